What follows belongs to an exercise in optimizing a design on an open flow for small area, a short achievable clock period and few clock cycles per item; a production flow would make more cautious choices. RTL that was checked went through simulation tests only; none was proved equivalent to the original. The runs stand in the order in which they began. Some may have run side by side, so a run need not build on the results above it, and the first need not be the original design. Not every run is shown, and edits may drop behaviour that the tests do not exercise. No functional check of the RTL was part of runs 2 to 5, 10 and 11.

===== design/flow/run.sh =====
#!/bin/bash
# synth_recipe.tcl (not shown) runs the flow's synth.tcl, then flattens the netlist and writes it again
# the make line also repeats each setting of config.mk as NAME=value (left out here)
make -C /OpenROAD-flow-scripts/flow DESIGN_CONFIG=/design/flow/config.mk WORK_HOME=/design/flow/orfs CLKGATE_MAP_FILE= SYNTH_SCRIPT=/design/flow/synth_recipe.tcl finish

===== design/flow/config.mk =====
export PLATFORM = sky130hd
export DESIGN_NAME = window_level_to_rgb8
export DESIGN_NICKNAME = window_level_to_rgb8
export VERILOG_FILES = /design/flow/design.v
export SDC_FILE = /design/flow/constraint.sdc
export NUM_CORES = 4
export LEC_CHECK = 0
export CAP_MARGIN = 20
export CORE_MARGIN = 2
export CORE_UTILIZATION = 40
export PLACE_DENSITY = 0.6
export SLEW_MARGIN = 20

===== design/flow/constraint.sdc =====
create_clock -name core_clock -period 5.0 [get_ports {clk}]
set_input_delay 1.0000 -clock core_clock [delete_from_list [all_inputs] [get_ports {clk}]]
set_output_delay 1.0000 -clock core_clock [all_outputs]
set_load 0.01 [all_outputs]

===== design/flow/design.v =====
`default_nettype none
package wl_pkg;
  localparam logic [1:0] FMT_GRAY  = 2'd0;
  localparam logic [1:0] FMT_RGB16 = 2'd1;
  localparam logic [1:0] FMT_RGB8  = 2'd2;
  localparam logic [1:0] FMT_RGBA8 = 2'd3;
  localparam logic [1:0] REG_FORMAT = 2'd0;
  localparam logic [1:0] REG_LOW    = 2'd1;
  localparam logic [1:0] REG_HIGH   = 2'd2;
  localparam int NUM_BITS = 41;
  localparam int DEN_BITS = 33;
  localparam int Q_BITS   = 9;
  typedef struct packed {
    logic         force_mid;
    logic         force_zero;
    logic [NUM_BITS-1:0] num;
  } chan_t;
endpackage
`default_nettype wire
`default_nettype none
module wl_div_stage #(
  parameter int BIT = 0
) (
  input  wire logic clk,
  input  wire logic en,
  input  wire logic [wl_pkg::DEN_BITS-1:0] den,
  input  wire logic [3*(wl_pkg::DEN_BITS+1)-1:0] rem_in,
  input  wire logic [3*wl_pkg::NUM_BITS-1:0] num_in,
  input  wire logic [3*wl_pkg::Q_BITS-1:0] q_in,
  output logic [3*(wl_pkg::DEN_BITS+1)-1:0] rem_out,
  output logic [3*wl_pkg::Q_BITS-1:0] q_out
);
  localparam int RW = wl_pkg::DEN_BITS + 1;
  localparam int QW = wl_pkg::Q_BITS;
  localparam int NW = wl_pkg::NUM_BITS;
  logic [3*RW-1:0] rem_next;
  logic [3*QW-1:0] q_next;
  always_comb begin
    logic [RW:0] t;
    rem_next = rem_in;
    q_next = q_in;
    for (int c = 0; c < 3; c++) begin
      t = {rem_in[c*RW +: RW], num_in[c*NW + BIT]};
      if (t >= {2'b00, den}) begin
        t = t - {2'b00, den};
        q_next[c*QW + BIT] = 1'b1;
      end
      rem_next[c*RW +: RW] = t[RW-1:0];
    end
  end
  always_ff @(posedge clk) begin
    if (en) begin
      rem_out <= rem_next;
      q_out <= q_next;
    end
  end
endmodule
`default_nettype wire
`default_nettype none
module window_level_to_rgb8 #(
  parameter int SAMPLE_BITS = 32
) (
  input  wire logic clk,
  input  wire logic rst,
  input  wire logic cfg_we,
  input  wire logic [1:0] cfg_index,
  input  wire logic [31:0] cfg_data,
  input  wire logic pix_in_valid,
  output logic pix_in_ready,
  input  wire logic [32+16*3+8-1:0] pix_in_data,
  output logic pix_out_valid,
  input  wire logic pix_out_ready,
  output logic [31:0] pix_out_data
);
  localparam int NW = wl_pkg::NUM_BITS;
  localparam int DW = wl_pkg::DEN_BITS;
  localparam int RW = DW + 1;
  localparam int QW = wl_pkg::Q_BITS;
  localparam int NS = 3 + QW + 1;
  logic [1:0] fmt;
  logic signed [31:0] lo, hi;
  always_ff @(posedge clk) begin
    if (rst) begin
      fmt <= wl_pkg::FMT_GRAY;
      lo <= '0;
      hi <= 32'sd255;
    end else if (cfg_we) begin
      case (cfg_index)
        wl_pkg::REG_FORMAT: fmt <= cfg_data[1:0];
        wl_pkg::REG_LOW:    lo <= cfg_data;
        wl_pkg::REG_HIGH:   hi <= cfg_data;
        default: ;
      endcase
    end
  end
  logic [NS-1:0] vld;
  logic adv;
  assign adv = !pix_out_valid || pix_out_ready;
  assign pix_in_ready = adv;
  logic [31:0] gs;
  logic [15:0] ri, gi, bi;
  logic [7:0] ai;
  assign {gs, ri, gi, bi, ai} = pix_in_data;
  logic signed [33:0] d1 [3];
  logic signed [33:0] den1;
  logic [1:0] fmt1;
  logic [23:0] byt1;
  logic [7:0] a1;
  logic signed [SAMPLE_BITS-1:0] gsx;
  assign gsx = gs[SAMPLE_BITS-1:0];
  always_ff @(posedge clk) begin
    if (adv) begin
      fmt1 <= fmt;
      den1 <= 34'(hi) - 34'(lo);
      byt1 <= {ri[7:0], gi[7:0], bi[7:0]};
      a1 <= (fmt == wl_pkg::FMT_RGBA8) ? ai : 8'd0;
      if (fmt == wl_pkg::FMT_GRAY) begin
        for (int c = 0; c < 3; c++) d1[c] <= 34'(gsx) - 34'(lo);
      end else begin
        d1[0] <= $signed({18'd0, ri}) - 34'(lo);
        d1[1] <= $signed({18'd0, gi}) - 34'(lo);
        d1[2] <= $signed({18'd0, bi}) - 34'(lo);
      end
    end
  end
  logic [33:0] m2 [3];
  logic [3*3-1:0] flag2;
  logic [DW-1:0] den2;
  logic [1:0] fmt2;
  logic [23:0] byt2;
  logic [7:0] a2;
  always_ff @(posedge clk) begin
    if (adv) begin
      fmt2 <= fmt1;
      byt2 <= byt1;
      a2 <= a1;
      den2 <= DW'(den1 < 0 ? -den1 : den1);
      for (int c = 0; c < 3; c++) begin
        m2[c] <= d1[c] < 0 ? 34'(-d1[c]) : 34'(d1[c]);
        flag2[c*3 +: 3] <= {den1 == 0, (d1[c] == 0) || ((d1[c] < 0) != (den1 < 0)), 1'b0};
      end
    end
  end
  logic [2:0] ch3_mid, ch3_zero;
  logic [2:0][NW-1:0] ch3_num;
  logic [DW-1:0] den3;
  logic [1:0] fmt3;
  logic [23:0] byt3;
  logic [7:0] a3;
  always_ff @(posedge clk) begin
    if (adv) begin
      fmt3 <= fmt2;
      byt3 <= byt2;
      a3 <= a2;
      den3 <= den2;
      for (int c = 0; c < 3; c++) begin
        ch3_mid[c] <= flag2[c*3+2];
        ch3_zero[c] <= flag2[c*3+1];
        ch3_num[c] <= NW'({m2[c], 8'd0} - {8'd0, m2[c]});
      end
    end
  end
  logic [QW:0][3*NW-1:0] numv;
  logic [QW:0][3*RW-1:0] remv;
  logic [QW:0][3*QW-1:0] qv;
  logic [QW:0][DW-1:0] denv;
  logic [QW:0][2:0] sat;
  logic [QW:0][2:0] mid;
  logic [QW:0][2:0] zer;
  logic [QW:0][1:0] fmtv;
  logic [QW:0][23:0] bytv;
  logic [QW:0][7:0] av;
  always_ff @(posedge clk) begin
    if (adv) begin
      denv[0] <= den3;
      fmtv[0] <= fmt3;
      bytv[0] <= byt3;
      av[0] <= a3;
      qv[0] <= '0;
      for (int c = 0; c < 3; c++) begin
        numv[0][c*NW +: NW] <= ch3_num[c];
        sat[0][c] <= (ch3_num[c] >> QW) >= NW'(den3);
        remv[0][c*RW +: RW] <= '0;
        mid[0][c] <= ch3_mid[c];
        zer[0][c] <= ch3_zero[c];
      end
    end
  end
  for (genvar k = 0; k < QW; k++) begin : g_div
    logic [3*RW-1:0] rin;
    always_comb begin
      rin = remv[k];
      if (k == 0) begin
        for (int c = 0; c < 3; c++)
          rin[c*RW +: RW] = RW'(numv[k][c*NW + QW +: NW-QW]);
      end
    end
    wl_div_stage #(.BIT(QW-1-k)) u_div (
      .clk(clk), .en(adv), .den(denv[k]), .rem_in(rin),
      .num_in(numv[k]), .q_in(qv[k]),
      .rem_out(remv[k+1]), .q_out(qv[k+1])
    );
    always_ff @(posedge clk) begin
      if (adv) begin
        numv[k+1] <= numv[k];
        denv[k+1] <= denv[k];
        sat[k+1] <= sat[k];
        mid[k+1] <= mid[k];
        zer[k+1] <= zer[k];
        fmtv[k+1] <= fmtv[k];
        bytv[k+1] <= bytv[k];
        av[k+1] <= av[k];
      end
    end
  end
  logic [7:0] res [3];
  always_comb begin
    for (int c = 0; c < 3; c++) begin
      if (mid[QW][c]) res[c] = 8'd128;
      else if (zer[QW][c]) res[c] = 8'd0;
      else if (sat[QW][c] || qv[QW][c*QW + 8]) res[c] = 8'd255;
      else res[c] = qv[QW][c*QW +: 8];
    end
  end
  always_ff @(posedge clk) begin
    if (adv) begin
      if (fmtv[QW] == wl_pkg::FMT_GRAY) begin
        pix_out_data <= {res[0], res[0], res[0], 8'd0};
      end else if (fmtv[QW] == wl_pkg::FMT_RGB16) begin
        pix_out_data <= {res[0], res[1], res[2], 8'd0};
      end else begin
        pix_out_data <= {bytv[QW], av[QW]};
      end
    end
  end
  always_ff @(posedge clk) begin
    if (rst) begin
      vld <= '0;
      pix_out_valid <= 1'b0;
    end else if (adv) begin
      vld <= {vld[NS-2:0], pix_in_valid};
      pix_out_valid <= vld[NS-1];
    end
  end
endmodule
`default_nettype wire

==> summary.md, run 1 <==
| Metric | Value |
|---|---|
| Syn-to-layout area delta | 13.0% |
| Remaining Overflow, GRT | 0 |
| Post-synthesis register bit count | 2534 |
| Hpwl dp | 351000 microns |
| Initial DRT Pass Iterations | 6 |
| DRT antenna net count | 0 |
| Place WS | between 200 and 250 ps |
| Max-slew headroom at the worst pin | 0.254 |
| Tmin final | about 4800 ps |
| Fin nets | 14700 |
| Final max-slew violation count | 0 |
| Worst Max-Slew Pin Slew | 1120 ps |
| Die W | 603 microns |
| Max Cap Violations | 0 |
| Remaining DRCs | 0 |
| Worst path arrival time | 5370 ps |
| Average size of a mapped cell | around 11 sq um |
| Gpl congestion | a little under 1 |
| Vias per inst | 5.54 |
| Largest net degree at the start of global routing | 163 |
| CTS Buffer Depth | 4 |
| Setup Fix Bufs, Post-CTS | 0 |
| GRT Util Overall | 0.235 |
| Hold Path Cell Cnt | 2 |
| Number of port buffers | 160 |
| # hold bufs at CTS | 0 |
| Root Buffer | clkbuf_16 |
| Num CTS Buffers | 283 |
| Initial antenna violation count | 21 |
| Startpoint Class | register |
| H-tree Lvls | 5 |
| R2R depth | 16 |
| Predominant post-synthesis flop cell | edfxtp_1 |
| WP depth | 16 |
| # IOs | 161 |
| Setup total negative slack | 0 ps |
| Final hold viol count | 0 |
| Placed insts | around 18000 |
| Worst path buffer plus inverter count | 5 |
| Site Rows | 220 |
| Mean routed wirelength per cell | 23.8 microns |
| Run status | finished clean |
| Crit. End Element | register |
| Post-CTS sizing | 0 |
| Clock sinks | 2534 |
| Hold crit path type | primary input to register |
| Vias in the first global route | 96400 |
| Share of post-route cells with drive strength above 1 | 0.0703 |
| Req. time, crit path | about 5600 ps |
| Fin worst setup slack | 225 ps |
| CP Cell Sequence | inv_1, buf_4, ha_1, nor2b_1, o21ai_0, a21oi_1, o41ai_1, buf_4, o221ai_1, a31oi_1, a31oi_1, or4b_2, nand2_2, inv_1, buf_4, a31o_2 |
| Path type of the worst setup path | register to register |
| Post-synth EDFFs | 2454 |
| Layout Skew | 107 ps |
| Clk pin slew, worst setup/hold paths | 60 ps |
| Die Ht | 603 microns |
| YS warnings | 13 |
| Cells after synthesis | around 13000 |
| RSZ-0062 raised after global routing | false |
| Via Count | 102000 |
| Crit-path max FO | 6 |
| Final Cycle Share | 0.955 |
| FMAX | 0.209 GHz |
| Crit-path most repeated cell | buf_4 |
| Starting density of the core | 0.401 |
| Mapped cell area | 0.144 sq mm |
| Top Family by Delay on Critical Path | compound AO/OA/AOI/OAI gates |
| Die ar. | 0.364 sq mm |
| Core box area | 0.358 sq mm |
| Fin util | 0.453 |
| Slowest stage delay, CP | 820 ps |
| Final Non-Filler Cells | about 18000 |
| FFs w/ async S/R, synth | 0 |
| First-pass GRT wire length | 640000 microns |
| Final Setup Violations | 0 |
| Proportion of synthesized chip area in sequential cells | 0.524 |
| Clock Latency Late Sink | 930 ps |
| TritonCTS clock tree | done |
| CP max stage cell | or4b_2 |
| Iteration-0 DRC Markers | 9929 |
| Netlist cell types | 86 |
| Final Routed Wirelength | about 440000 microns |
-- state kept, by name, indices dropped and copies added, names as in the netlist, 33 cells and up --
register             cells
av                      80
g_div.u_div.num_in     231
den3                    33
den2                    33
den1                    33
bytv                   240
m2                     102
g_div.u_div.den        297
ch3_num                123
g_div.u_div.q_out      135
g_div.u_div.rem_out    816
d1                      99
-- per-layer routing --
metal,share of wire,vias to the layer above,GRT usage
li1,-,49100,-
met1,0.41,48800,0.297
met2,0.48,3216,0.398
met3,0.055,771,0.0282
met4,0.058,10,0.119
met5,0.00019,-,0
-- path summary, 6_finish.rpt --
path | start | endpoint | slack (ps)
max | g_div[2].u_div.den[1]$_DFFE_PP_ | g_div[2].u_div.rem_out[99]$_DFFE_PP_ | 220
min | rst | hi[15]$_SDFFE_PP0P_ | 260
max reg2reg | g_div[2].u_div.den[1]$_DFFE_PP_ | g_div[2].u_div.rem_out[99]$_DFFE_PP_ | 220
min reg2reg | ch3_num[77]$_DFFE_PP_ | g_div[0].u_div.num_in[77]$_DFFE_PP_ | 380
-- stage by stage --
step	area, sq um	hold slack [ps]
2_1_floorplan	144000	400
3_3_place_gp	153000	400
6_report	162000	258
5_1_grt	162000	243
3_5_place_dp	153000	405
4_1_cts	162000	186
-- cells in the mapped netlist, drive strengths merged, types with 111 or more instances --
cell	number	area share
xor2	359	0.022
a31oi	111	0.0048
nor3	177	0.0062
o21ai	1024	0.036
a21oi	1160	0.040
nand3	214	0.0075
o21a	122	0.0064
nand2	1173	0.031
edfxtp	2454	0.51
inv	744	0.019
o21bai	126	0.0066
mux2	154	0.012
a21o	588	0.031
xnor2	685	0.042
nor2	726	0.019
ha	1185	0.10
clkbuf	277	0.0072
nand2b	188	0.0082
nand4	168	0.0073
nor2b	161	0.0070
-- kinds of logic (layout without fill, tap and decap cells) --
logic type | after synthesis | after routing | synth area share
xor gates and xnor gates | 1044 | 1044 | 0.0636
and+or+nand+nor | 3246 | 3246 | 0.107
DFF | 2534 | 2534 | 0.524
muxes | 176 | 176 | 0.0136
buffers and inverters | 1047 | 1697 | 0.0274
adders and majority gates | 1214 | 1214 | 0.107
other | 1 | 7 | 0.0000261
AOI/OAI and AO/OA | 3703 | 3703 | 0.158
-- final cells by class --
type / count / area (sq um)
flip-flops and latches: 2534 / 75300
diodes: 4 / 10.0
multi-input cells: 9386 / 64700
inverters: 748 / 2820
clock buffers: 332 / 7360
repair buffers: 437 / 4130
clock inverters: 180 / 2110
well taps: 4773 / 5970
fillers: 33200 / 196000
-- cells in the final DEF (no fill, tap or decap), types with 34 or more instances in the layout --
cell,instances
nand3_1,214
or3_1,63
o31ai_1,91
clkbuf_1,43
ha_1,1185
buf_12,36
nand2_1,1171
xor2_1,359
o21a_1,121
nor2_1,725
clkinv_1,55
o21ai_0,1018
nand4_1,168
xnor2_1,685
a211oi_1,70
nor2b_1,159
dfxtp_1,80
a21o_1,587
nor3_1,177
clkdlybuf4s50_1,159
and2_1,55
inv_1,743
buf_4,241
nor4_1,54
nand2b_1,188
bufinv_16,34
o211ai_1,52
or2_2,43
a31oi_1,108
edfxtp_1,2454
mux2_2,154
and3_1,94
o21bai_1,125
a21oi_1,1156
clkbuf_16,287
Testbench counts, summed over its fixed seeds: cycles 8,745, items 8,192.
Power of run 1 is not shown: the default activity estimate is doubtful for this run.
==> inputs of run 2 (changes only) <==
==> design/flow/design.v (replaced) <==
`default_nettype none
package wl_pkg;
  localparam logic [1:0] FMT_GRAY  = 2'd0;
  localparam logic [1:0] FMT_RGB16 = 2'd1;
  localparam logic [1:0] FMT_RGB8  = 2'd2;
  localparam logic [1:0] FMT_RGBA8 = 2'd3;
  localparam logic [1:0] REG_FORMAT = 2'd0;
  localparam logic [1:0] REG_LOW    = 2'd1;
  localparam logic [1:0] REG_HIGH   = 2'd2;
  localparam int RW = 32;
endpackage
`default_nettype wire
`default_nettype none
module wl_div_stage (
  input  wire logic clk,
  input  wire logic en,
  input  wire logic [wl_pkg::RW-1:0] den,
  input  wire logic [wl_pkg::RW-1:0] r_in,
  input  wire logic [7:0] xq_in,
  output logic [wl_pkg::RW-1:0] r_out,
  output logic [7:0] xq_out
);
  localparam int RW = wl_pkg::RW;
  logic [RW:0] t;
  logic [RW+1:0] d;
  logic ge;
  always_comb begin
    t = {r_in, xq_in[7]};
    d = {1'b0, t} - {2'b0, den};
    ge = !d[RW+1];
  end
  always_ff @(posedge clk) begin
    if (en) begin
      r_out <= ge ? d[RW-1:0] : t[RW-1:0];
      xq_out <= {xq_in[6:0], ge};
    end
  end
endmodule
`default_nettype wire
`default_nettype none
module window_level_to_rgb8 (
  input  wire logic clk,
  input  wire logic rst,
  input  wire logic cfg_we,
  input  wire logic [1:0] cfg_index,
  input  wire logic [31:0] cfg_data,
  input  wire logic pix_in_valid,
  output logic pix_in_ready,
  input  wire logic [32+16*3+8-1:0] pix_in_data,
  output logic pix_out_valid,
  input  wire logic pix_out_ready,
  output logic [31:0] pix_out_data
);
  localparam int RW = wl_pkg::RW;
  localparam int NST = 7;
  logic [1:0] fmt;
  logic signed [31:0] lo, hi;
  always_ff @(posedge clk) begin
    if (rst) begin
      fmt <= wl_pkg::FMT_GRAY;
      lo <= '0;
      hi <= 32'sd255;
    end else if (cfg_we) begin
      case (cfg_index)
        wl_pkg::REG_FORMAT: fmt <= cfg_data[1:0];
        wl_pkg::REG_LOW:    lo <= cfg_data;
        wl_pkg::REG_HIGH:   hi <= cfg_data;
        default: ;
      endcase
    end
  end
  logic is_gray, is_rgb16, is_rgb8;
  assign is_gray  = fmt == wl_pkg::FMT_GRAY;
  assign is_rgb16 = fmt == wl_pkg::FMT_RGB16;
  assign is_rgb8  = fmt[1];
  logic dneg, dzero;
  logic signed [32:0] dd;
  logic [RW-1:0] den;
  always_ff @(posedge clk) begin
    dneg <= hi < lo;
    dd <= 33'(hi) - 33'(lo);
    dzero <= dd == '0;
    den <= is_rgb8 ? '1 : RW'(dd[32] ? -dd : dd);
  end
  logic adv;
  assign adv = !pix_out_valid || pix_out_ready;
  logic ivld;
  logic [1:0] iph;
  logic [47:0] ib;
  logic ilast;
  assign ilast = !is_rgb16 || iph == 2'd2;
  assign pix_in_ready = adv && (!ivld || ilast);
  logic [31:0] gs;
  logic [15:0] ri, gi, bi;
  logic [7:0] ai;
  assign {gs, ri, gi, bi, ai} = pix_in_data;
  always_ff @(posedge clk) begin
    if (rst) begin
      ivld <= 1'b0;
    end else if (pix_in_ready) begin
      ivld <= pix_in_valid;
    end
  end
  always_ff @(posedge clk) begin
    if (pix_in_ready) begin
      iph <= '0;
      if (is_gray) ib <= {16'd0, gs};
      else if (is_rgb16) ib <= {ri, gi, bi};
      else ib <= {16'd0, ri[7:0], gi[7:0], bi[7:0], fmt[0] ? ai : 8'd0};
    end else if (adv) begin
      iph <= iph + 2'd1;
      ib <= {ib[31:0], 16'd0};
    end
  end
  logic signed [32:0] v, lo33, hi33;
  logic [RW-1:0] opa, opb;
  logic za, sa;
  assign v = is_gray ? 33'(signed'(ib[31:0])) : {17'd0, ib[47:32]};
  assign lo33 = 33'(lo);
  assign hi33 = 33'(hi);
  always_comb begin
    if (is_rgb8) begin
      opa = ib[31:0];
      opb = '0;
    end else begin
      opa = dneg ? lo : v[31:0];
      opb = dneg ? v[31:0] : lo;
    end
    za = dneg ? (v >= lo33) : (v <= lo33);
    sa = dneg ? (v <= hi33) : (v >= hi33);
  end
  logic [RW-1:0] ea;
  logic vla, lsta, zra, sta;
  always_ff @(posedge clk) begin
    if (adv) begin
      ea <= opa - opb;
      zra <= za;
      sta <= sa;
      lsta <= ilast;
    end
  end
  logic [NST:0][RW-1:0] r;
  logic [NST:0][7:0] xq;
  logic [NST:0] vl, lst, zr, st;
  always_ff @(posedge clk) begin
    if (adv) begin
      if (is_rgb8) begin
        r[0] <= {8'd0, ea[31:8]};
        xq[0] <= ea[7:0];
      end else begin
        r[0] <= ea - {8'd0, ea[31:8]} - RW'(ea[7:0] != 8'd0);
        xq[0] <= -ea[7:0];
      end
      zr[0] <= zra;
      st[0] <= sta;
      lst[0] <= lsta;
    end
  end
  for (genvar k = 0; k < NST; k++) begin : g_div
    wl_div_stage u_div (
      .clk(clk), .en(adv), .den(den),
      .r_in(r[k]), .xq_in(xq[k]),
      .r_out(r[k+1]), .xq_out(xq[k+1])
    );
    always_ff @(posedge clk) begin
      if (adv) begin
        zr[k+1] <= zr[k];
        st[k+1] <= st[k];
        lst[k+1] <= lst[k];
      end
    end
  end
  always_ff @(posedge clk) begin
    if (rst) begin
      vla <= 1'b0;
      vl <= '0;
    end else if (adv) begin
      vla <= ivld;
      vl <= {vl[NST-1:0], vla};
    end
  end
  logic q0;
  logic [7:0] y;
  assign q0 = {r[NST], xq[NST][7]} >= {1'b0, den};
  always_comb begin
    if (dzero) y = 8'd128;
    else if (zr[NST]) y = 8'd0;
    else if (st[NST]) y = 8'd255;
    else y = {xq[NST][6:0], q0};
  end
  always_ff @(posedge clk) begin
    if (adv) begin
      if (is_gray) pix_out_data <= {y, y, y, 8'd0};
      else if (is_rgb16) pix_out_data <= {pix_out_data[23:8], y, 8'd0};
      else pix_out_data <= {r[NST][30:0], xq[NST][7]};
    end
  end
  always_ff @(posedge clk) begin
    if (rst) pix_out_valid <= 1'b0;
    else if (adv) pix_out_valid <= vl[NST] && lst[NST];
  end
endmodule
`default_nettype wire
==> summary.md, run 2 <==
| Metric | Value |
|---|---|
| Run status | finished clean |
| Post-synthesis register bit count | 605 |
| Netlist cell types | 94 |
| RSZ-0062 raised after global routing | false |
| # IOs | ~160 |
| Initial antenna violation count | 2 |
| Post-synth EDFFs | 459 |
| Critical path origin | fmt[1]$_SDFFE_PP0P_ |
| Post-synthesis xor/xnor area fraction | 0.0584 |
| Largest family of logic cells by synthesized area | compound AO/OA/AOI/OAI gates |
| Min-delay src | xq[2]$_DFFE_PP_ |
| Max FFs per register | about 220 |
| Final Routed Wirelength | 120000 microns |
| Worst path buffer plus inverter count | 2 |
| Num CTS Buffers | 73 |
| Fin nets | 5272 |
| Filler cell count | 10100 |
| Mapped cell area | 0.0427 sq mm |
| Place WS | 418 ps |
| Mean routed wirelength per cell | 19.5 microns |
| CTS Buffer Depth | 3 |
| Iteration-0 DRC Markers | 1932 |
| N_diodes | 0 |
| Remaining Overflow, GRT | 0 |
| Cell taking the most area after synthesis | edfxtp_1 |
| Setup total negative slack | 0 ps |
| Share of post-route cells with drive strength above 1 | 0.0721 |
| Tmin final | roughly 4600 ps |
| Top Family by Delay on Critical Path | compound AO/OA/AOI/OAI gates |
| Number of port buffers | 160 |
| Most frequent cells in the layout | nand2_1 (544), edfxtp_1 (459), ha_1 (434) |
| Hpwl dp | 93300 microns |
| Max-slew headroom at the worst pin | 0.304 |
| Initial DRT Pass Iterations | 7 |
| Register with the most flip-flops | g_div.u_div.r_out |
| Most common cell after layout, fill and taps aside | nand2_1 |
| Simple-gate portion of the synthesized area | 0.141 |
| Gpl congestion | just over 0.9 |
| YS warnings | 2 |
| TritonCTS clock tree | done |
| Via Count | between 30000 and 40000 |
| Vias in the first global route | 33400 |
| Final hold viol count | 0 |
| Predominant post-synthesis flop cell | edfxtp_1 |
| Compound-Gate Fraction of Synth Area | 0.197 |
| Crit. End Element | register |
| DRT antenna net count | 0 |
| Final max-slew violation count | 0 |
| Most common cell in the synthesized netlist | nand2_1 |
| First-pass GRT wire length | 186000 microns |
| Hold crit path type | register to register |
| FMAX | 0.217 GHz |
| Adder-Cell Fraction of Synth Area | 0.132 |
| H-tree Lvls | 3 |
| Reg2reg start | fmt[1]$_SDFFE_PP0P_ |
| Crit-path max FO | 25 |
| Clock sinks | between 600 and 700 |
| Startpoint Class | register |
| Worst Max-Slew Pin Slew | 1040 ps |
| Core box area | about 0.11 sq mm |
| FFs w/ async S/R, synth | 0 |
| Die W | 331 microns |
| Final Setup Violations | 0 |
| Synth top area share | 0.322 |
| Die ar. | 0.110 sq mm |
| Root Buffer | clkbuf_16 |
| Final Cycle Share | 0.920 |
| Cells after synthesis | 4559 |
| Fin worst setup slack | roughly 400 ps |
| Clk pin slew, worst setup/hold paths | about 70 ps |
| Crit-path most repeated cell | a21o_1 |
| Syn-to-layout area delta | 13.7% |
| Slowest stage delay, CP | about 440 ps |
| Req. time, crit path | 5540 ps |
| Path type of the worst setup path | register to register |
| GRT Util Overall | 0.218 |
| CP Cell Sequence | nor2_4, buf_4, buf_4, mux2_2, mux2i_1, o21ai_0, ha_1, a21o_1, a21oi_1, o21bai_1, a21o_1, a21o_1, a221o_1, a31oi_1, o31ai_1, or4_1, nand3_1 |
| Remaining DRCs | 0 |
| CP max stage cell | a31oi_1 |
| Site Rows | 119 |
| Clock Latency Late Sink | 670 ps |
| Top cells by area, synth | edfxtp_1 (32%), ha_1 (13%), dfxtp_1 (6.8%), a21oi_1 (4.8%), nand2_1 (4.8%) |
| Mux cell area share after synthesis | 0.0419 |
| Worst path arrival time | 5140 ps |
| Post-CTS sizing | 0 |
| Starting density of the core | 0.404 |
| Setup Fix Bufs, Post-CTS | 0 |
| Max Cap Violations | 0 |
| Vias per inst | 5.54 |
| Layout Skew | 32.4 ps |
| Average size of a mapped cell | roughly 9.4 sq um |
| Die Ht | between 300 and 400 microns |
| # hold bufs at CTS | 0 |
| Largest net degree at the start of global routing | 138 |
| Top cells by count, synth | nand2_1 (545), edfxtp_1 (459), ha_1 (434), a21oi_1 (411), o21ai_0 (323) |
| Proportion of synthesized chip area in sequential cells | 0.391 |
## run 2: final cells by class
class                      count  area, sq um  area share
clock inverter                33          463     0.00953
clock buffer                 101         2090      0.0429
timing repair buffer         227         2140      0.0440
tap                         1391         1740      0.0358
multi-input combinational   3533        24500       0.504
inverter                     260          986      0.0203
sequential                   605        16700       0.344
## run 2: cell families after synthesis
| family | count (synthesis) |
|---|---|
| buf+inv | 421 |
| compound gates | 1339 |
| xor+xnor | 285 |
| fa+ha+maj | 445 |
| simple gates | 1298 |
| mux | 166 |
| flops | 605 |
## run 2: worst register-to-register path: stages (launching register included)
cell      delay (ps)
dfxtp_4          390
nor2_4           120
buf_4            270
buf_4            350
mux2_2           420
mux2i_1          130
o21ai_0          110
ha_1             430
a21o_1           190
a21oi_1          140
o21bai_1         100
a21o_1           190
a21o_1           170
a221o_1          350
a31oi_1          440
o31ai_1          180
or4_1            420
nand3_1           80
## run 2: stage by stage
stage               area [sq um]  cells   util  hold slack, ps
finish                     48600   6150  0.460             413
global route               48600   6150  0.460             421
CTS                        48600   6150  0.460             415
detailed placement         46000   6016  0.436             405
global placement           46000   6016  0.435             401
floorplan                  42800   4559      -             400
## run 2: worst paths after layout
| path | slack [ps] | cells past startpoint | endpoint |
|---|---|---|---|
| min reg2reg | 410 | 0 | g_div[0].u_div.xq_out[3]$_DFFE_PP_ |
| max | 400 | 17 | ea[30]$_DFFE_PP_ |
| max reg2reg | 400 | 17 | ea[30]$_DFFE_PP_ |
| min | 410 | 0 | g_div[0].u_div.xq_out[3]$_DFFE_PP_ |
## run 2: layer usage
layer	track usage	vias up	wire, microns
li1	-	17000	-
met1	0.261	16100	51000
met2	0.396	772	60100
met3	0.0271	216	4290
met4	0.0832	0	4730
met5	0	-	0
Power of run 2 is not shown: the default activity estimate is doubtful for this run.
==> inputs of run 3 (changes only) <==
--- a/design/flow/design.v
+++ b/design/flow/design.v
@@ -14,25 +14,24 @@
 module wl_div_stage (
   input  wire logic clk,
   input  wire logic en,
-  input  wire logic [wl_pkg::RW-1:0] den,
-  input  wire logic [wl_pkg::RW-1:0] r_in,
+  input  wire logic [wl_pkg::RW:0] den,
+  input  wire logic [wl_pkg::RW:0] r_in,
   input  wire logic [7:0] xq_in,
-  output logic [wl_pkg::RW-1:0] r_out,
+  output logic [wl_pkg::RW:0] r_out,
   output logic [7:0] xq_out
 );
   localparam int RW = wl_pkg::RW;
-  logic [RW:0] t;
-  logic [RW+1:0] d;
-  logic ge;
+  logic sub;
+  logic [RW+1:0] t, s;
   always_comb begin
+    sub = !r_in[RW] ^ den[RW];
     t = {r_in, xq_in[7]};
-    d = {1'b0, t} - {2'b0, den};
-    ge = !d[RW+1];
+    s = t + ({den[RW], den} ^ {(RW+2){sub}}) + (RW+2)'(sub);
   end
   always_ff @(posedge clk) begin
     if (en) begin
-      r_out <= ge ? d[RW-1:0] : t[RW-1:0];
-      xq_out <= {xq_in[6:0], ge};
+      r_out <= s[RW:0];
+      xq_out <= {xq_in[6:0], !r_in[RW]};
     end
   end
 endmodule
@@ -73,15 +72,13 @@
   assign is_gray  = fmt == wl_pkg::FMT_GRAY;
   assign is_rgb16 = fmt == wl_pkg::FMT_RGB16;
   assign is_rgb8  = fmt[1];
+  logic signed [RW:0] dd;
   logic dneg, dzero;
-  logic signed [32:0] dd;
-  logic [RW-1:0] den;
-  always_ff @(posedge clk) begin
-    dneg <= hi < lo;
-    dd <= 33'(hi) - 33'(lo);
-    dzero <= dd == '0;
-    den <= is_rgb8 ? '1 : RW'(dd[32] ? -dd : dd);
-  end
+  always_ff @(posedge clk) begin
+    dd <= is_rgb8 ? '0 : 33'(hi) - 33'(lo);
+  end
+  assign dneg = dd[RW];
+  assign dzero = dd == '0;
   logic adv;
   assign adv = !pix_out_valid || pix_out_ready;
   logic ivld;
@@ -113,52 +110,48 @@
     end
   end
   logic signed [32:0] v, lo33, hi33;
-  logic [RW-1:0] opa, opb;
-  logic za, sa;
+  logic [RW:0] opa, opb;
+  logic sa;
   assign v = is_gray ? 33'(signed'(ib[31:0])) : {17'd0, ib[47:32]};
   assign lo33 = 33'(lo);
   assign hi33 = 33'(hi);
   always_comb begin
     if (is_rgb8) begin
-      opa = ib[31:0];
+      opa = {1'b0, ib[31:0]};
       opb = '0;
     end else begin
-      opa = dneg ? lo : v[31:0];
-      opb = dneg ? v[31:0] : lo;
-    end
-    za = dneg ? (v >= lo33) : (v <= lo33);
+      opa = dneg ? lo33 : v;
+      opb = dneg ? v : lo33;
+    end
     sa = dneg ? (v <= hi33) : (v >= hi33);
   end
-  logic [RW-1:0] ea;
-  logic vla, lsta, zra, sta;
+  logic [RW:0] ea;
+  logic vla, sta;
   always_ff @(posedge clk) begin
     if (adv) begin
       ea <= opa - opb;
-      zra <= za;
       sta <= sa;
-      lsta <= ilast;
-    end
-  end
-  logic [NST:0][RW-1:0] r;
+    end
+  end
+  logic [NST:0][RW:0] r;
   logic [NST:0][7:0] xq;
-  logic [NST:0] vl, lst, zr, st;
+  logic [NST:0] vl, zr, st;
   always_ff @(posedge clk) begin
     if (adv) begin
       if (is_rgb8) begin
-        r[0] <= {8'd0, ea[31:8]};
+        r[0] <= {9'd0, ea[31:8]};
         xq[0] <= ea[7:0];
       end else begin
-        r[0] <= ea - {8'd0, ea[31:8]} - RW'(ea[7:0] != 8'd0);
+        r[0] <= {1'b0, ea[31:0] - {8'd0, ea[31:8]} - RW'(ea[7:0] != 8'd0)};
         xq[0] <= -ea[7:0];
       end
-      zr[0] <= zra;
+      zr[0] <= ea[RW] || ea == '0;
       st[0] <= sta;
-      lst[0] <= lsta;
     end
   end
   for (genvar k = 0; k < NST; k++) begin : g_div
     wl_div_stage u_div (
-      .clk(clk), .en(adv), .den(den),
+      .clk(clk), .en(adv), .den(dd),
       .r_in(r[k]), .xq_in(xq[k]),
       .r_out(r[k+1]), .xq_out(xq[k+1])
     );
@@ -166,7 +159,6 @@
       if (adv) begin
         zr[k+1] <= zr[k];
         st[k+1] <= st[k];
-        lst[k+1] <= lst[k];
       end
     end
   end
@@ -179,14 +171,24 @@
       vl <= {vl[NST-1:0], vla};
     end
   end
-  logic q0;
+  logic sl;
+  logic [RW+1:0] tl, fl;
   logic [7:0] y;
-  assign q0 = {r[NST], xq[NST][7]} >= {1'b0, den};
   always_comb begin
+    sl = !r[NST][RW] ^ dneg;
+    tl = {r[NST], xq[NST][7]};
+    fl = tl + ({dd[RW], dd} ^ {(RW+2){sl}}) + (RW+2)'(sl);
     if (dzero) y = 8'd128;
     else if (zr[NST]) y = 8'd0;
     else if (st[NST]) y = 8'd255;
-    else y = {xq[NST][6:0], q0};
+    else y = {xq[NST][5:0], !r[NST][RW], !fl[RW+1]};
+  end
+  logic [1:0] och;
+  logic olast;
+  assign olast = !is_rgb16 || och == 2'd2;
+  always_ff @(posedge clk) begin
+    if (rst) och <= '0;
+    else if (adv && vl[NST]) och <= olast ? 2'd0 : och + 2'd1;
   end
   always_ff @(posedge clk) begin
     if (adv) begin
@@ -197,7 +199,7 @@
   end
   always_ff @(posedge clk) begin
     if (rst) pix_out_valid <= 1'b0;
-    else if (adv) pix_out_valid <= vl[NST] && lst[NST];
+    else if (adv) pix_out_valid <= vl[NST] && olast;
   end
 endmodule
 `default_nettype wire
--- a/design/flow/config.mk
+++ b/design/flow/config.mk
@@ -5,8 +5,10 @@
 export SDC_FILE = /design/flow/constraint.sdc
 export NUM_CORES = 4
 export LEC_CHECK = 0
+export ABC_CLOCK_PERIOD_IN_PS = 2500
 export CAP_MARGIN = 20
 export CORE_MARGIN = 2
 export CORE_UTILIZATION = 40
 export PLACE_DENSITY = 0.6
+export SETUP_SLACK_MARGIN = 2.5
 export SLEW_MARGIN = 20
==> summary.md, run 3 <==
| Metric | Value |
|---|---|
| Post-synth EDFFs | 450 |
| Critical path origin | ea[1]$_DFFE_PN_ |
| Die W | 321 microns |
| Hold crit path type | register to register |
| Iteration-0 DRC Markers | 2014 |
| Crit. End Element | register |
| Crit-path max FO | 3 |
| Initial antenna violation count | 1 |
| H-tree Lvls | 3 |
| Largest net degree at the start of global routing | between 90 and 100 |
| Largest family of logic cells by synthesized area | compound AO/OA/AOI/OAI gates |
| YS warnings | 2 |
| Setup total negative slack | 0 ps |
| Number of port buffers | 160 |
| Core box area | 0.0999 sq mm |
| Reg2reg start | ea[1]$_DFFE_PN_ |
| Cell taking the most area after synthesis | edfxtp_1 |
| Req. time, crit path | 5460 ps |
| Post-synthesis xor/xnor area fraction | 0.120 |
| Most common cell in the synthesized netlist | xnor2_1 |
| Max Cap Violations | 0 |
| CTS Buffer Depth | 3 |
| Syn-to-layout area delta | 40.3% |
| Clk pin slew, worst setup/hold paths | 60 ps |
| Worst Max-Slew Pin Slew | 949 ps |
| Remaining Overflow, GRT | 0 |
| Fin util | 0.564 |
| Die ar. | 0.103 sq mm |
| Clock Latency Late Sink | 630 ps |
| Most frequent cells in the layout | edfxtp_1 (450), xnor2_1 (388), buf_4 (355) |
| First-pass GRT wire length | 179000 microns |
| Final max-slew violation count | 0 |
| Synth top area share | 0.336 |
| Max FFs per register | 231 |
| Via Count | 33700 |
| Share of post-route cells with drive strength above 1 | 0.304 |
| FFs w/ async S/R, synth | 0 |
| Min-delay src | g_div[1].u_div.xq_out[0]$_DFFE_PN_ |
| Mean routed wirelength per cell | 19.4 microns |
| Proportion of synthesized chip area in sequential cells | 0.393 |
| Root Buffer | clkbuf_16 |
| Path type of the worst setup path | register to register |
| Most common cell after layout, fill and taps aside | edfxtp_1 |
| Register with the most flip-flops | g_div.u_div.r_out |
| Fin nets | 5419 |
| Cells after synthesis | 4189 |
| # IOs | approximately 160 |
| # hold bufs at CTS | 0 |
| Vias in the first global route | 33800 |
| Simple-gate portion of the synthesized area | 0.128 |
| Tmin final | roughly 4400 ps |
| Max-slew headroom at the worst pin | 0.366 |
| Starting density of the core | 0.402 |
| Clock sinks | 564 |
| CP max stage cell | edfxtp_1 |
| Site Rows | 116 |
| Final Routed Wirelength | about 120000 microns |
| DRT antenna net count | 0 |
| Post-synthesis register bit count | 564 |
| Mux cell area share after synthesis | 0.0191 |
| Compound-Gate Fraction of Synth Area | 0.175 |
| N_diodes | 0 |
| Vias per inst | 5.40 |
| GRT Util Overall | 0.219 |
| Final Cycle Share | 0.873 |
| Num CTS Buffers | 68 |
| Final Setup Violations | 0 |
| Crit-path most repeated cell | buf_4 |
| TritonCTS clock tree | done |
| Predominant post-synthesis flop cell | edfxtp_1 |
| Gpl congestion | 0.887 |
| Slowest stage delay, CP | 410 ps |
| Average size of a mapped cell | 9.59 sq um |
| Worst path buffer plus inverter count | 27 |
| Adder-Cell Fraction of Synth Area | 0.129 |
| Worst path arrival time | a little under 5000 ps |
| Die Ht | 321 microns |
| Mapped cell area | about 0.040 sq mm |
| Layout Skew | 27.3 ps |
| Top cells by count, synth | xnor2_1 (456), edfxtp_1 (450), ha_1 (395), nand2_1 (368), a21oi_1 (361) |
| Top Family by Delay on Critical Path | buffers and inverters |
| Startpoint Class | register |
| RSZ-0062 raised after global routing | true |
| Hpwl dp | 77400 microns |
| Run status | finished clean |
| Netlist cell types | 76 |
| FMAX | about 0.23 GHz |
| Initial DRT Pass Iterations | 7 |
| Final hold viol count | 0 |
| Top cells by area, synth | edfxtp_1 (34%), ha_1 (12%), xnor2_1 (9.9%), dfxtp_1 (5.7%), a21oi_1 (4.5%) |
| Remaining DRCs | 0 |
-- run 3: changes by cell type after synthesis, sizes merged, moves of 16 or more --
cell / previous run / this run
a21oi: 411 / 361
nand2: 545 / 368
o31ai: 52 / 11
mux2: 103 / 21
xnor2: 161 / 456
nand3: 84 / 67
xor2: 124 / 93
inv: 259 / 235
dfxtp: 146 / 114
o21ai: 330 / 202
ha: 434 / 395
buf: 26 / 42
a21o: 175 / 198
nand4: 58 / 42
-- run 3: per-stage QoR --
stage | hold slack, ps | cell area, sq um | setup slack, ps | std cells
finish | 404 | 56400 | 635 | 6236
global route | 420 | 56400 | 552 | 6236
CTS | 406 | 53100 | 802 | 6075
detailed placement | 405 | 44000 | 393 | 5536
global placement | 401 | 44000 | 346 | 5536
floorplan | 400 | 41200 | 915 | 4189
-- run 3: kinds of logic (layout without fill, tap and decap cells) --
kind of cell | count (synthesis) | in the layout
AND/OR/NAND/NOR | 1103 | 1103
XOR/XNOR | 549 | 549
AO/OA/AOI/OAI | 1096 | 1096
multiplexers | 74 | 74
flip-flops | 564 | 564
buffers and inverters | 397 | 1146
adder cells (fa/ha/maj) | 406 | 406
-- run 3: layout make-up --
type                            count  area [sq um]
Multi-Input combinational cell   3228         27900
Timing Repair Buffer              785          7970
Inverter                          236           921
Tap cell                         1298          1620
Clock inverter                     35           248
Sequential cell                   564         15800
Fill cell                        8169         43500
Clock buffer                       87          1840
Timing Repair inverter              3          45.0
-- run 3: worst paths after layout --
check / cells after the start / end / slack, ps
worst min register to register: 0 / g_div[2].u_div.xq_out[1]$_DFFE_PN_ / 400
worst min-delay path: 0 / g_div[2].u_div.xq_out[1]$_DFFE_PN_ / 400
worst max-delay path: 31 / zr[0]$_DFFE_PN_ / 640
worst max register to register: 31 / zr[0]$_DFFE_PN_ / 640
-- run 3: repair_timing --
action,CTS,global route
resized for setup,810,417
setup buffers,399,159
cloned,18,2
pin swaps,410,342
hold endpoints to repair,0,0
setup endpoints to repair,609,455
-- run 3: metal layers --
layer / track usage / vias to the layer above / wire, microns
met5: 0 / - / 0
met2: 0.416 / 810 / 62500
li1: - / 16500 / -
met3: 0.0243 / 248 / 3850
met1: 0.247 / 16200 / 48700
met4: 0.0918 / 0 / 5690
Power of run 3 is left out: the tool's default activity adds up to more than one toggle a clock period on the data nets, which glitch-free logic cannot reach.
==> inputs of run 4 (changes only) <==
==> design/flow/design.v (replaced) <==
`default_nettype none
package wl_pkg;
  localparam logic [1:0] FMT_GRAY  = 2'd0;
  localparam logic [1:0] FMT_RGB16 = 2'd1;
  localparam logic [1:0] FMT_RGB8  = 2'd2;
  localparam logic [1:0] FMT_RGBA8 = 2'd3;
  localparam logic [1:0] REG_FORMAT = 2'd0;
  localparam logic [1:0] REG_LOW    = 2'd1;
  localparam logic [1:0] REG_HIGH   = 2'd2;
  localparam int RW = 32;
endpackage
`default_nettype wire
`default_nettype none
module wl_pg #(
  parameter int W = 33
) (
  input  wire logic [W-1:0] a,
  input  wire logic [W-1:0] b,
  output logic [W-1:0] p,
  output logic [W-1:0] g
);
  assign p = a ^ b;
  assign g = a & b;
endmodule
module wl_pfx #(
  parameter int W = 33
) (
  input  wire logic [W-1:0] p,
  input  wire logic [W-1:0] g,
  input  wire logic cin,
  output logic [W-1:0] c
);
  localparam int L = $clog2(W);
  logic [L:0][W-1:0] gg, pp;
  assign gg[0] = {g[W-1:1], g[0] | (p[0] & cin)};
  assign pp[0] = p;
  for (genvar l = 0; l < L; l++) begin : g_lv
    for (genvar i = 0; i < W; i++) begin : g_bit
      if (((i >> l) & 1) == 1) begin : g_join
        localparam int J = ((i >> l) << l) - 1;
        assign gg[l+1][i] = gg[l][i] | (pp[l][i] & gg[l][J]);
        assign pp[l+1][i] = pp[l][i] & pp[l][J];
      end else begin : g_pass
        assign gg[l+1][i] = gg[l][i];
        assign pp[l+1][i] = pp[l][i];
      end
    end
  end
  assign c = gg[L];
endmodule
module wl_add #(
  parameter int W = 33
) (
  input  wire logic [W-1:0] a,
  input  wire logic [W-1:0] b,
  input  wire logic cin,
  output logic [W-1:0] s
);
  logic [W-1:0] p, g, c;
  wl_pg #(.W(W)) u_pg (.a(a), .b(b), .p(p), .g(g));
  wl_pfx #(.W(W)) u_pfx (.p(p), .g(g), .cin(cin), .c(c));
  assign s = p ^ {c[W-2:0], cin};
endmodule
module wl_msb #(
  parameter int W = 33
) (
  input  wire logic [W-1:0] a,
  input  wire logic [W-1:0] b,
  input  wire logic cin,
  output logic s
);
  logic [W-1:0] p, g, c;
  wl_pg #(.W(W)) u_pg (.a(a), .b(b), .p(p), .g(g));
  wl_pfx #(.W(W)) u_pfx (.p(p), .g(g), .cin(cin), .c(c));
  assign s = p[W-1] ^ c[W-2];
endmodule
module wl_div_stage (
  input  wire logic clk,
  input  wire logic [wl_pkg::RW:0] dn,
  input  wire logic dneg,
  input  wire logic byp,
  input  wire logic [wl_pkg::RW:0] r_in,
  input  wire logic [7:0] xq_in,
  output logic [wl_pkg::RW:0] r_out,
  output logic [7:0] xq_out
);
  localparam int RW = wl_pkg::RW;
  logic sub;
  logic [RW:0] t, s;
  assign sub = !r_in[RW];
  assign t = {r_in[RW-1:0], xq_in[7]};
  wl_add #(.W(RW+1)) u_add (
    .a(t), .b(dn ^ {(RW+1){sub}}), .cin(sub ^ dneg), .s(s)
  );
  always_ff @(posedge clk) begin
    r_out <= s;
    xq_out <= {xq_in[6:0], byp ? xq_in[7] : !r_in[RW]};
  end
endmodule
`default_nettype wire
`default_nettype none
module window_level_to_rgb8 (
  input  wire logic clk,
  input  wire logic rst,
  input  wire logic cfg_we,
  input  wire logic [1:0] cfg_index,
  input  wire logic [31:0] cfg_data,
  input  wire logic pix_in_valid,
  output logic pix_in_ready,
  input  wire logic [32+16*3+8-1:0] pix_in_data,
  output logic pix_out_valid,
  input  wire logic pix_out_ready,
  output logic [31:0] pix_out_data
);
  localparam int RW = wl_pkg::RW;
  localparam int NST = 7;
  logic [1:0] fmt;
  logic signed [31:0] lo, hi;
  always_ff @(posedge clk) begin
    if (rst) begin
      fmt <= wl_pkg::FMT_GRAY;
      lo <= '0;
      hi <= 32'sd255;
    end else if (cfg_we) begin
      case (cfg_index)
        wl_pkg::REG_FORMAT: fmt <= cfg_data[1:0];
        wl_pkg::REG_LOW:    lo <= cfg_data;
        wl_pkg::REG_HIGH:   hi <= cfg_data;
        default: ;
      endcase
    end
  end
  logic is_gray, is_rgb16, is_rgb8;
  assign is_gray  = fmt == wl_pkg::FMT_GRAY;
  assign is_rgb16 = fmt == wl_pkg::FMT_RGB16;
  assign is_rgb8  = fmt[1];
  logic [RW:0] dw, dn;
  logic dneg, dzero;
  logic [RW:0] dhl;
  wl_add #(.W(RW+1)) u_dhl (.a({hi[31], hi}), .b(~{lo[31], lo}), .cin(1'b1), .s(dhl));
  assign dw = is_rgb8 ? '0 : dhl;
  always_ff @(posedge clk) begin
    dn <= dw ^ {(RW+1){dw[RW]}};
    dneg <= dw[RW];
  end
  assign dzero = dn == '0 && !dneg;
  logic [RW:0] ea;
  logic va, bypa, hda;
  logic [NST:0][RW:0] r;
  logic [NST:0][7:0] xq;
  logic [NST:0] vl, zr, st, byp, hd;
  logic rmode, out_free, deliver, recirc;
  assign out_free = !pix_out_valid || pix_out_ready;
  assign deliver = vl[NST] && out_free && (!rmode || hd[NST]);
  assign recirc = vl[NST] && !deliver;
  logic [1:0] ibn;
  logic [31:0] ib;
  logic front_free, accept, issue_ib;
  assign front_free = !recirc && !rmode;
  assign pix_in_ready = front_free && ibn == 2'd0;
  assign accept = pix_in_valid && pix_in_ready;
  assign issue_ib = front_free && ibn != 2'd0;
  logic [31:0] gs;
  logic [15:0] ri, gi, bi;
  logic [7:0] ai;
  assign {gs, ri, gi, bi, ai} = pix_in_data;
  logic ibs;
  always_ff @(posedge clk) begin
    if (rst) begin
      ibn <= '0;
      ibs <= 1'b0;
    end else if (accept && is_rgb16) begin
      ibn <= 2'd2;
      ibs <= 1'b1;
    end else if (issue_ib) begin
      ibn <= ibn - 2'd1;
      ibs <= ibn[1];
    end
  end
  always_ff @(posedge clk) begin
    if (accept) ib <= {gi, bi};
    else if (issue_ib) ib <= {ib[15:0], 16'd0};
  end
  logic signed [32:0] v;
  logic [RW:0] eb;
  always_comb begin
    if (ibs) v = {17'd0, ib[31:16]};
    else if (is_gray) v = 33'(signed'(gs));
    else if (is_rgb16) v = {17'd0, ri};
    else v = {1'b0, ri[7:0], gi[7:0], bi[7:0], fmt[0] ? ai : 8'd0};
  end
  wl_add #(.W(RW+1)) u_ea (
    .a(v), .b(is_rgb8 ? '1 : ~{lo[31], lo}), .cin(1'b1), .s(eb)
  );
  logic sl, fs;
  logic [7:0] y;
  logic [31:0] d32;
  assign sl = !r[NST][RW];
  wl_msb #(.W(RW+1)) u_last (
    .a({r[NST][RW-1:0], xq[NST][7]}), .b(dn ^ {(RW+1){sl}}), .cin(sl ^ dneg), .s(fs)
  );
  always_comb begin
    if (byp[NST]) y = {xq[NST][6:0], xq[NST][7]};
    else if (dzero) y = 8'd128;
    else if (zr[NST]) y = 8'd0;
    else if (st[NST]) y = 8'd255;
    else y = {xq[NST][5:0], !r[NST][RW], !fs};
    d32 = {r[NST][30:0], xq[NST][7]};
  end
  always_ff @(posedge clk) begin
    if (recirc) ea <= is_rgb8 ? {1'b0, d32} : {25'd0, y};
    else ea <= eb;
    bypa <= recirc;
    hda <= recirc && (!rmode || hd[NST]);
  end
  logic [RW-1:0] ub;
  logic sb;
  wl_add #(.W(RW)) u_ub (
    .a(ea[RW-1:0]), .b(~{{8{ea[RW]}}, ea[RW-1:8]}),
    .cin(!(dneg || ea[7:0] != 8'd0)), .s(ub)
  );
  wl_msb #(.W(RW+2)) u_sat (
    .a({ea[RW], ea}), .b({1'b0, dn} ^ {(RW+2){!dneg}}), .cin(!dneg), .s(sb)
  );
  always_ff @(posedge clk) begin
    if (is_rgb8 || bypa) begin
      r[0] <= {9'd0, ea[31:8]};
      xq[0] <= ea[7:0];
    end else begin
      r[0] <= {1'b0, ub ^ {RW{dneg}}};
      xq[0] <= dneg ? ea[7:0] : -ea[7:0];
    end
    zr[0] <= ea == '0 || (ea[RW] ^ dneg);
    st[0] <= dneg ? sb : !sb;
    byp[0] <= bypa;
    hd[0] <= hda;
  end
  for (genvar k = 0; k < NST; k++) begin : g_div
    wl_div_stage u_div (
      .clk(clk), .dn(dn), .dneg(dneg), .byp(byp[k]),
      .r_in(r[k]), .xq_in(xq[k]),
      .r_out(r[k+1]), .xq_out(xq[k+1])
    );
    always_ff @(posedge clk) begin
      zr[k+1] <= zr[k];
      st[k+1] <= st[k];
      byp[k+1] <= byp[k];
      hd[k+1] <= hd[k];
    end
  end
  always_ff @(posedge clk) begin
    if (rst) begin
      va <= 1'b0;
      vl <= '0;
      rmode <= 1'b0;
    end else begin
      va <= recirc || accept || issue_ib;
      vl <= {vl[NST-1:0], va};
      rmode <= recirc || (rmode && !(vl[NST] && hd[NST]));
    end
  end
  logic [1:0] och;
  logic olast;
  assign olast = !is_rgb16 || och == 2'd2;
  always_ff @(posedge clk) begin
    if (rst) och <= '0;
    else if (deliver) och <= olast ? 2'd0 : och + 2'd1;
  end
  always_ff @(posedge clk) begin
    if (deliver) begin
      if (is_gray) pix_out_data <= {y, y, y, 8'd0};
      else if (is_rgb16) pix_out_data <= {pix_out_data[23:8], y, 8'd0};
      else pix_out_data <= d32;
    end
  end
  always_ff @(posedge clk) begin
    if (rst) pix_out_valid <= 1'b0;
    else if (deliver) pix_out_valid <= olast;
    else if (pix_out_ready) pix_out_valid <= 1'b0;
  end
endmodule
`default_nettype wire
--- a/design/flow/config.mk
+++ b/design/flow/config.mk
@@ -5,10 +5,9 @@
 export SDC_FILE = /design/flow/constraint.sdc
 export NUM_CORES = 4
 export LEC_CHECK = 0
-export ABC_CLOCK_PERIOD_IN_PS = 2500
 export CAP_MARGIN = 20
 export CORE_MARGIN = 2
 export CORE_UTILIZATION = 40
 export PLACE_DENSITY = 0.6
-export SETUP_SLACK_MARGIN = 2.5
 export SLEW_MARGIN = 20
+export SYNTH_HIERARCHICAL = 1
==> summary.md, run 4 <==
| Metric | Value |
|---|---|
| Register with the most flip-flops | g_div.u_div.r_out |
| R2R depth | 14 |
| RSZ-0062 raised after global routing | false |
| Fin nets | 4319 |
| CP max stage cell | dfxtp_4 |
| Slowest stage delay, CP | 780 ps |
| Worst Max-Slew Pin Slew | 1120 ps |
| Initial DRT Pass Iterations | 6 |
| Root Buffer | clkbuf_16 |
| Clock sinks | between 500 and 600 |
| Min-delay src | zr[6]$_DFF_P_ |
| Average size of a mapped cell | between 9 and 10 sq um |
| Gpl congestion | 0.887 |
| Tmin final | 4010 ps |
| Iteration-0 DRC Markers | between 1500 and 2000 |
| Number of port buffers | 160 |
| Layout Skew | 36.2 ps |
| Final hold slack | 316 ps |
| H-tree Lvls | 3 |
| N_diodes | 0 |
| Core box area | between 0.08 and 0.09 sq mm |
| Remaining Overflow, GRT | 0 |
| Cells after synthesis | 3621 |
| Syn-to-layout area delta | 14.4% |
| R2r setup slk | between 900 and 1000 ps |
| Die Ht | 300 microns |
| Path type of the worst setup path | register to register |
| FMAX | 0.249 GHz |
| Final max-slew violation count | 0 |
| CTS Buffer Depth | 3 |
| Die W | about 300 microns |
| Final hold viol count | 0 |
| Dpl cell area | 0.0377 sq mm |
| First-pass GRT wire length | ~150000 microns |
| Die ar. | 0.0898 sq mm |
| Hold crit path type | register to register |
| Reg2reg start | fmt[1]$_SDFFE_PP0P_ |
| YS warnings | 8 |
| CP Cell Sequence | buf_4, nor2_1, a21oi_1, o21ai_0, ha_1, and4_1, and3_1, a32oi_1, nand3_1, a31o_2, a31o_1, xor2_1, nand2_1, nand2_1 |
| Site Rows | 108 |
| Critical path origin | fmt[1]$_SDFFE_PP0P_ |
| Startpoint Class | register |
| Vias per inst | approximately 5.2 |
| Crit. End Element | register |
| Largest net degree at the start of global routing | 83 |
| Most frequent cells in the layout | dfxtp_1 (499), ha_1 (399), xor2_1 (356) |
| Final Non-Filler Cells | 5000 |
| Hold EP | zr[7]$_DFF_P_ |
| Setup Fix Bufs, Post-CTS | 0 |
| Final Cycle Share | 0.803 |
| Design Area, Final | 0.0400 sq mm |
| Final Setup Violations | 0 |
| # IOs | 161 |
| Mean routed wirelength per cell | 19.3 microns |
| Post-CTS sizing | 0 |
| GRT Util Overall | 0.212 |
| Num CTS Buffers | 67 |
| Vias in the first global route | between 20000 and 30000 |
| Hold Path Cell Cnt | 0 |
| DRT antenna net count | 0 |
| Hpwl dp | 73300 microns |
| Starting density of the core | 0.403 |
| # hold bufs at CTS | 0 |
| Setup total negative slack | 0 ps |
| Final Routed Wirelength | ~96000 microns |
| Remaining DRCs | 0 |
| Req. time, crit path | about 5500 ps |
| Most common cell after layout, fill and taps aside | dfxtp_1 |
| Clk pin slew, worst setup/hold paths | 60 ps |
| Run status | finished clean |
| Max Cap Violations | 0 |
| Crit-path most repeated cell | nand2_1 |
| Max-slew headroom at the worst pin | 0.255 |
| Initial antenna violation count | 4 |
| Max FFs per register | 231 |
| FF-to-FF End | ea[27]$_DFF_P_ |
| Mapped cell area | 0.0350 sq mm |
| Via Count | 26200 |
| Share of post-route cells with drive strength above 1 | 0.0949 |
| Placed insts | just under 5000 |
| Worst path arrival time | 4510 ps |
| TritonCTS clock tree | done |
| Clock Latency Late Sink | 620 ps |
| Crit-path max FO | 58 |
-- run 4: layout make-up --
type                       instances  area, sq um
multi-input combinational       2821        21700
sequential                       573        12100
timing repair buffer             215         2010
fill                            8441        46700
tap                             1155         1450
clock buffer                     102         2050
clock inverter                    19          246
inverter                         115          432
-- run 4: per-stage QoR --
step	worst slack, ps	utilization
5_1_grt	668	0.461
4_1_cts	1030	0.461
3_5_place_dp	553	0.435
3_3_place_gp	590	0.435
2_1_floorplan	1550	-
6_report	986	0.461
-- run 4: metal layers --
| metal | track usage | vias up | share of wire |
|---|---|---|---|
| met5 | 0 | - | 0 |
| met4 | 0.0681 | 0 | 0.031 |
| met3 | 0.0327 | 172 | 0.052 |
| met2 | 0.339 | 662 | 0.44 |
| met1 | 0.294 | 12300 | 0.47 |
| li1 | - | 13100 | - |
-- run 4: how the worst max path moves through the flow --
stage,endpoint,slack (ps),cells past startpoint
after floorplan,st[0]$_DFF_P_,1550,14
after global placement,ea[27]$_DFF_P_,590,15
after detailed placement,ea[27]$_DFF_P_,550,15
after CTS,ea[27]$_DFF_P_,1030,14
after global routing,ea[29]$_DFF_P_,670,14
final,ea[27]$_DFF_P_,990,14
-- run 4: critical path, delay by kind of cell (launching register included) --
kind / cells / cell delay (ps)
AO/OA/AOI/OAI: 5 / 1120
AND/OR/NAND/NOR: 6 / 950
flip-flops: 1 / 780
buffers and inverters: 1 / 450
adder cells (fa/ha/maj): 1 / 410
XOR/XNOR: 1 / 160
Power of run 4 is left out for the same reason.
==> inputs of run 5 (changes only) <==
--- a/design/flow/config.mk
+++ b/design/flow/config.mk
@@ -9,5 +9,6 @@
 export CORE_MARGIN = 2
 export CORE_UTILIZATION = 40
 export PLACE_DENSITY = 0.6
+export SETUP_SLACK_MARGIN = 2.0
 export SLEW_MARGIN = 20
 export SYNTH_HIERARCHICAL = 1
==> summary.md, run 5 <==
| Metric | Value |
|---|---|
| RSZ-0062 raised after global routing | true |
| YS warnings | 8 |
| Vias per inst | 5.30 |
| Path type of the worst setup path | primary input to register |
| FMAX | between 0.3 and 0.4 GHz |
| Crit-path max FO | 4 |
| Clock sinks | around 570 |
| Filler cell count | 8054 |
| Worst Max-Slew Pin Slew | 1010 ps |
| Hpwl dp | 72600 microns |
| Tmin final | 3180 ps |
| Design Area, Final | 0.0430 sq mm |
| CP endpoint | ea[11]$_DFF_P_ |
| Most frequent cells in the layout | dfxtp_1 (460), ha_1 (372), xor2_1 (350) |
| Final hold viol count | 0 |
| Hold crit path type | register to register |
| Fin nets | 4454 |
| Core box area | 0.0868 sq mm |
| Syn-to-layout area delta | 23.0% |
| Root Buffer | clkbuf_16 |
| Die W | 300 microns |
| Site Rows | between 100 and 150 |
| Mean routed wirelength per cell | ~20 microns |
| Average size of a mapped cell | a little under 10 sq um |
| Register area | 0.0122 sq mm |
| First-pass GRT wire length | ~160000 microns |
| Dpl cell area | 0.0377 sq mm |
| Clk pin slew, worst setup/hold paths | 60 ps |
| Max Cap Violations | 0 |
| Via Count | 27200 |
| Req. time, crit path | 5490 ps |
| Register with the most flip-flops | g_div.u_div.r_out |
| # IOs | 161 |
| Crit. End Element | register |
| Largest net degree at the start of global routing | 64 |
| Die Ht | 300 microns |
| CTS Buffer Depth | 3 |
| Layout Skew | 33.9 ps |
| Area of the multi-input gates | 0.0229 sq mm |
| Final hold slack | about 320 ps |
| R2r setup slk | between 1500 and 2000 ps |
| Iteration-0 DRC Markers | 1819 |
| Startpoint Class | primary input |
| Worst path arrival time | 3670 ps |
| DRT antenna net count | 0 |
| Reg2reg start | fmt[0]$_SDFFE_PP0P_ |
| Starting density of the core | 0.403 |
| Max FFs per register | 231 |
| TritonCTS clock tree | done |
| Final Setup Violations | 0 |
| GRT Util Overall | 0.226 |
| Gpl congestion | slightly above 0.9 |
| Most common cell after layout, fill and taps aside | dfxtp_1 |
| Mapped cell area | between 0.03 and 0.04 sq mm |
| Share of post-route cells with drive strength above 1 | 0.181 |
| Num CTS Buffers | 68 |
| Fin util | 0.496 |
| FF-to-FF End | ea[27]$_DFF_P_ |
| Final Cycle Share | 0.635 |
| Number of port buffers | 160 |
| Max-slew headroom at the worst pin | 0.328 |
| Setup total negative slack | 0 ps |
| Initial DRT Pass Iterations | 6 |
| Clock Latency Late Sink | 620 ps |
| R2R depth | 15 |
| Vias in the first global route | 26500 |
| Remaining Overflow, GRT | 0 |
| H-tree Lvls | 3 |
| Die ar. | 0.0898 sq mm |
| Remaining DRCs | 0 |
| Cells after synthesis | 3621 |
| Final max-slew violation count | 0 |
| Final Routed Wirelength | 104000 microns |
| Run status | finished clean |
| Critical path origin | pix_in_data[58] |
| Initial antenna violation count | 1 |
| # hold bufs at CTS | 0 |
==> run 5: routing by layer <==
layer	track usage	wire, microns
met1	0.301	47100
met2	0.366	46700
met3	0.0360	5630
met4	0.0899	4450
met5	0	0
==> run 5: worst max-delay path, cell delays in order <==
cell and delay, ps:
clkdlybuf4s50_1 390, mux2i_1 120, nor2_1 90, a211oi_2 200
a21oi_1 80, ha_1 360, and4_4 210, or2_4 250
a21o_1 240, a21o_1 220, a31o_2 220, xor2_1 150
nand2_1 60, o21ai_1 70
==> run 5: area by class of cell <==
cell class              instances  area share
flip-flops and latches        573       0.284
clock inverters                34     0.00939
clock buffers                  89      0.0442
repair buffers                349      0.0851
diodes                          1   0.0000582
multi-input cells            2821       0.533
well taps                    1155      0.0336
inverters                     115      0.0100
==> run 5: through the flow <==
step | std cells | setup WS [ps]
floorplan | 3631 | 1830
global placement | 4870 | 949
detailed placement | 4870 | 896
CTS | 5095 | 1890
global route | 5136 | 1730
finish | 5137 | 1820
==> run 5: worst min path at each step <==
stage,from,end,slack (ps),cells past startpoint
2_1_floorplan,xq[0]$_DFF_P_,g_div[0].u_div.xq_out[1]$_DFF_P_,310,0
3_3_place_gp,g_div[0].u_div.xq_out[2]$_DFF_P_,g_div[1].u_div.xq_out[3]$_DFF_P_,310,0
3_5_place_dp,xq[3]$_DFF_P_,g_div[0].u_div.xq_out[4]$_DFF_P_,310,0
4_1_cts,xq[6]$_DFF_P_,g_div[0].u_div.xq_out[7]$_DFF_P_,320,0
5_1_grt,xq[6]$_DFF_P_,g_div[0].u_div.xq_out[7]$_DFF_P_,330,0
6_report,hd[4]$_DFF_P_,hd[5]$_DFF_P_,320,0
==> run 5: timing repair <==
action,in CTS,in global routing
endpoints found under the hold margin,0,0
pin swaps,106,131
setup buffers,94,38
resized for setup,226,161
cloned,8,3
setup endpoints to repair,225,141
Power of run 5 is left out for the same reason.
==> inputs of run 6 (changes only) <==
--- a/design/flow/design.v
+++ b/design/flow/design.v
@@ -30,7 +30,7 @@
   input  wire logic cin,
   output logic [W-1:0] c
 );
-  localparam int L = $clog2(W);
+  localparam int L = W > 32 ? 6 : W > 16 ? 5 : W > 8 ? 4 : W > 4 ? 3 : W > 2 ? 2 : 1;
   logic [L:0][W-1:0] gg, pp;
   assign gg[0] = {g[W-1:1], g[0] | (p[0] & cin)};
   assign pp[0] = p;
@@ -153,41 +153,44 @@
   assign out_free = !pix_out_valid || pix_out_ready;
   assign deliver = vl[NST] && out_free && (!rmode || hd[NST]);
   assign recirc = vl[NST] && !deliver;
-  logic [1:0] ibn;
-  logic [31:0] ib;
-  logic front_free, accept, issue_ib;
+  logic ivld, ilast;
+  logic [1:0] iph;
+  logic [47:0] ib;
+  logic front_free, issue, accept;
   assign front_free = !recirc && !rmode;
-  assign pix_in_ready = front_free && ibn == 2'd0;
+  assign issue = ivld && front_free;
+  assign pix_in_ready = !ivld || (front_free && ilast);
   assign accept = pix_in_valid && pix_in_ready;
-  assign issue_ib = front_free && ibn != 2'd0;
   logic [31:0] gs;
   logic [15:0] ri, gi, bi;
   logic [7:0] ai;
   assign {gs, ri, gi, bi, ai} = pix_in_data;
-  logic ibs;
   always_ff @(posedge clk) begin
     if (rst) begin
-      ibn <= '0;
-      ibs <= 1'b0;
-    end else if (accept && is_rgb16) begin
-      ibn <= 2'd2;
-      ibs <= 1'b1;
-    end else if (issue_ib) begin
-      ibn <= ibn - 2'd1;
-      ibs <= ibn[1];
-    end
-  end
-  always_ff @(posedge clk) begin
-    if (accept) ib <= {gi, bi};
-    else if (issue_ib) ib <= {ib[15:0], 16'd0};
+      ivld <= 1'b0;
+    end else if (pix_in_ready) begin
+      ivld <= pix_in_valid;
+    end
+  end
+  always_ff @(posedge clk) begin
+    if (pix_in_ready) begin
+      iph <= '0;
+      ilast <= !is_rgb16;
+      if (is_gray) ib <= {16'd0, gs};
+      else if (is_rgb16) ib <= {ri, gi, bi};
+      else ib <= {16'd0, ri[7:0], gi[7:0], bi[7:0], fmt[0] ? ai : 8'd0};
+    end else if (issue) begin
+      iph <= iph + 2'd1;
+      ilast <= iph == 2'd1;
+      ib <= {ib[31:0], 16'd0};
+    end
   end
   logic signed [32:0] v;
   logic [RW:0] eb;
   always_comb begin
-    if (ibs) v = {17'd0, ib[31:16]};
-    else if (is_gray) v = 33'(signed'(gs));
-    else if (is_rgb16) v = {17'd0, ri};
-    else v = {1'b0, ri[7:0], gi[7:0], bi[7:0], fmt[0] ? ai : 8'd0};
+    if (is_gray) v = {ib[31], ib[31:0]};
+    else if (is_rgb16) v = {17'd0, ib[47:32]};
+    else v = {1'b0, ib[31:0]};
   end
   wl_add #(.W(RW+1)) u_ea (
     .a(v), .b(is_rgb8 ? '1 : ~{lo[31], lo}), .cin(1'b1), .s(eb)
@@ -254,7 +257,7 @@
       vl <= '0;
       rmode <= 1'b0;
     end else begin
-      va <= recirc || accept || issue_ib;
+      va <= recirc || issue;
       vl <= {vl[NST-1:0], va};
       rmode <= recirc || (rmode && !(vl[NST] && hd[NST]));
     end
==> summary.md, run 6 <==
| Metric | Value |
|---|---|
| Run status | finished clean |
| Register with the most flip-flops | g_div.u_div.r_out |
| Die Ht | a little over 300 microns |
| Area of the multi-input gates | approximately 0.023 sq mm |
| Crit. End Element | register |
| Clock Latency Late Sink | 610 ps |
| # hold bufs at CTS | 0 |
| Die ar. | about 0.092 sq mm |
| Root Buffer | clkbuf_16 |
| Gpl congestion | approximately 0.9 |
| Clock sinks | 590 |
| Num CTS Buffers | 68 |
| N_diodes | 0 |
| Max-slew headroom at the worst pin | 0.327 |
| Vias per inst | 5.28 |
| Hold crit path type | register to register |
| Register area | 0.0128 sq mm |
| Clk pin slew, worst setup/hold paths | ~60 ps |
| Min-delay src | g_div[0].u_div.xq_out[0]$_DFF_P_ |
| Slowest stage delay, CP | ~370 ps |
| Via Count | 27400 |
| TritonCTS clock tree | done |
| Filler cell count | 8357 |
| Initial DRT Pass Iterations | 7 |
| Die W | 304 microns |
| # IOs | 161 |
| Critical path origin | g_div[6].u_div.r_out[32]$_DFF_P_ |
| Mapped cell area | 0.0359 sq mm |
| Iteration-0 DRC Markers | 2004 |
| Largest net degree at the start of global routing | 83 |
| H-tree Lvls | 3 |
| Number of port buffers | 160 |
| Mean routed wirelength per cell | approximately 20 microns |
| Worst Max-Slew Pin Slew | roughly 1000 ps |
| Final max-slew violation count | 0 |
| Starting density of the core | 0.405 |
| Final Routed Wirelength | 104000 microns |
| R2r setup slk | 2000 ps |
| Final Cycle Share | 0.600 |
| Vias in the first global route | 26300 |
| Crit-path most repeated cell | a21oi_2 |
| Most frequent cells in the layout | dfxtp_1 (452), ha_1 (375), nand2_1 (361) |
| CP max stage cell | dfxtp_4 |
| Setup total negative slack | 0 ps |
| RSZ-0062 raised after global routing | true |
| Crit-path max FO | 12 |
| Final Setup Violations | 0 |
| Average size of a mapped cell | 9.63 sq um |
| Worst path arrival time | 3350 ps |
| First-pass GRT wire length | 156000 microns |
| Hpwl dp | 75300 microns |
| Path type of the worst setup path | register to register |
| Max Cap Violations | 0 |
| YS warnings | 8 |
| FMAX | 0.334 GHz |
| Startpoint Class | register |
| Req. time, crit path | 5350 ps |
| Initial antenna violation count | 1 |
| Syn-to-layout area delta | 18.5% |
| GRT Util Overall | 0.218 |
| Share of post-route cells with drive strength above 1 | 0.143 |
| DRT antenna net count | 0 |
| Cells after synthesis | 3733 |
| Core box area | 0.0888 sq mm |
| CTS Buffer Depth | 3 |
| Site Rows | roughly 110 |
| Remaining Overflow, GRT | 0 |
| Reg2reg start | g_div[6].u_div.r_out[32]$_DFF_P_ |
| Remaining DRCs | 0 |
| Layout Skew | 22.7 ps |
| Final hold viol count | 0 |
| Tmin final | 3000 ps |
| Fin nets | 4495 |
| Max FFs per register | 231 |
| Most common cell after layout, fill and taps aside | dfxtp_1 |
| CP Cell Sequence | buf_12, xnor2_1, ha_1, a21oi_2, o21ai_1, a221o_1, a311o_1, a21oi_2, inv_2, a21o_1, xor2_1, nor2b_4, nor2b_1, nand2_1, nand3_1 |
[run 6: through the flow]
stage / util / setup WS, ps / instance area (sq um) / cells / hold slack, ps
floorplan: - / 2000 / 36100 / 3743 / 310
global placement: 0.435 / 1280 / 38600 / 4984 / 310
detailed placement: 0.435 / 1300 / 38600 / 4984 / 312
CTS: 0.472 / 2000 / 41900 / 5153 / 315
global route: 0.480 / 1920 / 42600 / 5186 / 316
finish: 0.480 / 2000 / 42600 / 5186 / 319
[run 6: worst paths after layout]
check,cells after the start,endpoint
max,15,pix_out_data[8]$_DFFE_PP_
min,0,g_div[1].u_div.xq_out[1]$_DFF_P_
max reg2reg,15,pix_out_data[8]$_DFFE_PP_
min reg2reg,0,g_div[1].u_div.xq_out[1]$_DFF_P_
[run 6: worst max-delay path, delay by kind of cell, from the launching register on]
kind	cells	cell delay (ps)
buffers and inverters	2	190
AO/OA/AOI/OAI	6	1160
AND/OR/NAND/NOR	4	400
flip-flops	1	370
adder cells (fa/ha/maj)	1	340
XOR/XNOR	2	270
[run 6: layer usage]
metal | vias up | routed length (microns) | track usage
met5 | - | 0 | 0
met2 | 776 | 48300 | 0.361
met3 | 178 | 5130 | 0.0282
met4 | 0 | 3560 | 0.0798
li1 | 13700 | - | -
met1 | 12800 | 46600 | 0.290
[run 6: repair_timing]
action	CTS	global route
setup endpoints to repair	226	101
gates cloned	8	1
setup buffers	39	32
resized for setup	107	93
pin swaps	23	24
[run 6: layout make-up]
| class | count | share of cell area |
|---|---|---|
| clock buffer | 92 | 0.0464 |
| clock inverter | 30 | 0.00875 |
| inverter | 107 | 0.00943 |
| multi-input combinational | 2921 | 0.534 |
| sequential | 590 | 0.300 |
| tap | 1165 | 0.0342 |
| timing repair buffer | 281 | 0.0680 |
Testbench counts for the RTL of run 6, summed over its fixed seeds: cycles 15,817, items 8,192.
Power of run 6 is not shown: the default activity estimate is doubtful for this run.
==> inputs of run 7 (changes only) <==
--- a/design/flow/config.mk
+++ b/design/flow/config.mk
@@ -9,6 +9,6 @@
 export CORE_MARGIN = 2
 export CORE_UTILIZATION = 40
 export PLACE_DENSITY = 0.6
-export SETUP_SLACK_MARGIN = 2.0
+export SETUP_SLACK_MARGIN = 2.5
 export SLEW_MARGIN = 20
 export SYNTH_HIERARCHICAL = 1
==> summary.md, run 7 <==
| Metric | Value |
|---|---|
| Remaining DRCs | 0 |
| Root Buffer | clkbuf_16 |
| Max Cap Violations | 0 |
| H-tree Lvls | 3 |
| Hpwl dp | 72700 microns |
| Setup total negative slack | 0 ps |
| R2r setup slk | between 1500 and 2000 ps |
| Layout Skew | 33.6 ps |
| Req. time, crit path | approximately 5400 ps |
| Clock sinks | 590 |
| Startpoint Class | register |
| Share of post-route cells with drive strength above 1 | 0.316 |
| Initial DRT Pass Iterations | 6 |
| Vias per inst | around 5.3 |
| Mapped cell area | 0.0359 sq mm |
| N_diodes | 0 |
| GRT Util Overall | 0.236 |
| Starting density of the core | 0.405 |
| Cells after synthesis | ~3700 |
| Final hold viol count | 0 |
| # IOs | 161 |
| Filler cell count | 7474 |
| Num CTS Buffers | 68 |
| First-pass GRT wire length | about 170000 microns |
| Final Cycle Share | 0.610 |
| Remaining Overflow, GRT | 0 |
| Syn-to-layout area delta | 39.1% |
| Mean routed wirelength per cell | 20.8 microns |
| Tmin final | 3050 ps |
| Number of port buffers | 160 |
| Hold crit path type | register to register |
| Register area | 0.0129 sq mm |
| Clk pin slew, worst setup/hold paths | 60 ps |
| Initial antenna violation count | 1 |
| Register with the most flip-flops | g_div.u_div.r_out |
| Via Count | 29800 |
| Max-slew headroom at the worst pin | 0.319 |
| Path type of the worst setup path | register to register |
| Die Ht | around 300 microns |
| Final Routed Wirelength | roughly 120000 microns |
| Core box area | 0.0888 sq mm |
| Average size of a mapped cell | 9.63 sq um |
| RSZ-0062 raised after global routing | true |
| CTS Buffer Depth | 3 |
| Most common cell after layout, fill and taps aside | dfxtp_1 |
| Die ar. | 0.0923 sq mm |
| Worst Max-Slew Pin Slew | roughly 1000 ps |
| Final max-slew violation count | 0 |
| Clock Latency Late Sink | 650 ps |
| Placed insts | 4976 |
| Largest net degree at the start of global routing | between 80 and 90 |
| Vias in the first global route | 28800 |
| Run status | finished clean |
| Crit-path max FO | 10 |
| Final Non-Filler Cells | 5583 |
| Most frequent cells in the layout | dfxtp_1 (418), buf_4 (340), nand2_1 (335) |
| Site Rows | 109 |
| FMAX | between 0.3 and 0.4 GHz |
| Final Setup Violations | 0 |
| Max FFs per register | 231 |
| TritonCTS clock tree | done |
| Worst path arrival time | 3440 ps |
| Area of the multi-input gates | 0.0259 sq mm |
| Crit. End Element | register |
| DRT antenna net count | 0 |
| Die W | 304 microns |
| Iteration-0 DRC Markers | 1856 |
| Gpl congestion | 0.911 |
| YS warnings | 8 |
| Fin nets | 4891 |
-- run 7: cell count changes in the layout (fill, tap and decap cells not counted), moves of 36 or more --
cell,previous run,this run
buf_12,13,52
o21ai_0,131,77
buf_4,88,340
ha_4,19,83
dfxtp_4,27,68
a21oi_1,221,178
o21ai_2,2,38
ha_1,375,304
xnor2_1,328,242
xnor2_2,17,89
buf_6,9,94
-- run 7: critical path: stages, from the launching register on --
cell,delay (ps)
dfxtp_4,610
xnor2_1,190
ha_1,270
and4_2,240
and3_1,190
a311o_1,360
a21oi_2,120
inv_2,30
a21o_1,170
xor2_1,170
nor2b_4,190
nor2b_1,60
nand2_1,80
nand3_1,70
-- run 7: through the flow --
stage | hold WS, ps | utilization | setup WS [ps] | cell area [sq um]
6_report | 317 | 0.563 | 1950 | 50000
5_1_grt | 327 | 0.563 | 1820 | 50000
4_1_cts | 320 | 0.531 | 2050 | 47100
3_5_place_dp | 312 | 0.441 | 1220 | 39200
3_3_place_gp | 310 | 0.441 | 1260 | 39200
2_1_floorplan | 310 | - | 2150 | 36900
-- run 7: area by class of cell --
type | count | area share
tap | 1165 | 0.0292
timing repair buffer | 679 | 0.140
clock inverter | 25 | 0.00556
multi-input combinational | 2919 | 0.518
clock buffer | 98 | 0.0409
inverter | 107 | 0.00826
sequential | 590 | 0.258
-- run 7: what timing repair did --
item,4_1_cts,5_1_grt
hold buffers,0,0
setup endpoints to repair,385,314
resized for setup,570,329
cloned,18,3
pin swaps,332,270
setup buffers,321,142
-- run 7: layer usage --
metal	vias to the layer above	share of wire	track usage
li1	14400	-	-
met1	14200	0.41	0.287
met2	892	0.48	0.401
met3	320	0.053	0.0405
met4	0	0.054	0.119
met5	-	0	0
-- run 7: final timing paths --
kind | startpoint | end | depth (start not counted)
hold reg to reg | g_div[2].u_div.xq_out[6]$_DFF_P_ | g_div[3].u_div.xq_out[7]$_DFF_P_ | 0
hold / removal | g_div[2].u_div.xq_out[6]$_DFF_P_ | g_div[3].u_div.xq_out[7]$_DFF_P_ | 0
setup reg to reg | dn[24]$_DFF_P_ | pix_out_data[8]$_DFFE_PP_ | 13
setup / recovery | dn[24]$_DFF_P_ | pix_out_data[8]$_DFFE_PP_ | 13
Power of run 7 is not shown: default switching activity piles up to over one toggle a cycle in this logic, so the estimate is an artifact.
==> inputs of run 8 (changes only) <==
--- a/design/flow/config.mk
+++ b/design/flow/config.mk
@@ -7,8 +7,8 @@
 export LEC_CHECK = 0
 export CAP_MARGIN = 20
 export CORE_MARGIN = 2
-export CORE_UTILIZATION = 40
-export PLACE_DENSITY = 0.6
-export SETUP_SLACK_MARGIN = 2.5
+export CORE_UTILIZATION = 65
+export PLACE_DENSITY = 0.75
+export SETUP_SLACK_MARGIN = 2.0
 export SLEW_MARGIN = 20
 export SYNTH_HIERARCHICAL = 1
==> summary.md, run 8 <==
| Metric | Value |
|---|---|
| Run status | finished clean |
| Site Rows | 86 |
| Remaining DRCs | 0 |
| Clock Latency Late Sink | 650 ps |
| R2R depth | 16 |
| Area of the multi-input gates | 0.0229 sq mm |
| Average size of a mapped cell | 9.63 sq um |
| Final Routed Wirelength | 109000 microns |
| Cells after synthesis | ~3700 |
| WL met2 | 51900 microns |
| YS warnings | 8 |
| Final Cycle Share | 0.614 |
| Hpwl dp | 76100 microns |
| Initial antenna violation count | 0 |
| Path type of the worst setup path | register to register |
| Vias per inst | 6.13 |
| Remaining Overflow, GRT | 0 |
| Final hold viol count | 0 |
| Top sig layer | met4 |
| Req. time, crit path | ~5400 ps |
| Fin nets | 4519 |
| Max FFs per register | roughly 230 |
| Hold crit path type | register to register |
| Root Buffer | clkbuf_16 |
| Starting density of the core | 0.655 |
| Crit. End Element | register |
| CTS Buffer Depth | 3 |
| Tmin final | a little over 3000 ps |
| Met3 wire len | slightly below 7000 microns |
| Most common cell after layout, fill and taps aside | dfxtp_1 |
| Mean routed wirelength per cell | around 23 microns |
| Final max-slew violation count | 0 |
| Initial DRT Pass Iterations | 6 |
| Worst path arrival time | 3440 ps |
| # hold bufs at CTS | 0 |
| M1 WL | 42200 microns |
| Num CTS Buffers | 61 |
| GRT Util Overall | 0.362 |
| Number of port buffers | between 150 and 200 |
| Die Ht | around 240 microns |
| Iteration-0 DRC Markers | 2537 |
| Via Count | around 29000 |
| Gpl congestion | 1.02 |
| Register with the most flip-flops | g_div.u_div.r_out |
| Vias in the first global route | about 28000 |
| DRT antenna net count | 0 |
| Filler cell count | 3719 |
| # IOs | 161 |
| Share of post-route cells with drive strength above 1 | 0.158 |
| Syn-to-layout area delta | 18.1% |
| Worst Max-Slew Pin Slew | 1120 ps |
| Mapped cell area | roughly 0.036 sq mm |
| TritonCTS clock tree | done |
| Most frequent cells in the layout | dfxtp_1 (439), ha_1 (367), nand2_1 (363) |
| Clk pin slew, worst setup/hold paths | 60 ps |
| Die ar. | 0.0572 sq mm |
| Clock sinks | 590 |
| Startpoint Class | register |
| Layout Skew | 28.6 ps |
| H-tree Lvls | 2 |
| Setup total negative slack | 0 ps |
| FMAX | approximately 0.33 GHz |
| Core box area | 0.0549 sq mm |
| Largest net degree at the start of global routing | slightly above 80 |
| Hold Path Cell Cnt | 0 |
| N_diodes | 0 |
| Register area | 0.0128 sq mm |
| First-pass GRT wire length | 159000 microns |
| Crit-path max FO | 7 |
| Max-slew headroom at the worst pin | 0.256 |
| Max Cap Violations | 0 |
| Die W | 239 microns |
| Final Setup Violations | 0 |
| RSZ-0062 raised after global routing | true |
==> run 8: through the flow <==
step | area (sq um) | util | cells | setup slack (ps) | hold WS, ps
after floorplan | 36100 | - | 3743 | 2000 | 310
after global placement | 38100 | 0.694 | 4529 | 1410 | 310
after detailed placement | 38100 | 0.694 | 4529 | 1360 | 312
after CTS | 41300 | 0.753 | 4700 | 1950 | 296
after global routing | 42500 | 0.774 | 4750 | 1800 | 314
final | 42500 | 0.774 | 4750 | 1930 | 307
==> run 8: final timing paths <==
| kind | startpoint | endpoint | slack [ps] |
|---|---|---|---|
| max reg2reg | g_div[6].u_div.r_out[32]$_DFF_P_ | pix_out_data[8]$_DFFE_PP_ | 1930 |
| min | zr[4]$_DFF_P_ | zr[5]$_DFF_P_ | 310 |
| max | g_div[6].u_div.r_out[32]$_DFF_P_ | pix_out_data[8]$_DFFE_PP_ | 1930 |
| min reg2reg | zr[4]$_DFF_P_ | zr[5]$_DFF_P_ | 310 |
==> run 8: cell type report <==
class	count	share of cell area
multi-input combinational	2917	0.540
tap	704	0.0207
timing repair buffer	316	0.0786
clock inverter	33	0.00919
inverter	107	0.00946
clock buffer	83	0.0412
sequential	590	0.301
==> run 8: per-layer routing <==
metal	vias to the layer above	track usage
met4	0	0.233
met3	375	0.0490
met5	-	0
li1	13700	-
met2	1176	0.621
met1	13900	0.427
==> run 8: timing repair <==
item | 4_1_cts | 5_1_grt
pin swaps | 14 | 65
resized for setup | 110 | 156
setup buffers | 52 | 46
setup endpoints to repair | 209 | 183
gates cloned | 3 | 4
==> run 8: critical path: stages, from the launching register on <==
cell	delay, ps
dfxtp_4	390
buf_12	160
buf_16	150
xnor2_2	180
ha_1	270
and3_4	180
and3_4	180
a32oi_1	160
nand3_1	170
a21oi_2	180
inv_2	40
a21o_1	170
xor2_1	150
nor2b_4	180
nor2b_1	60
nand2_1	80
nand3_1	70
Power of run 8 is left out for the same reason.
==> inputs of run 9 (changes only) <==
--- a/design/flow/config.mk
+++ b/design/flow/config.mk
@@ -9,6 +9,6 @@
 export CORE_MARGIN = 2
 export CORE_UTILIZATION = 65
 export PLACE_DENSITY = 0.75
-export SETUP_SLACK_MARGIN = 2.0
+export SETUP_SLACK_MARGIN = 1.7
 export SLEW_MARGIN = 20
 export SYNTH_HIERARCHICAL = 1
==> summary.md, run 9 <==
| Metric | Value |
|---|---|
| Setup total negative slack | 0 ps |
| # IOs | 161 |
| GRT Util Overall | 0.357 |
| First-pass GRT wire length | 158000 microns |
| R2R depth | 13 |
| Reg2reg start | fmt[1]$_SDFFE_PP0P_ |
| H-tree Lvls | 2 |
| Min-delay src | zr[3]$_DFF_P_ |
| Run status | finished clean |
| Layout Skew | 30.1 ps |
| Via Count | approximately 29000 |
| Crit. End Element | register |
| Path type of the worst setup path | register to register |
| Final max-slew violation count | 0 |
| Final hold slack | roughly 320 ps |
| Average size of a mapped cell | 9.63 sq um |
| Max FFs per register | 231 |
| Vias per inst | 6.12 |
| Syn-to-layout area delta | 13.4% |
| TritonCTS clock tree | done |
| Share of post-route cells with drive strength above 1 | 0.113 |
| Mean routed wirelength per cell | 22.5 microns |
| FF-to-FF End | ea[32]$_SDFF_PP0_ |
| Startpoint Class | register |
| Area of the multi-input gates | 0.0223 sq mm |
| Number of port buffers | 160 |
| Final Routed Wirelength | 105000 microns |
| Hpwl dp | 75900 microns |
| Mapped cell area | 0.0359 sq mm |
| Most common cell after layout, fill and taps aside | dfxtp_1 |
| Most frequent cells in the layout | dfxtp_1 (468), ha_1 (399), nand2_1 (367) |
| Remaining DRCs | 0 |
| Remaining Overflow, GRT | 0 |
| Cells after synthesis | 3733 |
| R2r setup slk | 1770 ps |
| Die W | around 240 microns |
| Final Setup Violations | 0 |
| Final hold viol count | 0 |
| Num CTS Buffers | 60 |
| FMAX | 0.309 GHz |
| Register area | between 0.01 and 0.015 sq mm |
| Worst Max-Slew Pin Slew | 983 ps |
| Die Ht | 239 microns |
| Max Cap Violations | 0 |
| Root Buffer | clkbuf_16 |
| Final Cycle Share | 0.646 |
| Gpl congestion | 1.00 |
| YS warnings | 8 |
| Vias in the first global route | ~28000 |
| Crit-path max FO | 54 |
| Tmin final | 3230 ps |
| Max-slew headroom at the worst pin | 0.345 |
| DRT antenna net count | 0 |
| Filler cell count | roughly 4000 |
| Clock Latency Late Sink | 660 ps |
| Initial antenna violation count | 1 |
| Clock sinks | between 500 and 600 |
| Initial DRT Pass Iterations | 6 |
| Starting density of the core | 0.655 |
| Hold crit path type | register to register |
| Core box area | 0.0549 sq mm |
| Worst path arrival time | 3760 ps |
| Hold Path Cell Cnt | 0 |
| Register with the most flip-flops | g_div.u_div.r_out |
| CTS Buffer Depth | 3 |
| Hold EP | zr[4]$_DFF_P_ |
| Largest net degree at the start of global routing | 83 |
| Die ar. | 0.0572 sq mm |
| Clk pin slew, worst setup/hold paths | 70 ps |
| Site Rows | 86 |
| Iteration-0 DRC Markers | 2218 |
| Req. time, crit path | 5530 ps |
| RSZ-0062 raised after global routing | false |
| Fin nets | 4436 |
## run 9: how the worst max path moves through the flow
stage                                          start           endpoint  slack (ps)  cells after the start
floorplan                        fmt[0]$_SDFFE_PP0P_     ea[27]$_DFF_P_        1720                     17
global placement                        dneg$_DFF_P_      st[0]$_DFF_P_        1350                     12
detailed placement                     pix_out_ready       pix_in_ready        1350                      6
CTS                                    pix_out_ready       pix_in_ready        1480                      6
global route        g_div[6].u_div.r_out[32]$_DFF_P_      ea[0]$_DFF_P_        1700                     18
finish                           fmt[1]$_SDFFE_PP0P_  ea[32]$_SDFF_PP0_        1770                     13
## run 9: final cells by class
cell class,instances,area share
Multi-Input combinational cell,2918,0.546
Sequential cell,590,0.312
Timing Repair Buffer,233,0.0587
Clock buffer,78,0.0422
Tap cell,704,0.0216
Inverter,107,0.00985
Clock inverter,35,0.00924
Antenna cell,1,0.0000614
## run 9: what timing repair did
action,in CTS,in global routing
pin swaps,0,14
setup endpoints to repair,93,96
cloned,2,2
gates resized for setup,40,55
setup buffers,5,24
endpoints found under the hold margin,0,0
hold buffers,0,0
## run 9: metal layers
layer	GRT usage	up-vias	routed length, microns
met4	0.215	0	6980
met5	0	-	0
met3	0.0486	364	6510
met2	0.594	1169	49000
li1	-	13500	-
met1	0.443	13500	42400
## run 9: stage by stage
stage               std cells  setup slack (ps)   util  area (sq um)
global route             4665              1700  0.743         40800
floorplan                3743              1720      -         36000
finish                   4666              1770  0.743         40800
CTS                      4639              1480  0.734         40300
detailed placement       4519              1350  0.692         38000
global placement         4519              1350  0.692         38000
## run 9: critical path, cell delays in order (launching register included)
cell and delay [ps]:
dfxtp_4 360, buf_12 120, buf_16 180, nand2b_1 270, ha_1 410, a21o_1 230, a21o_1 190, a221o_1 340
a311o_1 350, a21oi_2 120, inv_2 50, a21o_1 180, xor2_1 150, and2_1 130
Power of run 9 is left out for the same reason.
==> inputs of run 10 (changes only) <==
--- a/design/flow/design.v
+++ b/design/flow/design.v
@@ -145,13 +145,16 @@
   end
   assign dzero = dn == '0 && !dneg;
   logic [RW:0] ea;
-  logic va, bypa, hda;
+  logic va, bypa;
   logic [NST:0][RW:0] r;
   logic [NST:0][7:0] xq;
-  logic [NST:0] vl, zr, st, byp, hd;
+  logic [NST:0] vl, zr, st, byp;
+  logic [3:0] hcnt;
+  logic hd_end;
+  assign hd_end = hcnt == 4'd0;
   logic rmode, out_free, deliver, recirc;
   assign out_free = !pix_out_valid || pix_out_ready;
-  assign deliver = vl[NST] && out_free && (!rmode || hd[NST]);
+  assign deliver = vl[NST] && out_free && (!rmode || hd_end);
   assign recirc = vl[NST] && !deliver;
   logic ivld, ilast;
   logic [1:0] iph;
@@ -214,7 +217,6 @@
     if (recirc) ea <= is_rgb8 ? {1'b0, d32} : {25'd0, y};
     else ea <= eb;
     bypa <= recirc;
-    hda <= recirc && (!rmode || hd[NST]);
   end
   logic [RW-1:0] ub;
   logic sb;
@@ -236,7 +238,6 @@
     zr[0] <= ea == '0 || (ea[RW] ^ dneg);
     st[0] <= dneg ? sb : !sb;
     byp[0] <= bypa;
-    hd[0] <= hda;
   end
   for (genvar k = 0; k < NST; k++) begin : g_div
     wl_div_stage u_div (
@@ -248,18 +249,20 @@
       zr[k+1] <= zr[k];
       st[k+1] <= st[k];
       byp[k+1] <= byp[k];
-      hd[k+1] <= hd[k];
     end
   end
   always_ff @(posedge clk) begin
     if (rst) begin
       va <= 1'b0;
       vl <= '0;
+      hcnt <= '0;
       rmode <= 1'b0;
     end else begin
       va <= recirc || issue;
       vl <= {vl[NST-1:0], va};
-      rmode <= recirc || (rmode && !(vl[NST] && hd[NST]));
+      rmode <= recirc || (rmode && !(vl[NST] && hd_end));
+      if (recirc && (!rmode || hd_end)) hcnt <= 4'(NST + 1);
+      else if (hcnt != 4'd0) hcnt <= hcnt - 4'd1;
     end
   end
   logic [1:0] och;
--- a/design/flow/config.mk
+++ b/design/flow/config.mk
@@ -7,8 +7,8 @@
 export LEC_CHECK = 0
 export CAP_MARGIN = 20
 export CORE_MARGIN = 2
-export CORE_UTILIZATION = 65
-export PLACE_DENSITY = 0.75
-export SETUP_SLACK_MARGIN = 1.7
+export CORE_UTILIZATION = 40
+export PLACE_DENSITY = 0.6
+export SETUP_SLACK_MARGIN = 2.0
 export SLEW_MARGIN = 20
 export SYNTH_HIERARCHICAL = 1
==> summary.md, run 10 <==
| Metric | Value |
|---|---|
| Cells after synthesis | 3735 |
| Gpl congestion | 0.913 |
| Mapped cell area | 0.0357 sq mm |
| CTS Buffer Depth | 3 |
| Setup total negative slack | 0 ps |
| Vias per inst | 5.19 |
| DRT antenna net count | 0 |
| Hpwl dp | 72500 microns |
| First-pass GRT wire length | around 150000 microns |
| Tmin final | 3290 ps |
| H-tree Lvls | 3 |
| Remaining Overflow, GRT | 0 |
| Clock sinks | 585 |
| Largest net degree at the start of global routing | 82 |
| Final Setup Violations | 0 |
| # hold bufs at CTS | 0 |
| Final hold viol count | 0 |
| Register with the most flip-flops | g_div.u_div.r_out |
| Number of port buffers | 160 |
| Share of post-route cells with drive strength above 1 | 0.140 |
| Remaining DRCs | 0 |
| Die W | ~300 microns |
| Final Cycle Share | 0.657 |
| Die Ht | slightly above 300 microns |
| Average size of a mapped cell | 9.56 sq um |
| Layout Skew | 27.8 ps |
| Site Rows | 109 |
| GRT Util Overall | 0.215 |
| Mean routed wirelength per cell | between 15 and 20 microns |
| N_diodes | 0 |
| YS warnings | 8 |
| Fin nets | 4500 |
| Req. time, crit path | 5340 ps |
| Startpoint Class | register |
| Most common cell after layout, fill and taps aside | dfxtp_1 |
| Initial antenna violation count | 0 |
| Final Routed Wirelength | 100000 microns |
| RSZ-0062 raised after global routing | true |
| Starting density of the core | 0.404 |
| TritonCTS clock tree | done |
| Clk pin slew, worst setup/hold paths | approximately 60 ps |
| Final max-slew violation count | 0 |
| Worst path arrival time | 3630 ps |
| Core box area | 0.0885 sq mm |
| Max FFs per register | around 230 |
| Die ar. | 0.0917 sq mm |
| Crit-path max FO | 7 |
| Run status | finished clean |
| Max-slew headroom at the worst pin | 0.348 |
| Num CTS Buffers | 68 |
| Worst Max-Slew Pin Slew | 978 ps |
| Crit. End Element | register |
| Clock Latency Late Sink | 620 ps |
| Most frequent cells in the layout | dfxtp_1 (441), ha_1 (390), nand2_1 (380) |
| Syn-to-layout area delta | 18.8% |
| Iteration-0 DRC Markers | 1629 |
| Max Cap Violations | 0 |
| Vias in the first global route | 26500 |
| # IOs | 161 |
| Path type of the worst setup path | register to register |
| Via Count | 27000 |
| FMAX | 0.304 GHz |
| Initial DRT Pass Iterations | 5 |
| Root Buffer | clkbuf_16 |
| Hold crit path type | register to register |
## run 10: per-stage QoR
step                instance area, sq um   util  worst slack (ps)  hold WS, ps  cells
floorplan                          35900      -              1990          310   3745
global placement                   38400  0.433              1330          310   4980
detailed placement                 38400  0.433              1250          312   4980
CTS                                41700  0.472              1770          324   5160
global route                       42400  0.479              1640          324   5189
finish                             42400  0.479              1710          317   5189
## run 10: path summary, 6_finish.rpt
path | from | endpoint | slack [ps] | depth (start not counted)
worst max-delay path | g_div[6].u_div.r_out[32]$_DFF_P_ | pix_out_data[16]$_DFFE_PP_ | 1710 | 15
worst min-delay path | st[2]$_DFF_P_ | st[3]$_DFF_P_ | 320 | 0
worst max register to register | g_div[6].u_div.r_out[32]$_DFF_P_ | pix_out_data[16]$_DFFE_PP_ | 1710 | 15
worst min register to register | st[2]$_DFF_P_ | st[3]$_DFF_P_ | 320 | 0
## run 10: area by class of cell
class | instances | area (sq um)
clock inverter | 33 | 372
tap | 1165 | 1460
inverter | 110 | 413
multi-input combinational | 2927 | 22600
clock buffer | 89 | 1900
fill | 8335 | 46100
sequential | 585 | 12700
timing repair buffer | 280 | 2960
## run 10: timing repair
| item | in CTS | in global routing |
|---|---|---|
| endpoints found under the setup margin | 216 | 112 |
| gates cloned | 5 | 2 |
| resized for setup | 122 | 90 |
| pin swaps | 34 | 49 |
| setup buffers | 53 | 27 |
## run 10: worst max-delay path, stage by stage, from the launching register on
cell      delay, ps
dfxtp_4         400
buf_12          140
buf_16          140
xnor2_2         140
ha_1            330
and3_4          190
and3_4          180
a32oi_1         180
nand3_1         190
a21oi_2         200
inv_2            40
a21o_1          170
xor2_2          230
a21oi_2          80
a22oi_2         270
o211ai_1        130
## run 10: routing by layer
metal	up-vias	wire [microns]	track usage
met3	229	4200	0.0291
met5	-	0	0
met2	614	46100	0.360
li1	13600	-	-
met4	0	4880	0.0963
met1	12500	44900	0.276
Power of run 10 is not shown: the default activity estimate is doubtful for this run.
==> inputs of run 11 (changes only) <==
--- a/design/flow/config.mk
+++ b/design/flow/config.mk
@@ -8,6 +8,8 @@
 export CAP_MARGIN = 20
 export CORE_MARGIN = 2
 export CORE_UTILIZATION = 40
+export CTS_BUF_LIST = sky130_fd_sc_hd__clkbuf_8
+export CTS_CLUSTER_SIZE = 30
 export PLACE_DENSITY = 0.6
 export SETUP_SLACK_MARGIN = 2.0
 export SLEW_MARGIN = 20
==> summary.md, run 11 <==
| Metric | Value |
|---|---|
| Final Cycle Share | 0.650 |
| WP depth | 15 |
| Crit-path max FO | 6 |
| CP max stage cell | dfxtp_4 |
| Layout Skew | 41.5 ps |
| Iteration-0 DRC Markers | 1583 |
| Critical path origin | g_div[6].u_div.r_out[32]$_DFF_P_ |
| CTS Buffer Depth | 3 |
| CP Cell Sequence | buf_12, buf_16, xnor2_2, ha_1, and3_1, and3_4, a32oi_1, nand3_1, a21oi_2, inv_2, a21o_1, xor2_2, a21oi_1, a22oi_2, o211ai_1 |
| Hold Path Cell Cnt | 0 |
| Filler cell count | approximately 8300 |
| Cells after synthesis | ~3700 |
| Die ar. | 0.0917 sq mm |
| H-tree Lvls | 3 |
| Largest net degree at the start of global routing | ~80 |
| Max Cap Violations | 0 |
| Average size of a mapped cell | 9.56 sq um |
| Initial DRT Pass Iterations | 5 |
| Die W | 303 microns |
| Top Family by Delay on Critical Path | compound AO/OA/AOI/OAI gates |
| Hpwl dp | 72500 microns |
| Die Ht | 303 microns |
| Tmin final | 3250 ps |
| Vias per inst | 5.18 |
| Starting density of the core | 0.404 |
| DRT antenna net count | 0 |
| Syn-to-layout area delta | 20.5% |
| Via Count | between 20000 and 30000 |
| Final hold viol count | 0 |
| Core box area | 0.0885 sq mm |
| Final max-slew violation count | 0 |
| Min-delay src | st[2]$_DFF_P_ |
| Final Setup Violations | 0 |
| Clk pin slew, worst setup/hold paths | 60 ps |
| Gpl congestion | 0.913 |
| FMAX | 0.308 GHz |
| Worst Max-Slew Pin Slew | 979 ps |
| Remaining DRCs | 0 |
| Slowest stage delay, CP | ~370 ps |
| Clock sinks | 585 |
| Max-slew headroom at the worst pin | 0.348 |
| Req. time, crit path | about 5400 ps |
| Most common cell after layout, fill and taps aside | dfxtp_1 |
| Vias in the first global route | between 20000 and 30000 |
| Max FFs per register | 231 |
| Initial antenna violation count | 1 |
| Mapped cell area | between 0.03 and 0.04 sq mm |
| RSZ-0062 raised after global routing | true |
| Register with the most flip-flops | g_div.u_div.r_out |
| Worst path buffer plus inverter count | 3 |
| Mean routed wirelength per cell | about 19 microns |
| Number of port buffers | 160 |
| # IOs | 161 |
| Fin nets | approximately 4500 |
| Site Rows | 109 |
| Most frequent cells in the layout | dfxtp_1 (438), nand2_1 (368), ha_1 (367) |
| Crit. End Element | register |
| TritonCTS clock tree | done |
| Startpoint Class | register |
| First-pass GRT wire length | around 150000 microns |
| YS warnings | 8 |
| Path type of the worst setup path | register to register |
| Share of post-route cells with drive strength above 1 | 0.166 |
| R2R depth | 15 |
| Num CTS Buffers | between 100 and 150 |
| Register area | 0.0127 sq mm |
| Area of the multi-input gates | 0.0230 sq mm |
| Hold crit path type | register to register |
| GRT Util Overall | 0.216 |
| Run status | finished clean |
| Clock Latency Late Sink | 720 ps |
| Reg2reg start | g_div[6].u_div.r_out[32]$_DFF_P_ |
| Setup total negative slack | 0 ps |
| Worst path arrival time | around 3700 ps |
| Remaining Overflow, GRT | 0 |
| Final Routed Wirelength | ~100000 microns |
| Root Buffer | clkbuf_8 |
[run 11: area by class of cell]
| class | instances | share of cell area |
|---|---|---|
| repair buffers | 288 | 0.0713 |
| well taps | 1165 | 0.0339 |
| diodes | 1 | 0.0000581 |
| multi-input cells | 2927 | 0.534 |
| inverters | 110 | 0.00959 |
| clock buffers | 129 | 0.0413 |
| clock inverters | 63 | 0.0152 |
| flip-flops and latches | 585 | 0.295 |
[run 11: stage by stage]
stage                     instance area, sq um  cells   util  setup WS [ps]  hold WS [ps]
after floorplan                          35900   3745      -           1990           310
after CTS                                41900   5231  0.474           1780           315
after global routing                     43000   5268  0.486           1690           322
after detailed placement                 38400   4980  0.433           1250           312
after global placement                   38400   4980  0.433           1330           310
final                                    43000   5268  0.486           1750           320
[run 11: routing by layer]
metal	share of wire	global-route usage	up-vias	routed length (microns)
met5	0	0	-	0
met3	0.040	0.0269	241	4020
met2	0.46	0.361	636	46400
met4	0.050	0.101	0	5020
li1	-	-	13700	-
met1	0.45	0.277	12700	45500
[run 11: path summary, 6_finish.rpt]
| path | slack, ps | end |
|---|---|---|
| max | 1750 | pix_out_data[16]$_DFFE_PP_ |
| min | 320 | st[3]$_DFF_P_ |
| max reg2reg | 1750 | pix_out_data[16]$_DFFE_PP_ |
| min reg2reg | 320 | st[3]$_DFF_P_ |
[run 11: what timing repair did]
item	in CTS	in global routing
pin swaps	17	51
setup buffers	53	32
hold buffers	0	0
cloned	6	4
endpoints found under the setup margin	221	170
resized for setup	119	154
Power of run 11 is not shown: the default activity estimate is doubtful for this run.
==> inputs of run 12 (changes only) <==
--- a/design/flow/design.v
+++ b/design/flow/design.v
@@ -205,16 +205,26 @@
   wl_msb #(.W(RW+1)) u_last (
     .a({r[NST][RW-1:0], xq[NST][7]}), .b(dn ^ {(RW+1){sl}}), .cin(sl ^ dneg), .s(fs)
   );
+  logic yk1, yk2;
   always_comb begin
-    if (byp[NST]) y = {xq[NST][6:0], xq[NST][7]};
-    else if (dzero) y = 8'd128;
+    yk1 = 1'b0;
+    yk2 = 1'b0;
+    if (byp[NST]) begin
+      y = {xq[NST][6:0], xq[NST][7]};
+      yk1 = xq[NST][7];
+    end else if (dzero) y = 8'd128;
     else if (zr[NST]) y = 8'd0;
-    else if (st[NST]) y = 8'd255;
-    else y = {xq[NST][5:0], !r[NST][RW], !fs};
+    else if (st[NST]) begin
+      y = 8'd255;
+      yk1 = 1'b1;
+    end else begin
+      y = {xq[NST][5:0], !r[NST][RW], 1'b0};
+      yk2 = 1'b1;
+    end
     d32 = {r[NST][30:0], xq[NST][7]};
   end
   always_ff @(posedge clk) begin
-    if (recirc) ea <= is_rgb8 ? {1'b0, d32} : {25'd0, y};
+    if (recirc) ea <= is_rgb8 ? {1'b0, d32} : {22'd0, fs, yk2, yk1, y[7:1], 1'b0};
     else ea <= eb;
     bypa <= recirc;
   end
@@ -230,7 +240,7 @@
   always_ff @(posedge clk) begin
     if (is_rgb8 || bypa) begin
       r[0] <= {9'd0, ea[31:8]};
-      xq[0] <= ea[7:0];
+      xq[0] <= is_rgb8 ? ea[7:0] : {ea[7:1], ea[8] | (ea[9] & !ea[10])};
     end else begin
       r[0] <= {1'b0, ub ^ {RW{dneg}}};
       xq[0] <= dneg ? ea[7:0] : -ea[7:0];
@@ -272,11 +282,27 @@
     if (rst) och <= '0;
     else if (deliver) och <= olast ? 2'd0 : och + 2'd1;
   end
+  logic [31:0] pd;
+  logic ok1, ok2, ofs, oy0;
+  assign oy0 = ok1 | (ok2 & !ofs);
   always_ff @(posedge clk) begin
     if (deliver) begin
-      if (is_gray) pix_out_data <= {y, y, y, 8'd0};
-      else if (is_rgb16) pix_out_data <= {pix_out_data[23:8], y, 8'd0};
-      else pix_out_data <= d32;
+      if (is_gray) pd <= {y, y, y, 8'd0};
+      else if (is_rgb16) pd <= {pd[23:16], pd[15:9], oy0, y, 8'd0};
+      else pd <= d32;
+      ok1 <= yk1;
+      ok2 <= yk2;
+      ofs <= fs;
+    end
+  end
+  always_comb begin
+    pix_out_data = pd;
+    if (is_gray) begin
+      pix_out_data[24] = oy0;
+      pix_out_data[16] = oy0;
+      pix_out_data[8] = oy0;
+    end else if (is_rgb16) begin
+      pix_out_data[8] = oy0;
     end
   end
   always_ff @(posedge clk) begin
--- a/design/flow/config.mk
+++ b/design/flow/config.mk
@@ -8,8 +8,6 @@
 export CAP_MARGIN = 20
 export CORE_MARGIN = 2
 export CORE_UTILIZATION = 40
-export CTS_BUF_LIST = sky130_fd_sc_hd__clkbuf_8
-export CTS_CLUSTER_SIZE = 30
 export PLACE_DENSITY = 0.6
 export SETUP_SLACK_MARGIN = 2.0
 export SLEW_MARGIN = 20
==> summary.md, run 12 <==
| Metric | Value |
|---|---|
| Final Cycle Share | 0.601 |
| Mean routed wirelength per cell | 19.6 microns |
| Layout Skew | 21.9 ps |
| Clk pin slew, worst setup/hold paths | 60 ps |
| Iteration-0 DRC Markers | 1714 |
| # IOs | around 160 |
| Setup total negative slack | 0 ps |
| Fin nets | 4538 |
| RSZ-0062 raised after global routing | true |
| Remaining DRCs | 0 |
| Remaining Overflow, GRT | 0 |
| Final Routed Wirelength | 103000 microns |
| Crit. End Element | register |
| Crit-path max FO | 10 |
| Via Count | 27500 |
| Vias in the first global route | between 20000 and 30000 |
| Gpl congestion | 0.886 |
| DRT antenna net count | 0 |
| Max-slew headroom at the worst pin | 0.442 |
| Final Setup Violations | 0 |
| Register with the most flip-flops | g_div.u_div.r_out |
| First-pass GRT wire length | approximately 150000 microns |
| Vias per inst | 5.26 |
| Worst Max-Slew Pin Slew | 838 ps |
| Die Ht | 305 microns |
| N_diodes | 0 |
| Root Buffer | clkbuf_16 |
| Tmin final | 3010 ps |
| Starting density of the core | 0.403 |
| Site Rows | 110 |
| Num CTS Buffers | 68 |
| Final hold viol count | 0 |
| H-tree Lvls | 3 |
| R2R depth | 13 |
| YS warnings | 8 |
| TritonCTS clock tree | done |
| GRT Util Overall | 0.214 |
| Hold crit path type | register to register |
| Most frequent cells in the layout | dfxtp_1 (456), nand2_1 (373), ha_1 (373) |
| Max Cap Violations | 0 |
| R2r setup slk | 1990 ps |
| FMAX | 0.333 GHz |
| Share of post-route cells with drive strength above 1 | 0.147 |
| Clock Latency Late Sink | 630 ps |
| Die ar. | between 0.09 and 0.1 sq mm |
| Mapped cell area | roughly 0.036 sq mm |
| Cells after synthesis | 3787 |
| Final max-slew violation count | 0 |
| Startpoint Class | register |
| Number of port buffers | 160 |
| Syn-to-layout area delta | 19.6% |
| Initial DRT Pass Iterations | 5 |
| Path type of the worst setup path | register to register |
| Fin util | 0.482 |
| Hpwl dp | 72200 microns |
| Worst path arrival time | 3480 ps |
| Req. time, crit path | 5470 ps |
| Max FFs per register | about 230 |
| Initial antenna violation count | 0 |
| Clock sinks | 588 |
| Average size of a mapped cell | about 9.5 sq um |
| Core box area | 0.0897 sq mm |
| Hold Path Cell Cnt | 0 |
| CTS Buffer Depth | 3 |
| Die W | 305 microns |
| Most common cell after layout, fill and taps aside | dfxtp_1 |
| Run status | finished clean |
| Largest net degree at the start of global routing | 82 |
run 12: routing by layer:
layer,part of all wire,wire length (microns),track usage,up-vias
met2,0.46,47100,0.351,688
li1,-,-,-,13700
met4,0.043,4420,0.0913,0
met1,0.45,46700,0.284,12900
met5,0,0,0,-
met3,0.045,4650,0.0261,219
run 12: critical path: stages, from the launching register on:
cell	delay (ps)
dfxtp_4	390
buf_4	160
buf_16	150
nand2b_2	240
ha_4	290
a21o_1	170
a21o_1	170
a221o_1	350
a21o_2	210
a31o_4	220
a21o_1	180
xor2_1	150
nand2_1	70
o21ai_0	90
run 12: area by class of cell:
type                            count  area (sq um)
Fill cell                        8484         46500
Multi-Input combinational cell   2946         23000
Sequential cell                   588         12700
Timing Repair Buffer              294          3120
Clock buffer                       92          1940
Tap cell                         1176          1470
Clock inverter                     33           519
Inverter                          112           427
run 12: final timing paths:
check | start | end
worst min-delay path | g_div[5].u_div.xq_out[1]$_DFF_P_ | g_div[6].u_div.xq_out[2]$_DFF_P_
worst min register to register | g_div[5].u_div.xq_out[1]$_DFF_P_ | g_div[6].u_div.xq_out[2]$_DFF_P_
worst max register to register | fmt[1]$_SDFFE_PP0P_ | ea[26]$_DFF_P_
worst max-delay path | fmt[1]$_SDFFE_PP0P_ | ea[26]$_DFF_P_
run 12: metrics by stage:
| step | hold WS, ps | cells | worst slack [ps] | instance area (sq um) |
|---|---|---|---|---|
| after CTS | 325 | 5188 | 1870 | 42100 |
| final | 325 | 5241 | 1990 | 43200 |
| after global placement | 310 | 5016 | 1340 | 38600 |
| after floorplan | 310 | 3797 | 1910 | 36300 |
| after detailed placement | 312 | 5016 | 1320 | 38600 |
| after global routing | 325 | 5241 | 1910 | 43200 |
run 12: repair_timing:
| action | in CTS | in global routing |
|---|---|---|
| gates cloned | 7 | 3 |
| pin swaps | 14 | 67 |
| setup endpoints to repair | 205 | 175 |
| setup buffers | 40 | 50 |
| gates resized for setup | 114 | 134 |
| hold buffers | 0 | 0 |
Testbench counts for the RTL of run 12, summed over its fixed seeds: cycles 15,817, items 8,192.
Power of run 12 is not shown: the default activity estimate is doubtful for this run.
==> inputs of run 13 (changes only) <==
==> design/flow/flow/run.sh (new file) <==
#!/bin/bash
# The standard layout, with plain buffers (buf_1) on the ports in
# place of the default port buffer; the resizer sizes them as needed.
set -euo pipefail
export BUFFER_PORTS_ARGS="-buffer_cell sky130_fd_sc_hd__buf_1"
bash standard.sh > standard.log 2>&1
==> design/flow/standard.sh (new file) <==
#!/bin/bash
# synth_recipe.tcl (not shown) runs the flow's synth.tcl, then flattens the netlist and writes it again
# the make line also repeats each setting of config.mk as NAME=value (left out here)
make -C /OpenROAD-flow-scripts/flow DESIGN_CONFIG=/design/flow/config.mk WORK_HOME=/design/flow/orfs CLKGATE_MAP_FILE= SYNTH_SCRIPT=/design/flow/synth_recipe.tcl "${@:-finish}"
--- a/design/flow/config.mk
+++ b/design/flow/config.mk
@@ -9,6 +9,6 @@
 export CORE_MARGIN = 2
 export CORE_UTILIZATION = 40
 export PLACE_DENSITY = 0.6
-export SETUP_SLACK_MARGIN = 2.0
+export SETUP_SLACK_MARGIN = 2.2
 export SLEW_MARGIN = 20
 export SYNTH_HIERARCHICAL = 1
removed: design/flow/run.sh
==> summary.md, run 13 <==
| Metric | Value |
|---|---|
| Vias per inst | between 5 and 6 |
| Iteration-0 DRC Markers | roughly 1900 |
| CP max stage cell | dfxtp_2 |
| TritonCTS clock tree | done |
| Final hold viol count | 0 |
| GRT Util Overall | 0.221 |
| Num CTS Buffers | 67 |
| Worst Max-Slew Pin Slew | 893 ps |
| Clock Latency Late Sink | 630 ps |
| Run status | finished clean |
| Clock sinks | 588 |
| Worst path arrival time | ~3400 ps |
| DRT antenna net count | 0 |
| Slowest stage delay, CP | between 300 and 400 ps |
| R2R depth | 15 |
| Average size of a mapped cell | 9.54 sq um |
| YS warnings | 8 |
| Register with the most flip-flops | g_div.u_div.r_out |
| Die ar. | 0.0928 sq mm |
| Most common cell after layout, fill and taps aside | dfxtp_1 |
| Via Count | 28600 |
| Max-slew headroom at the worst pin | 0.403 |
| Hold crit path type | register to register |
| Clk pin slew, worst setup/hold paths | ~60 ps |
| FMAX | 0.342 GHz |
| Crit-path most repeated cell | buf_6 |
| Setup total negative slack | 0 ps |
| Share of post-route cells with drive strength above 1 | 0.228 |
| Req. time, crit path | 5490 ps |
| Hold Path Cell Cnt | 0 |
| Final Cycle Share | 0.584 |
| Layout Skew | 30.0 ps |
| Site Rows | 110 |
| Register area | 0.0128 sq mm |
| Startpoint Class | register |
| Remaining DRCs | 0 |
| Root Buffer | clkbuf_16 |
| H-tree Lvls | 3 |
| Initial antenna violation count | 1 |
| Vias in the first global route | 26900 |
| Tmin final | between 2000 and 3000 ps |
| Hpwl dp | 74600 microns |
| Crit. End Element | register |
| Number of port buffers | 160 |
| RSZ-0062 raised after global routing | true |
| Most frequent cells in the layout | dfxtp_1 (438), nand2_1 (357), ha_1 (347) |
| Mean routed wirelength per cell | around 20 microns |
| Path type of the worst setup path | register to register |
| # IOs | around 160 |
| # hold bufs at CTS | 0 |
| Core box area | 0.0897 sq mm |
| Mapped cell area | 0.0361 sq mm |
| First-pass GRT wire length | ~160000 microns |
| Cells after synthesis | 3787 |
| Filler cell count | 8180 |
| Crit-path max FO | 6 |
| CP Cell Sequence | inv_1, ha_1, and3_4, and3_1, a32oi_2, nand3_2, a21oi_2, inv_2, a21o_1, xor2_4, buf_6, buf_12, buf_6, xnor2_2, nor2_1 |
| Final Routed Wirelength | between 100000 and 150000 microns |
| Area of the multi-input gates | between 0.02 and 0.025 sq mm |
| Max Cap Violations | 0 |
| R2r setup slk | 2080 ps |
| Gpl congestion | ~0.93 |
| Max FFs per register | 231 |
| Starting density of the core | 0.403 |
| Die W | slightly above 300 microns |
| Remaining Overflow, GRT | 0 |
| Die Ht | between 300 and 400 microns |
| Final max-slew violation count | 0 |
| CTS Buffer Depth | 3 |
| Largest net degree at the start of global routing | 82 |
| Initial DRT Pass Iterations | 6 |
| Fin nets | 4719 |
| Syn-to-layout area delta | 24.9% |
| Final Setup Violations | 0 |
| N_diodes | 0 |
## run 13: repair_timing
item,CTS,global route
setup buffers,116,134
gates resized for setup,272,310
endpoints found under the setup margin,268,230
pin swaps,116,252
gates cloned,12,5
## run 13: through the flow
stage | cell area [sq um] | setup slack [ps] | std cells | utilization | hold WS, ps
global route | 45100 | 1950 | 5417 | 0.503 | 312
finish | 45100 | 2080 | 5417 | 0.503 | 318
CTS | 42400 | 2110 | 5278 | 0.473 | 312
floorplan | 36600 | 2060 | 3797 | - | 310
detailed placement | 38000 | 1340 | 5031 | 0.423 | 312
global placement | 38000 | 1330 | 5031 | 0.423 | 311
## run 13: area by class of cell
class | count | share of cell area
Tap cell | 1176 | 0.0326
Clock inverter | 24 | 0.00377
Timing Repair Buffer | 475 | 0.0870
Inverter | 112 | 0.00948
Sequential cell | 588 | 0.283
Clock buffer | 95 | 0.0426
Multi-Input combinational cell | 2947 | 0.542
## run 13: worst max-delay path: cells and delay by family, from the launching register on
kind / cells / cell delay [ps]
AO/OA/AOI/OAI: 3 / 560
XOR/XNOR: 2 / 310
adder cells (fa/ha/maj): 1 / 350
buffers and inverters: 5 / 550
flip-flops: 1 / 380
AND/OR/NAND/NOR: 4 / 630
## run 13: worst paths after layout
check,startpoint,end
worst min-delay path,xq[5]$_DFF_P_,g_div[0].u_div.xq_out[6]$_DFF_P_
worst max-delay path,lo[12]$_SDFFE_PP0P_,dn[13]$_DFF_P_
worst min register to register,xq[5]$_DFF_P_,g_div[0].u_div.xq_out[6]$_DFF_P_
worst max register to register,lo[12]$_SDFFE_PP0P_,dn[13]$_DFF_P_
## run 13: metal layers
layer	global-route usage	vias up	share of wire	wire length, microns
li1	-	14100	-	-
met5	0	-	0.000083	9
met2	0.368	764	0.47	51300
met4	0.0957	2	0.042	4570
met1	0.287	13500	0.44	47900
met3	0.0269	219	0.044	4730
Power of run 13 is not shown: the default activity estimate is doubtful for this run.
==> inputs of run 14 (changes only) <==
--- a/design/flow/config.mk
+++ b/design/flow/config.mk
@@ -9,6 +9,6 @@
 export CORE_MARGIN = 2
 export CORE_UTILIZATION = 40
 export PLACE_DENSITY = 0.6
-export SETUP_SLACK_MARGIN = 2.2
+export SETUP_SLACK_MARGIN = 2.35
 export SLEW_MARGIN = 20
 export SYNTH_HIERARCHICAL = 1
==> summary.md, run 14 <==
| Metric | Value |
|---|---|
| Mean routed wirelength per cell | roughly 21 microns |
| Register with the most flip-flops | g_div.u_div.r_out |
| Clock sinks | 588 |
| First-pass GRT wire length | 168000 microns |
| Fin nets | 4880 |
| Num CTS Buffers | 68 |
| Initial antenna violation count | 1 |
| Root Buffer | clkbuf_16 |
| CTS Buffer Depth | 3 |
| Core box area | 0.0897 sq mm |
| Mapped cell area | 0.0361 sq mm |
| Top Family by Delay on Critical Path | compound AO/OA/AOI/OAI gates |
| GRT Util Overall | 0.234 |
| Hpwl dp | approximately 73000 microns |
| Remaining DRCs | 0 |
| Run status | finished clean |
| Worst Max-Slew Pin Slew | 1050 ps |
| FF-to-FF End | r[15]$_DFF_P_ |
| Setup total negative slack | 0 ps |
| CP endpoint | r[15]$_DFF_P_ |
| Critical path origin | ea[1]$_DFF_P_ |
| Gpl congestion | 0.905 |
| R2r setup slk | between 2000 and 2500 ps |
| Site Rows | between 100 and 150 |
| Die ar. | 0.0928 sq mm |
| Iteration-0 DRC Markers | approximately 1900 |
| CP max stage cell | or3_4 |
| CP Cell Sequence | inv_4, ha_4, nand2_2, or3_4, nor4_4, a21oi_2, o21ai_2, a21oi_4, o21bai_4, a31o_4, a31o_4, xor2_2, xor2_1, nor2_1, a21oi_2 |
| Die W | between 300 and 400 microns |
| Final Cycle Share | 0.587 |
| Worst path buffer plus inverter count | 1 |
| Max-slew headroom at the worst pin | 0.299 |
| Clk pin slew, worst setup/hold paths | 60 ps |
| RSZ-0062 raised after global routing | true |
| Crit. End Element | register |
| Syn-to-layout area delta | 33.0% |
| Starting density of the core | 0.403 |
| Min-delay src | g_div[3].u_div.xq_out[6]$_DFF_P_ |
| Slowest stage delay, CP | between 300 and 400 ps |
| Reg2reg start | ea[1]$_DFF_P_ |
| Req. time, crit path | roughly 5500 ps |
| H-tree Lvls | 3 |
| Final Setup Violations | 0 |
| Hold crit path type | register to register |
| Tmin final | about 3000 ps |
| Via Count | 29700 |
| FMAX | 0.341 GHz |
| WP depth | 15 |
| # hold bufs at CTS | 0 |
| Final hold viol count | 0 |
| R2R depth | 15 |
| Most frequent cells in the layout | dfxtp_1 (429), nand2_1 (354), ha_1 (327) |
| Final max-slew violation count | 0 |
| Most common cell after layout, fill and taps aside | dfxtp_1 |
| Placed insts | 5013 |
| Number of port buffers | 160 |
| TritonCTS clock tree | done |
| N_diodes | 0 |
| Max Cap Violations | 0 |
| Remaining Overflow, GRT | 0 |
| Vias per inst | 5.32 |
| Largest net degree at the start of global routing | 82 |
| Vias in the first global route | 28400 |
| Layout Skew | approximately 18 ps |
| Worst path arrival time | 3470 ps |
| Crit-path max FO | 4 |
| Final Non-Filler Cells | 5580 |
| Share of post-route cells with drive strength above 1 | 0.290 |
| Filler cell count | 7824 |
| Max FFs per register | roughly 230 |
| Final Routed Wirelength | 117000 microns |
| Average size of a mapped cell | ~9.5 sq um |
| # IOs | about 160 |
| Clock Latency Late Sink | 620 ps |
| Die Ht | a little over 300 microns |
| DRT antenna net count | 0 |
| Initial DRT Pass Iterations | 6 |
| YS warnings | 8 |
| Cells after synthesis | 3787 |
| Startpoint Class | register |
| Path type of the worst setup path | register to register |
[run 14: cell types whose count changed in the layout (fill, tap and decap cells not counted), moves of 19 or more]
cell and delta:
xnor2_2 +22, xor2_1 -19, a21oi_2 +27, xnor2_1 -19, a21oi_1 -31, buf_6 +27, ha_1 -20, buf_12 +24
buf_4 +107
[run 14: how the worst min path moves through the flow]
stage	end	slack, ps	cells past startpoint
2_1_floorplan	g_div[0].u_div.xq_out[1]$_DFF_P_	310	0
3_3_place_gp	g_div[2].u_div.xq_out[5]$_DFF_P_	310	0
3_5_place_dp	g_div[4].u_div.xq_out[6]$_DFF_P_	310	0
4_1_cts	g_div[6].u_div.xq_out[5]$_DFF_P_	310	0
5_1_grt	g_div[6].u_div.xq_out[5]$_DFF_P_	320	0
6_report	g_div[4].u_div.xq_out[7]$_DFF_P_	320	0
[run 14: repair_timing]
action | 4_1_cts | 5_1_grt
gates cloned | 21 | 4
gates resized for setup | 485 | 298
endpoints found under the setup margin | 346 | 267
setup buffers | 276 | 143
pin swaps | 282 | 320
endpoints found under the hold margin | 0 | 0
[run 14: area by class of cell]
| cell class | instances | area, sq um | area share |
|---|---|---|---|
| Sequential cell | 588 | 12800 | 0.267 |
| Clock inverter | 27 | 347 | 0.00721 |
| Tap cell | 1176 | 1470 | 0.0306 |
| Clock buffer | 95 | 1910 | 0.0398 |
| Inverter | 112 | 438 | 0.00911 |
| Multi-Input combinational cell | 2949 | 25400 | 0.529 |
| Timing Repair Buffer | 633 | 5640 | 0.117 |
[run 14: metrics by stage]
| stage | util | hold slack (ps) | instance area, sq um | setup WS [ps] |
|---|---|---|---|---|
| after floorplan | - | 310 | 36800 | 2060 |
| after global placement | 0.423 | 311 | 38000 | 1430 |
| after detailed placement | 0.423 | 312 | 38000 | 1330 |
| after CTS | 0.504 | 315 | 45200 | 2060 |
| after global routing | 0.535 | 319 | 48100 | 1940 |
| final | 0.535 | 318 | 48100 | 2070 |
[run 14: metal layers]
| layer | track usage | up-vias | wire (microns) |
|---|---|---|---|
| met2 | 0.388 | 888 | 55200 |
| met1 | 0.301 | 14100 | 49900 |
| met5 | 0 | - | 18 |
| met3 | 0.0326 | 281 | 5790 |
| met4 | 0.107 | 2 | 5910 |
| li1 | - | 14400 | - |
[run 14: worst reg2reg max path, delay by kind of cell (launching register included)]
family          cells  cell delay (ps)
flops               1              350
buf+inv             1               60
compound gates      7             1160
simple gates        4              830
fa+ha+maj           1              130
xor+xnor            2              330
Power of run 14 is left out: the tool's default activity adds up to more than one toggle a clock period on the data nets, which glitch-free logic cannot reach.
==> inputs of run 15 (changes only) <==
--- a/design/flow/config.mk
+++ b/design/flow/config.mk
@@ -9,6 +9,6 @@
 export CORE_MARGIN = 2
 export CORE_UTILIZATION = 40
 export PLACE_DENSITY = 0.6
-export SETUP_SLACK_MARGIN = 2.35
+export SETUP_SLACK_MARGIN = 2.0
 export SLEW_MARGIN = 20
 export SYNTH_HIERARCHICAL = 1
==> summary.md, run 15 <==
| Metric | Value |
|---|---|
| Initial DRT Pass Iterations | 6 |
| Mean routed wirelength per cell | 19.5 microns |
| Largest net degree at the start of global routing | 82 |
| Hold crit path type | register to register |
| Mapped cell area | 0.0361 sq mm |
| Clk pin slew, worst setup/hold paths | 70 ps |
| Final Setup Violations | 0 |
| Vias in the first global route | approximately 26000 |
| YS warnings | 8 |
| Register with the most flip-flops | g_div.u_div.r_out |
| Tmin final | ~3000 ps |
| Clock Latency Late Sink | 620 ps |
| Req. time, crit path | 5540 ps |
| TritonCTS clock tree | done |
| Syn-to-layout area delta | 16.7% |
| # IOs | 161 |
| Final hold viol count | 0 |
| FMAX | 0.331 GHz |
| Remaining Overflow, GRT | 0 |
| Run status | finished clean |
| Cells after synthesis | 3787 |
| Crit. End Element | register |
| Most common cell after layout, fill and taps aside | dfxtp_1 |
| RSZ-0062 raised after global routing | true |
| N_diodes | 0 |
| Initial antenna violation count | 0 |
| Final Cycle Share | 0.604 |
| Area of the multi-input gates | 0.0230 sq mm |
| Filler cell count | 8564 |
| Crit-path max FO | 10 |
| DRT antenna net count | 0 |
| Final max-slew violation count | 0 |
| Die ar. | slightly above 0.09 sq mm |
| Max Cap Violations | 0 |
| Max FFs per register | between 200 and 250 |
| Iteration-0 DRC Markers | 1875 |
| Core box area | 0.0897 sq mm |
| Die W | 305 microns |
| Setup total negative slack | 0 ps |
| Final Non-Filler Cells | 5227 |
| GRT Util Overall | 0.211 |
| Average size of a mapped cell | approximately 9.5 sq um |
| Hold Path Cell Cnt | 0 |
| Max-slew headroom at the worst pin | 0.437 |
| Fin util | 0.470 |
| Starting density of the core | 0.403 |
| Final Routed Wirelength | approximately 100000 microns |
| Hpwl dp | 73300 microns |
| Clock sinks | 588 |
| Num CTS Buffers | 68 |
| Root Buffer | clkbuf_16 |
| CTS Buffer Depth | 3 |
| Placed insts | roughly 5000 |
| Remaining DRCs | 0 |
| Die Ht | ~300 microns |
| Place WS | 1460 ps |
| Fin nets | ~4500 |
| Layout Skew | 31.5 ps |
| Worst path arrival time | between 3000 and 4000 ps |
| Gpl congestion | 0.898 |
| H-tree Lvls | 3 |
| Share of post-route cells with drive strength above 1 | 0.146 |
| Worst Max-Slew Pin Slew | 842 ps |
| First-pass GRT wire length | 153000 microns |
| Via Count | between 20000 and 30000 |
| Startpoint Class | register |
| Fin worst setup slack | 1980 ps |
| Vias per inst | 5.23 |
| Most frequent cells in the layout | dfxtp_1 (454), nand2_1 (374), ha_1 (363) |
| Register area | 0.0127 sq mm |
| # hold bufs at CTS | 0 |
| Number of port buffers | 160 |
| R2R depth | 11 |
| Path type of the worst setup path | register to register |
| Site Rows | 110 |
==> run 15: changes by cell type in the layout (fill, tap and decap cells not counted), moves of 29 or more <==
cell	previous run	this run
buf_4	326	83
xnor2_1	265	335
xnor2_2	76	16
buf_6	63	9
o21ai_0	81	131
a21oi_1	189	230
xor2_1	317	354
buf_12	53	17
ha_1	327	363
a21oi_2	54	20
xor2_2	35	2
o21ai_1	49	19
ha_4	57	28
==> run 15: critical path: stages (launching register included) <==
cell,delay (ps)
dfxtp_2,730
xnor2_1,160
ha_1,300
and4_2,230
and3_1,190
a311o_1,370
a21oi_2,120
inv_2,30
a21o_1,180
xor2_1,380
nand2b_1,100
a31oi_1,160
==> run 15: cell type report <==
cell class / count / area share
flip-flops and latches: 588 / 0.302
inverters: 112 / 0.0100
repair buffers: 282 / 0.0469
well taps: 1176 / 0.0349
multi-input cells: 2946 / 0.546
clock inverters: 44 / 0.0167
clock buffers: 79 / 0.0438
==> run 15: through the flow <==
stage          cell area [sq um]  hold slack [ps]
3_3_place_gp               37600              310
3_5_place_dp               37600              312
2_1_floorplan              36300              310
6_report                   42200              323
4_1_cts                    41000              326
5_1_grt                    42200              327
==> run 15: per-layer routing <==
metal / wire (microns) / up-vias / global-route usage
met3: 4140 / 185 / 0.0269
met5: 0 / - / 0
met4: 4780 / 0 / 0.0979
met2: 45900 / 624 / 0.337
met1: 46900 / 12800 / 0.283
li1: - / 13700 / -
==> run 15: repair_timing <==
item / CTS / global route
cloned: 4 / 6
setup buffers: 35 / 43
endpoints found under the setup margin: 255 / 163
pin swaps: 12 / 44
endpoints found under the hold margin: 0 / 0
gates resized for setup: 104 / 133
==> run 15: path summary, 6_finish.rpt <==
kind,slack (ps),endpoint,startpoint
setup / recovery,1980,ea[10]$_DFF_P_,dn[24]$_DFF_P_
hold / removal,320,g_div[5].u_div.xq_out[1]$_DFF_P_,g_div[4].u_div.xq_out[0]$_DFF_P_
setup reg to reg,1980,ea[10]$_DFF_P_,dn[24]$_DFF_P_
hold reg to reg,320,g_div[5].u_div.xq_out[1]$_DFF_P_,g_div[4].u_div.xq_out[0]$_DFF_P_
Power of run 15 is not shown: the default activity estimate is doubtful for this run.
==> inputs of run 16 (changes only) <==
==> design/flow/flow/run.sh (replaced) <==
#!/bin/bash
# The standard layout, with plain buffers (buf_1) on the ports in
# place of the default port buffer (the resizer sizes them as needed),
# and clock tree synthesis without dummy loads.
set -euo pipefail
export BUFFER_PORTS_ARGS="-buffer_cell sky130_fd_sc_hd__buf_1"
export CTS_ARGS="-sink_clustering_enable -repair_clock_nets -dont_use_dummy_load"
bash standard.sh > standard.log 2>&1
--- a/design/flow/config.mk
+++ b/design/flow/config.mk
@@ -7,8 +7,8 @@
 export LEC_CHECK = 0
 export CAP_MARGIN = 20
 export CORE_MARGIN = 2
-export CORE_UTILIZATION = 40
-export PLACE_DENSITY = 0.6
+export CORE_UTILIZATION = 50
+export PLACE_DENSITY = 0.65
 export SETUP_SLACK_MARGIN = 2.0
 export SLEW_MARGIN = 20
 export SYNTH_HIERARCHICAL = 1
==> summary.md, run 16 <==
| Metric | Value |
|---|---|
| Clk pin slew, worst setup/hold paths | roughly 60 ps |
| Worst Max-Slew Pin Slew | between 1000 and 1500 ps |
| Run status | finished clean |
| FMAX | 0.330 GHz |
| Register with the most flip-flops | g_div.u_div.r_out |
| Final Setup Violations | 0 |
| Worst path arrival time | roughly 3500 ps |
| Clock Latency Late Sink | ~600 ps |
| Starting density of the core | 0.506 |
| Most common cell after layout, fill and taps aside | dfxtp_1 |
| Gpl congestion | approximately 0.94 |
| Filler cell count | 6264 |
| Mean routed wirelength per cell | 19.6 microns |
| Clock sinks | 588 |
| H-tree Lvls | 3 |
| Max FFs per register | around 230 |
| Mapped cell area | 0.0361 sq mm |
| Initial DRT Pass Iterations | 5 |
| Place WS | ~1300 ps |
| Num CTS Buffers | 67 |
| Final max-slew violation count | 0 |
| Startpoint Class | register |
| Req. time, crit path | 5490 ps |
| CTS Buffer Depth | 3 |
| Remaining DRCs | 0 |
| Final Routed Wirelength | 97000 microns |
| # IOs | 161 |
| Hold crit path type | register to register |
| Die ar. | 0.0744 sq mm |
| Site Rows | 98 |
| Iteration-0 DRC Markers | 1700 |
| GRT Util Overall | 0.254 |
| # hold bufs at CTS | 0 |
| Core box area | around 0.07 sq mm |
| TritonCTS clock tree | done |
| Crit. End Element | register |
| Setup total negative slack | 0 ps |
| Final Cycle Share | 0.607 |
| Path type of the worst setup path | register to register |
| Syn-to-layout area delta | 13.6% |
| Average size of a mapped cell | 9.54 sq um |
| Number of port buffers | 160 |
| R2r setup slk | 1970 ps |
| Layout Skew | roughly 32 ps |
| Largest net degree at the start of global routing | about 80 |
| Hpwl dp | 69100 microns |
| Remaining Overflow, GRT | 0 |
| Fin nets | 4527 |
| YS warnings | 8 |
| Tmin final | 3030 ps |
| Vias in the first global route | between 20000 and 30000 |
| Share of post-route cells with drive strength above 1 | 0.135 |
| Die W | 273 microns |
| First-pass GRT wire length | 147000 microns |
| Final hold viol count | 0 |
| Fin worst setup slack | 1970 ps |
| RSZ-0062 raised after global routing | true |
| Vias per inst | 5.50 |
| Die Ht | 273 microns |
| Via Count | 27200 |
| Cells after synthesis | 3787 |
| DRT antenna net count | 0 |
| Max Cap Violations | 0 |
| N_diodes | 0 |
| Initial antenna violation count | 0 |
| Crit-path max FO | 4 |
| Max-slew headroom at the worst pin | 0.300 |
| Root Buffer | clkbuf_16 |
| Most frequent cells in the layout | dfxtp_1 (462), nand2_1 (369), ha_1 (366) |
==> run 16: final cells by class <==
class | count | area, sq um | area share
Inverter | 112 | 427 | 0.0104
Tap cell | 950 | 1190 | 0.0290
Multi-Input combinational cell | 2945 | 23000 | 0.561
Timing Repair Buffer | 285 | 1980 | 0.0483
Sequential cell | 588 | 12700 | 0.310
Clock buffer | 67 | 1680 | 0.0409
==> run 16: worst max-delay path, cell delays in order (launching register included) <==
cell and delay (ps):
dfxtp_4 370, buf_4 120, nor2b_4 220, buf_6 140
nand2_1 70, nand2_2 80, ha_4 210, a21o_1 190
and4_4 190, o211ai_1 180, buf_4 170, a31oi_1 100
or2_4 300, a41o_2 300, xor2_2 180, nand2_1 70
nand2_1 50
==> run 16: final timing paths <==
check,cells after the start,start,to
worst max-delay path,16,fmt[0]$_SDFFE_PP0P_,ea[23]$_DFF_P_
worst min-delay path,0,zr[5]$_DFF_P_,zr[6]$_DFF_P_
worst max register to register,16,fmt[0]$_SDFFE_PP0P_,ea[23]$_DFF_P_
worst min register to register,0,zr[5]$_DFF_P_,zr[6]$_DFF_P_
==> run 16: through the flow <==
step	std cells	hold slack, ps	cell area, sq um	util
floorplan	3797	310	36300	-
finish	4947	310	41000	0.574
global placement	4799	311	37400	0.523
detailed placement	4799	312	37400	0.523
global route	4947	319	41000	0.574
CTS	4909	312	40000	0.560
==> run 16: repair_timing <==
action / 4_1_cts / 5_1_grt
setup buffers: 36 / 37
setup endpoints to repair: 228 / 171
endpoints found under the hold margin: 0 / 0
gates cloned: 7 / 1
gates resized for setup: 91 / 136
pin swaps: 16 / 61
==> run 16: metal layers <==
metal	GRT usage	part of all wire	up-vias	routed length, microns
li1	-	-	13700	-
met1	0.332	0.44	12600	43100
met2	0.416	0.46	726	44300
met3	0.0320	0.047	227	4550
met4	0.122	0.052	0	5080
met5	0	0	-	0
Power of run 16 is not shown: the default activity estimate is doubtful for this run.
==> inputs of run 17 (changes only) <==
--- a/design/flow/config.mk
+++ b/design/flow/config.mk
@@ -7,8 +7,8 @@
 export LEC_CHECK = 0
 export CAP_MARGIN = 20
 export CORE_MARGIN = 2
-export CORE_UTILIZATION = 50
-export PLACE_DENSITY = 0.65
+export CORE_UTILIZATION = 40
+export PLACE_DENSITY = 0.6
 export SETUP_SLACK_MARGIN = 2.0
 export SLEW_MARGIN = 20
 export SYNTH_HIERARCHICAL = 1
==> summary.md, run 17 <==
| Metric | Value |
|---|---|
| Run status | finished clean |
| Req. time, crit path | ~5400 ps |
| Vias per inst | 5.23 |
| Mapped cell area | between 0.03 and 0.04 sq mm |
| Average size of a mapped cell | about 9.5 sq um |
| GRT Util Overall | 0.210 |
| Hpwl dp | 73300 microns |
| Hold Path Cell Cnt | 0 |
| Clock Latency Late Sink | roughly 610 ps |
| Max FFs per register | approximately 230 |
| Final Routed Wirelength | between 100000 and 150000 microns |
| FF-to-FF End | ea[27]$_DFF_P_ |
| Largest net degree at the start of global routing | 82 |
| RSZ-0062 raised after global routing | true |
| Die W | 305 microns |
| # hold bufs at CTS | 0 |
| Remaining Overflow, GRT | 0 |
| Share of post-route cells with drive strength above 1 | 0.140 |
| Hold crit path type | register to register |
| Remaining DRCs | 0 |
| Final hold viol count | 0 |
| Layout Skew | ~64 ps |
| Placed insts | 5016 |
| CTS Buffer Depth | 3 |
| Worst path arrival time | 3450 ps |
| Path type of the worst setup path | register to register |
| Final max-slew violation count | 0 |
| H-tree Lvls | 3 |
| Fin util | 0.461 |
| Iteration-0 DRC Markers | 1777 |
| # IOs | between 150 and 200 |
| Final Cycle Share | 0.604 |
| Core box area | roughly 0.09 sq mm |
| Max Cap Violations | 0 |
| Tmin final | 3020 ps |
| Gpl congestion | 0.898 |
| DRT antenna net count | 0 |
| Final Non-Filler Cells | 5181 |
| Clock sinks | 588 |
| Initial antenna violation count | 0 |
| Worst Max-Slew Pin Slew | 885 ps |
| Via Count | 27100 |
| Final hold slack | 317 ps |
| Max-slew headroom at the worst pin | 0.409 |
| Clk pin slew, worst setup/hold paths | 60 ps |
| R2R depth | 13 |
| Starting density of the core | 0.403 |
| Mean routed wirelength per cell | approximately 19 microns |
| Initial DRT Pass Iterations | 5 |
| Number of port buffers | 160 |
| First-pass GRT wire length | 153000 microns |
| Num CTS Buffers | between 60 and 70 |
| Most frequent cells in the layout | dfxtp_1 (455), nand2_1 (370), ha_1 (367) |
| Final Setup Violations | 0 |
| Die ar. | ~0.093 sq mm |
| Hold EP | g_div[1].u_div.xq_out[4]$_DFF_P_ |
| Crit-path max FO | 8 |
| N_diodes | 0 |
| Setup total negative slack | 0 ps |
| Critical path origin | fmt[1]$_SDFFE_PP0P_ |
| FMAX | 0.331 GHz |
| Register with the most flip-flops | g_div.u_div.r_out |
| Syn-to-layout area delta | 14.4% |
| Fin nets | 4535 |
| Reg2reg start | fmt[1]$_SDFFE_PP0P_ |
| Root Buffer | clkbuf_16 |
| Min-delay src | g_div[0].u_div.xq_out[3]$_DFF_P_ |
| Vias in the first global route | 26200 |
| Site Rows | 110 |
| Cells after synthesis | 3787 |
| Die Ht | 305 microns |
| R2r setup slk | between 1500 and 2000 ps |
| Startpoint Class | register |
| Most common cell after layout, fill and taps aside | dfxtp_1 |
| TritonCTS clock tree | done |
| YS warnings | 8 |
| Crit. End Element | register |
==> run 17: critical path, stage by stage (launching register included) <==
cell	delay (ps)
dfxtp_4	380
nand2b_4	240
buf_12	170
and2_4	170
ha_4	250
a21o_1	190
a21o_1	190
a221o_1	350
a21o_2	230
a31o_4	210
a31o_1	210
xor2_1	140
nand2_1	60
o21ai_1	60
==> run 17: final cells by class <==
class | count | area, sq um
clock buffer | 68 | 1700
fill | 8629 | 48400
inverter | 112 | 422
multi-input combinational | 2946 | 23000
sequential | 588 | 12700
tap | 1176 | 1470
timing repair buffer | 291 | 2000
==> run 17: metrics by stage <==
step                      area [sq um]  setup slack [ps]
final                            41300              1980
after global routing             41300              1850
after CTS                        40200              1910
after detailed placement         37600              1460
after global placement           37600              1460
after floorplan                  36300              1910
==> run 17: how the worst max path moves through the flow <==
stage	endpoint
5_1_grt	ea[10]$_DFF_P_
3_5_place_dp	ea[10]$_DFF_P_
2_1_floorplan	ib[0]$_SDFFCE_PN0P_
3_3_place_gp	ea[10]$_DFF_P_
6_report	ea[27]$_DFF_P_
4_1_cts	ea[10]$_DFF_P_
==> run 17: what timing repair did <==
item | in CTS | in global routing
endpoints found under the hold margin | 0 | 0
gates resized for setup | 115 | 133
gates cloned | 5 | 2
setup endpoints to repair | 254 | 166
setup buffers | 31 | 59
pin swaps | 15 | 52
==> run 17: layer usage <==
metal | track usage | up-vias | part of all wire
li1 | - | 13700 | -
met4 | 0.0942 | 0 | 0.047
met2 | 0.339 | 625 | 0.45
met5 | 0 | - | 0
met3 | 0.0239 | 190 | 0.039
met1 | 0.282 | 12600 | 0.46
Power of run 17 is not shown: the default activity estimate is doubtful for this run.
==> inputs of run 18 (changes only) <==
--- a/design/flow/config.mk
+++ b/design/flow/config.mk
@@ -9,6 +9,6 @@
 export CORE_MARGIN = 2
 export CORE_UTILIZATION = 40
 export PLACE_DENSITY = 0.6
-export SETUP_SLACK_MARGIN = 2.0
+export SETUP_SLACK_MARGIN = 2.1
 export SLEW_MARGIN = 20
 export SYNTH_HIERARCHICAL = 1
==> summary.md, run 18 <==
| Metric | Value |
|---|---|
| FF-to-FF End | dn[12]$_DFF_P_ |
| Hpwl dp | between 70000 and 80000 microns |
| Syn-to-layout area delta | 18.7% |
| Final Routed Wirelength | between 100000 and 150000 microns |
| Path type of the worst setup path | register to register |
| Vias per inst | about 5.3 |
| Most common cell after layout, fill and taps aside | dfxtp_1 |
| Largest net degree at the start of global routing | between 80 and 90 |
| Hold crit path type | register to register |
| Final hold viol count | 0 |
| Top Family by Delay on Critical Path | compound AO/OA/AOI/OAI gates |
| Die Ht | 305 microns |
| Number of port buffers | 160 |
| Clock Latency Late Sink | 620 ps |
| Remaining Overflow, GRT | 0 |
| Min-delay src | g_div[1].u_div.xq_out[3]$_DFF_P_ |
| Root Buffer | clkbuf_16 |
| Final Setup Violations | 0 |
| M1 WL | 46200 microns |
| Hold EP | g_div[2].u_div.xq_out[4]$_DFF_P_ |
| # hold bufs at CTS | 0 |
| Crit-path max FO | 6 |
| Starting density of the core | 0.403 |
| CTS Buffer Depth | 3 |
| Filler cell count | between 8000 and 9000 |
| H-tree Lvls | 3 |
| Vias in the first global route | 26800 |
| Hold Path Cell Cnt | 0 |
| # IOs | 161 |
| CP max stage cell | a221o_1 |
| Reg2reg start | lo[17]$_SDFFE_PP0P_ |
| Via Count | 27800 |
| Die ar. | a little over 0.09 sq mm |
| Remaining DRCs | 0 |
| Site Rows | 110 |
| RSZ-0062 raised after global routing | true |
| Fin nets | 4612 |
| Slowest stage delay, CP | roughly 400 ps |
| Worst Max-Slew Pin Slew | 723 ps |
| Initial antenna violation count | 0 |
| Clk pin slew, worst setup/hold paths | 60 ps |
| Register with the most flip-flops | g_div.u_div.r_out |
| Worst path buffer plus inverter count | 4 |
| Initial DRT Pass Iterations | 5 |
| YS warnings | 8 |
| R2r setup slk | 2040 ps |
| Mean routed wirelength per cell | a little under 20 microns |
| Max-slew headroom at the worst pin | 0.518 |
| Tmin final | 2960 ps |
| Crit. End Element | register |
| Worst path arrival time | 3430 ps |
| TritonCTS clock tree | done |
| Place WS | 1370 ps |
| Clock sinks | around 600 |
| Average size of a mapped cell | 9.54 sq um |
| Req. time, crit path | 5470 ps |
| Top sig layer | met4 |
| Run status | finished clean |
| N_diodes | 0 |
| Most frequent cells in the layout | dfxtp_1 (437), nand2_1 (366), ha_1 (355) |
| Share of post-route cells with drive strength above 1 | 0.183 |
| Met3 wire len | between 4000 and 5000 microns |
| Num CTS Buffers | 67 |
| Setup total negative slack | 0 ps |
| Cells after synthesis | 3787 |
| R2R depth | 14 |
| FMAX | 0.338 GHz |
| GRT Util Overall | 0.216 |
| Iteration-0 DRC Markers | approximately 1600 |
| Final Cycle Share | 0.591 |
| Crit-path most repeated cell | a21oi_2 |
| Startpoint Class | register |
| Max FFs per register | 231 |
| Final max-slew violation count | 0 |
| First-pass GRT wire length | 156000 microns |
| Layout Skew | 51.1 ps |
| Fin worst setup slack | 2040 ps |
| Max Cap Violations | 0 |
| Core box area | 0.0897 sq mm |
| Die W | just over 300 microns |
| CP Cell Sequence | inv_1, ha_4, a21oi_2, o21ai_1, a221o_1, a311o_1, a21oi_2, inv_2, a21o_4, xor2_4, buf_12, buf_8, xnor2_2, nor2_2 |
| WL met2 | 48100 microns |
| Gpl congestion | 0.927 |
| Mapped cell area | 0.0361 sq mm |
| DRT antenna net count | 0 |
[run 18: cell types whose count changed in the layout (fill, tap and decap cells not counted), sizes merged]
cell,previous run,this run
xor2,357,358
clkbuf,71,70
nand2b,43,46
buf,287,360
nor2b,19,18
bufbuf,1,3
[run 18: final cells by class]
type                            count  area [sq um]  share of cell area
Sequential cell                   588         12800               0.298
Multi-Input combinational cell   2949         23800               0.555
Clock buffer                       67          1680              0.0391
Inverter                          112           430              0.0100
Timing Repair Buffer              366          2730              0.0635
Tap cell                         1176          1470              0.0343
[run 18: repair_timing]
item / CTS / global route
setup buffers: 79 / 74
resized for setup: 190 / 207
pin swaps: 40 / 126
endpoints found under the setup margin: 248 / 202
cloned: 10 / 2
[run 18: metrics by stage]
step | hold slack, ps | utilization | area (sq um) | cells
after global placement | 310 | 0.422 | 37800 | 5026
after CTS | 316 | 0.460 | 41300 | 5182
after floorplan | 310 | - | 36500 | 3797
after detailed placement | 312 | 0.422 | 37800 | 5026
final | 316 | 0.478 | 42900 | 5258
after global routing | 324 | 0.478 | 42900 | 5258
[run 18: worst max path at each step]
stage | from | end | slack [ps] | cells after the start
2_1_floorplan | pix_out_ready | ib[0]$_SDFFCE_PN0P_ | 2060 | 6
5_1_grt | lo[16]$_SDFFE_PP0P_ | dn[12]$_DFF_P_ | 1940 | 14
3_5_place_dp | lo[21]$_SDFFE_PP0P_ | dn[9]$_DFF_P_ | 1370 | 13
3_3_place_gp | g_div[6].u_div.r_out[32]$_DFF_P_ | ea[10]$_DFF_P_ | 1370 | 12
6_report | lo[17]$_SDFFE_PP0P_ | dn[12]$_DFF_P_ | 2040 | 14
4_1_cts | dn[22]$_DFF_P_ | ea[10]$_DFF_P_ | 2030 | 11
[run 18: metal layers]
layer  vias up  global-route usage
met5         -                   0
met1     13000               0.284
met4         0              0.0974
met2       701               0.358
met3       219              0.0257
li1      13800                   -
Power of run 18 is not shown: the default activity estimate is doubtful for this run.
==> inputs of run 19 (changes only) <==
==> design/flow/flow/run.sh (replaced) <==
#!/bin/bash
# The standard layout, with plain buffers (buf_1) on the ports in
# place of the default port buffer (the resizer sizes them as needed),
# and clock tree synthesis without dummy loads, with larger sink clusters.
set -euo pipefail
export BUFFER_PORTS_ARGS="-buffer_cell sky130_fd_sc_hd__buf_1"
export CTS_ARGS="-sink_clustering_enable -repair_clock_nets -dont_use_dummy_load -sink_clustering_size 20"
bash standard.sh > standard.log 2>&1
--- a/design/flow/config.mk
+++ b/design/flow/config.mk
@@ -9,6 +9,6 @@
 export CORE_MARGIN = 2
 export CORE_UTILIZATION = 40
 export PLACE_DENSITY = 0.6
-export SETUP_SLACK_MARGIN = 2.1
+export SETUP_SLACK_MARGIN = 2.0
 export SLEW_MARGIN = 20
 export SYNTH_HIERARCHICAL = 1
==> summary.md, run 19 <==
| Metric | Value |
|---|---|
| Share of post-route cells with drive strength above 1 | 0.140 |
| Number of port buffers | 160 |
| Tmin final | 3020 ps |
| Starting density of the core | 0.403 |
| Min-delay src | g_div[0].u_div.xq_out[3]$_DFF_P_ |
| Remaining Overflow, GRT | 0 |
| Final max-slew violation count | 0 |
| Die ar. | 0.0928 sq mm |
| Max FFs per register | roughly 230 |
| Register area | 0.0127 sq mm |
| TritonCTS clock tree | done |
| Fin nets | 4535 |
| FMAX | 0.331 GHz |
| Mapped cell area | 0.0361 sq mm |
| Crit-path max FO | 8 |
| Die Ht | 305 microns |
| Most frequent cells in the layout | dfxtp_1 (455), nand2_1 (370), ha_1 (367) |
| # hold bufs at CTS | 0 |
| Layout Skew | 64.2 ps |
| Vias per inst | 5.23 |
| Gpl congestion | about 0.90 |
| Clock Latency Late Sink | slightly above 600 ps |
| Req. time, crit path | 5440 ps |
| Area of the multi-input gates | between 0.02 and 0.025 sq mm |
| Syn-to-layout area delta | 14.4% |
| Core box area | around 0.090 sq mm |
| Iteration-0 DRC Markers | 1777 |
| Startpoint Class | register |
| Worst path arrival time | approximately 3500 ps |
| Clock sinks | slightly below 600 |
| Final Cycle Share | 0.604 |
| Num CTS Buffers | 68 |
| First-pass GRT wire length | 153000 microns |
| Die W | 305 microns |
| DRT antenna net count | 0 |
| Register with the most flip-flops | g_div.u_div.r_out |
| GRT Util Overall | 0.210 |
| Placed insts | 5016 |
| Final Routed Wirelength | 100000 microns |
| Via Count | about 27000 |
| Reg2reg start | fmt[1]$_SDFFE_PP0P_ |
| Final hold viol count | 0 |
| RSZ-0062 raised after global routing | true |
| Path type of the worst setup path | register to register |
| Max Cap Violations | 0 |
| Max-slew headroom at the worst pin | 0.409 |
| Site Rows | 110 |
| Final Setup Violations | 0 |
| Final Non-Filler Cells | 5181 |
| Run status | finished clean |
| N_diodes | 0 |
| Average size of a mapped cell | 9.54 sq um |
| Largest net degree at the start of global routing | 82 |
| Initial antenna violation count | 0 |
| # IOs | 161 |
| Remaining DRCs | 0 |
| Crit. End Element | register |
| Critical path origin | fmt[1]$_SDFFE_PP0P_ |
| Clk pin slew, worst setup/hold paths | 60 ps |
| Filler cell count | 8629 |
| Mean routed wirelength per cell | between 15 and 20 microns |
| Root Buffer | clkbuf_16 |
| Vias in the first global route | between 20000 and 30000 |
| Most common cell after layout, fill and taps aside | dfxtp_1 |
| H-tree Lvls | 3 |
| Hpwl dp | 73300 microns |
| CTS Buffer Depth | 3 |
| Cells after synthesis | 3787 |
| Worst Max-Slew Pin Slew | 885 ps |
| Setup total negative slack | 0 ps |
| Initial DRT Pass Iterations | 5 |
| Hold crit path type | register to register |
| YS warnings | 8 |
run 19: cell count changes in the layout (fill, tap and decap cells not counted), moves of 8 or more:
cell / before / now
xor2_1: 344 / 353
nand2b_4: 9 / 1
buf_8: 12 / 3
xnor2_1: 296 / 331
o21ai_0: 121 / 130
dfxtp_2: 32 / 22
buf_4: 152 / 92
nand2b_1: 31 / 39
ha_1: 355 / 367
dfxtp_1: 437 / 455
ha_4: 37 / 24
dfxtp_4: 35 / 27
xnor2_2: 52 / 20
run 19: worst max-delay path, cell delays in order, from the launching register on:
cell,delay [ps]
dfxtp_4,380
nand2b_4,240
buf_12,170
and2_4,170
ha_4,250
a21o_1,190
a21o_1,190
a221o_1,350
a21o_2,230
a31o_4,210
a31o_1,210
xor2_1,140
nand2_1,60
o21ai_1,60
run 19: final cells by class:
cell class | instances | share of cell area
sequential | 588 | 0.308
timing repair buffer | 291 | 0.0483
clock buffer | 68 | 0.0412
inverter | 112 | 0.0102
tap | 1176 | 0.0356
multi-input combinational | 2946 | 0.556
run 19: worst paths after layout:
check | cells past startpoint | slack [ps] | endpoint
hold / removal | 0 | 320 | g_div[1].u_div.xq_out[4]$_DFF_P_
hold reg to reg | 0 | 320 | g_div[1].u_div.xq_out[4]$_DFF_P_
setup reg to reg | 13 | 1980 | ea[27]$_DFF_P_
setup / recovery | 13 | 1980 | ea[27]$_DFF_P_
run 19: layer usage:
metal  track usage  share of wire  vias up
li1              -              -    13700
met1         0.282           0.46    12600
met2         0.339           0.45      625
met3        0.0239          0.039      190
met4        0.0942          0.047        0
met5             0              0        -
run 19: repair_timing:
action	in CTS	in global routing
gates cloned	5	2
setup endpoints to repair	254	166
pin swaps	15	52
setup buffers	31	59
hold endpoints to repair	0	0
gates resized for setup	115	133
run 19: metrics by stage:
stage / hold WS, ps / worst slack (ps) / instance area, sq um / util
after floorplan: 310 / 1910 / 36300 / -
after global placement: 310 / 1460 / 37600 / 0.419
after detailed placement: 312 / 1460 / 37600 / 0.419
after CTS: 321 / 1910 / 40200 / 0.448
after global routing: 330 / 1850 / 41300 / 0.461
final: 317 / 1980 / 41300 / 0.461
Power of run 19 is not shown: the default activity estimate is doubtful for this run.
==> inputs of run 20 (changes only) <==
==> design/flow/flow/run.sh (replaced) <==
#!/bin/bash
# The standard layout, with plain buffers (buf_1) on the ports in
# place of the default port buffer (the resizer sizes them as needed),
# and clock tree synthesis without dummy loads, with larger sink clusters.
set -euo pipefail
export BUFFER_PORTS_ARGS="-buffer_cell sky130_fd_sc_hd__buf_1"
export CTS_ARGS="-sink_clustering_enable -repair_clock_nets -dont_use_dummy_load -sink_clustering_size 30 -buf_list sky130_fd_sc_hd__clkbuf_8"
bash standard.sh > standard.log 2>&1
==> summary.md, run 20 <==
| Metric | Value |
|---|---|
| Place WS | 1460 ps |
| Layout Skew | about 56 ps |
| Remaining DRCs | 0 |
| RSZ-0062 raised after global routing | true |
| Crit-path most repeated cell | nand2_2 |
| Final Cycle Share | 0.604 |
| Remaining Overflow, GRT | 0 |
| Most common cell after layout, fill and taps aside | dfxtp_1 |
| # IOs | 161 |
| Register area | between 0.01 and 0.015 sq mm |
| Worst path arrival time | between 3000 and 4000 ps |
| Most frequent cells in the layout | dfxtp_1 (453), nand2_1 (372), ha_1 (362) |
| Site Rows | 110 |
| YS warnings | 8 |
| Initial antenna violation count | 1 |
| CTS Buffer Depth | 3 |
| Max-slew headroom at the worst pin | 0.408 |
| Final hold viol count | 0 |
| Initial DRT Pass Iterations | 5 |
| Starting density of the core | 0.403 |
| Number of port buffers | between 150 and 200 |
| Register with the most flip-flops | g_div.u_div.r_out |
| Die W | 305 microns |
| Core box area | 0.0897 sq mm |
| CP Cell Sequence | nand2b_4, buf_6, nand2_2, nand2_2, ha_4, a21o_1, and4_1, o211ai_1, buf_4, nand3_4, a31o_4, a31o_1, xor2_1, nand2_1, o21ai_1 |
| Req. time, crit path | 5550 ps |
| GRT Util Overall | 0.211 |
| Mean routed wirelength per cell | 19.4 microns |
| Crit-path max FO | 8 |
| Path type of the worst setup path | register to register |
| Die Ht | 305 microns |
| Fin worst setup slack | between 1500 and 2000 ps |
| Fin nets | 4562 |
| Startpoint Class | register |
| Max FFs per register | 231 |
| Filler cell count | roughly 8700 |
| Slowest stage delay, CP | around 420 ps |
| Die ar. | 0.0928 sq mm |
| Worst Max-Slew Pin Slew | about 890 ps |
| Max Cap Violations | 0 |
| Hold crit path type | register to register |
| Vias per inst | 5.23 |
| Iteration-0 DRC Markers | 1699 |
| Crit. End Element | register |
| Root Buffer | clkbuf_8 |
| FMAX | ~0.33 GHz |
| Average size of a mapped cell | 9.54 sq um |
| Via Count | 27200 |
| Hpwl dp | around 73000 microns |
| TritonCTS clock tree | done |
| Vias in the first global route | 26400 |
| Tmin final | a little over 3000 ps |
| Final max-slew violation count | 0 |
| First-pass GRT wire length | 153000 microns |
| DRT antenna net count | 0 |
| Setup total negative slack | 0 ps |
| Clock sinks | 588 |
| CP max stage cell | dfxtp_4 |
| Syn-to-layout area delta | 13.8% |
| Run status | finished clean |
| Share of post-route cells with drive strength above 1 | 0.145 |
| Mapped cell area | 0.0361 sq mm |
| Area of the multi-input gates | 0.0230 sq mm |
| # hold bufs at CTS | 0 |
| Clk pin slew, worst setup/hold paths | ~60 ps |
| Largest net degree at the start of global routing | 82 |
| Final Setup Violations | 0 |
| Cells after synthesis | 3787 |
| Clock Latency Late Sink | between 700 and 800 ps |
| Gpl congestion | about 0.90 |
| H-tree Lvls | 3 |
| Final Routed Wirelength | 101000 microns |
| Num CTS Buffers | a little under 100 |
[run 20: worst paths after layout]
check | start | to | slack [ps] | cells past startpoint
max | fmt[1]$_SDFFE_PP0P_ | ea[27]$_DFF_P_ | 1980 | 15
max reg2reg | fmt[1]$_SDFFE_PP0P_ | ea[27]$_DFF_P_ | 1980 | 15
min reg2reg | g_div[5].u_div.xq_out[3]$_DFF_P_ | g_div[6].u_div.xq_out[4]$_DFF_P_ | 320 | 0
min | g_div[5].u_div.xq_out[3]$_DFF_P_ | g_div[6].u_div.xq_out[4]$_DFF_P_ | 320 | 0
[run 20: final cells by class]
class	instances	area share
Multi-Input combinational cell	2946	0.560
Sequential cell	588	0.310
Timing Repair Buffer	287	0.0515
Tap cell	1176	0.0358
Clock buffer	99	0.0331
Inverter	112	0.0102
Antenna cell	1	0.0000608
[run 20: per-stage QoR]
stage,util,hold WS (ps),std cells,cell area (sq um)
final,0.458,322,5209,41100
after floorplan,-,310,3797,36300
after CTS,0.445,314,5153,39900
after detailed placement,0.419,312,5016,37600
after global placement,0.419,310,5016,37600
after global routing,0.458,327,5209,41100
[run 20: repair_timing]
action,CTS,global route
endpoints found under the setup margin,251,174
setup buffers,32,50
resized for setup,104,148
pin swaps,10,60
cloned,6,5
[run 20: metal layers]
layer  GRT usage  vias to the layer above  routed length [microns]
met1       0.283                    12700                    46600
met4      0.0929                        0                     4710
li1            -                    13700                        -
met2       0.339                      663                    45400
met5           0                        -                        0
met3      0.0288                      207                     4390
[run 20: worst max-delay path, delay by kind of cell, from the launching register on]
family                     cells  cell delay [ps]
buffers and inverters          2              300
DFF                            1              420
xor gates and xnor gates       1              160
and+or+nand+nor                6              780
adders and majority gates      1              210
AOI/OAI and AO/OA              5              970
Power of run 20 is not shown: the default activity estimate is doubtful for this run.

## re-timing with driven ports
The flow's constraints put no driver on any port. The routed layouts listed below were extracted and timed again, unchanged, in two steps.
Step 1 assumes that a clkbuf_16 drives the clock port and a buf_2 every other input.
Step 2, shift: input delay + t, output delay - t, t = (earliest + latest rising clock arrival at the registers) / 2. This alone moves slack from input paths to output paths.
a / b / c = ideal / step 1 / step 2; a / b = the first two.
run	t, ns	slack for setup (ns)	latest minus earliest clock arrival (ns)
run 1	0.972	0.225 / 0.225 / 0.090	0.121 / 0.120
run 2	0.728	0.398 / 0.398 / 0.398	0.032 / 0.032
run 3	0.677	0.635 / 0.635 / 0.635	0.028 / 0.028
run 4	0.678	0.986 / 0.986 / 0.483	0.036 / 0.036
run 5	0.670	1.824 / 1.863 / 1.193	0.036 / 0.036
run 6	0.667	2.002 / 2.002 / 1.647	0.024 / 0.025
run 7	0.696	1.950 / 1.950 / 1.950	0.038 / 0.038
run 8	0.700	1.931 / 1.931 / 1.931	0.029 / 0.029
run 9	0.712	1.768 / 1.768 / 1.463	0.031 / 0.031
run 10	0.671	1.713 / 1.713 / 1.713	0.029 / 0.029
run 11	0.764	1.751 / 1.751 / 1.751	0.042 / 0.042
run 12	0.680	1.994 / 1.957 / 1.854	0.022 / 0.023
run 13	0.682	2.080 / 2.080 / 2.080	0.031 / 0.030
run 14	0.674	2.065 / 2.065 / 2.065	0.018 / 0.018
run 15	0.673	1.982 / 1.982 / 1.972	0.033 / 0.032
run 16	0.647	1.966 / 1.964 / 1.966	0.036 / 0.037
run 17	0.649	1.981 / 1.981 / 1.937	0.065 / 0.066
run 18	0.659	2.043 / 2.043 / 2.043	0.060 / 0.059
run 19	0.649	1.981 / 1.981 / 1.937	0.065 / 0.066
run 20	0.750	1.981 / 1.981 / 1.948	0.056 / 0.056
After both steps setup and hold are still met in every run listed. For run 5, which loses most, drivers alone change the setup slack by +0.039 ns; drivers and shift together by -0.631 ns.
